Source: an optimization exercise on an open RTL-to-GDS flow (aim: small area and a short achievable clock period). Production flows keep margins and buffers that such runs may drop.
The RTL was checked by simulation tests, not by an equivalence proof against the original design.
The runs stand in the order in which they began. Some may have run side by side, so a run need not build on the results above it, and the first need not be the original design.
The series may have gaps, and a smaller design here may also do less where the tests do not look.
No activity file was given, so power comes from the tool's default toggle rates.

<file path="design.v">
`default_nettype none
module rv_dmem #(
    parameter int MEM_DEPTH = 64
) (
    input  logic        clk_in,
    input  logic        rst_in,
    input  logic [31:0] dm_addr,
    input  logic [31:0] dm_data_out,
    input  logic [3:0]  dm_wr_mask,
    input  logic        dm_wr_req,
    output logic [31:0] dm_data_in,
    output logic        dm_ready,
    output logic        err_mask,
    output logic        err_range
);
    localparam int c_AW = $clog2(MEM_DEPTH);
    localparam logic       c_ST_CLEAR = 1'b0;
    localparam logic       c_ST_RUN   = 1'b1;
    localparam logic [c_AW-1:0] c_LAST_IDX = c_AW'(MEM_DEPTH - 1);
    logic              r_state;
    logic [c_AW-1:0]   r_clr_idx;
    logic [31:0]       r_mem [MEM_DEPTH];
    logic [c_AW-1:0]   w_idx;
    logic              w_in_range;
    logic              w_mask_legal;
    logic              w_mask_zero;
    logic [31:0]       w_merged;
    logic              w_unused;
    assign w_idx       = dm_addr[c_AW+1:2];
    assign w_mask_zero = (dm_wr_mask == 4'b0000);
    assign w_unused    = ^dm_addr[1:0];
    generate
        if (c_AW + 2 < 32) begin : g_range_chk
            assign w_in_range = (dm_addr[31:c_AW+2] == '0);
        end else begin : g_range_full
            assign w_in_range = 1'b1;
        end
    endgenerate
    always_comb begin
        w_mask_legal = 1'b0;
        case (dm_wr_mask)
            4'b0001, 4'b0010, 4'b0100, 4'b1000,
            4'b0011, 4'b1100, 4'b1111: w_mask_legal = 1'b1;
            default:                   w_mask_legal = 1'b0;
        endcase
    end
    generate
        for (genvar gi = 0; gi < 4; gi++) begin : g_lane
            assign w_merged[8*gi +: 8] = dm_wr_mask[gi] ? dm_data_out[8*gi +: 8]
                                                        : r_mem[w_idx][8*gi +: 8];
        end
    endgenerate
    always_ff @(posedge clk_in) begin
        if (rst_in) begin
            r_state    <= c_ST_CLEAR;
            r_clr_idx  <= '0;
            dm_data_in <= '0;
            dm_ready   <= 1'b0;
            err_mask   <= 1'b0;
            err_range  <= 1'b0;
        end else begin
            case (r_state)
                c_ST_CLEAR: begin
                    r_mem[r_clr_idx] <= '0;
                    r_clr_idx        <= r_clr_idx + 1'b1;
                    dm_data_in       <= '0;
                    if (r_clr_idx == c_LAST_IDX) begin
                        r_state  <= c_ST_RUN;
                        dm_ready <= 1'b1;
                    end
                end
                default: begin
                    if (!w_in_range) begin
                        err_range <= 1'b1;
                    end
                    if (dm_wr_req) begin
                        dm_data_in <= '0;
                        if (!w_mask_legal && !w_mask_zero) begin
                            err_mask <= 1'b1;
                        end
                        if (w_in_range && w_mask_legal) begin
                            r_mem[w_idx] <= w_merged;
                        end
                    end else begin
                        dm_data_in <= w_in_range ? r_mem[w_idx] : 32'd0;
                    end
                end
            endcase
        end
    end
endmodule
`default_nettype wire
</file>
<file path="run.sh">
#!/bin/bash
# synth_recipe.tcl (not shown) runs the flow's synth.tcl, then flattens the netlist and writes it again
# the make line also repeats each setting of config.mk as NAME=value (left out here)
make -C /OpenROAD-flow-scripts/flow DESIGN_CONFIG=/design/flow/config.mk WORK_HOME=/design/flow/orfs CLKGATE_MAP_FILE= SYNTH_SCRIPT=/design/flow/synth_recipe.tcl finish
</file>
<file path="config.mk">
export PLATFORM = sky130hd
export DESIGN_NAME = rv_dmem
export DESIGN_NICKNAME = rv_dmem
export VERILOG_FILES = /design/flow/design.v
export SDC_FILE = /design/flow/constraint.sdc
export NUM_CORES = 4
export LEC_CHECK = 0
export CAP_MARGIN = 20
export CORE_MARGIN = 2
export CORE_UTILIZATION = 40
export SLEW_MARGIN = 20
</file>
<file path="constraint.sdc">
create_clock -name core_clock -period 3.6 [get_ports {clk_in}]
set_input_delay 0.7200 -clock core_clock [delete_from_list [all_inputs] [get_ports {clk_in}]]
set_output_delay 0.7200 -clock core_clock [all_outputs]
set_load 0.01 [all_outputs]
</file>
==> insert_results.sql, run 1 <==
INSERT INTO impl_metrics (metric_group, metric, value, unit) VALUES
('status', 'status', 'complete, no violations', ''),
('detailed_routing', 'route.detailed.vias_per_inst', '5.52', ''),
('timing', 'share_of_the_cycle_needed_by_the_critical_path_after_routing', '0.944', ''),
('clocking', 'post_cts_setup_buffers', '0', ''),
('placement', 'count_of_input_and_output_buffers', '103', ''),
('logic_synthesis', 'syn_area', '81200', 'µm²'),
('floorplanning', 'placementRows', '165', ''),
('clocking', 'clock-root-buffer', 'sky130_fd_sc_hd__clkbuf_16', ''),
('worst_setup_path', 'startpoint_type', 'primary input', ''),
('timing', 'hold-worst-slack', '0.457', 'ns'),
('clocking', 'path_clk_slew', '0.06', 'ns'),
('clocking', 'htreeDepth', '4', ''),
('detailed_routing', 'drt_first_iter_violations', '4816', ''),
('clocking', 'cts.repair.resized', '0', ''),
('timing', 'setup_viol', '0', ''),
('hold_path', 'hold_path_startpoint', 'err_range', ''),
('placement', 'dp_hpwl', '145', 'mm'),
('worst_setup_path', 'worst-r2r-cell-count', '9', ''),
('power', 'switchingPower', '10.2', 'mW'),
('logic_synthesis', 'yosysSeqAreaShare', '0.768', ''),
('logic_synthesis', 'postSynthAreaPerCell', '17.5', 'µm²'),
('hold_path', 'min_delay_path_depth', '2', ''),
('layout', 'share_of_final_layout_standard_cells_stronger_than_drive_strength_1', '0.197', ''),
('logic_synthesis', 'postSynthRegisterBits', '2090', ''),
('flow_run', 'cap_viol_max_count', '0', ''),
('logic_synthesis', 'synthSimpleGateAreaFrac', '0.0412', ''),
('timing', 'final_max_slew_viol_count', '0', ''),
('floorplanning', 'floorplan.die_area', '207000', 'µm²'),
('clocking', 'clk-insertion-delay-late', '0.83', 'ns'),
('placement', 'gpl.final_weighted_congestion', '0.883', ''),
('worst_setup_path', 'critical_path.reg2reg.startpoint', 'r_state', ''),
('detailed_routing', 'drtAntennaViolNets', '0', ''),
('logic_synthesis', 'syn-num-nets', '4722', ''),
('floorplanning', 'dieWidth', '455', 'µm'),
('floorplanning', 'ios', '106', ''),
('grt', 'antenna_found_initial', '3', ''),
('timing', 'fin_crit', '3.40', 'ns'),
('clocking', 'cts-buffers-inserted', '199', ''),
('logic_synthesis', 'synth_warn', '1', ''),
('timing', 'timing.setup.tns', '0', 'ns'),
('timing', 'fin_worst_skew', '0.0305', 'ns'),
('layout', 'finish.cell_count_without_fillers', '8152', ''),
('detailed_routing', 'route.vias.total', '45000', ''),
('grt', 'via_count_of_the_first_global_routing_pass', '44400', ''),
('logic_synthesis', 'synth_enable_flop_cells', '2048', ''),
('detailed_routing', 'drt-wirelength-per-cell', '27.4', 'µm'),
('worst_setup_path', 'timing.setup.critical_path_class', 'primary input to flop', ''),
('clocking', 'tritoncts', 'built', ''),
('logic_synthesis', 'synth_xor_xnor_area_share', '0.000431', ''),
('placement', 'placed_cells', '7776', ''),
('logic_synthesis', 'synth.area.mux_share', '0.130', ''),
('worst_setup_path', 'critical_path.max_fanout', '32', ''),
('layout', 'most-common-layout-cells', 'sky130_fd_sc_hd__edfxtp_1 (2048), sky130_fd_sc_hd__mux2i_1 (964), sky130_fd_sc_hd__buf_4 (403)', ''),
('power', 'power_switching_share', '0.210', ''),
('worst_setup_path', 'cp_data_arrival_time', '3.89', 'ns'),
('power', 'total_leakage_power', '34.0', 'nW'),
('detailed_routing', 'drt_first_pass_iters', '5', ''),
('timing', 'timing.slew.headroom', '0.413', ''),
('floorplanning', 'core', '202000', 'µm²'),
('power', 'power_internal', '38.6', 'mW'),
('worst_setup_path', 'crit_path_end_kind', 'flop', ''),
('detailed_routing', 'wirelength', '223', 'mm'),
('clocking', 'cts.sinks', '2090', ''),
('logic_synthesis', 'synth_compound_gate_area_share', '0.0456', ''),
('grt', 'wire_length_of_the_first_global_routing_pass', '317', 'mm'),
('hold_path', 'worstHoldPathType', 'flop to flop', ''),
('logic_synthesis', 'combinational_family_with_the_most_area_after_synthesis', 'multiplexers', ''),
('logic_synthesis', 'synth_async_sr_flop_share', '0', ''),
('timing', 'max_freq', '294', 'MHz'),
('grt', 'grt_util_all_layers', '0.213', ''),
('worst_setup_path', 'cp.required', '4.09', 'ns');
per-layer routing:
metal  wire length [µm]  vias up  share of wire  GRT usage
met5                  0        -              0          0
met4               7990        0          0.036     0.0791
met3              12600      288          0.056     0.0294
met2             111000     1450           0.50      0.358
met1              91700    23400           0.41      0.282
li1                   -    19900              -          -
power groups by stage:
| stage | clock network (mW) | registers, mW | logic (mW) |
|---|---|---|---|
| floorplan | 0 | 26.9 | 1.07 |
| global placement | 0 | 26.9 | 2.26 |
| detailed placement | 0 | 26.9 | 2.27 |
| CTS | 20.5 | 26.4 | 2.28 |
| global route | 21.4 | 26.4 | 2.36 |
| finish | 20.1 | 26.4 | 2.27 |
flip-flops by register name, summed over array words and instances, names as in the netlist:
name        flops
r_clr_idx       6
err_mask        1
r_mem        2048
r_state         1
err_range       1
dm_data_in     32
dm_ready        1
cell type report:
cell class,instances,area [µm²]
Antenna cell,5,12.5
Clock buffer,276,5490
Clock inverter,95,723
Fill cell,16700,103000
Inverter,4,15.0
Multi-Input combinational cell,2275,18600
Sequential cell,2090,62300
Tap cell,2672,3340
Timing Repair Buffer,735,8640
path summary, 6_finish.rpt:
| check | end | slack [ns] |
|---|---|---|
| setup / recovery | r_mem[42][31] | 0.20 |
| hold / removal | err_range | 0.46 |
| setup reg to reg | r_mem[42][31] | 0.51 |
| hold reg to reg | err_range | 0.46 |
critical path, cell delays in order:
cell and delay [ns]:
sky130_fd_sc_hd__clkdlybuf4s50_1 0.39, sky130_fd_sc_hd__nor4_1 0.34, sky130_fd_sc_hd__nand4_1 0.25, sky130_fd_sc_hd__buf_4 0.22, sky130_fd_sc_hd__buf_4 0.13, sky130_fd_sc_hd__a2111oi_0 0.54
sky130_fd_sc_hd__buf_4 0.23, sky130_fd_sc_hd__o21bai_1 0.23, sky130_fd_sc_hd__o21bai_1 0.35, sky130_fd_sc_hd__nor2_4 0.17, sky130_fd_sc_hd__buf_12 0.23
metrics by stage:
stage | utilization | cell area, µm² | setup WS, ns
finish | 0.491 | 99100 | 0.200
global route | 0.491 | 99100 | 0.131
CTS | 0.491 | 99100 | 0.408
detailed placement | 0.460 | 92900 | -0.460
global placement | 0.460 | 92900 | -0.754
floorplan | - | 82000 | -0.332
synth_stat cells, types with 2 or more instances:
cell	instances	share of area
sky130_fd_sc_hd__a21oi_1	41	0.0025
sky130_fd_sc_hd__nor2b_1	8	0.00062
sky130_fd_sc_hd__nand2b_1	8	0.00062
sky130_fd_sc_hd__nand2_1	101	0.0047
sky130_fd_sc_hd__nand4_1	61	0.0047
sky130_fd_sc_hd__and3_1	7	0.00054
sky130_fd_sc_hd__a32oi_1	2	0.00022
sky130_fd_sc_hd__mux4_2	24	0.0067
sky130_fd_sc_hd__nand3b_1	25	0.0023
sky130_fd_sc_hd__nor3b_1	3	0.00028
sky130_fd_sc_hd__a2111oi_0	2	0.00022
sky130_fd_sc_hd__buf_4	4	0.00037
sky130_fd_sc_hd__or3b_2	3	0.00032
sky130_fd_sc_hd__o22ai_1	184	0.014
sky130_fd_sc_hd__o21ai_0	57	0.0035
sky130_fd_sc_hd__xor2_1	3	0.00032
sky130_fd_sc_hd__buf_1	8	0.00037
sky130_fd_sc_hd__a21o_1	4	0.00037
sky130_fd_sc_hd__edfxtp_1	2048	0.76
sky130_fd_sc_hd__or3_1	5	0.00039
sky130_fd_sc_hd__inv_1	3	0.00014
sky130_fd_sc_hd__o21bai_1	4	0.00037
sky130_fd_sc_hd__nor4bb_1	2	0.00025
sky130_fd_sc_hd__dfxtp_1	42	0.010
sky130_fd_sc_hd__nand4bb_1	3	0.00042
sky130_fd_sc_hd__or2_2	6	0.00046
sky130_fd_sc_hd__a41oi_1	2	0.00022
sky130_fd_sc_hd__nor3_1	57	0.0035
sky130_fd_sc_hd__a22oi_1	244	0.023
sky130_fd_sc_hd__a31oi_1	4	0.00031
sky130_fd_sc_hd__nand3_1	137	0.0084
sky130_fd_sc_hd__nor4_1	15	0.0012
sky130_fd_sc_hd__mux2i_1	964	0.12
sky130_fd_sc_hd__nand4b_1	3	0.00032
sky130_fd_sc_hd__nor2_1	250	0.012
sky130_fd_sc_hd__clkbuf_1	148	0.0068
sky130_fd_sc_hd__mux2_2	28	0.0039
sky130_fd_sc_hd__buf_2	121	0.0075
sky130_fd_sc_hd__a211oi_1	4	0.00037
cells by family after synthesis:
logic type	after synthesis
muxes	1017
xor gates and xnor gates	4
DFF	2090
AOI/OAI and AO/OA	553
buffers and inverters	285
and+or+nand+nor	700
adders and majority gates	1
==> run 2: changes to the inputs <==
==> design.v (replaced) <==
`default_nettype none
module rv_dmem (
    input  logic        clk_in,
    input  logic        rst_in,
    input  logic [31:0] dm_addr,
    input  logic [31:0] dm_data_out,
    input  logic [3:0]  dm_wr_mask,
    input  logic        dm_wr_req,
    output logic [31:0] dm_data_in,
    output logic        dm_ready,
    output logic        err_mask,
    output logic        err_range
);
    localparam int MEM_DEPTH = 64;
    logic [5:0]  r_clr_idx;
    logic [31:0] r_mem [MEM_DEPTH];
    logic        w_in_range;
    logic        w_mask_legal;
    logic        w_mask_zero;
    logic        w_clear;
    logic        w_wr_ok;
    logic        w_rd_ok;
    logic        w_rd_ok_n;
    logic [7:0]  w_dhi;           
    logic [7:0]  w_dlo;           
    logic [7:0]  w_ra;            
    logic [7:0]  w_npa [4];       
    logic [7:0]  w_npb;           
    logic [MEM_DEPTH-1:0] w_rsel;
    logic [31:0] w_wdata;
    logic [31:0] w_rdata;
    logic        w_unused;
    assign w_unused    = ^dm_addr[1:0];
    assign w_in_range  = (dm_addr[31:8] == 24'd0);
    assign w_mask_zero = (dm_wr_mask == 4'b0000);
    always_comb begin
        case (dm_wr_mask)
            4'b0001, 4'b0010, 4'b0100, 4'b1000,
            4'b0011, 4'b1100, 4'b1111: w_mask_legal = 1'b1;
            default:                   w_mask_legal = 1'b0;
        endcase
    end
    assign w_clear = ~dm_ready;
    assign w_wr_ok = ~rst_in & dm_ready & dm_wr_req & w_in_range & w_mask_legal;
    assign w_rd_ok = ~rst_in & dm_ready & ~dm_wr_req & w_in_range;
    assign w_rd_ok_n = ~w_rd_ok;
    assign w_wdata = dm_data_out & {32{dm_ready}};
    always_comb begin
        for (int j = 0; j < 8; j++) begin
            w_dhi[j] = (dm_addr[7:5] == 3'(j));
            w_dlo[j] = (dm_addr[4:2] == 3'(j));
            w_ra[j]  = w_dhi[j];
            w_npb[j] = ~(w_clear | w_dlo[j]);
            for (int l = 0; l < 4; l++)
                w_npa[l][j] = ~(w_clear | (w_dhi[j] & w_wr_ok & dm_wr_mask[l]));
        end
        for (int i = 0; i < MEM_DEPTH; i++)
            w_rsel[i] = w_ra[i / 8] & w_dlo[i % 8];
    end
    generate
        for (genvar i = 0; i < MEM_DEPTH; i++) begin : g_word
            for (genvar l = 0; l < 4; l++) begin : g_lane
                logic w_en;
                rv_dmem_g_nor2 u_en (.a(w_npa[l][i / 8]), .b(w_npb[i % 8]), .y(w_en));
                always_ff @(posedge clk_in) begin
                    if (w_en)
                        r_mem[i][8*l +: 8] <= w_wdata[8*l +: 8];
                end
            end
        end
    endgenerate
    generate
        for (genvar b = 0; b < 32; b++) begin : g_bit
            logic [21:0] w_t_n;
            logic [5:0]  w_u;
            logic [1:0]  w_v_n;
            for (genvar g = 0; g < 20; g++) begin : g_g3
                rv_dmem_g_aoi222 u_t (
                    .a0(w_rsel[3*g]),   .b0(r_mem[3*g][b]),
                    .a1(w_rsel[3*g+1]), .b1(r_mem[3*g+1][b]),
                    .a2(w_rsel[3*g+2]), .b2(r_mem[3*g+2][b]),
                    .y (w_t_n[g])
                );
            end
            for (genvar g = 0; g < 2; g++) begin : g_g2
                rv_dmem_g_aoi22 u_t (
                    .a0(w_rsel[60+2*g]),   .b0(r_mem[60+2*g][b]),
                    .a1(w_rsel[60+2*g+1]), .b1(r_mem[60+2*g+1][b]),
                    .y (w_t_n[20+g])
                );
            end
            for (genvar g = 0; g < 5; g++) begin : g_n4
                rv_dmem_g_nand4 u_u (.a(w_t_n[4*g]), .b(w_t_n[4*g+1]), .c(w_t_n[4*g+2]),
                                     .d(w_t_n[4*g+3]), .y(w_u[g]));
            end
            rv_dmem_g_nand2 u_u5 (.a(w_t_n[20]), .b(w_t_n[21]), .y(w_u[5]));
            rv_dmem_g_nor3 u_v0 (.a(w_u[0]), .b(w_u[1]), .c(w_u[2]), .y(w_v_n[0]));
            rv_dmem_g_nor3 u_v1 (.a(w_u[3]), .b(w_u[4]), .c(w_u[5]), .y(w_v_n[1]));
            rv_dmem_g_aoi21 u_o (.a0(w_v_n[0]), .a1(w_v_n[1]), .b(w_rd_ok_n), .y(w_rdata[b]));
        end
    endgenerate
    always_ff @(posedge clk_in) begin
        if (rst_in) begin
            r_clr_idx <= '0;
            dm_ready  <= 1'b0;
            err_mask  <= 1'b0;
            err_range <= 1'b0;
        end else begin
            r_clr_idx <= r_clr_idx + 1'b1;
            if (r_clr_idx == 6'd63)
                dm_ready <= 1'b1;
            if (dm_ready) begin
                if (!w_in_range)
                    err_range <= 1'b1;
                if (dm_wr_req && !w_mask_legal && !w_mask_zero)
                    err_mask <= 1'b1;
            end
        end
    end
    always_ff @(posedge clk_in) begin
        dm_data_in <= w_rdata;
    end
endmodule
module rv_dmem_g_aoi222 (
    input  logic a0, b0, a1, b1, a2, b2,
    output logic y
);
    assign y = ~((a0 & b0) | (a1 & b1) | (a2 & b2));
endmodule
module rv_dmem_g_aoi22 (
    input  logic a0, b0, a1, b1,
    output logic y
);
    assign y = ~((a0 & b0) | (a1 & b1));
endmodule
module rv_dmem_g_nand4 (
    input  logic a, b, c, d,
    output logic y
);
    assign y = ~(a & b & c & d);
endmodule
module rv_dmem_g_nand2 (
    input  logic a, b,
    output logic y
);
    assign y = ~(a & b);
endmodule
module rv_dmem_g_aoi21 (
    input  logic a0, a1, b,
    output logic y
);
    assign y = ~((a0 & a1) | b);
endmodule
module rv_dmem_g_nor3 (
    input  logic a, b, c,
    output logic y
);
    assign y = ~(a | b | c);
endmodule
module rv_dmem_g_nor2 (
    input  logic a, b,
    output logic y
);
    assign y = ~(a | b);
endmodule
`default_nettype wire
--- a/config.mk
+++ b/config.mk
@@ -8,4 +8,10 @@
 export CAP_MARGIN = 20
 export CORE_MARGIN = 2
-export CORE_UTILIZATION = 40
+export CORE_UTILIZATION = 60
+export CTS_CLUSTER_DIAMETER = 100
+export CTS_CLUSTER_SIZE = 30
+export GPL_TIMING_DRIVEN = 1
+export SETUP_SLACK_MARGIN = 1.6
 export SLEW_MARGIN = 20
+export SYNTH_HIERARCHICAL = 1
+export SYNTH_MINIMUM_KEEP_SIZE = 0
==> run 2 against run 1 <==
Core utilization rose by 25 points; clock power fell by 44%; register-to-register slack improved by 0.95 ns; non-clock buffer count rose by 9; sequential power barely moved.
==> insert_results.sql, run 2 <==
INSERT INTO impl_metrics (metric_group, metric, value, unit) VALUES
('clocking', 'holdBufCountCts', '0', ''),
('worst_setup_path', 'crit_path_cell_trace', 'buf_8 -> or3b_4 -> buf_12 -> buf_16 -> nor2_4 -> a222oi_1 -> nand4_1 -> nor3_2 -> buf_4 -> a21oi_2', ''),
('detailed_routing', 'drt_first_pass_iters', '10', ''),
('layout', 'largest_reg_flops', '2048', ''),
('worst_setup_path', 'crit_path_end_kind', 'flop', ''),
('logic_synthesis', 'syn_area', '73800', 'µm²'),
('grt', 'grt_overflow', '0', ''),
('layout', 'mostFrequentLayoutCell', 'sky130_fd_sc_hd__edfxtp_1', ''),
('logic_synthesis', 'post_synth_most_frequent_cells', 'sky130_fd_sc_hd__edfxtp_1 (2048), sky130_fd_sc_hd__a222oi_1 (640), sky130_fd_sc_hd__nor2_1 (339), sky130_fd_sc_hd__nand4_1 (160)', ''),
('timing', 'fin_worst_skew', '0.0204', 'ns'),
('logic_synthesis', 'post-synth-top-area-fraction', '0.833', ''),
('power', 'design_power_total', '37.9', 'mW'),
('placement', 'placed_cells', '5714', ''),
('layout', 'registers.top_by_ff_count', 'r_mem', ''),
('layout', 'finish.cell_count_without_fillers', '6059', ''),
('logic_synthesis', 'syn_inst', '3570', ''),
('logic_synthesis', 'postSynthAreaPerCell', '20.7', 'µm²'),
('layout', 'layout.nets', '4460', ''),
('flow_run', 'cap_viol_max_count', '0', ''),
('placement', 'count_of_input_and_output_buffers', '103', ''),
('timing', 'grt_setup_unrepaired', 'true', ''),
('detailed_routing', 'route.detailed.vias_per_inst', '7.16', ''),
('floorplanning', 'floorplan.die.height', '355', 'µm'),
('grt', 'grt_max_degree', '65', ''),
('clocking', 'cts-buffers-inserted', '79', ''),
('power', 'total_leakage_power', '34.4', 'nW'),
('clocking', 'path_clk_slew', '0.11', 'ns'),
('status', 'status', 'complete, no violations', ''),
('layout', 'final-seq-area', '62400', 'µm²'),
('worst_setup_path', 'cp.required', '4.24', 'ns'),
('layout', 'finish.utilization', '0.739', ''),
('floorplanning', 'core', '122000', 'µm²'),
('placement', 'dp_slack', '-0.386', 'ns'),
('logic_synthesis', 'yosys.cell_count.top_type', 'sky130_fd_sc_hd__edfxtp_1', ''),
('power', 'largest_vdd_supply_drop', '455', 'µV'),
('detailed_routing', 'drt-wirelength-per-cell', '34.9', 'µm'),
('timing', 'fin_crit', '2.41', 'ns'),
('clocking', 'clock-root-buffer', 'sky130_fd_sc_hd__clkbuf_16', ''),
('worst_setup_path', 'max_stage_delay', '0.55', 'ns'),
('grt', 'grt_util_all_layers', '0.327', ''),
('worst_setup_path', 'worst_path_top_cell_family_by_delay', 'simple AND/OR/NAND/NOR gates', ''),
('clocking', 'clk-insertion-delay-late', '0.72', 'ns'),
('floorplanning', 'dieWidth', '355', 'µm'),
('layout', 'share_of_final_layout_standard_cells_stronger_than_drive_strength_1', '0.319', ''),
('worst_setup_path', 'startpoint_type', 'primary input', ''),
('grt', 'antenna_found_initial', '9', ''),
('logic_synthesis', 'postSynthRegisterBits', '2089', ''),
('detailed_routing', 'wirelength', '211', 'mm'),
('logic_synthesis', 'synth_cell_types', '39', ''),
('worst_setup_path', 'crit_slowest_cell', 'sky130_fd_sc_hd__nor2_4', ''),
('logic_synthesis', 'syn-num-nets', '3642', ''),
('detailed_routing', 'route.vias.total', '43400', ''),
('hold_path', 'worstHoldPathType', 'flop to flop', ''),
('timing', 'share_of_the_cycle_needed_by_the_critical_path_after_routing', '0.670', ''),
('worst_setup_path', 'cp_data_arrival_time', '3.05', 'ns'),
('floorplanning', 'ios', '106', ''),
('floorplanning', 'placementRows', '128', ''),
('power', 'pwr_density_cell', '421', 'nW/µm²'),
('worst_setup_path', 'cp.buffers_inverters', '4', ''),
('placement', 'dp_hpwl', '130', 'mm'),
('placement', 'gpl.final_weighted_congestion', '0.844', ''),
('detailed_routing', 'drtAntennaViolNets', '0', ''),
('detailed_routing', 'drc', '0', ''),
('timing', 'setup_viol', '0', ''),
('timing', 'timing.slew.headroom', '0.367', ''),
('timing', 'finalHoldViolCount', '0', ''),
('timing', 'max_freq', '414', 'MHz'),
('detailed_routing', 'drt_first_iter_violations', '9392', ''),
('placement', 'placedInstanceArea', '81800', 'µm²'),
('layout', 'layout.filler_cells', '6942', ''),
('floorplanning', 'floorplan.die_area', '126000', 'µm²'),
('layout', 'layout_area_overhead', '22.1', '%'),
('logic_synthesis', 'yosysSeqAreaShare', '0.844', ''),
('layout', 'stdcell_area', '90100', 'µm²'),
('floorplanning', 'start_util', '0.606', ''),
('logic_synthesis', 'synth_warn', '11', ''),
('logic_synthesis', 'synth_enable_flop_cells', '2048', ''),
('logic_synthesis', 'synthTopCellsByArea', 'sky130_fd_sc_hd__edfxtp_1 (83%), sky130_fd_sc_hd__a222oi_1 (8.7%), sky130_fd_sc_hd__nor2_1 (1.7%)', ''),
('timing', 'setup_ws', '1.19', 'ns'),
('timing', 'worstMarginPinSlew', '0.948', 'ns'),
('grt', 'via_count_of_the_first_global_routing_pass', '41500', ''),
('layout', 'multi_input_comb_area', '14400', 'µm²'),
('clocking', 'tritoncts', 'built', ''),
('layout', 'largest_regs', 'r_mem x2048, dm_data_in x32, r_clr_idx x6', ''),
('logic_synthesis', 'dominantRegCellSynth', 'sky130_fd_sc_hd__edfxtp_1', ''),
('worst_setup_path', 'timing.setup.critical_path_class', 'primary input to flop', ''),
('grt', 'wire_length_of_the_first_global_routing_pass', '292', 'mm'),
('logic_synthesis', 'synth_async_sr_flop_share', '0', ''),
('layout', 'most-common-layout-cells', 'sky130_fd_sc_hd__edfxtp_1 (2048), sky130_fd_sc_hd__a222oi_1 (640), sky130_fd_sc_hd__nor2_4 (274)', ''),
('clocking', 'htreeDepth', '3', ''),
('clocking', 'cts.sinks', '2089', ''),
('clocking', 'clock_path_buffers', '3', ''),
('timing', 'final_max_slew_viol_count', '0', ''),
('logic_synthesis', 'post-synth-top-area-cell', 'sky130_fd_sc_hd__edfxtp_1', ''),
('worst_setup_path', 'critical_path.max_fanout', '16', '');
run 2: cell count changes in the layout (fill, tap and decap cells not counted), moves of 66 or more:
cell,delta
sky130_fd_sc_hd__clkbuf_16,-120
sky130_fd_sc_hd__mux2i_1,-964
sky130_fd_sc_hd__nand3_1,-133
sky130_fd_sc_hd__nand4_1,+99
sky130_fd_sc_hd__nor2_4,+208
sky130_fd_sc_hd__o22ai_1,-184
sky130_fd_sc_hd__nand2_1,-66
sky130_fd_sc_hd__nor2_1,-158
sky130_fd_sc_hd__buf_12,-79
sky130_fd_sc_hd__a222oi_1,+640
sky130_fd_sc_hd__buf_4,-181
sky130_fd_sc_hd__a22oi_1,-244
sky130_fd_sc_hd__buf_6,+247
run 2: per-stage QoR:
step | hold slack [ns] | setup TNS, ns
CTS | 0.466 | 0
global route | 0.487 | 0
finish | 0.467 | 0
floorplan | 0.418 | 0
detailed placement | 0.449 | -19.58
global placement | 0.426 | -12.05
run 2: worst register-to-register path, stage by stage (launching register included):
cell                       delay [ns]
sky130_fd_sc_hd__dfxtp_4         0.37
sky130_fd_sc_hd__buf_6           0.12
sky130_fd_sc_hd__nand3b_1        0.09
sky130_fd_sc_hd__buf_6           0.25
sky130_fd_sc_hd__nor2_4          0.09
sky130_fd_sc_hd__buf_12          0.15
sky130_fd_sc_hd__buf_12          0.13
sky130_fd_sc_hd__a31oi_4         0.32
sky130_fd_sc_hd__buf_4           0.19
sky130_fd_sc_hd__nor2_2          0.03
sky130_fd_sc_hd__buf_6           0.15
run 2: power by group:
group	internal [mW]	switching [mW]
combinational	0.206	0.312
sequential	26.2	0.00266
clock	4.38	6.81
run 2: path summary, 6_finish.rpt:
check | startpoint | end | slack, ns | cells after the start
worst max-delay path | dm_addr[7] | dm_data_in[1] | 1.19 | 10
worst min-delay path | err_range | err_range | 0.47 | 2
worst max register to register | dm_ready | r_mem[24][14] | 1.46 | 10
worst min register to register | err_range | err_range | 0.47 | 2
run 2: final cells by class:
| cell class | count | area share |
|---|---|---|
| diodes | 4 | 0.000111 |
| flip-flops and latches | 2089 | 0.692 |
| repair buffers | 744 | 0.0996 |
| well taps | 1625 | 0.0226 |
| multi-input cells | 1472 | 0.160 |
| clock inverters | 3 | 0.000458 |
| inverters | 2 | 0.000167 |
| clock buffers | 120 | 0.0248 |
run 2: Yosys stat by module (local to each module, per instance), a selection:
module	cells	flip-flops and latches	copies in the design
rv_dmem	2322	2089	1
rv_dmem_g_nand2	1	0	32
rv_dmem_g_aoi22	1	0	64
rv_dmem_g_aoi21	1	0	32
rv_dmem_g_nand4	1	0	160
rv_dmem_g_nor2	1	0	256
run 2: timing repair:
item	CTS	global route
endpoints found under the setup margin	3563	2448
setup buffers	111	69
gates cloned	35	3
gates resized for setup	729	404
pin swaps	190	157
run 2: logic make-up (layout without fill, tap and decap cells):
kind of cell,count (synthesis),in the layout,share of synthesized area
other,0,4,0
AO/OA/AOI/OAI,775,775,0.105
XOR/XNOR,4,4,0.000475
adder cells (fa/ha/maj),1,1,0.000169
multiplexers,1,1,0.000136
buffers and inverters,31,869,0.00212
AND/OR/NAND/NOR,669,691,0.0481
flip-flops,2089,2089,0.844
run 2: layer usage:
metal  global-route usage  up-vias  wire (µm)
met5                    0        -         78
met4                0.103       12       7580
met3               0.0707      310      27500
met2                0.501     2904      97700
met1                0.479    22300      78500
li1                     -    17800          -
==> run 3: changes to the inputs <==
--- a/design.v
+++ b/design.v
@@ -24,5 +24,5 @@
     logic [7:0]  w_dhi;           
     logic [7:0]  w_dlo;           
-    logic [7:0]  w_ra;            
+    logic [3:0]  w_lane_wr;       
     logic [7:0]  w_npa [4];       
     logic [7:0]  w_npb;           
@@ -46,16 +46,22 @@
     assign w_rd_ok_n = ~w_rd_ok;
     assign w_wdata = dm_data_out & {32{dm_ready}};
+    rv_dmem_g_dec3 u_dhi (.a(dm_addr[7:5]), .y(w_dhi));
+    rv_dmem_g_dec3 u_dlo (.a(dm_addr[4:2]), .y(w_dlo));
     always_comb begin
-        for (int j = 0; j < 8; j++) begin
-            w_dhi[j] = (dm_addr[7:5] == 3'(j));
-            w_dlo[j] = (dm_addr[4:2] == 3'(j));
-            w_ra[j]  = w_dhi[j];
-            w_npb[j] = ~(w_clear | w_dlo[j]);
-            for (int l = 0; l < 4; l++)
-                w_npa[l][j] = ~(w_clear | (w_dhi[j] & w_wr_ok & dm_wr_mask[l]));
+        for (int l = 0; l < 4; l++)
+            w_lane_wr[l] = w_wr_ok & dm_wr_mask[l];
+    end
+    generate
+        for (genvar j = 0; j < 8; j++) begin : g_pre
+            rv_dmem_g_nor2 u_npb (.a(w_clear), .b(w_dlo[j]), .y(w_npb[j]));
+            for (genvar l = 0; l < 4; l++) begin : g_lane
+                rv_dmem_g_aoi21 u_npa (.a0(w_dhi[j]), .a1(w_lane_wr[l]), .b(w_clear),
+                                       .y(w_npa[l][j]));
+            end
         end
-        for (int i = 0; i < MEM_DEPTH; i++)
-            w_rsel[i] = w_ra[i / 8] & w_dlo[i % 8];
-    end
+        for (genvar i = 0; i < MEM_DEPTH; i++) begin : g_rsel
+            rv_dmem_g_and2 u_rsel (.a(w_dhi[i / 8]), .b(w_dlo[i % 8]), .y(w_rsel[i]));
+        end
+    endgenerate
     generate
         for (genvar i = 0; i < MEM_DEPTH; i++) begin : g_word
@@ -72,30 +78,19 @@
     generate
         for (genvar b = 0; b < 32; b++) begin : g_bit
-            logic [21:0] w_t_n;
-            logic [5:0]  w_u;
-            logic [1:0]  w_v_n;
-            for (genvar g = 0; g < 20; g++) begin : g_g3
-                rv_dmem_g_aoi222 u_t (
-                    .a0(w_rsel[3*g]),   .b0(r_mem[3*g][b]),
-                    .a1(w_rsel[3*g+1]), .b1(r_mem[3*g+1][b]),
-                    .a2(w_rsel[3*g+2]), .b2(r_mem[3*g+2][b]),
-                    .y (w_t_n[g])
-                );
+            logic [63:0] w_t_n;
+            logic [15:0] w_u;
+            logic [3:0]  w_v_n;
+            for (genvar i = 0; i < MEM_DEPTH; i++) begin : g_t
+                rv_dmem_g_nand2 u_t (.a(w_rsel[i]), .b(r_mem[i][b]), .y(w_t_n[i]));
             end
-            for (genvar g = 0; g < 2; g++) begin : g_g2
-                rv_dmem_g_aoi22 u_t (
-                    .a0(w_rsel[60+2*g]),   .b0(r_mem[60+2*g][b]),
-                    .a1(w_rsel[60+2*g+1]), .b1(r_mem[60+2*g+1][b]),
-                    .y (w_t_n[20+g])
-                );
-            end
-            for (genvar g = 0; g < 5; g++) begin : g_n4
+            for (genvar g = 0; g < 16; g++) begin : g_n4
                 rv_dmem_g_nand4 u_u (.a(w_t_n[4*g]), .b(w_t_n[4*g+1]), .c(w_t_n[4*g+2]),
                                      .d(w_t_n[4*g+3]), .y(w_u[g]));
             end
-            rv_dmem_g_nand2 u_u5 (.a(w_t_n[20]), .b(w_t_n[21]), .y(w_u[5]));
-            rv_dmem_g_nor3 u_v0 (.a(w_u[0]), .b(w_u[1]), .c(w_u[2]), .y(w_v_n[0]));
-            rv_dmem_g_nor3 u_v1 (.a(w_u[3]), .b(w_u[4]), .c(w_u[5]), .y(w_v_n[1]));
-            rv_dmem_g_aoi21 u_o (.a0(w_v_n[0]), .a1(w_v_n[1]), .b(w_rd_ok_n), .y(w_rdata[b]));
+            for (genvar g = 0; g < 4; g++) begin : g_r4
+                rv_dmem_g_nor4 u_v (.a(w_u[4*g]), .b(w_u[4*g+1]), .c(w_u[4*g+2]),
+                                    .d(w_u[4*g+3]), .y(w_v_n[g]));
+            end
+            rv_dmem_g_aoi41 u_o (.a(w_v_n), .b(w_rd_ok_n), .y(w_rdata[b]));
         end
     endgenerate
@@ -122,16 +117,4 @@
     end
 endmodule
-module rv_dmem_g_aoi222 (
-    input  logic a0, b0, a1, b1, a2, b2,
-    output logic y
-);
-    assign y = ~((a0 & b0) | (a1 & b1) | (a2 & b2));
-endmodule
-module rv_dmem_g_aoi22 (
-    input  logic a0, b0, a1, b1,
-    output logic y
-);
-    assign y = ~((a0 & b0) | (a1 & b1));
-endmodule
 module rv_dmem_g_nand4 (
     input  logic a, b, c, d,
@@ -152,9 +135,31 @@
     assign y = ~((a0 & a1) | b);
 endmodule
-module rv_dmem_g_nor3 (
-    input  logic a, b, c,
+module rv_dmem_g_and2 (
+    input  logic a, b,
     output logic y
 );
-    assign y = ~(a | b | c);
+    assign y = a & b;
+endmodule
+module rv_dmem_g_dec3 (
+    input  logic [2:0] a,
+    output logic [7:0] y
+);
+    always_comb begin
+        for (int k = 0; k < 8; k++)
+            y[k] = (a == 3'(k));
+    end
+endmodule
+module rv_dmem_g_nor4 (
+    input  logic a, b, c, d,
+    output logic y
+);
+    assign y = ~(a | b | c | d);
+endmodule
+module rv_dmem_g_aoi41 (
+    input  logic [3:0] a,
+    input  logic       b,
+    output logic       y
+);
+    assign y = ~((&a) | b);
 endmodule
 module rv_dmem_g_nor2 (
==> run 3 against run 2 <==
Sequential share of layout area is 2.6 points lower; design area is 3.9% higher; clock skew shrank 0.0016 ns; via count up 11%; synthesized cell count up 48%; critical path type unchanged; largest cell class unchanged; highest routed layer is now met4.
==> insert_results.sql, run 3 <==
INSERT INTO impl_metrics (metric_group, metric, value, unit) VALUES
('status', 'status', 'complete, no violations', ''),
('detailed_routing', 'drt-wirelength-per-cell', '27.1', 'µm'),
('worst_setup_path', 'critical_path.max_fanout', '8', ''),
('logic_synthesis', 'post_synth_fa_ha_maj_area_fraction', '0.000161', ''),
('detailed_routing', 'drc', '0', ''),
('worst_setup_path', 'cp_data_arrival_time', '2.76', 'ns'),
('grt', 'antenna_found_initial', '4', ''),
('detailed_routing', 'route.detailed.vias_per_inst', '6.07', ''),
('layout', 'layout.nets', '6222', ''),
('floorplanning', 'placementRows', '131', ''),
('clocking', 'cts.sinks', '2089', ''),
('clocking', 'clock_path_buffers', '3', ''),
('logic_synthesis', 'synth_warn', '11', ''),
('layout', 'largest_regs', 'r_mem x2048, dm_data_in x32, r_clr_idx x6', ''),
('grt', 'grt_util_all_layers', '0.321', ''),
('worst_setup_path', 'timing.rr.end', 'r_mem[46][12]', ''),
('layout', 'finish.utilization', '0.731', ''),
('layout', 'registers.top_by_ff_count', 'r_mem', ''),
('worst_setup_path', 'cp.required', '4.01', 'ns'),
('worst_setup_path', 'timing.setup.critical_path_class', 'primary input to flop', ''),
('logic_synthesis', 'synth_compound_gate_area_share', '0.0108', ''),
('placement', 'placed_cells', '7612', ''),
('detailed_routing', 'wirelength', '215', 'mm'),
('clocking', 'cts-buffers-inserted', '79', ''),
('clocking', 'holdBufCountCts', '0', ''),
('worst_setup_path', 'critical_path.reg2reg.startpoint', 'dm_ready', ''),
('detailed_routing', 'drt_first_iter_violations', '6129', ''),
('timing', 'share_of_the_cycle_needed_by_the_critical_path_after_routing', '0.651', ''),
('placement', 'gpl.final_weighted_congestion', '0.835', ''),
('detailed_routing', 'route.vias.total', '48100', ''),
('logic_synthesis', 'post_synth_most_frequent_cells', 'sky130_fd_sc_hd__nand2_1 (2050), sky130_fd_sc_hd__edfxtp_1 (2048), sky130_fd_sc_hd__nand4_1 (512), sky130_fd_sc_hd__nor2_1 (273), sky130_fd_sc_hd__nor4_2 (128)', ''),
('timing', 'fin_worst_skew', '0.0188', 'ns'),
('logic_synthesis', 'dominantRegCellSynth', 'sky130_fd_sc_hd__edfxtp_1', ''),
('logic_synthesis', 'synth_async_sr_flop_share', '0', ''),
('logic_synthesis', 'synth_cell_types', '33', ''),
('floorplanning', 'ios', '106', ''),
('grt', 'wire_length_of_the_first_global_routing_pass', '304', 'mm'),
('logic_synthesis', 'syn_area', '77600', 'µm²'),
('logic_synthesis', 'postSynthRegisterBits', '2089', ''),
('logic_synthesis', 'syn-num-nets', '5341', ''),
('logic_synthesis', 'post-synth-top-area-fraction', '0.792', ''),
('logic_synthesis', 'synthSimpleGateAreaFrac', '0.185', ''),
('worst_setup_path', 'startpoint_type', 'primary input', ''),
('logic_synthesis', 'synth_enable_flop_cells', '2048', ''),
('logic_synthesis', 'combinational_family_with_the_most_area_after_synthesis', 'simple AND/OR/NAND/NOR gates', ''),
('logic_synthesis', 'synthTopCellsByArea', 'sky130_fd_sc_hd__edfxtp_1 (79%), sky130_fd_sc_hd__nand2_1 (9.9%), sky130_fd_sc_hd__nand4_1 (4.1%)', ''),
('clocking', 'htreeDepth', '3', ''),
('floorplanning', 'start_util', '0.607', ''),
('timing', 'fin_crit', '2.35', 'ns'),
('worst_setup_path', 'worst-r2r-cell-count', '10', ''),
('layout', 'finish.cell_count_without_fillers', '7933', ''),
('layout', 'layout_area_overhead', '20.6', '%'),
('logic_synthesis', 'synth.area.mux_share', '0.000145', ''),
('clocking', 'path_clk_slew', '0.11', 'ns'),
('logic_synthesis', 'post-synth-top-area-cell', 'sky130_fd_sc_hd__edfxtp_1', ''),
('layout', 'largest_reg_flops', '2048', ''),
('floorplanning', 'dieWidth', '364', 'µm'),
('grt', 'grt_overflow', '0', ''),
('detailed_routing', 'met3_length', '18.2', 'mm'),
('timing', 'worstMarginPinSlew', '0.905', 'ns'),
('grt', 'via_count_of_the_first_global_routing_pass', '45600', ''),
('timing', 'finalHoldViolCount', '0', ''),
('clocking', 'tritoncts', 'built', ''),
('worst_setup_path', 'timing.reg2reg.setup_slack', '1.43', 'ns'),
('hold_path', 'min_delay_path_depth', '1', ''),
('floorplanning', 'floorplan.die_area', '132000', 'µm²'),
('placement', 'count_of_input_and_output_buffers', '103', ''),
('worst_setup_path', 'crit_path_end_kind', 'flop', ''),
('detailed_routing', 'drtAntennaViolNets', '0', ''),
('timing', 'max_freq', '426', 'MHz'),
('logic_synthesis', 'postSynthAreaPerCell', '14.7', 'µm²'),
('hold_path', 'worstHoldEndpoint', 'r_clr_idx[0]', ''),
('timing', 'timing.slew.headroom', '0.396', ''),
('flow_run', 'cap_viol_max_count', '0', ''),
('worst_setup_path', 'max_stage_delay', '0.53', 'ns'),
('logic_synthesis', 'synth_xor_xnor_area_share', '0.000451', ''),
('clocking', 'clk-insertion-delay-late', '0.70', 'ns'),
('worst_setup_path', 'crit_slowest_cell', 'sky130_fd_sc_hd__or4_4', ''),
('hold_path', 'hold_path_startpoint', 'r_clr_idx[0]', ''),
('layout', 'multi_input_comb_area', '17300', 'µm²'),
('timing', 'setup_viol', '0', ''),
('layout', 'most-common-layout-cells', 'sky130_fd_sc_hd__edfxtp_1 (2048), sky130_fd_sc_hd__nand2_1 (1987), sky130_fd_sc_hd__nand4_1 (512)', ''),
('timing', 'grt_setup_unrepaired', 'true', ''),
('layout', 'final-seq-area', '62400', 'µm²'),
('hold_path', 'worstHoldPathType', 'flop to flop', ''),
('logic_synthesis', 'syn_inst', '5269', ''),
('layout', 'share_of_final_layout_standard_cells_stronger_than_drive_strength_1', '0.231', ''),
('floorplanning', 'core', '128000', 'µm²'),
('layout', 'layout.filler_cells', '8151', ''),
('clocking', 'clock-root-buffer', 'sky130_fd_sc_hd__clkbuf_16', ''),
('timing', 'final_max_slew_viol_count', '0', ''),
('worst_setup_path', 'crit_path_cell_trace', 'buf_6 -> or4_4 -> nor2_4 -> nand4b_1 -> buf_4 -> nor3_4 -> buf_12 -> a21oi_4 -> buf_12 -> nor2_4 -> buf_8', ''),
('grt', 'grt_max_degree', '65', ''),
('logic_synthesis', 'yosysSeqAreaShare', '0.803', ''),
('detailed_routing', 'drt_first_pass_iters', '6', ''),
('detailed_routing', 'met2_wirelength', '105', 'mm'),
('detailed_routing', 'maxUsedRoutingLayer', 'met4', ''),
('floorplanning', 'floorplan.die.height', '364', 'µm'),
('placement', 'dp_hpwl', '125', 'mm'),
('layout', 'mostFrequentLayoutCell', 'sky130_fd_sc_hd__edfxtp_1', ''),
('worst_setup_path', 'launching_instance_or_port_of_the_critical_path', 'dm_addr[16]', ''),
('logic_synthesis', 'yosys.cell_count.top_type', 'sky130_fd_sc_hd__nand2_1', ''),
('detailed_routing', 'm1WireLength', '83.4', 'mm');
==> run 3: per-stage QoR <==
| step | TNS, ns | area [µm²] | setup WS [ns] | hold slack (ns) |
|---|---|---|---|---|
| after floorplan | 0 | 77700 | 0.448 | 0.413 |
| after global placement | 0 | 85600 | 0.0147 | 0.428 |
| after detailed placement | -0.194 | 85600 | -0.0268 | 0.432 |
| after CTS | 0 | 92100 | 1.30 | 0.447 |
| after global routing | 0 | 93600 | 1.25 | 0.480 |
| final | 0 | 93600 | 1.25 | 0.445 |
==> run 3: what timing repair did <==
action                      CTS  global route
resized for setup           871           307
gates cloned                 53             6
setup buffers                88            39
setup endpoints to repair  2477          2327
pin swaps                   252           179
==> run 3: critical path, delay by kind of cell <==
| family | cells | cell delay (ns) |
|---|---|---|
| AND/OR/NAND/NOR | 5 | 1.07 |
| AO/OA/AOI/OAI | 1 | 0.09 |
| buffers and inverters | 5 | 0.81 |
==> run 3: logic make-up after synthesis <==
group | Yosys count
and+or+nand+nor | 3095
DFF | 2089
AOI/OAI and AO/OA | 70
buffers and inverters | 9
xor gates and xnor gates | 4
muxes | 1
adders and majority gates | 1
==> run 3: cell type report <==
type	count	share of cell area
well taps	1729	0.0231
multi-input cells	3176	0.185
inverters	5	0.000334
clock buffers	133	0.0237
repair buffers	799	0.101
flip-flops and latches	2089	0.666
diodes	1	0.0000267
clock inverters	1	0.000174
==> run 3: Yosys stat by module, one instance, submodules excluded <==
module | cell area (µm²) | flip-flops and latches | copies in the design | cells inside
rv_dmem | 62800 | 2089 | 1 | 2173
rv_dmem_g_dec3 | 65.1 | 0 | 2 | 8
rv_dmem_g_aoi41 | 16.3 | 0 | 32 | 1
rv_dmem_g_nor4 | 12.5 | 0 | 128 | 1
rv_dmem_g_aoi21 | 8.76 | 0 | 32 | 1
rv_dmem_g_and2 | 6.26 | 0 | 64 | 1
rv_dmem_g_nand4 | 6.26 | 0 | 512 | 1
rv_dmem_g_nand2 | 3.75 | 0 | 2048 | 1
rv_dmem_g_nor2 | 3.75 | 0 | 264 | 1
==> run 3: worst max-delay path by stage <==
stage / depth (start not counted) / slack (ns) / to
after floorplan: 6 / 0.45 / r_mem[0][0]
after global placement: 10 / 0.01 / dm_data_in[2]
after detailed placement: 10 / -0.03 / dm_data_in[25]
after CTS: 10 / 1.30 / r_mem[35][26]
after global routing: 11 / 1.25 / r_mem[28][8]
final: 11 / 1.25 / r_mem[46][12]
==> run 3: layer usage <==
layer | track usage | up-vias
met3 | 0.0516 | 376
met1 | 0.441 | 24300
met5 | 0 | -
met2 | 0.532 | 2174
li1 | - | 21300
met4 | 0.101 | 0
Power of run 3 is not shown: the default activity estimate is doubtful for this run.
==> run 4: changes to the inputs <==
--- a/design.v
+++ b/design.v
@@ -14,4 +14,5 @@
     localparam int MEM_DEPTH = 64;
     logic [5:0]  r_clr_idx;
+    logic        r_clear;         
     logic [31:0] r_mem [MEM_DEPTH];
     logic        w_in_range;
@@ -32,5 +33,17 @@
     logic        w_unused;
     assign w_unused    = ^dm_addr[1:0];
-    assign w_in_range  = (dm_addr[31:8] == 24'd0);
+    logic [5:0] w_z4;             
+    logic [1:0] w_hi_n;           
+    generate
+        for (genvar g = 0; g < 6; g++) begin : g_z4
+            rv_dmem_g_nor4 u_z (.a(dm_addr[8+4*g]), .b(dm_addr[9+4*g]), .c(dm_addr[10+4*g]),
+                                .d(dm_addr[11+4*g]), .y(w_z4[g]));
+        end
+        for (genvar h = 0; h < 2; h++) begin : g_hi
+            rv_dmem_g_nand3 u_h (.a(w_z4[3*h]), .b(w_z4[3*h+1]), .c(w_z4[3*h+2]),
+                                 .y(w_hi_n[h]));
+        end
+    endgenerate
+    rv_dmem_g_nor2 u_in_range (.a(w_hi_n[0]), .b(w_hi_n[1]), .y(w_in_range));
     assign w_mask_zero = (dm_wr_mask == 4'b0000);
     always_comb begin
@@ -41,9 +54,15 @@
         endcase
     end
-    assign w_clear = ~dm_ready;
-    assign w_wr_ok = ~rst_in & dm_ready & dm_wr_req & w_in_range & w_mask_legal;
-    assign w_rd_ok = ~rst_in & dm_ready & ~dm_wr_req & w_in_range;
+    assign w_clear = r_clear;
+    assign w_wr_ok = ~rst_in & ~r_clear & dm_wr_req & w_mask_legal;
+    assign w_rd_ok = ~rst_in & ~r_clear & ~dm_wr_req & w_in_range;
     assign w_rd_ok_n = ~w_rd_ok;
-    assign w_wdata = dm_data_out & {32{dm_ready}};
+    logic w_run;                  
+    assign w_run = ~r_clear;
+    generate
+        for (genvar b = 0; b < 32; b++) begin : g_wd
+            rv_dmem_g_and2 u_wd (.a(dm_data_out[b]), .b(w_run), .y(w_wdata[b]));
+        end
+    endgenerate
     rv_dmem_g_dec3 u_dhi (.a(dm_addr[7:5]), .y(w_dhi));
     rv_dmem_g_dec3 u_dlo (.a(dm_addr[4:2]), .y(w_dlo));
@@ -54,5 +73,5 @@
     generate
         for (genvar j = 0; j < 8; j++) begin : g_pre
-            rv_dmem_g_nor2 u_npb (.a(w_clear), .b(w_dlo[j]), .y(w_npb[j]));
+            rv_dmem_g_aoi21 u_npb (.a0(w_dlo[j]), .a1(w_in_range), .b(w_clear), .y(w_npb[j]));
             for (genvar l = 0; l < 4; l++) begin : g_lane
                 rv_dmem_g_aoi21 u_npa (.a0(w_dhi[j]), .a1(w_lane_wr[l]), .b(w_clear),
@@ -98,4 +117,5 @@
         if (rst_in) begin
             r_clr_idx <= '0;
+            r_clear   <= 1'b1;
             dm_ready  <= 1'b0;
             err_mask  <= 1'b0;
@@ -103,7 +123,9 @@
         end else begin
             r_clr_idx <= r_clr_idx + 1'b1;
-            if (r_clr_idx == 6'd63)
+            if (r_clr_idx == 6'd63) begin
+                r_clear  <= 1'b0;
                 dm_ready <= 1'b1;
-            if (dm_ready) begin
+            end
+            if (!r_clear) begin
                 if (!w_in_range)
                     err_range <= 1'b1;
@@ -163,4 +185,10 @@
     assign y = ~((&a) | b);
 endmodule
+module rv_dmem_g_nand3 (
+    input  logic a, b, c,
+    output logic y
+);
+    assign y = ~(a & b & c);
+endmodule
 module rv_dmem_g_nor2 (
     input  logic a, b,
==> run 4 against run 3 <==
Worst setup slack gained 0.22 ns; first-iteration DRC count shrank 15%; sequential cell count grew 1; die area grew 0.11%; maximum frequency grew 11%; via count shrank 3.3%; critical path type unchanged; clock skew shrank 0.0018 ns; cell count shrank 1.4%; critical path depth grew 2; core utilization shrank 2.4 points; highest routed layer unchanged; global-route usage shrank 0.81 points; synthesized cell count is essentially flat.
==> insert_results.sql, run 4 <==
INSERT INTO impl_metrics (metric_group, metric, value, unit) VALUES
('detailed_routing', 'drt_first_pass_iters', '5', ''),
('detailed_routing', 'drtAntennaViolNets', '0', ''),
('worst_setup_path', 'worst_path_top_cell_family_by_delay', 'buffers and inverters', ''),
('detailed_routing', 'drt-wirelength-per-cell', '26.7', 'µm'),
('grt', 'antenna_found_initial', '2', ''),
('worst_setup_path', 'cp.required', '4.22', 'ns'),
('floorplanning', 'placementRows', '132', ''),
('layout', 'most-common-layout-cells', 'sky130_fd_sc_hd__nand2_1 (2048), sky130_fd_sc_hd__edfxtp_1 (2048), sky130_fd_sc_hd__nand4_1 (513)', ''),
('logic_synthesis', 'syn-num-nets', '5342', ''),
('placement', 'gpl.final_weighted_congestion', '0.806', ''),
('layout', 'largest_reg_flops', '2048', ''),
('logic_synthesis', 'post_synth_most_frequent_cells', 'sky130_fd_sc_hd__nand2_1 (2049), sky130_fd_sc_hd__edfxtp_1 (2048), sky130_fd_sc_hd__nand4_1 (513), sky130_fd_sc_hd__nor2_1 (267), sky130_fd_sc_hd__nor4_2 (134)', ''),
('worst_setup_path', 'critical_path.max_fanout', '16', ''),
('worst_setup_path', 'startpoint_type', 'primary input', ''),
('layout', 'finish.utilization', '0.707', ''),
('detailed_routing', 'wirelength', '209', 'mm'),
('detailed_routing', 'drc', '0', ''),
('logic_synthesis', 'synth_async_sr_flop_share', '0', ''),
('placement', 'dp_hpwl', '127', 'mm'),
('clocking', 'path_clk_slew', '0.11', 'ns'),
('logic_synthesis', 'synth_warn', '11', ''),
('detailed_routing', 'drt_first_iter_violations', '5191', ''),
('logic_synthesis', 'post-synth-top-area-cell', 'sky130_fd_sc_hd__edfxtp_1', ''),
('placement', 'placed_cells', '7543', ''),
('layout', 'largest_regs', 'r_mem x2048, dm_data_in x32, r_clr_idx x6', ''),
('hold_path', 'min_delay_path_depth', '1', ''),
('clocking', 'clk-insertion-delay-late', '0.72', 'ns'),
('grt', 'via_count_of_the_first_global_routing_pass', '43400', ''),
('timing', 'timing.setup.tns', '0', 'ns'),
('timing', 'fin_crit', '2.12', 'ns'),
('timing', 'hold-worst-slack', '0.455', 'ns'),
('hold_path', 'hold_path_startpoint', 'dm_ready', ''),
('clocking', 'cts.sinks', '2090', ''),
('floorplanning', 'start_util', '0.603', ''),
('floorplanning', 'core', '129000', 'µm²'),
('clocking', 'holdBufCountCts', '0', ''),
('worst_setup_path', 'timing.reg2reg.setup_slack', '1.57', 'ns'),
('grt', 'grt_max_degree', '65', ''),
('layout', 'registers.top_by_ff_count', 'r_mem', ''),
('status', 'status', 'complete, no violations', ''),
('logic_synthesis', 'postSynthRegisterBits', '2090', ''),
('timing', 'share_of_the_cycle_needed_by_the_critical_path_after_routing', '0.589', ''),
('timing', 'setup_viol', '0', ''),
('layout', 'share_of_final_layout_standard_cells_stronger_than_drive_strength_1', '0.189', ''),
('logic_synthesis', 'syn_inst', '5270', ''),
('timing', 'fin_worst_skew', '0.0170', 'ns'),
('logic_synthesis', 'synth_enable_flop_cells', '2048', ''),
('logic_synthesis', 'synthTopCellsByArea', 'sky130_fd_sc_hd__edfxtp_1 (79%), sky130_fd_sc_hd__nand2_1 (9.9%), sky130_fd_sc_hd__nand4_1 (4.1%)', ''),
('logic_synthesis', 'yosys.cell_count.top_type', 'sky130_fd_sc_hd__nand2_1', ''),
('grt', 'wire_length_of_the_first_global_routing_pass', '296', 'mm'),
('timing', 'finalHoldViolCount', '0', ''),
('layout', 'layout.nets', '6094', ''),
('layout', 'layout.filler_cells', '8685', ''),
('logic_synthesis', 'post-synth-top-area-fraction', '0.791', ''),
('timing', 'final_max_slew_viol_count', '0', ''),
('logic_synthesis', 'syn_area', '77700', 'µm²'),
('worst_setup_path', 'cp.buffers_inverters', '7', ''),
('timing', 'timing.slew.headroom', '0.554', ''),
('logic_synthesis', 'synth_cell_types', '30', ''),
('logic_synthesis', 'postSynthAreaPerCell', '14.8', 'µm²'),
('worst_setup_path', 'critical-path-top-cell-by-count', 'sky130_fd_sc_hd__buf_12', ''),
('logic_synthesis', 'yosysSeqAreaShare', '0.802', ''),
('hold_path', 'worstHoldPathType', 'flop to flop', ''),
('detailed_routing', 'route.detailed.vias_per_inst', '5.95', ''),
('worst_setup_path', 'crit_path_end_kind', 'flop', ''),
('clocking', 'cts-buffers-inserted', '79', ''),
('clocking', 'htreeDepth', '3', ''),
('floorplanning', 'ios', '106', ''),
('grt', 'grt_overflow', '0', ''),
('placement', 'count_of_input_and_output_buffers', '103', ''),
('worst_setup_path', 'critical_path.reg2reg.startpoint', 'r_clear', ''),
('timing', 'max_freq', '472', 'MHz'),
('logic_synthesis', 'dominantRegCellSynth', 'sky130_fd_sc_hd__edfxtp_1', ''),
('worst_setup_path', 'cp_data_arrival_time', '2.74', 'ns'),
('timing', 'grt_setup_unrepaired', 'true', ''),
('layout', 'finish.cell_count_without_fillers', '7823', ''),
('worst_setup_path', 'crit_path_cell_trace', 'buf_12 -> buf_8 -> buf_12 -> nor3b_4 -> buf_6 -> buf_6 -> and2_4 -> buf_12 -> nand2_1 -> nand4_1 -> nor4_2 -> buf_4 -> a41oi_4', ''),
('detailed_routing', 'route.vias.total', '46500', ''),
('floorplanning', 'floorplan.die.height', '364', 'µm'),
('worst_setup_path', 'max_stage_delay', '0.33', 'ns'),
('clocking', 'tritoncts', 'built', ''),
('worst_setup_path', 'worst-r2r-cell-count', '9', ''),
('flow_run', 'cap_viol_max_count', '0', ''),
('timing', 'worstMarginPinSlew', '0.669', 'ns'),
('worst_setup_path', 'timing.rr.end', 'r_mem[14][22]', ''),
('floorplanning', 'floorplan.die_area', '132000', 'µm²'),
('clocking', 'clock-root-buffer', 'sky130_fd_sc_hd__clkbuf_16', ''),
('worst_setup_path', 'timing.setup.critical_path_class', 'primary input to flop', ''),
('layout', 'layout_area_overhead', '17.3', '%'),
('floorplanning', 'dieWidth', '364', 'µm'),
('clocking', 'clock_path_buffers', '3', ''),
('worst_setup_path', 'crit_slowest_cell', 'sky130_fd_sc_hd__nor3b_4', ''),
('grt', 'grt_util_all_layers', '0.313', ''),
('hold_path', 'worstHoldEndpoint', 'dm_ready', '');
==> run 4: per-stage QoR <==
| stage | cell area, µm² | setup WS (ns) |
|---|---|---|
| finish | 91200 | 1.48 |
| global route | 91200 | 1.48 |
| CTS | 90300 | 1.54 |
| detailed placement | 85300 | 0.156 |
| global placement | 85300 | 0.218 |
| floorplan | 78100 | 0.613 |
==> run 4: cell families (layout without fill, tap and decap cells) <==
kind of cell	count (synthesis)	in the layout	synth area share
simple gates	3092	3095	0.185
other cells	0	4	0
fa+ha+maj	1	1	0.000161
xor+xnor	3	3	0.000338
buf+inv	3	807	0.000161
compound gates	81	81	0.0119
flops	2090	2090	0.802
==> run 4: routing by layer <==
metal / part of all wire / global-route usage
met1: 0.41 / 0.454
met2: 0.47 / 0.487
met3: 0.089 / 0.0622
met4: 0.029 / 0.0933
met5: 0 / 0
==> run 4: modules after synthesis (local to each module, per instance) <==
module	copies in the design	flops+latches	area, µm²	cells inside
rv_dmem_g_nand2	2048	0	3.75	1
rv_dmem_g_dec3	2	0	65.1	8
rv_dmem_g_nand3	2	0	5.00	1
rv_dmem_g_aoi41	32	0	16.3	1
rv_dmem_g_aoi21	40	0	8.76	1
rv_dmem_g_nor2	257	0	3.75	1
rv_dmem	1	2090	62600	2133
rv_dmem_g_nor4	134	0	12.5	1
rv_dmem_g_and2	96	0	6.26	1
rv_dmem_g_nand4	512	0	6.26	1
==> run 4: worst max-delay path by stage <==
stage                     start             end  slack [ns]  cells after the start
floorplan           dm_addr[13]   dm_data_in[0]        0.61                      5
global placement     dm_addr[6]   dm_data_in[3]        0.22                      7
detailed placement   dm_addr[6]  dm_data_in[28]        0.16                      8
CTS                     r_clear    r_mem[8][17]        1.54                      8
global route            r_clear   r_mem[14][22]        1.48                      9
finish               dm_addr[7]   dm_data_in[3]        1.48                     13
==> run 4: what timing repair did <==
| action | in CTS | in global routing |
|---|---|---|
| gates resized for setup | 613 | 133 |
| pin swaps | 98 | 87 |
| cloned | 34 | 7 |
| setup buffers | 72 | 27 |
| endpoints found under the setup margin | 4163 | 1327 |
==> run 4: final cells by class <==
cell class	instances	area, µm²	share of cell area
Antenna cell	4	10.0	0.000110
Inverter	2	11.3	0.000123
Clock buffer	135	2230	0.0244
Multi-Input combinational cell	3180	17000	0.186
Timing Repair inverter	1	7.51	0.0000823
Sequential cell	2090	62400	0.684
Tap cell	1742	2180	0.0239
Clock inverter	1	11.3	0.000123
Timing Repair Buffer	668	7340	0.0805
Power of run 4 is not shown: the default activity estimate is doubtful for this run.
==> run 5: changes to the inputs <==
--- a/design.v
+++ b/design.v
@@ -55,5 +55,5 @@
     end
     assign w_clear = r_clear;
-    assign w_wr_ok = ~rst_in & ~r_clear & dm_wr_req & w_mask_legal;
+    assign w_wr_ok = ~rst_in & dm_wr_req & w_mask_legal;
     assign w_rd_ok = ~rst_in & ~r_clear & ~dm_wr_req & w_in_range;
     assign w_rd_ok_n = ~w_rd_ok;
==> run 5 against run 4 <==
Sequential cell count stayed put; hold slack better by 0.011 ns; worst setup slack gained 0.025 ns; sequential share of layout area about the same; still clean on timing, DRC and antenna; first-iteration DRC count grew 5.5%; clock-buffer cell count down 16.
==> insert_results.sql, run 5 <==
INSERT INTO impl_metrics (metric_group, metric, value, unit) VALUES
('flow_run', 'cap_viol_max_count', '0', ''),
('worst_setup_path', 'crit_path_cell_trace', 'buf_6 -> buf_8 -> buf_8 -> buf_12 -> and3b_2 -> and2_4 -> buf_12 -> nand2_2 -> nand4_1 -> nor4_2 -> buf_4 -> a41oi_2', ''),
('worst_setup_path', 'crit_slowest_cell', 'sky130_fd_sc_hd__nor4_2', ''),
('layout', 'layout_area_overhead', '17.3', '%'),
('clocking', 'path_clk_slew', '0.11', 'ns'),
('floorplanning', 'ios', '106', ''),
('grt', 'grt_util_all_layers', '0.322', ''),
('layout', 'mostFrequentLayoutCell', 'sky130_fd_sc_hd__edfxtp_1', ''),
('worst_setup_path', 'worst-r2r-cell-count', '5', ''),
('detailed_routing', 'maxUsedRoutingLayer', 'met5', ''),
('clocking', 'cts-buffers-inserted', '79', ''),
('floorplanning', 'dieWidth', '364', 'µm'),
('logic_synthesis', 'dominantRegCellSynth', 'sky130_fd_sc_hd__edfxtp_1', ''),
('layout', 'layout.nets', '6167', ''),
('floorplanning', 'placementRows', '132', ''),
('worst_setup_path', 'critical_path.reg2reg.startpoint', 'r_clear', ''),
('logic_synthesis', 'synth_cell_types', '29', ''),
('timing', 'max_freq', '477', 'MHz'),
('layout', 'largest_regs', 'r_mem x2048, dm_data_in x32, r_clr_idx x6', ''),
('worst_setup_path', 'timing.setup.critical_path_class', 'primary input to flop', ''),
('grt', 'grt_max_degree', '65', ''),
('timing', 'worstMarginPinSlew', '0.916', 'ns'),
('status', 'status', 'complete, no violations', ''),
('layout', 'registers.top_by_ff_count', 'r_mem', ''),
('logic_synthesis', 'synth_enable_flop_cells', '2048', ''),
('detailed_routing', 'route.vias.total', '47100', ''),
('hold_path', 'hold_path_startpoint', 'r_clr_idx[0]', ''),
('floorplanning', 'floorplan.die_area', '132000', 'µm²'),
('logic_synthesis', 'synthTopCellsByArea', 'sky130_fd_sc_hd__edfxtp_1 (79%), sky130_fd_sc_hd__nand2_1 (9.9%), sky130_fd_sc_hd__nand4_1 (4.1%)', ''),
('placement', 'count_of_input_and_output_buffers', '103', ''),
('floorplanning', 'floorplan.die.height', '364', 'µm'),
('grt', 'via_count_of_the_first_global_routing_pass', '44100', ''),
('worst_setup_path', 'timing.rr.end', 'r_mem[9][8]', ''),
('worst_setup_path', 'crit_path_end_kind', 'flop', ''),
('detailed_routing', 'm1WireLength', '84.6', 'mm'),
('floorplanning', 'core', '129000', 'µm²'),
('logic_synthesis', 'post-synth-top-area-cell', 'sky130_fd_sc_hd__edfxtp_1', ''),
('hold_path', 'worstHoldEndpoint', 'r_clr_idx[0]', ''),
('logic_synthesis', 'post-synth-top-area-fraction', '0.791', ''),
('detailed_routing', 'met3_length', '18.1', 'mm'),
('grt', 'grt_overflow', '0', ''),
('timing', 'final_max_slew_viol_count', '0', ''),
('layout', 'most-common-layout-cells', 'sky130_fd_sc_hd__edfxtp_1 (2048), sky130_fd_sc_hd__nand2_1 (2025), sky130_fd_sc_hd__nand4_1 (513)', ''),
('timing', 'grt_setup_unrepaired', 'true', ''),
('grt', 'wire_length_of_the_first_global_routing_pass', '302', 'mm'),
('worst_setup_path', 'cp.required', '4.19', 'ns'),
('logic_synthesis', 'postSynthAreaPerCell', '14.7', 'µm²'),
('clocking', 'clk-insertion-delay-late', '0.72', 'ns'),
('logic_synthesis', 'post_synth_most_frequent_cells', 'sky130_fd_sc_hd__nand2_1 (2053), sky130_fd_sc_hd__edfxtp_1 (2048), sky130_fd_sc_hd__nand4_1 (513), sky130_fd_sc_hd__nor2_1 (265), sky130_fd_sc_hd__nor4_2 (134)', ''),
('detailed_routing', 'drc', '0', ''),
('detailed_routing', 'drtAntennaViolNets', '0', ''),
('timing', 'share_of_the_cycle_needed_by_the_critical_path_after_routing', '0.582', ''),
('detailed_routing', 'route.detailed.vias_per_inst', '5.98', ''),
('timing', 'fin_worst_skew', '0.0215', 'ns'),
('clocking', 'clock-root-buffer', 'sky130_fd_sc_hd__clkbuf_16', ''),
('floorplanning', 'start_util', '0.603', ''),
('logic_synthesis', 'syn-num-nets', '5344', ''),
('timing', 'finalHoldViolCount', '0', ''),
('timing', 'setup_viol', '0', ''),
('logic_synthesis', 'yosysSeqAreaShare', '0.802', ''),
('layout', 'largest_reg_flops', '2048', ''),
('timing', 'timing.slew.headroom', '0.390', ''),
('detailed_routing', 'met2_wirelength', '105', 'mm'),
('clocking', 'tritoncts', 'built', ''),
('detailed_routing', 'wirelength', '215', 'mm'),
('hold_path', 'min_delay_path_depth', '1', ''),
('clocking', 'clock_path_buffers', '3', ''),
('layout', 'share_of_final_layout_standard_cells_stronger_than_drive_strength_1', '0.201', ''),
('placement', 'dp_hpwl', '131', 'mm'),
('logic_synthesis', 'synth_async_sr_flop_share', '0', ''),
('logic_synthesis', 'synth_warn', '11', ''),
('timing', 'fin_crit', '2.10', 'ns'),
('detailed_routing', 'drt-wirelength-per-cell', '27.2', 'µm'),
('clocking', 'htreeDepth', '3', ''),
('logic_synthesis', 'syn_area', '77700', 'µm²'),
('worst_setup_path', 'critical_path.max_fanout', '8', ''),
('detailed_routing', 'drt_first_pass_iters', '6', ''),
('timing', 'timing.setup.tns', '0', 'ns'),
('worst_setup_path', 'cp_data_arrival_time', '2.69', 'ns'),
('hold_path', 'worstHoldPathType', 'flop to flop', ''),
('logic_synthesis', 'yosys.cell_count.top_type', 'sky130_fd_sc_hd__nand2_1', ''),
('clocking', 'cts.sinks', '2090', ''),
('detailed_routing', 'drt_first_iter_violations', '5477', ''),
('grt', 'antenna_found_initial', '2', ''),
('logic_synthesis', 'syn_inst', '5272', ''),
('worst_setup_path', 'max_stage_delay', '0.29', 'ns'),
('worst_setup_path', 'timing.reg2reg.setup_slack', '1.62', 'ns'),
('logic_synthesis', 'postSynthRegisterBits', '2090', ''),
('worst_setup_path', 'startpoint_type', 'primary input', ''),
('placement', 'gpl.final_weighted_congestion', '0.836', ''),
('clocking', 'holdBufCountCts', '0', '');
[run 5: cell types whose count changed after synthesis, sizes merged, moves of 3 or more]
| cell | before | now |
|---|---|---|
| a21oi | 41 | 46 |
| nand2 | 2049 | 2053 |
| o21ai | 5 | 1 |
| and3 | 6 | 3 |
[run 5: through the flow]
step / setup WS (ns) / hold slack (ns) / std cells / instance area, µm² / util
2_1_floorplan: 0.977 / 0.429 / 5272 / 77900 / -
4_1_cts: 1.53 / 0.469 / 7848 / 90000 / 0.698
3_3_place_gp: 0.116 / 0.438 / 7638 / 85700 / 0.664
5_1_grt: 1.49 / 0.489 / 7879 / 91200 / 0.707
6_report: 1.50 / 0.466 / 7882 / 91200 / 0.707
3_5_place_dp: 0.119 / 0.447 / 7639 / 85700 / 0.665
[run 5: modules after synthesis (local to each module, per instance)]
module           times used  flops+latches  cell area, µm²  cells
rv_dmem                   1           2090           62600   2135
rv_dmem_g_dec3            2              0            65.1      8
rv_dmem_g_aoi41          32              0            16.3      1
rv_dmem_g_nor4          134              0            12.5      1
rv_dmem_g_aoi21          40              0            8.76      1
rv_dmem_g_and2           96              0            6.26      1
rv_dmem_g_nand4         512              0            6.26      1
rv_dmem_g_nand3           2              0            5.00      1
rv_dmem_g_nand2        2048              0            3.75      1
rv_dmem_g_nor2          257              0            3.75      1
[run 5: critical path, delay by kind of cell]
| kind | cells | cell delay [ns] |
|---|---|---|
| AOI/OAI and AO/OA | 1 | 0.08 |
| and+or+nand+nor | 5 | 1.01 |
| buffers and inverters | 6 | 0.85 |
[run 5: kinds of logic after synthesis]
logic type / after synthesis / share of synthesized area
buffers and inverters: 3 / 0.000145
DFF: 2090 / 0.802
and+or+nand+nor: 3094 / 0.186
AOI/OAI and AO/OA: 81 / 0.0119
xor gates and xnor gates: 3 / 0.000338
adders and majority gates: 1 / 0.000161
[run 5: how the worst max path moves through the flow]
stage,from,end,slack (ns),cells past startpoint
6_report,dm_addr[5],dm_data_in[22],1.50,12
3_5_place_dp,dm_addr[6],dm_data_in[31],0.12,8
3_3_place_gp,dm_addr[3],r_mem[42][6],0.12,7
2_1_floorplan,dm_wr_mask[0],r_mem[10][16],0.98,4
5_1_grt,dm_addr[5],dm_data_in[22],1.49,12
4_1_cts,dm_addr[5],dm_data_in[26],1.53,12
[run 5: metal layers]
metal  track usage  vias up
li1              -    21200
met4        0.0873        2
met3        0.0374      275
met5             0        -
met2         0.532     2078
met1         0.461    23600
[run 5: what timing repair did]
action	4_1_cts	5_1_grt
endpoints found under the setup margin	4163	2104
setup buffers	57	25
gates resized for setup	513	262
pin swaps	112	109
gates cloned	29	6
[run 5: cell type report]
cell class	instances	area, µm²
Clock inverter	4	37.5
Timing Repair Buffer	734	7750
Multi-Input combinational cell	3187	16600
Tap cell	1742	2180
Sequential cell	2090	62400
Clock buffer	119	2210
Antenna cell	3	7.51
Inverter	2	11.3
Fill cell	8727	37800
Timing Repair inverter	1	7.51
Power of run 5 is not shown: the default activity estimate is doubtful for this run.
==> run 6: changes to the inputs <==
--- a/design.v
+++ b/design.v
@@ -28,5 +28,8 @@
     logic [7:0]  w_npa [4];       
     logic [7:0]  w_npb;           
-    logic [MEM_DEPTH-1:0] w_rsel;
+    logic [MEM_DEPTH-1:0] w_rsel;    
+    logic [MEM_DEPTH-1:0] w_rsel_h;  
+    logic [7:0]  w_rhi;           
+    logic [7:0]  w_rlo;           
     logic [31:0] w_wdata;
     logic [31:0] w_rdata;
@@ -67,4 +70,6 @@
     rv_dmem_g_dec3 u_dhi (.a(dm_addr[7:5]), .y(w_dhi));
     rv_dmem_g_dec3 u_dlo (.a(dm_addr[4:2]), .y(w_dlo));
+    rv_dmem_g_dec3 u_rhi (.a(dm_addr[7:5]), .y(w_rhi));
+    rv_dmem_g_dec3 u_rlo (.a(dm_addr[4:2]), .y(w_rlo));
     always_comb begin
         for (int l = 0; l < 4; l++)
@@ -80,5 +85,6 @@
         end
         for (genvar i = 0; i < MEM_DEPTH; i++) begin : g_rsel
-            rv_dmem_g_and2 u_rsel (.a(w_dhi[i / 8]), .b(w_dlo[i % 8]), .y(w_rsel[i]));
+            rv_dmem_g_and2 u_rsel0 (.a(w_rhi[i / 8]), .b(w_rlo[i % 8]), .y(w_rsel[i]));
+            rv_dmem_g_and2 u_rsel1 (.a(w_rhi[i / 8]), .b(w_rlo[i % 8]), .y(w_rsel_h[i]));
         end
     endgenerate
@@ -101,5 +107,6 @@
             logic [3:0]  w_v_n;
             for (genvar i = 0; i < MEM_DEPTH; i++) begin : g_t
-                rv_dmem_g_nand2 u_t (.a(w_rsel[i]), .b(r_mem[i][b]), .y(w_t_n[i]));
+                rv_dmem_g_nand2 u_t (.a((b < 16) ? w_rsel[i] : w_rsel_h[i]), .b(r_mem[i][b]),
+                                     .y(w_t_n[i]));
             end
             for (genvar g = 0; g < 16; g++) begin : g_n4
==> run 6 against run 5 <==
Worst setup slack got worse by 0.072 ns; critical endpoint is now dm_data_in[15]; non-clock buffer count increased by 71; register-to-register slack about the same; still clean; die area increased by 0.67%; sequential cell count unchanged.
==> insert_results.sql, run 6 <==
INSERT INTO impl_metrics (metric_group, metric, value, unit) VALUES
('grt', 'via_count_of_the_first_global_routing_pass', '44200', ''),
('clocking', 'clock_path_buffers', '3', ''),
('logic_synthesis', 'yosysSeqAreaShare', '0.797', ''),
('floorplanning', 'core', '129000', 'µm²'),
('layout', 'largest_regs', 'r_mem x2048, dm_data_in x32, r_clr_idx x6', ''),
('floorplanning', 'floorplan.die_area', '133000', 'µm²'),
('detailed_routing', 'route.detailed.vias_per_inst', '6.05', ''),
('grt', 'grtUsageMet3', '0.0544', ''),
('layout', 'layout.nets', '6323', ''),
('logic_synthesis', 'synth_async_sr_flop_share', '0', ''),
('worst_setup_path', 'cp.required', '4.19', 'ns'),
('detailed_routing', 'wirelength', '215', 'mm'),
('layout', 'antennaDiodeCount', '0', ''),
('logic_synthesis', 'synth_cell_types', '29', ''),
('logic_synthesis', 'syn_inst', '5352', ''),
('floorplanning', 'dieWidth', '365', 'µm'),
('timing', 'share_of_the_cycle_needed_by_the_critical_path_after_routing', '0.602', ''),
('layout', 'layout_area_overhead', '19.1', '%'),
('layout', 'most-common-layout-cells', 'sky130_fd_sc_hd__edfxtp_1 (2048), sky130_fd_sc_hd__nand2_1 (2032), sky130_fd_sc_hd__nand4_1 (513)', ''),
('logic_synthesis', 'synthTopCellsByArea', 'sky130_fd_sc_hd__edfxtp_1 (79%), sky130_fd_sc_hd__nand2_1 (9.8%), sky130_fd_sc_hd__nand4_1 (4.1%)', ''),
('worst_setup_path', 'timing.reg2reg.setup_slack', '1.62', 'ns'),
('layout', 'mostFrequentLayoutCell', 'sky130_fd_sc_hd__edfxtp_1', ''),
('clocking', 'cts.sinks', '2090', ''),
('timing', 'fin_crit', '2.17', 'ns'),
('detailed_routing', 'drt_first_iter_violations', '6805', ''),
('grt', 'grt_max_degree', '65', ''),
('hold_path', 'worstHoldPathType', 'primary input to flop', ''),
('layout', 'largest_reg_flops', '2048', ''),
('grt', 'grt_most_used_layer', 'met2', ''),
('clocking', 'holdBufCountCts', '0', ''),
('detailed_routing', 'route.vias.total', '48700', ''),
('logic_synthesis', 'post_synth_most_frequent_cells', 'sky130_fd_sc_hd__nand2_1 (2053), sky130_fd_sc_hd__edfxtp_1 (2048), sky130_fd_sc_hd__nand4_1 (513), sky130_fd_sc_hd__nor2_1 (265), sky130_fd_sc_hd__and2_1 (160)', ''),
('logic_synthesis', 'post-synth-top-area-fraction', '0.786', ''),
('timing', 'grt_setup_unrepaired', 'true', ''),
('clocking', 'path_clk_slew', '0.11', 'ns'),
('detailed_routing', 'drt-wirelength-per-cell', '26.8', 'µm'),
('worst_setup_path', 'critical_path.max_fanout', '6', ''),
('clocking', 'htreeDepth', '3', ''),
('clocking', 'clock-root-buffer', 'sky130_fd_sc_hd__clkbuf_16', ''),
('floorplanning', 'start_util', '0.604', ''),
('layout', 'registers.top_by_ff_count', 'r_mem', ''),
('layout', 'finish.utilization', '0.720', ''),
('floorplanning', 'placementRows', '132', ''),
('logic_synthesis', 'postSynthRegisterBits', '2090', ''),
('timing', 'worstMarginPinSlew', '0.892', 'ns'),
('worst_setup_path', 'timing.setup.critical_path_class', 'primary input to flop', ''),
('logic_synthesis', 'yosys.cell_count.top_type', 'sky130_fd_sc_hd__nand2_1', ''),
('timing', 'finalHoldViolCount', '0', ''),
('placement', 'dp_hpwl', '132', 'mm'),
('logic_synthesis', 'dominantRegCellSynth', 'sky130_fd_sc_hd__edfxtp_1', ''),
('placement', 'count_of_input_and_output_buffers', '103', ''),
('grt', 'wire_length_of_the_first_global_routing_pass', '302', 'mm'),
('logic_synthesis', 'synth_enable_flop_cells', '2048', ''),
('logic_synthesis', 'syn-num-nets', '5424', ''),
('layout', 'share_of_final_layout_standard_cells_stronger_than_drive_strength_1', '0.223', ''),
('grt', 'grt_overflow', '0', ''),
('clocking', 'cts-buffers-inserted', '79', ''),
('grt', 'global_route.usage.met2', '0.491', ''),
('clocking', 'tritoncts', 'built', ''),
('timing', 'timing.slew.headroom', '0.405', ''),
('flow_run', 'cap_viol_max_count', '0', ''),
('layout', 'stdcell_area', '93200', 'µm²'),
('logic_synthesis', 'synth_warn', '11', ''),
('grt', 'grt_util_all_layers', '0.318', ''),
('placement', 'gpl.final_weighted_congestion', '0.856', ''),
('detailed_routing', 'drc', '0', ''),
('status', 'status', 'complete, no violations', ''),
('placement', 'placedInstanceArea', '86300', 'µm²'),
('worst_setup_path', 'cp_data_arrival_time', '2.76', 'ns'),
('timing', 'final_max_slew_viol_count', '0', ''),
('logic_synthesis', 'post-synth-top-area-cell', 'sky130_fd_sc_hd__edfxtp_1', ''),
('grt', 'globalRouteMet1Util', '0.485', ''),
('grt', 'antenna_found_initial', '4', ''),
('timing', 'setup_viol', '0', ''),
('timing', 'max_freq', '461', 'MHz'),
('worst_setup_path', 'crit_path_end_kind', 'flop', ''),
('floorplanning', 'floorplan.die.height', '365', 'µm'),
('detailed_routing', 'drtAntennaViolNets', '0', ''),
('logic_synthesis', 'syn_area', '78300', 'µm²'),
('detailed_routing', 'drt_first_pass_iters', '7', ''),
('logic_synthesis', 'postSynthAreaPerCell', '14.6', 'µm²'),
('floorplanning', 'ios', '106', ''),
('clocking', 'clk-insertion-delay-late', '0.73', 'ns'),
('worst_setup_path', 'startpoint_type', 'primary input', ''),
('timing', 'fin_worst_skew', '0.0278', 'ns'),
('timing', 'hold-worst-slack', '0.447', 'ns');
-- run 6: changes by cell type in the layout (fill, tap and decap cells not counted), sizes merged, moves of 3 or more --
cell and change:
buf +76, nor3b +6, and3b +8, diode -3, dlygate4sd2 +4, and2 +69
-- run 6: kinds of logic (layout without fill, tap and decap cells) --
group / count (synthesis) / in the layout / share of synthesized area
AO/OA/AOI/OAI: 81 / 81 / 0.0118
AND/OR/NAND/NOR: 3174 / 3188 / 0.191
flip-flops: 2090 / 2090 / 0.797
buffers and inverters: 3 / 937 / 0.000144
adder cells (fa/ha/maj): 1 / 1 / 0.000160
XOR/XNOR: 3 / 3 / 0.000336
-- run 6: final timing paths --
check,startpoint,endpoint,cells past startpoint
setup / recovery,dm_addr[6],dm_data_in[15],14
hold / removal,rst_in,r_clr_idx[0],3
setup reg to reg,r_clear,r_mem[28][29],4
hold reg to reg,dm_ready,dm_ready,2
-- run 6: per-module statistics from Yosys (local to each module, per instance), excerpt --
module | flip-flops and latches | copies in the design
rv_dmem_g_nand3 | 0 | 2
rv_dmem_g_aoi41 | 0 | 32
rv_dmem_g_dec3 | 0 | 4
rv_dmem_g_nor4 | 0 | 134
rv_dmem_g_nand2 | 0 | 2048
rv_dmem_g_aoi21 | 0 | 40
-- run 6: layer usage --
layer  wire, µm  up-vias
li1           -    21600
met1      88500    24500
met2     100000     2324
met3      22600      217
met4       3900        0
met5          0        -
-- run 6: metrics by stage --
step                setup slack, ns  std cells  setup TNS [ns]
floorplan                     0.977       5352               0
global placement             -0.243       7738           -2.05
detailed placement           -0.309       7738           -3.48
CTS                            1.54       8009               0
global route                   1.45       8042               0
finish                         1.43       8042               0
-- run 6: layout make-up --
type | instances | area, µm²
clock buffer | 126 | 2220
clock inverter | 4 | 45.0
fill | 8632 | 36300
inverter | 2 | 11.3
multi-input combinational | 3273 | 17800
sequential | 2090 | 62400
tap | 1742 | 2180
timing repair buffer | 805 | 8570
-- run 6: repair_timing --
action                     4_1_cts  5_1_grt
setup buffers                  113       26
setup endpoints to repair     3416     1864
gates cloned                    28        7
hold endpoints to repair         0        0
pin swaps                      136      137
gates resized for setup        679      401
-- run 6: critical path: stages --
cell and delay, ns:
sky130_fd_sc_hd__buf_6 0.10, sky130_fd_sc_hd__buf_12 0.13, sky130_fd_sc_hd__buf_12 0.14, sky130_fd_sc_hd__nor3b_4 0.16, sky130_fd_sc_hd__buf_6 0.15, sky130_fd_sc_hd__buf_8 0.15, sky130_fd_sc_hd__buf_12 0.13, sky130_fd_sc_hd__and2_4 0.16
sky130_fd_sc_hd__buf_12 0.13, sky130_fd_sc_hd__nand2_1 0.05, sky130_fd_sc_hd__nand4_1 0.20, sky130_fd_sc_hd__nor4_2 0.20, sky130_fd_sc_hd__buf_4 0.21, sky130_fd_sc_hd__a41oi_2 0.09
Power of run 6 is not shown: the default activity estimate is doubtful for this run.
==> run 7: changes to the inputs <==
--- a/design.v
+++ b/design.v
@@ -28,8 +28,5 @@
     logic [7:0]  w_npa [4];       
     logic [7:0]  w_npb;           
-    logic [MEM_DEPTH-1:0] w_rsel;    
-    logic [MEM_DEPTH-1:0] w_rsel_h;  
-    logic [7:0]  w_rhi;           
-    logic [7:0]  w_rlo;           
+    logic [MEM_DEPTH-1:0] w_rsel;
     logic [31:0] w_wdata;
     logic [31:0] w_rdata;
@@ -70,6 +67,4 @@
     rv_dmem_g_dec3 u_dhi (.a(dm_addr[7:5]), .y(w_dhi));
     rv_dmem_g_dec3 u_dlo (.a(dm_addr[4:2]), .y(w_dlo));
-    rv_dmem_g_dec3 u_rhi (.a(dm_addr[7:5]), .y(w_rhi));
-    rv_dmem_g_dec3 u_rlo (.a(dm_addr[4:2]), .y(w_rlo));
     always_comb begin
         for (int l = 0; l < 4; l++)
@@ -85,6 +80,5 @@
         end
         for (genvar i = 0; i < MEM_DEPTH; i++) begin : g_rsel
-            rv_dmem_g_and2 u_rsel0 (.a(w_rhi[i / 8]), .b(w_rlo[i % 8]), .y(w_rsel[i]));
-            rv_dmem_g_and2 u_rsel1 (.a(w_rhi[i / 8]), .b(w_rlo[i % 8]), .y(w_rsel_h[i]));
+            rv_dmem_g_and2 u_rsel (.a(w_dhi[i / 8]), .b(w_dlo[i % 8]), .y(w_rsel[i]));
         end
     endgenerate
@@ -107,6 +101,5 @@
             logic [3:0]  w_v_n;
             for (genvar i = 0; i < MEM_DEPTH; i++) begin : g_t
-                rv_dmem_g_nand2 u_t (.a((b < 16) ? w_rsel[i] : w_rsel_h[i]), .b(r_mem[i][b]),
-                                     .y(w_t_n[i]));
+                rv_dmem_g_nand2 u_t (.a(w_rsel[i]), .b(r_mem[i][b]), .y(w_t_n[i]));
             end
             for (genvar g = 0; g < 16; g++) begin : g_n4
--- a/config.mk
+++ b/config.mk
@@ -9,6 +9,6 @@
 export CORE_MARGIN = 2
 export CORE_UTILIZATION = 60
-export CTS_CLUSTER_DIAMETER = 100
-export CTS_CLUSTER_SIZE = 30
+export CTS_CLUSTER_DIAMETER = 80
+export CTS_CLUSTER_SIZE = 24
 export GPL_TIMING_DRIVEN = 1
 export SETUP_SLACK_MARGIN = 1.6
==> run 7 against run 6 <==
Synthesized area is 0.68% lower; sequential cell count did not move; hold slack improved by 0.017 ns; critical path depth fell by 3; global-route usage increased by 0.22 points; cell count decreased by 1.8%; core utilization fell by 1.6 points; clock skew is 0.0027 ns lower; first-iteration DRC count is 25% lower.
==> insert_results.sql, run 7 <==
INSERT INTO impl_metrics (metric_group, metric, value, unit) VALUES
('clocking', 'cts.sinks', '2090', ''),
('hold_path', 'worstHoldPathType', 'flop to flop', ''),
('floorplanning', 'placementRows', '132', ''),
('layout', 'most-common-layout-cells', 'sky130_fd_sc_hd__nand2_1 (2050), sky130_fd_sc_hd__edfxtp_1 (2048), sky130_fd_sc_hd__nand4_1 (513)', ''),
('detailed_routing', 'wirelength', '213', 'mm'),
('worst_setup_path', 'max_stage_delay', '0.23', 'ns'),
('grt', 'wire_length_of_the_first_global_routing_pass', '301', 'mm'),
('layout', 'layout.nets', '6167', ''),
('placement', 'placed_cells', '7639', ''),
('detailed_routing', 'drtAntennaViolNets', '0', ''),
('worst_setup_path', 'critical-path-top-cell-by-count', 'sky130_fd_sc_hd__buf_12', ''),
('timing', 'max_freq', '495', 'MHz'),
('detailed_routing', 'route.vias.total', '47000', ''),
('floorplanning', 'floorplan.die.height', '364', 'µm'),
('layout', 'finish.cell_count_without_fillers', '7896', ''),
('grt', 'antenna_found_initial', '0', ''),
('logic_synthesis', 'post_synth_most_frequent_cells', 'sky130_fd_sc_hd__nand2_1 (2053), sky130_fd_sc_hd__edfxtp_1 (2048), sky130_fd_sc_hd__nand4_1 (513), sky130_fd_sc_hd__nor2_1 (265), sky130_fd_sc_hd__nor4_2 (134)', ''),
('flow_run', 'cap_viol_max_count', '0', ''),
('logic_synthesis', 'postSynthAreaPerCell', '14.7', 'µm²'),
('layout', 'layout_area_overhead', '16.7', '%'),
('timing', 'final_max_slew_viol_count', '0', ''),
('timing', 'fin_worst_skew', '0.0251', 'ns'),
('logic_synthesis', 'post-synth-top-area-fraction', '0.791', ''),
('timing', 'timing.setup.tns', '0', 'ns'),
('layout', 'largest_reg_flops', '2048', ''),
('logic_synthesis', 'syn-num-nets', '5344', ''),
('hold_path', 'hold_path_startpoint', 'r_clr_idx[0]', ''),
('logic_synthesis', 'synth_async_sr_flop_share', '0', ''),
('placement', 'gpl.final_weighted_congestion', '0.836', ''),
('grt', 'via_count_of_the_first_global_routing_pass', '44400', ''),
('status', 'status', 'complete, no violations', ''),
('logic_synthesis', 'dominantRegCellSynth', 'sky130_fd_sc_hd__edfxtp_1', ''),
('timing', 'worstMarginPinSlew', '0.903', 'ns'),
('timing', 'grt_setup_unrepaired', 'true', ''),
('layout', 'mostFrequentLayoutCell', 'sky130_fd_sc_hd__nand2_1', ''),
('clocking', 'clk-insertion-delay-late', '0.73', 'ns'),
('clocking', 'tritoncts', 'built', ''),
('worst_setup_path', 'crit_slowest_cell', 'sky130_fd_sc_hd__nor4_2', ''),
('logic_synthesis', 'yosysSeqAreaShare', '0.802', ''),
('timing', 'timing.slew.headroom', '0.398', ''),
('detailed_routing', 'drc', '0', ''),
('worst_setup_path', 'cp.required', '4.04', 'ns'),
('layout', 'largest_regs', 'r_mem x2048, dm_data_in x32, r_clr_idx x6', ''),
('worst_setup_path', 'crit_path_end_kind', 'flop', ''),
('detailed_routing', 'drt-wirelength-per-cell', '26.9', 'µm'),
('detailed_routing', 'drt_first_pass_iters', '5', ''),
('logic_synthesis', 'synth_cell_types', '29', ''),
('clocking', 'clock_path_buffers', '3', ''),
('logic_synthesis', 'syn_area', '77700', 'µm²'),
('worst_setup_path', 'startpoint_type', 'primary input', ''),
('placement', 'dp_hpwl', '131', 'mm'),
('floorplanning', 'ios', '106', ''),
('worst_setup_path', 'timing.setup.critical_path_class', 'primary input to flop', ''),
('layout', 'registers.top_by_ff_count', 'r_mem', ''),
('clocking', 'clock-root-buffer', 'sky130_fd_sc_hd__clkbuf_16', ''),
('worst_setup_path', 'crit_path_cell_trace', 'clkdlybuf4s15_1 -> nor4_2 -> nand3_2 -> nor2_4 -> buf_12 -> buf_12 -> a21oi_4 -> buf_12 -> buf_12 -> nor2_1 -> buf_6', ''),
('detailed_routing', 'route.detailed.vias_per_inst', '5.96', ''),
('clocking', 'path_clk_slew', '0.09', 'ns'),
('timing', 'fin_crit', '2.02', 'ns'),
('timing', 'share_of_the_cycle_needed_by_the_critical_path_after_routing', '0.561', ''),
('timing', 'setup_viol', '0', ''),
('clocking', 'htreeDepth', '3', ''),
('logic_synthesis', 'yosys.cell_count.top_type', 'sky130_fd_sc_hd__nand2_1', ''),
('floorplanning', 'dieWidth', '364', 'µm'),
('logic_synthesis', 'synthTopCellsByArea', 'sky130_fd_sc_hd__edfxtp_1 (79%), sky130_fd_sc_hd__nand2_1 (9.9%), sky130_fd_sc_hd__nand4_1 (4.1%)', ''),
('worst_setup_path', 'critical_path.max_fanout', '10', ''),
('logic_synthesis', 'synth_warn', '11', ''),
('timing', 'finalHoldViolCount', '0', ''),
('logic_synthesis', 'post-synth-top-area-cell', 'sky130_fd_sc_hd__edfxtp_1', ''),
('grt', 'grt_util_all_layers', '0.321', ''),
('grt', 'grt_overflow', '0', ''),
('detailed_routing', 'drt_first_iter_violations', '5079', ''),
('worst_setup_path', 'launching_instance_or_port_of_the_critical_path', 'dm_addr[11]', ''),
('clocking', 'cts-buffers-inserted', '98', ''),
('logic_synthesis', 'postSynthRegisterBits', '2090', ''),
('logic_synthesis', 'syn_inst', '5272', ''),
('grt', 'grt_max_degree', '65', ''),
('floorplanning', 'core', '129000', 'µm²'),
('logic_synthesis', 'synth_enable_flop_cells', '2048', ''),
('layout', 'share_of_final_layout_standard_cells_stronger_than_drive_strength_1', '0.187', ''),
('placement', 'count_of_input_and_output_buffers', '103', ''),
('worst_setup_path', 'critical_path.reg2reg.startpoint', 'r_clear', ''),
('floorplanning', 'start_util', '0.603', ''),
('worst_setup_path', 'cp_data_arrival_time', '2.46', 'ns'),
('floorplanning', 'floorplan.die_area', '132000', 'µm²');
## run 7: worst paths after layout
check / slack, ns / to / cells after the start
worst max-delay path: 1.58 / r_mem[39][22] / 11
worst max register to register: 1.61 / r_mem[58][25] / 4
worst min-delay path: 0.46 / r_clr_idx[0] / 1
worst min register to register: 0.46 / r_clr_idx[0] / 1
## run 7: area by class of cell
cell class              count  area [µm²]
diodes                      3        7.51
clock buffers             147        2760
clock inverters             9         135
fillers                  8828       38300
inverters                   2        11.3
multi-input cells        3188       16200
flip-flops and latches   2090       62400
well taps                1742        2180
repair buffers            714        7030
repair inverters            1        7.51
## run 7: cell families (layout without fill, tap and decap cells)
family / count (synthesis) / in the layout / share of synthesized area
AOI/OAI and AO/OA: 81 / 81 / 0.0119
xor gates and xnor gates: 3 / 3 / 0.000338
adders and majority gates: 1 / 1 / 0.000161
buffers and inverters: 3 / 873 / 0.000145
DFF: 2090 / 2090 / 0.802
other: 0 / 3 / 0
and+or+nand+nor: 3094 / 3103 / 0.186
## run 7: routing by layer
layer / global-route usage / wire, µm / up-vias / share of wire
met1: 0.459 / 84400 / 23600 / 0.40
met4: 0.0917 / 6550 / 0 / 0.031
li1: - / - / 21200 / -
met5: 0 / 0 / - / 0
met2: 0.525 / 104000 / 1995 / 0.49
met3: 0.0400 / 17500 / 258 / 0.082
## run 7: timing repair
item | 4_1_cts | 5_1_grt
resized for setup | 457 | 116
pin swaps | 67 | 44
endpoints found under the setup margin | 4163 | 1418
setup buffers | 58 | 13
endpoints found under the hold margin | 0 | 0
hold buffers | 0 | 0
cloned | 22 | 5
## run 7: per-stage QoR
step | worst slack, ns | utilization | hold WS (ns) | instance area, µm²
global route | 1.54 | 0.703 | 0.489 | 90700
floorplan | 0.977 | - | 0.429 | 77900
global placement | 0.116 | 0.664 | 0.438 | 85700
CTS | 1.59 | 0.698 | 0.468 | 90100
finish | 1.58 | 0.703 | 0.464 | 90700
detailed placement | 0.119 | 0.665 | 0.447 | 85700
## run 7: per-module statistics from Yosys (local to each module, per instance)
| module | flip-flops and latches | copies in the design | area [µm²] | cells inside |
|---|---|---|---|---|
| rv_dmem_g_aoi41 | 0 | 32 | 16.3 | 1 |
| rv_dmem_g_nand2 | 0 | 2048 | 3.75 | 1 |
| rv_dmem_g_dec3 | 0 | 2 | 65.1 | 8 |
| rv_dmem_g_aoi21 | 0 | 40 | 8.76 | 1 |
| rv_dmem_g_and2 | 0 | 96 | 6.26 | 1 |
| rv_dmem | 2090 | 1 | 62600 | 2135 |
| rv_dmem_g_nor4 | 0 | 134 | 12.5 | 1 |
| rv_dmem_g_nand3 | 0 | 2 | 5.00 | 1 |
| rv_dmem_g_nand4 | 0 | 512 | 6.26 | 1 |
| rv_dmem_g_nor2 | 0 | 257 | 3.75 | 1 |
## run 7: critical path, delay by kind of cell
kind,cells,cell delay [ns]
buffers and inverters,6,0.99
and+or+nand+nor,4,0.63
AOI/OAI and AO/OA,1,0.08
Power of run 7 is not shown: the default activity estimate is doubtful for this run.
==> run 8: changes to the inputs <==
--- a/design.v
+++ b/design.v
@@ -28,5 +28,8 @@
     logic [7:0]  w_npa [4];       
     logic [7:0]  w_npb;           
-    logic [MEM_DEPTH-1:0] w_rsel;
+    logic [MEM_DEPTH-1:0] w_rsel;    
+    logic [MEM_DEPTH-1:0] w_rsel_h;  
+    logic [7:0]  w_rhi;           
+    logic [7:0]  w_rlo;           
     logic [31:0] w_wdata;
     logic [31:0] w_rdata;
@@ -55,5 +58,5 @@
     end
     assign w_clear = r_clear;
-    assign w_wr_ok = ~rst_in & dm_wr_req & w_mask_legal;
+    assign w_wr_ok = dm_wr_req & w_mask_legal;
     assign w_rd_ok = ~rst_in & ~r_clear & ~dm_wr_req & w_in_range;
     assign w_rd_ok_n = ~w_rd_ok;
@@ -67,4 +70,6 @@
     rv_dmem_g_dec3 u_dhi (.a(dm_addr[7:5]), .y(w_dhi));
     rv_dmem_g_dec3 u_dlo (.a(dm_addr[4:2]), .y(w_dlo));
+    rv_dmem_g_dec3 u_rhi (.a(dm_addr[7:5]), .y(w_rhi));
+    rv_dmem_g_dec3 u_rlo (.a(dm_addr[4:2]), .y(w_rlo));
     always_comb begin
         for (int l = 0; l < 4; l++)
@@ -80,5 +85,6 @@
         end
         for (genvar i = 0; i < MEM_DEPTH; i++) begin : g_rsel
-            rv_dmem_g_and2 u_rsel (.a(w_dhi[i / 8]), .b(w_dlo[i % 8]), .y(w_rsel[i]));
+            rv_dmem_g_and2 u_rsel0 (.a(w_rhi[i / 8]), .b(w_rlo[i % 8]), .y(w_rsel[i]));
+            rv_dmem_g_and2 u_rsel1 (.a(w_rhi[i / 8]), .b(w_rlo[i % 8]), .y(w_rsel_h[i]));
         end
     endgenerate
@@ -101,5 +107,6 @@
             logic [3:0]  w_v_n;
             for (genvar i = 0; i < MEM_DEPTH; i++) begin : g_t
-                rv_dmem_g_nand2 u_t (.a(w_rsel[i]), .b(r_mem[i][b]), .y(w_t_n[i]));
+                rv_dmem_g_nand2 u_t (.a((b < 16) ? w_rsel[i] : w_rsel_h[i]), .b(r_mem[i][b]),
+                                     .y(w_t_n[i]));
             end
             for (genvar g = 0; g < 16; g++) begin : g_n4
--- a/config.mk
+++ b/config.mk
@@ -9,6 +9,6 @@
 export CORE_MARGIN = 2
 export CORE_UTILIZATION = 60
-export CTS_CLUSTER_DIAMETER = 80
-export CTS_CLUSTER_SIZE = 24
+export CTS_CLUSTER_DIAMETER = 100
+export CTS_CLUSTER_SIZE = 30
 export GPL_TIMING_DRIVEN = 1
 export SETUP_SLACK_MARGIN = 1.6
==> run 8 against run 7 <==
Hold slack worse by 0.0092 ns; first-iteration DRC count up 31%; clock-buffer cell count down 13; sequential share of layout area down 1.1 points; global-route usage down 0.28 points; sequential cell count unchanged; design area up 1.6%; cell count up 1.5%; synthesized area up 0.67%; critical endpoint is now dm_data_in[29]; largest cell class unchanged.
==> insert_results.sql, run 8 <==
INSERT INTO impl_metrics (metric_group, metric, value, unit) VALUES
('timing', 'fin_crit', '2.20', 'ns'),
('detailed_routing', 'drt_first_pass_iters', '5', ''),
('logic_synthesis', 'synthTopCellsByArea', 'sky130_fd_sc_hd__edfxtp_1 (79%), sky130_fd_sc_hd__nand2_1 (9.8%), sky130_fd_sc_hd__nand4_1 (4.1%)', ''),
('detailed_routing', 'drtAntennaViolNets', '0', ''),
('hold_path', 'hold_path_startpoint', 'dm_ready', ''),
('timing', 'finalHoldViolCount', '0', ''),
('timing', 'setup_ws', '1.40', 'ns'),
('timing', 'fin_worst_skew', '0.0279', 'ns'),
('logic_synthesis', 'yosys.cell_count.top_type', 'sky130_fd_sc_hd__nand2_1', ''),
('floorplanning', 'floorplan.die.height', '365', 'µm'),
('floorplanning', 'placementRows', '132', ''),
('status', 'status', 'complete, no violations', ''),
('floorplanning', 'start_util', '0.604', ''),
('worst_setup_path', 'critical_path.max_fanout', '7', ''),
('floorplanning', 'floorplan.die_area', '133000', 'µm²'),
('hold_path', 'worstHoldEndpoint', 'dm_ready', ''),
('worst_setup_path', 'timing.setup.critical_path_class', 'primary input to flop', ''),
('clocking', 'cts-buffers-inserted', '79', ''),
('timing', 'share_of_the_cycle_needed_by_the_critical_path_after_routing', '0.610', ''),
('detailed_routing', 'route.vias.total', '48500', ''),
('grt', 'via_count_of_the_first_global_routing_pass', '44500', ''),
('logic_synthesis', 'dominantRegCellSynth', 'sky130_fd_sc_hd__edfxtp_1', ''),
('layout', 'finish.utilization', '0.712', ''),
('logic_synthesis', 'post-synth-top-area-cell', 'sky130_fd_sc_hd__edfxtp_1', ''),
('layout', 'largest_reg_flops', '2048', ''),
('grt', 'grt_util_all_layers', '0.318', ''),
('layout', 'share_of_final_layout_standard_cells_stronger_than_drive_strength_1', '0.213', ''),
('hold_path', 'min_delay_path_depth', '2', ''),
('logic_synthesis', 'yosysSeqAreaShare', '0.797', ''),
('flow_run', 'cap_viol_max_count', '0', ''),
('placement', 'count_of_input_and_output_buffers', '103', ''),
('clocking', 'tritoncts', 'built', ''),
('clocking', 'clk-insertion-delay-late', '0.72', 'ns'),
('logic_synthesis', 'post_synth_most_frequent_cells', 'sky130_fd_sc_hd__nand2_1 (2053), sky130_fd_sc_hd__edfxtp_1 (2048), sky130_fd_sc_hd__nand4_1 (513), sky130_fd_sc_hd__nor2_1 (265), sky130_fd_sc_hd__and2_1 (160)', ''),
('logic_synthesis', 'synth_async_sr_flop_share', '0', ''),
('grt', 'grt_overflow', '0', ''),
('clocking', 'clock_path_buffers', '3', ''),
('logic_synthesis', 'postSynthAreaPerCell', '14.6', 'µm²'),
('logic_synthesis', 'syn_area', '78300', 'µm²'),
('logic_synthesis', 'syn-num-nets', '5423', ''),
('detailed_routing', 'drt-wirelength-per-cell', '27.0', 'µm'),
('logic_synthesis', 'syn_inst', '5351', ''),
('floorplanning', 'dieWidth', '365', 'µm'),
('hold_path', 'worstHoldPathType', 'flop to flop', ''),
('detailed_routing', 'drt_first_iter_violations', '6670', ''),
('worst_setup_path', 'timing.rr.end', 'r_mem[42][1]', ''),
('placement', 'dp_slack', '-0.0551', 'ns'),
('clocking', 'holdBufCountCts', '0', ''),
('grt', 'wire_length_of_the_first_global_routing_pass', '301', 'mm'),
('clocking', 'htreeDepth', '3', ''),
('worst_setup_path', 'critical_path.reg2reg.startpoint', 'r_clear', ''),
('logic_synthesis', 'synth_cell_types', '29', ''),
('grt', 'antenna_found_initial', '4', ''),
('timing', 'timing.setup.tns', '0', 'ns'),
('logic_synthesis', 'synth_enable_flop_cells', '2048', ''),
('logic_synthesis', 'post-synth-top-area-fraction', '0.786', ''),
('grt', 'grt_max_degree', '65', ''),
('timing', 'timing.slew.headroom', '0.458', ''),
('placement', 'dp_hpwl', '135', 'mm'),
('layout', 'mostFrequentLayoutCell', 'sky130_fd_sc_hd__edfxtp_1', ''),
('layout', 'most-common-layout-cells', 'sky130_fd_sc_hd__edfxtp_1 (2048), sky130_fd_sc_hd__nand2_1 (2034), sky130_fd_sc_hd__nand4_1 (513)', ''),
('floorplanning', 'ios', '106', ''),
('logic_synthesis', 'synth_warn', '11', ''),
('detailed_routing', 'drc', '0', ''),
('timing', 'setup_viol', '0', ''),
('layout', 'registers.top_by_ff_count', 'r_mem', ''),
('clocking', 'clock-root-buffer', 'sky130_fd_sc_hd__clkbuf_16', ''),
('worst_setup_path', 'crit_path_end_kind', 'flop', ''),
('timing', 'grt_setup_unrepaired', 'true', ''),
('worst_setup_path', 'cp.required', '4.17', 'ns'),
('clocking', 'cts.sinks', '2090', ''),
('worst_setup_path', 'startpoint_type', 'primary input', ''),
('timing', 'max_freq', '455', 'MHz'),
('worst_setup_path', 'cp_data_arrival_time', '2.77', 'ns'),
('timing', 'final_max_slew_viol_count', '0', ''),
('layout', 'largest_regs', 'r_mem x2048, dm_data_in x32, r_clr_idx x6', ''),
('layout', 'layout.nets', '6289', ''),
('placement', 'gpl.final_weighted_congestion', '0.844', ''),
('worst_setup_path', 'timing.reg2reg.setup_slack', '1.67', 'ns'),
('layout', 'layout_area_overhead', '17.8', '%'),
('floorplanning', 'core', '129000', 'µm²'),
('worst_setup_path', 'worst-r2r-cell-count', '4', ''),
('clocking', 'path_clk_slew', '0.11', 'ns'),
('timing', 'worstMarginPinSlew', '0.813', 'ns'),
('detailed_routing', 'route.detailed.vias_per_inst', '6.05', ''),
('logic_synthesis', 'postSynthRegisterBits', '2090', ''),
('detailed_routing', 'wirelength', '217', 'mm');
[run 8: worst max path at each step]
stage                       start             end  slack, ns  cells past startpoint
CTS                    dm_addr[4]  dm_data_in[25]       1.50                     13
global route           dm_addr[4]  dm_data_in[29]       1.40                     14
floorplan           dm_wr_mask[0]    r_mem[0][16]       0.98                      4
finish                 dm_addr[4]  dm_data_in[29]       1.40                     14
detailed placement     dm_addr[4]   dm_data_in[2]      -0.06                      9
global placement       dm_addr[2]   dm_data_in[1]     -0.006                      9
[run 8: critical path: stages]
cell	delay, ns
sky130_fd_sc_hd__buf_8	0.10
sky130_fd_sc_hd__buf_6	0.11
sky130_fd_sc_hd__nor3b_4	0.15
sky130_fd_sc_hd__buf_12	0.12
sky130_fd_sc_hd__buf_6	0.11
sky130_fd_sc_hd__buf_12	0.15
sky130_fd_sc_hd__and2_4	0.17
sky130_fd_sc_hd__buf_12	0.14
sky130_fd_sc_hd__buf_6	0.12
sky130_fd_sc_hd__nand2_2	0.04
sky130_fd_sc_hd__nand4_1	0.16
sky130_fd_sc_hd__nor4_2	0.32
sky130_fd_sc_hd__buf_4	0.21
sky130_fd_sc_hd__a41oi_2	0.11
[run 8: repair_timing]
| action | in CTS | in global routing |
|---|---|---|
| endpoints found under the setup margin | 3920 | 1941 |
| pin swaps | 131 | 100 |
| cloned | 17 | 14 |
| setup buffers | 87 | 31 |
| resized for setup | 662 | 246 |
[run 8: layer usage]
| layer | up-vias | part of all wire | GRT usage |
|---|---|---|---|
| met5 | - | 0 | 0.00763 |
| met4 | 0 | 0.019 | 0.0712 |
| met3 | 204 | 0.11 | 0.0693 |
| met2 | 2374 | 0.46 | 0.489 |
| met1 | 24400 | 0.41 | 0.472 |
| li1 | 21500 | - | - |
[run 8: cells by family (layout without fill, tap and decap cells)]
family / after synthesis / after routing / share of synthesized area
and+or+nand+nor: 3173 / 3182 / 0.191
DFF: 2090 / 2090 / 0.797
AOI/OAI and AO/OA: 81 / 81 / 0.0118
xor gates and xnor gates: 3 / 3 / 0.000336
buffers and inverters: 3 / 914 / 0.000144
adders and majority gates: 1 / 1 / 0.000160
other: 0 / 2 / 0
[run 8: per-stage QoR]
step / area, µm² / std cells / hold slack, ns
2_1_floorplan: 78300 / 5351 / 0.429
3_3_place_gp: 86400 / 7729 / 0.439
3_5_place_dp: 86400 / 7729 / 0.446
4_1_cts: 91100 / 7968 / 0.458
5_1_grt: 92200 / 8013 / 0.481
6_report: 92200 / 8015 / 0.455
[run 8: Yosys stat by module (local to each module, per instance)]
module	cells	times used	flip-flops and latches	cell area, µm²
rv_dmem_g_nand2	1	2048	0	3.75
rv_dmem_g_aoi41	1	32	0	16.3
rv_dmem_g_and2	1	160	0	6.26
rv_dmem_g_nor4	1	134	0	12.5
rv_dmem_g_nand4	1	512	0	6.26
rv_dmem_g_nor2	1	257	0	3.75
rv_dmem_g_dec3	8	4	0	65.1
rv_dmem_g_aoi21	1	40	0	8.76
rv_dmem_g_nand3	1	2	0	5.00
rv_dmem	2134	1	2090	62600
[run 8: layout make-up]
class	count	area [µm²]
sequential	2090	62400
tap	1742	2180
clock inverter	1	11.3
timing repair buffer	777	7930
multi-input combinational	3267	17400
inverter	2	11.3
antenna	2	5.00
clock buffer	134	2230
fill	8687	37300
Power of run 8 is not shown: the default activity estimate is doubtful for this run.
==> run 9: changes to the inputs <==
--- a/design.v
+++ b/design.v
@@ -28,8 +28,5 @@
     logic [7:0]  w_npa [4];       
     logic [7:0]  w_npb;           
-    logic [MEM_DEPTH-1:0] w_rsel;    
-    logic [MEM_DEPTH-1:0] w_rsel_h;  
-    logic [7:0]  w_rhi;           
-    logic [7:0]  w_rlo;           
+    logic [MEM_DEPTH-1:0] w_rsel;
     logic [31:0] w_wdata;
     logic [31:0] w_rdata;
@@ -58,5 +55,5 @@
     end
     assign w_clear = r_clear;
-    assign w_wr_ok = dm_wr_req & w_mask_legal;
+    assign w_wr_ok = ~rst_in & dm_wr_req & w_mask_legal;
     assign w_rd_ok = ~rst_in & ~r_clear & ~dm_wr_req & w_in_range;
     assign w_rd_ok_n = ~w_rd_ok;
@@ -70,6 +67,4 @@
     rv_dmem_g_dec3 u_dhi (.a(dm_addr[7:5]), .y(w_dhi));
     rv_dmem_g_dec3 u_dlo (.a(dm_addr[4:2]), .y(w_dlo));
-    rv_dmem_g_dec3 u_rhi (.a(dm_addr[7:5]), .y(w_rhi));
-    rv_dmem_g_dec3 u_rlo (.a(dm_addr[4:2]), .y(w_rlo));
     always_comb begin
         for (int l = 0; l < 4; l++)
@@ -85,6 +80,5 @@
         end
         for (genvar i = 0; i < MEM_DEPTH; i++) begin : g_rsel
-            rv_dmem_g_and2 u_rsel0 (.a(w_rhi[i / 8]), .b(w_rlo[i % 8]), .y(w_rsel[i]));
-            rv_dmem_g_and2 u_rsel1 (.a(w_rhi[i / 8]), .b(w_rlo[i % 8]), .y(w_rsel_h[i]));
+            rv_dmem_g_and2 u_rsel (.a(w_dhi[i / 8]), .b(w_dlo[i % 8]), .y(w_rsel[i]));
         end
     endgenerate
@@ -107,6 +101,5 @@
             logic [3:0]  w_v_n;
             for (genvar i = 0; i < MEM_DEPTH; i++) begin : g_t
-                rv_dmem_g_nand2 u_t (.a((b < 16) ? w_rsel[i] : w_rsel_h[i]), .b(r_mem[i][b]),
-                                     .y(w_t_n[i]));
+                rv_dmem_g_nand2 u_t (.a(w_rsel[i]), .b(r_mem[i][b]), .y(w_t_n[i]));
             end
             for (genvar g = 0; g < 16; g++) begin : g_n4
--- a/config.mk
+++ b/config.mk
@@ -9,6 +9,6 @@
 export CORE_MARGIN = 2
 export CORE_UTILIZATION = 60
-export CTS_CLUSTER_DIAMETER = 100
-export CTS_CLUSTER_SIZE = 30
+export CTS_CLUSTER_DIAMETER = 70
+export CTS_CLUSTER_SIZE = 20
 export GPL_TIMING_DRIVEN = 1
 export SETUP_SLACK_MARGIN = 1.6
==> run 9 against run 8 <==
Cell count is 0.90% lower; core utilization is 0.84 points higher; global-route usage is 0.81 points higher; hold slack better by 0.0074 ns; highest routed layer unchanged; critical endpoint is now r_mem[50][3]; die area is 0.66% lower; critical path depth is 2 lower; non-clock buffer count is 67 lower; worst setup slack better by 0.14 ns; design area is 0.80% higher; routed wire length hardly changed; critical path type unchanged.
==> insert_results.sql, run 9 <==
INSERT INTO impl_metrics (metric_group, metric, value, unit) VALUES
('worst_setup_path', 'startpoint_type', 'primary input', ''),
('layout', 'layout_area_overhead', '19.6', '%'),
('placement', 'count_of_input_and_output_buffers', '103', ''),
('grt', 'grt_overflow', '0', ''),
('clocking', 'clock_path_buffers', '3', ''),
('clocking', 'clk-insertion-delay-late', '0.76', 'ns'),
('grt', 'grt_most_used_layer', 'met2', ''),
('grt', 'via_count_of_the_first_global_routing_pass', '45000', ''),
('timing', 'hold-worst-slack', '0.462', 'ns'),
('placement', 'dp_hpwl', '131', 'mm'),
('clocking', 'path_clk_slew', '0.08', 'ns'),
('layout', 'share_of_final_layout_standard_cells_stronger_than_drive_strength_1', '0.204', ''),
('grt', 'grt_max_degree', '65', ''),
('logic_synthesis', 'post_synth_most_frequent_cells', 'sky130_fd_sc_hd__nand2_1 (2053), sky130_fd_sc_hd__edfxtp_1 (2048), sky130_fd_sc_hd__nand4_1 (513), sky130_fd_sc_hd__nor2_1 (265), sky130_fd_sc_hd__nor4_2 (134)', ''),
('logic_synthesis', 'post-synth-top-area-cell', 'sky130_fd_sc_hd__edfxtp_1', ''),
('logic_synthesis', 'synthTopCellsByArea', 'sky130_fd_sc_hd__edfxtp_1 (79%), sky130_fd_sc_hd__nand2_1 (9.9%), sky130_fd_sc_hd__nand4_1 (4.1%)', ''),
('timing', 'timing.slew.headroom', '0.398', ''),
('grt', 'antenna_found_initial', '1', ''),
('logic_synthesis', 'synth_enable_flop_cells', '2048', ''),
('worst_setup_path', 'cp_data_arrival_time', '2.52', 'ns'),
('logic_synthesis', 'synth_warn', '11', ''),
('logic_synthesis', 'postSynthAreaPerCell', '14.7', 'µm²'),
('logic_synthesis', 'post-synth-top-area-fraction', '0.791', ''),
('clocking', 'cts-buffers-inserted', '118', ''),
('layout', 'layout.filler_cells', '8508', ''),
('grt', 'global_route.usage.met2', '0.532', ''),
('floorplanning', 'floorplan.die.height', '364', 'µm'),
('clocking', 'cts.sinks', '2090', ''),
('logic_synthesis', 'postSynthRegisterBits', '2090', ''),
('timing', 'fin_worst_skew', '0.0285', 'ns'),
('timing', 'timing.setup.tns', '0', 'ns'),
('worst_setup_path', 'timing.setup.critical_path_class', 'primary input to flop', ''),
('worst_setup_path', 'crit_path_end_kind', 'flop', ''),
('floorplanning', 'placementRows', '132', ''),
('timing', 'setup_viol', '0', ''),
('hold_path', 'worstHoldPathType', 'flop to flop', ''),
('clocking', 'htreeDepth', '3', ''),
('logic_synthesis', 'syn_area', '77700', 'µm²'),
('placement', 'placedInstanceArea', '85700', 'µm²'),
('detailed_routing', 'route.vias.total', '47600', ''),
('clocking', 'clock-root-buffer', 'sky130_fd_sc_hd__clkbuf_16', ''),
('layout', 'largest_reg_flops', '2048', ''),
('detailed_routing', 'drt-wirelength-per-cell', '27.3', 'µm'),
('worst_setup_path', 'cp.required', '4.06', 'ns'),
('layout', 'registers.top_by_ff_count', 'r_mem', ''),
('layout', 'mostFrequentLayoutCell', 'sky130_fd_sc_hd__nand2_1', ''),
('timing', 'grt_setup_unrepaired', 'true', ''),
('flow_run', 'cap_viol_max_count', '0', ''),
('detailed_routing', 'drt_first_iter_violations', '5413', ''),
('timing', 'max_freq', '486', 'MHz'),
('layout', 'largest_regs', 'r_mem x2048, dm_data_in x32, r_clr_idx x6', ''),
('timing', 'fin_crit', '2.06', 'ns'),
('floorplanning', 'core', '129000', 'µm²'),
('layout', 'finish.utilization', '0.721', ''),
('floorplanning', 'start_util', '0.603', ''),
('status', 'status', 'complete, no violations', ''),
('floorplanning', 'dieWidth', '364', 'µm'),
('timing', 'finalHoldViolCount', '0', ''),
('logic_synthesis', 'dominantRegCellSynth', 'sky130_fd_sc_hd__edfxtp_1', ''),
('layout', 'multi_input_comb_area', '17000', 'µm²'),
('logic_synthesis', 'yosysSeqAreaShare', '0.802', ''),
('detailed_routing', 'drc', '0', ''),
('grt', 'globalRouteMet1Util', '0.465', ''),
('timing', 'share_of_the_cycle_needed_by_the_critical_path_after_routing', '0.572', ''),
('logic_synthesis', 'synth_async_sr_flop_share', '0', ''),
('layout', 'most-common-layout-cells', 'sky130_fd_sc_hd__nand2_1 (2053), sky130_fd_sc_hd__edfxtp_1 (2048), sky130_fd_sc_hd__nand4_1 (513)', ''),
('detailed_routing', 'wirelength', '216', 'mm'),
('logic_synthesis', 'syn-num-nets', '5344', ''),
('clocking', 'tritoncts', 'built', ''),
('floorplanning', 'ios', '106', ''),
('layout', 'stdcell_area', '93000', 'µm²'),
('logic_synthesis', 'synth_cell_types', '29', ''),
('floorplanning', 'floorplan.die_area', '132000', 'µm²'),
('layout', 'layout.nets', '6183', ''),
('logic_synthesis', 'yosys.cell_count.top_type', 'sky130_fd_sc_hd__nand2_1', ''),
('worst_setup_path', 'critical_path.max_fanout', '8', ''),
('layout', 'final-seq-area', '62400', 'µm²'),
('timing', 'worstMarginPinSlew', '0.903', 'ns'),
('detailed_routing', 'drt_first_pass_iters', '5', ''),
('grt', 'wire_length_of_the_first_global_routing_pass', '306', 'mm'),
('grt', 'grtUsageMet3', '0.0401', ''),
('logic_synthesis', 'syn_inst', '5272', ''),
('detailed_routing', 'drtAntennaViolNets', '0', ''),
('grt', 'grt_util_all_layers', '0.326', ''),
('placement', 'gpl.final_weighted_congestion', '0.836', ''),
('detailed_routing', 'route.detailed.vias_per_inst', '6.00', ''),
('timing', 'final_max_slew_viol_count', '0', '');
==> run 9: cell count changes after synthesis, sizes merged <==
cell and delta:
and2 -64, and3 -2, and3b -6, nor2b +1, nor3 -2, nor3b -6
==> run 9: final cells by class <==
class / instances / area share
inverters: 2 / 0.000121
flip-flops and latches: 2090 / 0.671
repair buffers: 710 / 0.0837
clock buffers: 192 / 0.0359
multi-input cells: 3188 / 0.183
clock inverters: 17 / 0.00218
repair inverters: 1 / 0.0000808
well taps: 1742 / 0.0234
diodes: 1 / 0.0000269
==> run 9: path summary, 6_finish.rpt <==
path / startpoint / end / slack (ns) / depth (start not counted)
min: r_clr_idx[0] / r_clr_idx[0] / 0.46 / 1
min reg2reg: r_clr_idx[0] / r_clr_idx[0] / 0.46 / 1
max reg2reg: r_clear / r_mem[15][31] / 1.64 / 5
max: dm_addr[21] / r_mem[50][3] / 1.54 / 12
==> run 9: cell families (layout without fill, tap and decap cells) <==
family	after synthesis	count (layout)	share of synthesized area
other cells	0	1	0
compound gates	81	81	0.0119
xor+xnor	3	3	0.000338
simple gates	3094	3103	0.186
buf+inv	3	922	0.000145
flops	2090	2090	0.802
fa+ha+maj	1	1	0.000161
==> run 9: timing repair <==
item / in CTS / in global routing
gates resized for setup: 588 / 338
setup buffers: 48 / 8
cloned: 35 / 3
setup endpoints to repair: 4163 / 2201
hold buffers: 0 / 0
pin swaps: 116 / 114
==> run 9: stage by stage <==
stage,cells,setup slack (ns)
3_5_place_dp,7639,0.119
5_1_grt,7942,1.50
2_1_floorplan,5272,0.977
3_3_place_gp,7638,0.116
4_1_cts,7931,1.54
6_report,7943,1.54
==> run 9: layer usage <==
metal	up-vias	wire, µm	part of all wire
met3	289	19100	0.088
met4	0	6650	0.031
met5	-	0	0
li1	21200	-	-
met1	24000	84900	0.39
met2	2136	106000	0.49
==> run 9: Yosys stat by module (local to each module, per instance) <==
module	cells inside	copies in the design	flops+latches
rv_dmem_g_nor4	1	134	0
rv_dmem_g_nand2	1	2048	0
rv_dmem_g_nand3	1	2	0
rv_dmem_g_and2	1	96	0
rv_dmem_g_aoi41	1	32	0
rv_dmem_g_dec3	8	2	0
rv_dmem_g_aoi21	1	40	0
rv_dmem_g_nor2	1	257	0
rv_dmem	2135	1	2090
rv_dmem_g_nand4	1	512	0
==> run 9: critical path, cell delays in order <==
cell	delay (ns)
sky130_fd_sc_hd__buf_6	0.09
sky130_fd_sc_hd__nor4_2	0.26
sky130_fd_sc_hd__nand3_1	0.16
sky130_fd_sc_hd__nor2_4	0.13
sky130_fd_sc_hd__buf_12	0.14
sky130_fd_sc_hd__buf_4	0.12
sky130_fd_sc_hd__buf_4	0.11
sky130_fd_sc_hd__a21oi_4	0.06
sky130_fd_sc_hd__clkbuf_16	0.20
sky130_fd_sc_hd__buf_12	0.18
sky130_fd_sc_hd__nor2_1	0.11
sky130_fd_sc_hd__buf_4	0.19
Power of run 9 is not shown: the default activity estimate is doubtful for this run.
==> run 10: changes to the inputs <==
--- a/design.v
+++ b/design.v
@@ -69,9 +69,9 @@
     always_comb begin
         for (int l = 0; l < 4; l++)
-            w_lane_wr[l] = w_wr_ok & dm_wr_mask[l];
+            w_lane_wr[l] = w_wr_ok & dm_wr_mask[l] & w_z4[3] & w_z4[4] & w_z4[5];
     end
     generate
         for (genvar j = 0; j < 8; j++) begin : g_pre
-            rv_dmem_g_aoi21 u_npb (.a0(w_dlo[j]), .a1(w_in_range), .b(w_clear), .y(w_npb[j]));
+            rv_dmem_g_aoi41 u_npb (.a({w_dlo[j], w_z4[2:0]}), .b(w_clear), .y(w_npb[j]));
             for (genvar l = 0; l < 4; l++) begin : g_lane
                 rv_dmem_g_aoi21 u_npa (.a0(w_dhi[j]), .a1(w_lane_wr[l]), .b(w_clear),
--- a/config.mk
+++ b/config.mk
@@ -9,6 +9,6 @@
 export CORE_MARGIN = 2
 export CORE_UTILIZATION = 60
-export CTS_CLUSTER_DIAMETER = 70
-export CTS_CLUSTER_SIZE = 20
+export CTS_CLUSTER_DIAMETER = 80
+export CTS_CLUSTER_SIZE = 24
 export GPL_TIMING_DRIVEN = 1
 export SETUP_SLACK_MARGIN = 1.6
==> run 10 against run 9 <==
Critical path type unchanged; critical path depth unchanged; routed wire length decreased by 2.2%; still clean; maximum frequency decreased by 1.6%; core utilization increased by 0.069 points.
==> insert_results.sql, run 10 <==
INSERT INTO impl_metrics (metric_group, metric, value, unit) VALUES
('floorplanning', 'placementRows', '132', ''),
('detailed_routing', 'drtAntennaViolNets', '0', ''),
('timing', 'final_max_slew_viol_count', '0', ''),
('detailed_routing', 'drt-wirelength-per-cell', '26.6', 'µm'),
('timing', 'grt_setup_unrepaired', 'true', ''),
('placement', 'placed_cells', '7644', ''),
('worst_setup_path', 'cp.required', '4.19', 'ns'),
('timing', 'timing.setup.tns', '0', 'ns'),
('clocking', 'cts-buffers-inserted', '100', ''),
('timing', 'setup_viol', '0', ''),
('logic_synthesis', 'post-synth-top-area-fraction', '0.790', ''),
('clocking', 'tritoncts', 'built', ''),
('clocking', 'path_clk_slew', '0.09', 'ns'),
('layout', 'largest_reg_flops', '2048', ''),
('logic_synthesis', 'synth_async_sr_flop_share', '0', ''),
('floorplanning', 'ios', '106', ''),
('detailed_routing', 'drt_first_pass_iters', '6', ''),
('timing', 'timing.slew.headroom', '0.475', ''),
('clocking', 'cts.sinks', '2090', ''),
('clocking', 'clock_path_buffers', '3', ''),
('layout', 'layout.nets', '6205', ''),
('logic_synthesis', 'post-synth-top-area-cell', 'sky130_fd_sc_hd__edfxtp_1', ''),
('logic_synthesis', 'synth_warn', '11', ''),
('timing', 'setup_ws', '1.51', 'ns'),
('floorplanning', 'core', '129000', 'µm²'),
('grt', 'grt_overflow', '0', ''),
('status', 'status', 'complete, no violations', ''),
('clocking', 'clock-root-buffer', 'sky130_fd_sc_hd__clkbuf_16', ''),
('logic_synthesis', 'postSynthRegisterBits', '2090', ''),
('worst_setup_path', 'cp_data_arrival_time', '2.69', 'ns'),
('layout', 'antennaDiodeCount', '0', ''),
('logic_synthesis', 'synth_compound_gate_area_share', '0.0127', ''),
('layout', 'share_of_final_layout_standard_cells_stronger_than_drive_strength_1', '0.219', ''),
('detailed_routing', 'drc', '0', ''),
('placement', 'dp_hpwl', '127', 'mm'),
('floorplanning', 'floorplan.die.height', '364', 'µm'),
('placement', 'gpl.final_weighted_congestion', '0.825', ''),
('logic_synthesis', 'syn_area', '77800', 'µm²'),
('logic_synthesis', 'synthTopCellsByArea', 'sky130_fd_sc_hd__edfxtp_1 (79%), sky130_fd_sc_hd__nand2_1 (9.9%), sky130_fd_sc_hd__nand4_1 (4.1%)', ''),
('hold_path', 'min_delay_path_depth', '2', ''),
('layout', 'stdcell_area', '93200', 'µm²'),
('timing', 'max_freq', '478', 'MHz'),
('grt', 'wire_length_of_the_first_global_routing_pass', '294', 'mm'),
('logic_synthesis', 'syn_inst', '5271', ''),
('logic_synthesis', 'synth.area.mux_share', '0', ''),
('detailed_routing', 'route.detailed.vias_per_inst', '5.99', ''),
('logic_synthesis', 'combinational_family_with_the_most_area_after_synthesis', 'simple AND/OR/NAND/NOR gates', ''),
('worst_setup_path', 'worst-r2r-cell-count', '6', ''),
('clocking', 'holdBufCountCts', '0', ''),
('logic_synthesis', 'dominantRegCellSynth', 'sky130_fd_sc_hd__edfxtp_1', ''),
('detailed_routing', 'drt_first_iter_violations', '5751', ''),
('placement', 'count_of_input_and_output_buffers', '103', ''),
('timing', 'finalHoldViolCount', '0', ''),
('detailed_routing', 'route.vias.total', '47700', ''),
('logic_synthesis', 'synth_cell_types', '29', ''),
('timing', 'fin_worst_skew', '0.0204', 'ns'),
('clocking', 'htreeDepth', '3', ''),
('logic_synthesis', 'yosys.cell_count.top_type', 'sky130_fd_sc_hd__nand2_1', ''),
('layout', 'mostFrequentLayoutCell', 'sky130_fd_sc_hd__edfxtp_1', ''),
('floorplanning', 'start_util', '0.602', ''),
('worst_setup_path', 'startpoint_type', 'primary input', ''),
('worst_setup_path', 'crit_path_end_kind', 'flop', ''),
('placement', 'dp_slack', '0.109', 'ns'),
('placement', 'placedInstanceArea', '86000', 'µm²'),
('grt', 'via_count_of_the_first_global_routing_pass', '43600', ''),
('timing', 'share_of_the_cycle_needed_by_the_critical_path_after_routing', '0.581', ''),
('logic_synthesis', 'synth_xor_xnor_area_share', '0.000338', ''),
('layout', 'registers.top_by_ff_count', 'r_mem', ''),
('timing', 'fin_crit', '2.09', 'ns'),
('logic_synthesis', 'post_synth_fa_ha_maj_area_fraction', '0.000161', ''),
('layout', 'finish.cell_count_without_fillers', '7959', ''),
('layout', 'most-common-layout-cells', 'sky130_fd_sc_hd__edfxtp_1 (2048), sky130_fd_sc_hd__nand2_1 (2038), sky130_fd_sc_hd__nand4_1 (513)', ''),
('logic_synthesis', 'post_synth_most_frequent_cells', 'sky130_fd_sc_hd__nand2_1 (2049), sky130_fd_sc_hd__edfxtp_1 (2048), sky130_fd_sc_hd__nand4_1 (513), sky130_fd_sc_hd__nor2_1 (265), sky130_fd_sc_hd__nor4_2 (134)', ''),
('hold_path', 'worstHoldPathType', 'flop to flop', ''),
('flow_run', 'cap_viol_max_count', '0', ''),
('logic_synthesis', 'postSynthAreaPerCell', '14.8', 'µm²'),
('floorplanning', 'floorplan.die_area', '133000', 'µm²'),
('layout', 'largest_regs', 'r_mem x2048, dm_data_in x32, r_clr_idx x6', ''),
('layout', 'layout_area_overhead', '19.7', '%'),
('timing', 'worstMarginPinSlew', '0.788', 'ns'),
('grt', 'antenna_found_initial', '2', ''),
('floorplanning', 'dieWidth', '364', 'µm'),
('grt', 'grt_max_degree', '65', ''),
('worst_setup_path', 'critical_path.max_fanout', '7', ''),
('logic_synthesis', 'yosysSeqAreaShare', '0.801', ''),
('logic_synthesis', 'syn-num-nets', '5343', ''),
('logic_synthesis', 'synth_enable_flop_cells', '2048', ''),
('grt', 'grt_util_all_layers', '0.308', ''),
('detailed_routing', 'wirelength', '212', 'mm'),
('worst_setup_path', 'timing.setup.critical_path_class', 'primary input to flop', ''),
('logic_synthesis', 'synthSimpleGateAreaFrac', '0.185', ''),
('clocking', 'clk-insertion-delay-late', '0.74', 'ns');
[run 10: cell types whose count changed after synthesis, moves of 2 or more]
cell / previous run / this run
sky130_fd_sc_hd__nor2b_1: 3 / 1
sky130_fd_sc_hd__or2_2: 2 / 0
sky130_fd_sc_hd__and3_1: 1 / 5
sky130_fd_sc_hd__o21ai_0: 1 / 5
sky130_fd_sc_hd__nand2_1: 2053 / 2049
sky130_fd_sc_hd__a41oi_2: 32 / 40
sky130_fd_sc_hd__a21oi_1: 6 / 2
sky130_fd_sc_hd__a21oi_2: 40 / 32
[run 10: worst paths after layout]
path,slack [ns],end,from
max,1.51,dm_data_in[25],dm_addr[5]
min,0.45,dm_ready,dm_ready
max reg2reg,1.59,r_mem[24][23],r_clear
min reg2reg,0.45,dm_ready,dm_ready
[run 10: area by class of cell]
class	instances	area [µm²]
tap	1742	2180
fill	8533	36000
clock inverter	14	195
multi-input combinational	3184	17100
timing repair buffer	755	8430
clock buffer	172	2870
inverter	2	12.5
sequential	2090	62400
[run 10: worst max-delay path, stage by stage]
cell	delay (ns)
sky130_fd_sc_hd__buf_6	0.10
sky130_fd_sc_hd__buf_12	0.13
sky130_fd_sc_hd__and3b_2	0.30
sky130_fd_sc_hd__buf_6	0.17
sky130_fd_sc_hd__and2_4	0.21
sky130_fd_sc_hd__buf_12	0.14
sky130_fd_sc_hd__clkbuf_16	0.15
sky130_fd_sc_hd__nand2_4	0.05
sky130_fd_sc_hd__nand4_1	0.08
sky130_fd_sc_hd__nor4_2	0.29
sky130_fd_sc_hd__buf_4	0.21
sky130_fd_sc_hd__a41oi_2	0.11
[run 10: per-layer routing]
layer	track usage	up-vias	share of wire
met5	0	-	0
met4	0.0672	0	0.019
met3	0.0467	198	0.092
met2	0.486	2104	0.48
met1	0.462	24100	0.41
li1	-	21300	-
[run 10: modules after synthesis, one instance, submodules excluded, excerpt]
module | copies in the design | cells inside
rv_dmem_g_aoi21 | 32 | 1
rv_dmem_g_and2 | 96 | 1
rv_dmem_g_nand2 | 2048 | 1
rv_dmem | 1 | 2134
rv_dmem_g_aoi41 | 40 | 1
rv_dmem_g_nand4 | 512 | 1
[run 10: stage by stage]
step	hold WS, ns	util
2_1_floorplan	0.429	-
6_report	0.451	0.721
5_1_grt	0.494	0.721
3_5_place_dp	0.448	0.666
4_1_cts	0.457	0.704
3_3_place_gp	0.438	0.666
[run 10: repair_timing]
action                     in CTS  in global routing
pin swaps                      67                124
setup endpoints to repair    3346               2136
setup buffers                  59                 33
gates cloned                   16                 21
resized for setup             544                431
[run 10: cell families (layout without fill, tap and decap cells)]
| group | count (synthesis) | in the layout |
|---|---|---|
| buffers and inverters | 3 | 943 |
| AND/OR/NAND/NOR | 3092 | 3098 |
| AO/OA/AOI/OAI | 82 | 82 |
| flip-flops | 2090 | 2090 |
| XOR/XNOR | 3 | 3 |
| adder cells (fa/ha/maj) | 1 | 1 |
Power of run 10 is not shown: the default activity estimate is doubtful for this run.
==> run 11: changes to the inputs <==
--- a/design.v
+++ b/design.v
@@ -22,5 +22,4 @@
     logic        w_wr_ok;
     logic        w_rd_ok;
-    logic        w_rd_ok_n;
     logic [7:0]  w_dhi;           
     logic [7:0]  w_dlo;           
@@ -57,5 +56,4 @@
     assign w_wr_ok = ~rst_in & dm_wr_req & w_mask_legal;
     assign w_rd_ok = ~rst_in & ~r_clear & ~dm_wr_req & w_in_range;
-    assign w_rd_ok_n = ~w_rd_ok;
     logic w_run;                  
     assign w_run = ~r_clear;
@@ -99,5 +97,6 @@
             logic [63:0] w_t_n;
             logic [15:0] w_u;
-            logic [3:0]  w_v_n;
+            logic [7:0]  w_v_n;
+            logic [1:0]  w_w;
             for (genvar i = 0; i < MEM_DEPTH; i++) begin : g_t
                 rv_dmem_g_nand2 u_t (.a(w_rsel[i]), .b(r_mem[i][b]), .y(w_t_n[i]));
@@ -107,9 +106,12 @@
                                      .d(w_t_n[4*g+3]), .y(w_u[g]));
             end
-            for (genvar g = 0; g < 4; g++) begin : g_r4
-                rv_dmem_g_nor4 u_v (.a(w_u[4*g]), .b(w_u[4*g+1]), .c(w_u[4*g+2]),
-                                    .d(w_u[4*g+3]), .y(w_v_n[g]));
-            end
-            rv_dmem_g_aoi41 u_o (.a(w_v_n), .b(w_rd_ok_n), .y(w_rdata[b]));
+            for (genvar g = 0; g < 8; g++) begin : g_r2
+                rv_dmem_g_nor2 u_v (.a(w_u[2*g]), .b(w_u[2*g+1]), .y(w_v_n[g]));
+            end
+            for (genvar g = 0; g < 2; g++) begin : g_w4
+                rv_dmem_g_nand4 u_w (.a(w_v_n[4*g]), .b(w_v_n[4*g+1]), .c(w_v_n[4*g+2]),
+                                     .d(w_v_n[4*g+3]), .y(w_w[g]));
+            end
+            rv_dmem_g_oa21 u_o (.a0(w_w[0]), .a1(w_w[1]), .b(w_rd_ok), .y(w_rdata[b]));
         end
     endgenerate
@@ -178,4 +180,10 @@
     assign y = ~(a | b | c | d);
 endmodule
+module rv_dmem_g_oa21 (
+    input  logic a0, a1, b,
+    output logic y
+);
+    assign y = (a0 | a1) & b;
+endmodule
 module rv_dmem_g_aoi41 (
     input  logic [3:0] a,
==> run 11 against run 10 <==
Synthesized cell count increased by 3.6%; hold slack improved by 0.0059 ns; via count increased by 2.9%; worst setup slack improved by 0.0015 ns; clock-buffer cell count decreased by 8; routed wire length increased by 6.6%; sequential share of layout area increased by 1.1 points; critical path depth decreased by 2; still clean on timing, DRC and antenna; clock skew decreased by 0.0015 ns; first-iteration DRC count increased by 33%; sequential cell count unchanged; cell count increased by 0.82%.
==> insert_results.sql, run 11 <==
INSERT INTO impl_metrics (metric_group, metric, value, unit) VALUES
('status', 'status', 'complete, no violations', ''),
('clocking', 'holdBufCountCts', '0', ''),
('logic_synthesis', 'postSynthAreaPerCell', '14.1', 'µm²'),
('layout', 'share_of_final_layout_standard_cells_stronger_than_drive_strength_1', '0.181', ''),
('clocking', 'tritoncts', 'built', ''),
('flow_run', 'cap_viol_max_count', '0', ''),
('logic_synthesis', 'synth_cell_types', '30', ''),
('detailed_routing', 'drt-wirelength-per-cell', '28.1', 'µm'),
('logic_synthesis', 'synth_enable_flop_cells', '2048', ''),
('clocking', 'clock-root-buffer', 'sky130_fd_sc_hd__clkbuf_16', ''),
('grt', 'grt_util_all_layers', '0.332', ''),
('worst_setup_path', 'cp.required', '4.24', 'ns'),
('logic_synthesis', 'dominantRegCellSynth', 'sky130_fd_sc_hd__edfxtp_1', ''),
('hold_path', 'hold_path_startpoint', 'dm_ready', ''),
('floorplanning', 'core', '128000', 'µm²'),
('placement', 'dp_hpwl', '135', 'mm'),
('clocking', 'clock_path_buffers', '3', ''),
('timing', 'worstMarginPinSlew', '0.972', 'ns'),
('logic_synthesis', 'post_synth_most_frequent_cells', 'sky130_fd_sc_hd__nand2_1 (2049), sky130_fd_sc_hd__edfxtp_1 (2048), sky130_fd_sc_hd__nand4_1 (578), sky130_fd_sc_hd__nor2_1 (522), sky130_fd_sc_hd__and2_1 (96)', ''),
('worst_setup_path', 'timing.reg2reg.setup_slack', '1.69', 'ns'),
('clocking', 'clk-insertion-delay-late', '0.75', 'ns'),
('worst_setup_path', 'startpoint_type', 'primary input', ''),
('logic_synthesis', 'post-synth-top-area-cell', 'sky130_fd_sc_hd__edfxtp_1', ''),
('logic_synthesis', 'synthTopCellsByArea', 'sky130_fd_sc_hd__edfxtp_1 (80%), sky130_fd_sc_hd__nand2_1 (10%), sky130_fd_sc_hd__nand4_1 (4.7%)', ''),
('placement', 'gpl.final_weighted_congestion', '0.850', ''),
('worst_setup_path', 'timing.setup.critical_path_class', 'primary input to flop', ''),
('layout', 'mostFrequentLayoutCell', 'sky130_fd_sc_hd__edfxtp_1', ''),
('placement', 'count_of_input_and_output_buffers', '103', ''),
('layout', 'largest_reg_flops', '2048', ''),
('detailed_routing', 'route.detailed.vias_per_inst', '6.12', ''),
('timing', 'final_max_slew_viol_count', '0', ''),
('timing', 'grt_setup_unrepaired', 'true', ''),
('logic_synthesis', 'syn_area', '77300', 'µm²'),
('layout', 'largest_regs', 'r_mem x2048, dm_data_in x32, r_clr_idx x6', ''),
('logic_synthesis', 'synth_xor_xnor_area_share', '0.000340', ''),
('logic_synthesis', 'combinational_family_with_the_most_area_after_synthesis', 'simple AND/OR/NAND/NOR gates', ''),
('logic_synthesis', 'synth.area.mux_share', '0', ''),
('clocking', 'cts.sinks', '2090', ''),
('worst_setup_path', 'critical_path.reg2reg.startpoint', 'r_clear', ''),
('timing', 'fin_crit', '2.09', 'ns'),
('floorplanning', 'ios', '106', ''),
('logic_synthesis', 'post_synth_fa_ha_maj_area_fraction', '0.000162', ''),
('detailed_routing', 'route.vias.total', '49100', ''),
('worst_setup_path', 'crit_path_end_kind', 'flop', ''),
('grt', 'antenna_found_initial', '9', ''),
('floorplanning', 'floorplan.die_area', '132000', 'µm²'),
('logic_synthesis', 'synth_async_sr_flop_share', '0', ''),
('logic_synthesis', 'post-synth-top-area-fraction', '0.796', ''),
('hold_path', 'min_delay_path_depth', '2', ''),
('floorplanning', 'start_util', '0.605', ''),
('timing', 'timing.slew.headroom', '0.352', ''),
('grt', 'via_count_of_the_first_global_routing_pass', '45400', ''),
('worst_setup_path', 'cp_data_arrival_time', '2.73', 'ns'),
('detailed_routing', 'wirelength', '226', 'mm'),
('detailed_routing', 'drt_first_iter_violations', '7656', ''),
('logic_synthesis', 'synthSimpleGateAreaFrac', '0.183', ''),
('floorplanning', 'floorplan.die.height', '363', 'µm'),
('floorplanning', 'placementRows', '131', ''),
('logic_synthesis', 'syn_inst', '5463', ''),
('timing', 'fin_worst_skew', '0.0189', 'ns'),
('timing', 'setup_viol', '0', ''),
('clocking', 'cts-buffers-inserted', '99', ''),
('floorplanning', 'dieWidth', '363', 'µm'),
('logic_synthesis', 'syn-num-nets', '5535', ''),
('layout', 'layout_area_overhead', '18.7', '%'),
('timing', 'share_of_the_cycle_needed_by_the_critical_path_after_routing', '0.580', ''),
('hold_path', 'worstHoldPathType', 'flop to flop', ''),
('layout', 'layout.nets', '6355', ''),
('layout', 'most-common-layout-cells', 'sky130_fd_sc_hd__edfxtp_1 (2048), sky130_fd_sc_hd__nand2_1 (2046), sky130_fd_sc_hd__nand4_1 (578)', ''),
('worst_setup_path', 'critical_path.max_fanout', '16', ''),
('detailed_routing', 'drtAntennaViolNets', '0', ''),
('timing', 'max_freq', '479', 'MHz'),
('detailed_routing', 'drc', '0', ''),
('grt', 'grt_max_degree', '65', ''),
('grt', 'wire_length_of_the_first_global_routing_pass', '309', 'mm'),
('grt', 'grt_overflow', '0', ''),
('logic_synthesis', 'synth_warn', '11', ''),
('logic_synthesis', 'synth_compound_gate_area_share', '0.00920', ''),
('logic_synthesis', 'yosysSeqAreaShare', '0.807', ''),
('detailed_routing', 'drt_first_pass_iters', '5', ''),
('timing', 'hold-worst-slack', '0.457', 'ns'),
('worst_setup_path', 'timing.rr.end', 'r_mem[41][20]', ''),
('layout', 'registers.top_by_ff_count', 'r_mem', ''),
('logic_synthesis', 'postSynthRegisterBits', '2090', ''),
('worst_setup_path', 'worst-r2r-cell-count', '4', ''),
('logic_synthesis', 'yosys.cell_count.top_type', 'sky130_fd_sc_hd__nand2_1', ''),
('clocking', 'htreeDepth', '3', ''),
('timing', 'finalHoldViolCount', '0', ''),
('clocking', 'path_clk_slew', '0.09', 'ns'),
('hold_path', 'worstHoldEndpoint', 'dm_ready', '');
## run 11: metrics by stage
step / instances / TNS (ns) / worst slack, ns / instance area, µm² / util
floorplan: 5463 / -24.38 / -0.762 / 77300 / -
global placement: 7745 / 0 / 0.228 / 85500 / 0.670
detailed placement: 7745 / 0 / 0.213 / 85500 / 0.670
CTS: 7989 / 0 / 1.53 / 90100 / 0.706
global route: 8022 / 0 / 1.52 / 91700 / 0.718
finish: 8024 / 0 / 1.51 / 91700 / 0.718
## run 11: per-module statistics from Yosys, one instance, submodules excluded
module	flops+latches	cells	copies in the design
rv_dmem_g_nand4	0	1	576
rv_dmem_g_oa21	0	1	32
rv_dmem_g_nor4	0	1	6
rv_dmem_g_aoi21	0	1	32
rv_dmem_g_nor2	0	1	513
rv_dmem_g_and2	0	1	96
rv_dmem_g_nand3	0	1	2
rv_dmem_g_aoi41	0	1	8
rv_dmem_g_nand2	0	1	2048
rv_dmem_g_dec3	0	8	2
rv_dmem	2090	2134	1
## run 11: how the worst max path moves through the flow
| stage | startpoint | end | slack [ns] |
|---|---|---|---|
| 2_1_floorplan | dm_addr[18] | dm_data_in[0] | -0.76 |
| 3_3_place_gp | dm_addr[6] | dm_data_in[0] | 0.23 |
| 3_5_place_dp | dm_addr[6] | dm_data_in[0] | 0.21 |
| 4_1_cts | dm_data_in[3] | dm_data_in[3] | 1.53 |
| 5_1_grt | dm_addr[5] | dm_data_in[28] | 1.52 |
| 6_report | dm_addr[6] | dm_data_in[0] | 1.51 |
## run 11: what timing repair did
item                        CTS  global route
setup buffers                50            16
pin swaps                    91            94
setup endpoints to repair  4163          2084
cloned                       16            17
resized for setup           505           331
## run 11: metal layers
metal / vias to the layer above / routed length [µm] / global-route usage / share of wire
li1: 21600 / - / - / -
met1: 24400 / 88100 / 0.503 / 0.39
met2: 2766 / 104000 / 0.511 / 0.46
met3: 294 / 27700 / 0.0509 / 0.12
met4: 2 / 6190 / 0.0891 / 0.027
met5: - / 8 / 0 / 0.000035
## run 11: area by class of cell
| type | instances | area [µm²] |
|---|---|---|
| tap | 1662 | 2080 |
| timing repair buffer | 716 | 8000 |
| clock inverter | 14 | 155 |
| fill | 8458 | 36000 |
| antenna | 2 | 5.00 |
| clock buffer | 164 | 2840 |
| multi-input combinational | 3373 | 16200 |
| inverter | 2 | 11.3 |
| sequential | 2090 | 62400 |
| timing repair inverter | 1 | 7.51 |
## run 11: critical path, cell delays in order
cell	delay, ns
sky130_fd_sc_hd__buf_4	0.16
sky130_fd_sc_hd__nor3b_2	0.17
sky130_fd_sc_hd__buf_6	0.15
sky130_fd_sc_hd__and2_4	0.18
sky130_fd_sc_hd__buf_12	0.17
sky130_fd_sc_hd__nand2_1	0.09
sky130_fd_sc_hd__nand4_1	0.19
sky130_fd_sc_hd__nor2_4	0.23
sky130_fd_sc_hd__nand4_1	0.33
sky130_fd_sc_hd__o21a_1	0.30
## run 11: cells by family after synthesis
kind of cell | Yosys count
simple gates | 3284
flops | 2090
compound gates | 82
xor+xnor | 3
buf+inv | 3
fa+ha+maj | 1
Power of run 11 is not shown: the default activity estimate is doubtful for this run.
==> run 12: changes to the inputs <==
--- a/config.mk
+++ b/config.mk
@@ -16,2 +16,3 @@
 export SYNTH_HIERARCHICAL = 1
 export SYNTH_MINIMUM_KEEP_SIZE = 0
+export TNS_END_PERCENT = 20
==> run 12 against run 11 <==
Die area stayed put; largest cell class unchanged; register-to-register slack better by 0.03 ns; clock-buffer cell count stayed put; global-route usage hardly changed; first-iteration DRC count is 3.6% lower; clock skew is 0.0021 ns higher; synthesized cell count stayed put; non-clock buffer count is 22 lower; highest routed layer unchanged.
==> insert_results.sql, run 12 <==
INSERT INTO impl_metrics (metric_group, metric, value, unit) VALUES
('status', 'status', 'complete, no violations', ''),
('clocking', 'htreeDepth', '3', ''),
('worst_setup_path', 'critical_path.max_fanout', '16', ''),
('clocking', 'tritoncts', 'built', ''),
('logic_synthesis', 'synth_async_sr_flop_share', '0', ''),
('floorplanning', 'floorplan.die_area', '132000', 'µm²'),
('worst_setup_path', 'timing.setup.critical_path_class', 'primary input to flop', ''),
('layout', 'finish.cell_count_without_fillers', '8003', ''),
('worst_setup_path', 'worst_path_top_cell_family_by_delay', 'buffers and inverters', ''),
('clocking', 'cts.sinks', '2090', ''),
('timing', 'max_freq', '480', 'MHz'),
('detailed_routing', 'wirelength', '220', 'mm'),
('timing', 'setup_viol', '0', ''),
('timing', 'fin_crit', '2.08', 'ns'),
('floorplanning', 'dieWidth', '363', 'µm'),
('flow_run', 'cap_viol_max_count', '0', ''),
('timing', 'share_of_the_cycle_needed_by_the_critical_path_after_routing', '0.579', ''),
('logic_synthesis', 'postSynthAreaPerCell', '14.1', 'µm²'),
('detailed_routing', 'drc', '0', ''),
('layout', 'layout_area_overhead', '17.5', '%'),
('worst_setup_path', 'cp.buffers_inverters', '5', ''),
('worst_setup_path', 'cp.required', '4.26', 'ns'),
('clocking', 'holdBufCountCts', '0', ''),
('logic_synthesis', 'postSynthRegisterBits', '2090', ''),
('clocking', 'clk-insertion-delay-late', '0.76', 'ns'),
('logic_synthesis', 'syn-num-nets', '5535', ''),
('grt', 'antenna_found_initial', '14', ''),
('floorplanning', 'core', '128000', 'µm²'),
('grt', 'grt_util_all_layers', '0.332', ''),
('worst_setup_path', 'cp_data_arrival_time', '2.75', 'ns'),
('floorplanning', 'floorplan.die.height', '363', 'µm'),
('worst_setup_path', 'max_stage_delay', '0.28', 'ns'),
('timing', 'final_max_slew_viol_count', '0', ''),
('layout', 'layout.nets', '6333', ''),
('timing', 'timing.slew.headroom', '0.370', ''),
('detailed_routing', 'drt-wirelength-per-cell', '27.5', 'µm'),
('placement', 'count_of_input_and_output_buffers', '103', ''),
('placement', 'placed_cells', '7745', ''),
('grt', 'grt_overflow', '0', ''),
('clocking', 'clock-root-buffer', 'sky130_fd_sc_hd__clkbuf_16', ''),
('timing', 'grt_setup_unrepaired', 'true', ''),
('logic_synthesis', 'synth_warn', '11', ''),
('layout', 'most-common-layout-cells', 'sky130_fd_sc_hd__nand2_1 (2048), sky130_fd_sc_hd__edfxtp_1 (2048), sky130_fd_sc_hd__nand4_1 (578)', ''),
('floorplanning', 'ios', '106', ''),
('logic_synthesis', 'synthTopCellsByArea', 'sky130_fd_sc_hd__edfxtp_1 (80%), sky130_fd_sc_hd__nand2_1 (10%), sky130_fd_sc_hd__nand4_1 (4.7%)', ''),
('floorplanning', 'placementRows', '131', ''),
('worst_setup_path', 'worst-r2r-cell-count', '4', ''),
('detailed_routing', 'drtAntennaViolNets', '0', ''),
('detailed_routing', 'route.detailed.vias_per_inst', '6.07', ''),
('layout', 'registers.top_by_ff_count', 'r_mem', ''),
('layout', 'largest_regs', 'r_mem x2048, dm_data_in x32, r_clr_idx x6', ''),
('logic_synthesis', 'syn_inst', '5463', ''),
('timing', 'finalHoldViolCount', '0', ''),
('worst_setup_path', 'crit_slowest_cell', 'sky130_fd_sc_hd__nor4_4', ''),
('worst_setup_path', 'crit_path_end_kind', 'flop', ''),
('clocking', 'cts-buffers-inserted', '99', ''),
('logic_synthesis', 'post-synth-top-area-cell', 'sky130_fd_sc_hd__edfxtp_1', ''),
('grt', 'wire_length_of_the_first_global_routing_pass', '309', 'mm'),
('timing', 'fin_worst_skew', '0.0210', 'ns'),
('floorplanning', 'start_util', '0.605', ''),
('hold_path', 'worstHoldPathType', 'flop to flop', ''),
('layout', 'largest_reg_flops', '2048', ''),
('layout', 'share_of_final_layout_standard_cells_stronger_than_drive_strength_1', '0.162', ''),
('placement', 'gpl.final_weighted_congestion', '0.850', ''),
('placement', 'dp_hpwl', '135', 'mm'),
('clocking', 'clock_path_buffers', '3', ''),
('logic_synthesis', 'post-synth-top-area-fraction', '0.796', ''),
('logic_synthesis', 'synth_cell_types', '30', ''),
('logic_synthesis', 'synth_enable_flop_cells', '2048', ''),
('worst_setup_path', 'cp.depth', '10', ''),
('detailed_routing', 'route.vias.total', '48600', ''),
('logic_synthesis', 'post_synth_most_frequent_cells', 'sky130_fd_sc_hd__nand2_1 (2049), sky130_fd_sc_hd__edfxtp_1 (2048), sky130_fd_sc_hd__nand4_1 (578), sky130_fd_sc_hd__nor2_1 (522), sky130_fd_sc_hd__and2_1 (96)', ''),
('logic_synthesis', 'dominantRegCellSynth', 'sky130_fd_sc_hd__edfxtp_1', ''),
('logic_synthesis', 'syn_area', '77300', 'µm²'),
('clocking', 'path_clk_slew', '0.09', 'ns'),
('detailed_routing', 'drt_first_iter_violations', '7377', ''),
('grt', 'grt_max_degree', '65', ''),
('detailed_routing', 'drt_first_pass_iters', '8', ''),
('logic_synthesis', 'yosysSeqAreaShare', '0.807', ''),
('worst_setup_path', 'crit_path_cell_trace', 'dlygate4sd2_1 -> nor4_4 -> buf_6 -> buf_4 -> nand3_1 -> nor2_2 -> nor4b_4 -> buf_12 -> buf_12 -> o21a_1', ''),
('logic_synthesis', 'yosys.cell_count.top_type', 'sky130_fd_sc_hd__nand2_1', ''),
('timing', 'worstMarginPinSlew', '0.945', 'ns'),
('grt', 'via_count_of_the_first_global_routing_pass', '45400', ''),
('worst_setup_path', 'startpoint_type', 'primary input', ''),
('hold_path', 'min_delay_path_depth', '2', ''),
('worst_setup_path', 'critical-path-top-cell-by-count', 'sky130_fd_sc_hd__buf_12', '');
==> run 12: cell counts after synthesis <==
Identical to the previous run, type by type.
==> run 12: worst paths after layout <==
path	from	endpoint	slack (ns)
min reg2reg	dm_ready	dm_ready	0.46
min	dm_ready	dm_ready	0.46
max reg2reg	r_clear	r_mem[33][20]	1.72
max	dm_addr[9]	dm_data_in[17]	1.52
==> run 12: repair_timing <==
| action | CTS | global route |
|---|---|---|
| pin swaps | 91 | 25 |
| endpoints found under the setup margin | 4163 | 2099 |
| gates cloned | 16 | 4 |
| setup buffers | 50 | 7 |
| resized for setup | 462 | 152 |
==> run 12: per-module statistics from Yosys, one instance, submodules excluded, excerpt <==
module	cells	flip-flops and latches	times used
rv_dmem_g_nand3	1	0	2
rv_dmem_g_nor4	1	0	6
rv_dmem_g_and2	1	0	96
rv_dmem_g_aoi41	1	0	8
rv_dmem	2134	2090	1
rv_dmem_g_aoi21	1	0	32
rv_dmem_g_dec3	8	0	2
==> run 12: cell families after synthesis <==
family / count (synthesis) / synth area share
simple gates: 3284 / 0.183
fa+ha+maj: 1 / 0.000162
flops: 2090 / 0.807
buf+inv: 3 / 0.000146
compound gates: 82 / 0.00920
xor+xnor: 3 / 0.000340
==> run 12: area by class of cell <==
class / count / area (µm²)
diodes: 3 / 7.51
clock buffers: 164 / 2840
clock inverters: 14 / 155
fillers: 8564 / 36900
inverters: 2 / 11.3
multi-input cells: 3373 / 15900
flip-flops and latches: 2090 / 62400
well taps: 1662 / 2080
repair buffers: 694 / 7420
repair inverters: 1 / 7.51
==> run 12: through the flow <==
stage / setup WS (ns) / instance area (µm²) / TNS [ns] / hold WS [ns] / utilization
global route: 1.49 / 90800 / 0 / 0.485 / 0.711
CTS: 1.51 / 90200 / 0 / 0.444 / 0.706
global placement: 0.228 / 85500 / 0 / 0.437 / 0.670
floorplan: -0.762 / 77300 / -24.38 / 0.429 / -
detailed placement: 0.213 / 85500 / 0 / 0.444 / 0.670
finish: 1.52 / 90800 / 0 / 0.456 / 0.711
==> run 12: metal layers <==
metal | vias up | track usage | routed length [µm]
li1 | 21500 | - | -
met1 | 24200 | 0.503 | 86800
met2 | 2576 | 0.511 | 101000
met3 | 270 | 0.0512 | 26900
met4 | 4 | 0.0884 | 5820
met5 | - | 0 | 16
==> run 12: worst min-delay path, cell delays in order (launching register included) <==
cell and delay [ns]:
sky130_fd_sc_hd__dfxtp_1 0.32, sky130_fd_sc_hd__inv_1 0.05, sky130_fd_sc_hd__a21oi_1 0.05
Power of run 12 is not shown: the default activity estimate is doubtful for this run.
==> run 13: changes to the inputs <==
--- a/config.mk
+++ b/config.mk
@@ -11,8 +11,7 @@
 export CTS_CLUSTER_DIAMETER = 80
 export CTS_CLUSTER_SIZE = 24
-export GPL_TIMING_DRIVEN = 1
+export GPL_TIMING_DRIVEN = 0
 export SETUP_SLACK_MARGIN = 1.6
 export SLEW_MARGIN = 20
 export SYNTH_HIERARCHICAL = 1
 export SYNTH_MINIMUM_KEEP_SIZE = 0
-export TNS_END_PERCENT = 20
==> run 13 against run 12 <==
Critical endpoint is now dm_data_in[24]; critical path type unchanged; sequential cell count is the same; design area grew 3.6%; clock skew grew 0.0061 ns.
==> insert_results.sql, run 13 <==
INSERT INTO impl_metrics (metric_group, metric, value, unit) VALUES
('logic_synthesis', 'synth_enable_flop_cells', '2048', ''),
('clocking', 'cts-buffers-inserted', '101', ''),
('floorplanning', 'placementRows', '131', ''),
('worst_setup_path', 'critical-path-top-cell-by-count', 'sky130_fd_sc_hd__nand4_1', ''),
('logic_synthesis', 'synthTopCellsByArea', 'sky130_fd_sc_hd__edfxtp_1 (80%), sky130_fd_sc_hd__nand2_1 (10%), sky130_fd_sc_hd__nand4_1 (4.7%)', ''),
('detailed_routing', 'drt-wirelength-per-cell', '30.1', 'µm'),
('logic_synthesis', 'yosys.cell_count.top_type', 'sky130_fd_sc_hd__nand2_1', ''),
('logic_synthesis', 'synth_warn', '11', ''),
('clocking', 'clk-insertion-delay-late', '0.76', 'ns'),
('layout', 'multi_input_comb_area', '18100', 'µm²'),
('timing', 'timing.setup.tns', '0', 'ns'),
('worst_setup_path', 'crit_path_end_kind', 'flop', ''),
('logic_synthesis', 'post-synth-top-area-cell', 'sky130_fd_sc_hd__edfxtp_1', ''),
('detailed_routing', 'wirelength', '238', 'mm'),
('clocking', 'path_clk_slew', '0.10', 'ns'),
('placement', 'count_of_input_and_output_buffers', '103', ''),
('worst_setup_path', 'crit_slowest_cell', 'sky130_fd_sc_hd__nand4_1', ''),
('worst_setup_path', 'crit_path_cell_trace', 'buf_8 -> and3b_4 -> and2_4 -> buf_12 -> nand2_1 -> nand4_1 -> nor2_4 -> nand4_1 -> o21a_1', ''),
('layout', 'final-seq-area', '62400', 'µm²'),
('hold_path', 'worstHoldPathType', 'primary input to flop', ''),
('timing', 'setup_viol', '0', ''),
('floorplanning', 'core', '128000', 'µm²'),
('clocking', 'holdBufCountCts', '0', ''),
('clocking', 'clock-root-buffer', 'sky130_fd_sc_hd__clkbuf_16', ''),
('logic_synthesis', 'syn_inst', '5463', ''),
('grt', 'grt_util_all_layers', '0.348', ''),
('logic_synthesis', 'postSynthRegisterBits', '2090', ''),
('detailed_routing', 'route.detailed.vias_per_inst', '6.31', ''),
('timing', 'fin_crit', '2.26', 'ns'),
('layout', 'registers.top_by_ff_count', 'r_mem', ''),
('logic_synthesis', 'syn_area', '77300', 'µm²'),
('layout', 'layout.filler_cells', '7886', ''),
('timing', 'fin_worst_skew', '0.0270', 'ns'),
('flow_run', 'cap_viol_max_count', '0', ''),
('grt', 'via_count_of_the_first_global_routing_pass', '46000', ''),
('logic_synthesis', 'post-synth-top-area-fraction', '0.796', ''),
('logic_synthesis', 'synth_cell_types', '30', ''),
('layout', 'largest_regs', 'r_mem x2048, dm_data_in x32, r_clr_idx x6', ''),
('timing', 'setup_ws', '1.34', 'ns'),
('layout', 'layout.nets', '6242', ''),
('worst_setup_path', 'timing.setup.critical_path_class', 'primary input to flop', ''),
('timing', 'final_max_slew_viol_count', '0', ''),
('logic_synthesis', 'yosysSeqAreaShare', '0.807', ''),
('floorplanning', 'ios', '106', ''),
('clocking', 'clock_path_buffers', '3', ''),
('timing', 'finalHoldViolCount', '0', ''),
('timing', 'grt_setup_unrepaired', 'true', ''),
('detailed_routing', 'drc', '0', ''),
('logic_synthesis', 'syn-num-nets', '5535', ''),
('logic_synthesis', 'postSynthAreaPerCell', '14.1', 'µm²'),
('layout', 'most-common-layout-cells', 'sky130_fd_sc_hd__edfxtp_1 (2048), sky130_fd_sc_hd__nand2_1 (2028), sky130_fd_sc_hd__nand4_1 (578)', ''),
('logic_synthesis', 'post_synth_most_frequent_cells', 'sky130_fd_sc_hd__nand2_1 (2049), sky130_fd_sc_hd__edfxtp_1 (2048), sky130_fd_sc_hd__nand4_1 (578), sky130_fd_sc_hd__nor2_1 (522), sky130_fd_sc_hd__and2_1 (96)', ''),
('detailed_routing', 'route.vias.total', '49900', ''),
('clocking', 'tritoncts', 'built', ''),
('floorplanning', 'dieWidth', '363', 'µm'),
('timing', 'share_of_the_cycle_needed_by_the_critical_path_after_routing', '0.629', ''),
('worst_setup_path', 'cp.buffers_inverters', '2', ''),
('detailed_routing', 'drtAntennaViolNets', '0', ''),
('worst_setup_path', 'startpoint_type', 'primary input', ''),
('layout', 'share_of_final_layout_standard_cells_stronger_than_drive_strength_1', '0.192', ''),
('clocking', 'htreeDepth', '3', ''),
('layout', 'largest_reg_flops', '2048', ''),
('layout', 'layout_area_overhead', '21.7', '%'),
('placement', 'dp_slack', '-1.03', 'ns'),
('timing', 'timing.slew.headroom', '0.357', ''),
('placement', 'dp_hpwl', '135', 'mm'),
('worst_setup_path', 'max_stage_delay', '0.41', 'ns'),
('logic_synthesis', 'synth_async_sr_flop_share', '0', ''),
('timing', 'max_freq', '442', 'MHz'),
('floorplanning', 'floorplan.die_area', '132000', 'µm²'),
('layout', 'mostFrequentLayoutCell', 'sky130_fd_sc_hd__edfxtp_1', ''),
('grt', 'grt_max_degree', '65', ''),
('clocking', 'cts.sinks', '2090', ''),
('placement', 'gpl.final_weighted_congestion', '0.825', ''),
('grt', 'wire_length_of_the_first_global_routing_pass', '322', 'mm'),
('worst_setup_path', 'cp.required', '4.23', 'ns'),
('worst_setup_path', 'worst_path_top_cell_family_by_delay', 'simple AND/OR/NAND/NOR gates', ''),
('floorplanning', 'floorplan.die.height', '363', 'µm'),
('worst_setup_path', 'critical_path.max_fanout', '19', ''),
('detailed_routing', 'drt_first_pass_iters', '7', ''),
('grt', 'grt_overflow', '0', ''),
('worst_setup_path', 'cp_data_arrival_time', '2.89', 'ns'),
('floorplanning', 'start_util', '0.605', ''),
('grt', 'antenna_found_initial', '5', ''),
('timing', 'worstMarginPinSlew', '0.965', 'ns'),
('detailed_routing', 'drt_first_iter_violations', '7569', ''),
('status', 'status', 'complete, no violations', ''),
('logic_synthesis', 'dominantRegCellSynth', 'sky130_fd_sc_hd__edfxtp_1', '');
[run 13: cell counts after synthesis]
Identical to the previous run, type by type.
[run 13: final cells by class]
| class | count | share of cell area |
|---|---|---|
| diodes | 3 | 0.0000798 |
| plain buffers | 1 | 0.0000399 |
| clock buffers | 156 | 0.0299 |
| clock inverters | 21 | 0.00206 |
| inverters | 2 | 0.000120 |
| multi-input cells | 3401 | 0.193 |
| flip-flops and latches | 2090 | 0.663 |
| well taps | 1662 | 0.0221 |
| repair buffers | 572 | 0.0894 |
| repair inverters | 1 | 0.0000798 |
[run 13: worst register-to-register path, delay by kind of cell (launching register included)]
kind | cells | cell delay, ns
buf+inv | 3 | 0.58
flops | 1 | 0.39
simple gates | 1 | 0.83
[run 13: metrics by stage]
stage / util / hold slack [ns] / cells / cell area [µm²]
final: 0.736 / 0.399 / 7909 / 94000
after global routing: 0.736 / 0.424 / 7906 / 94000
after CTS: 0.719 / 0.341 / 7766 / 91700
after detailed placement: 0.653 / 0.448 / 7341 / 83300
after global placement: 0.630 / 0.439 / 7228 / 80500
after floorplan: - / 0.429 / 5463 / 77300
[run 13: timing repair]
item / in CTS / in global routing
setup buffers: 226 / 122
pin swaps: 202 / 324
resized for setup: 785 / 361
setup endpoints to repair: 4163 / 2293
cloned: 22 / 18
[run 13: per-layer routing]
layer / routed length (µm) / vias to the layer above / GRT usage
met5: 345 / - / 0
met4: 9880 / 8 / 0.133
met3: 30100 / 514 / 0.0808
met2: 110000 / 3097 / 0.530
met1: 88500 / 24900 / 0.493
li1: - / 21400 / -
[run 13: path summary, 6_finish.rpt]
path / startpoint / slack (ns) / to / cells past startpoint
max reg2reg: r_clear / 1.46 / r_mem[24][15] / 4
min reg2reg: dm_ready / 0.46 / dm_ready / 2
max: dm_addr[6] / 1.34 / dm_data_in[24] / 9
min: rst_in / 0.40 / r_clr_idx[1] / 2
[run 13: cell families after synthesis]
logic type      synth area share
fa+ha+maj               0.000162
compound gates           0.00920
buf+inv                 0.000146
simple gates               0.183
xor+xnor                0.000340
flops                      0.807
[run 13: modules after synthesis, one instance, submodules excluded]
module,cells inside,cell area (µm²),flip-flops and latches,times used
rv_dmem,2134,62600,2090,1
rv_dmem_g_dec3,8,65.1,0,2
rv_dmem_g_aoi41,1,16.3,0,8
rv_dmem_g_nor4,1,12.5,0,6
rv_dmem_g_aoi21,1,8.76,0,32
rv_dmem_g_oa21,1,7.51,0,32
rv_dmem_g_and2,1,6.26,0,96
rv_dmem_g_nand4,1,6.26,0,576
rv_dmem_g_nand3,1,5.00,0,2
rv_dmem_g_nand2,1,3.75,0,2048
rv_dmem_g_nor2,1,3.75,0,513
Power of run 13 is not shown: the default activity estimate is doubtful for this run.
==> run 14: changes to the inputs <==
--- a/config.mk
+++ b/config.mk
@@ -8,8 +8,8 @@
 export CAP_MARGIN = 20
 export CORE_MARGIN = 2
-export CORE_UTILIZATION = 60
+export CORE_UTILIZATION = 66
 export CTS_CLUSTER_DIAMETER = 80
 export CTS_CLUSTER_SIZE = 24
-export GPL_TIMING_DRIVEN = 0
+export GPL_TIMING_DRIVEN = 1
 export SETUP_SLACK_MARGIN = 1.6
 export SLEW_MARGIN = 20
==> run 14 against run 13 <==
Hold slack gained 0.060 ns; worst setup slack better by 0.016 ns; register-to-register slack improved by 0.23 ns; non-clock buffer count is 110 higher; maximum frequency increased by 0.70%; via count down 0.82%; sequential share of layout area grew 2.2 points; sequential cell count did not move; die area shrank 9.0%; design area is 3.2% lower; synthesized area is the same; clock-buffer cell count down 15; highest routed layer unchanged; critical path type unchanged.
==> insert_results.sql, run 14 <==
INSERT INTO impl_metrics (metric_group, metric, value, unit) VALUES
('logic_synthesis', 'post_synth_most_frequent_cells', 'sky130_fd_sc_hd__nand2_1 (2049), sky130_fd_sc_hd__edfxtp_1 (2048), sky130_fd_sc_hd__nand4_1 (578), sky130_fd_sc_hd__nor2_1 (522), sky130_fd_sc_hd__and2_1 (96)', ''),
('timing', 'grt_setup_unrepaired', 'true', ''),
('logic_synthesis', 'postSynthAreaPerCell', '14.1', 'µm²'),
('grt', 'grt_util_all_layers', '0.364', ''),
('clocking', 'cts.sinks', '2090', ''),
('logic_synthesis', 'syn_area', '77300', 'µm²'),
('layout', 'registers.top_by_ff_count', 'r_mem', ''),
('clocking', 'cts-buffers-inserted', '97', ''),
('layout', 'most-common-layout-cells', 'sky130_fd_sc_hd__edfxtp_1 (2048), sky130_fd_sc_hd__nand2_1 (2024), sky130_fd_sc_hd__nand4_1 (578)', ''),
('logic_synthesis', 'dominantRegCellSynth', 'sky130_fd_sc_hd__edfxtp_1', ''),
('layout', 'layout_area_overhead', '17.8', '%'),
('logic_synthesis', 'yosysSeqAreaShare', '0.807', ''),
('clocking', 'clk-insertion-delay-late', '0.74', 'ns'),
('detailed_routing', 'drt_first_pass_iters', '9', ''),
('logic_synthesis', 'post-synth-top-area-fraction', '0.796', ''),
('timing', 'share_of_the_cycle_needed_by_the_critical_path_after_routing', '0.625', ''),
('worst_setup_path', 'crit_path_end_kind', 'flop', ''),
('grt', 'via_count_of_the_first_global_routing_pass', '46500', ''),
('floorplanning', 'start_util', '0.665', ''),
('logic_synthesis', 'synth_cell_types', '30', ''),
('worst_setup_path', 'max_stage_delay', '0.39', 'ns'),
('timing', 'max_freq', '445', 'MHz'),
('timing', 'fin_worst_skew', '0.0273', 'ns'),
('clocking', 'clock-root-buffer', 'sky130_fd_sc_hd__clkbuf_16', ''),
('worst_setup_path', 'startpoint_type', 'primary input', ''),
('logic_synthesis', 'yosys.cell_count.top_type', 'sky130_fd_sc_hd__nand2_1', ''),
('timing', 'timing.slew.headroom', '0.428', ''),
('logic_synthesis', 'syn-num-nets', '5535', ''),
('clocking', 'tritoncts', 'built', ''),
('logic_synthesis', 'synth_warn', '11', ''),
('grt', 'globalRouteMet1Util', '0.525', ''),
('timing', 'finalHoldViolCount', '0', ''),
('timing', 'final_max_slew_viol_count', '0', ''),
('flow_run', 'cap_viol_max_count', '0', ''),
('placement', 'dp_hpwl', '133', 'mm'),
('grt', 'global_route.usage.met2', '0.556', ''),
('worst_setup_path', 'critical_path.max_fanout', '8', ''),
('timing', 'fin_crit', '2.25', 'ns'),
('grt', 'grt_overflow', '0', ''),
('worst_setup_path', 'cp_data_arrival_time', '2.86', 'ns'),
('layout', 'mostFrequentLayoutCell', 'sky130_fd_sc_hd__edfxtp_1', ''),
('grt', 'grtUsageMet3', '0.0838', ''),
('placement', 'placed_cells', '7557', ''),
('floorplanning', 'core', '116000', 'µm²'),
('timing', 'worstMarginPinSlew', '0.858', 'ns'),
('detailed_routing', 'drc', '0', ''),
('layout', 'finish.cell_count_without_fillers', '7819', ''),
('detailed_routing', 'wirelength', '223', 'mm'),
('placement', 'gpl.final_weighted_congestion', '0.871', ''),
('floorplanning', 'floorplan.die.height', '346', 'µm'),
('detailed_routing', 'drt_first_iter_violations', '7746', ''),
('detailed_routing', 'route.detailed.vias_per_inst', '6.33', ''),
('logic_synthesis', 'synthSimpleGateAreaFrac', '0.183', ''),
('logic_synthesis', 'syn_inst', '5463', ''),
('placement', 'count_of_input_and_output_buffers', '103', ''),
('worst_setup_path', 'cp.required', '4.21', 'ns'),
('detailed_routing', 'drt-wirelength-per-cell', '28.5', 'µm'),
('worst_setup_path', 'crit_path_cell_trace', 'buf_6 -> buf_6 -> and3b_2 -> buf_6 -> and2_4 -> buf_12 -> nand2_4 -> nand4_1 -> nor2_2 -> nand4_1 -> o21a_1', ''),
('logic_synthesis', 'synthTopCellsByArea', 'sky130_fd_sc_hd__edfxtp_1 (80%), sky130_fd_sc_hd__nand2_1 (10%), sky130_fd_sc_hd__nand4_1 (4.7%)', ''),
('floorplanning', 'placementRows', '125', ''),
('logic_synthesis', 'synth_async_sr_flop_share', '0', ''),
('grt', 'wire_length_of_the_first_global_routing_pass', '310', 'mm'),
('clocking', 'clock_path_buffers', '3', ''),
('grt', 'antenna_found_initial', '9', ''),
('status', 'status', 'complete, no violations', ''),
('layout', 'largest_reg_flops', '2048', ''),
('layout', 'largest_regs', 'r_mem x2048, dm_data_in x32, r_clr_idx x6', ''),
('logic_synthesis', 'combinational_family_with_the_most_area_after_synthesis', 'simple AND/OR/NAND/NOR gates', ''),
('grt', 'grt_max_degree', '65', ''),
('timing', 'setup_viol', '0', ''),
('floorplanning', 'floorplan.die_area', '120000', 'µm²'),
('grt', 'grt_most_used_layer', 'met2', ''),
('clocking', 'path_clk_slew', '0.10', 'ns'),
('logic_synthesis', 'synth_xor_xnor_area_share', '0.000340', ''),
('floorplanning', 'ios', '106', ''),
('logic_synthesis', 'post_synth_fa_ha_maj_area_fraction', '0.000162', ''),
('clocking', 'htreeDepth', '3', ''),
('hold_path', 'worstHoldPathType', 'flop to flop', ''),
('clocking', 'holdBufCountCts', '0', ''),
('logic_synthesis', 'post-synth-top-area-cell', 'sky130_fd_sc_hd__edfxtp_1', ''),
('worst_setup_path', 'critical-path-top-cell-by-count', 'sky130_fd_sc_hd__buf_6', ''),
('layout', 'layout.nets', '6318', ''),
('logic_synthesis', 'synth_enable_flop_cells', '2048', ''),
('detailed_routing', 'drtAntennaViolNets', '0', ''),
('floorplanning', 'dieWidth', '346', 'µm'),
('layout', 'share_of_final_layout_standard_cells_stronger_than_drive_strength_1', '0.182', ''),
('logic_synthesis', 'synth.area.mux_share', '0', ''),
('logic_synthesis', 'postSynthRegisterBits', '2090', ''),
('logic_synthesis', 'synth_compound_gate_area_share', '0.00920', ''),
('detailed_routing', 'route.vias.total', '49500', ''),
('worst_setup_path', 'timing.setup.critical_path_class', 'primary input to flop', ''),
('worst_setup_path', 'crit_slowest_cell', 'sky130_fd_sc_hd__nand4_1', '');
-- run 14: final timing paths --
path	startpoint	to	slack, ns	cells after the start
worst max-delay path	dm_addr[7]	dm_data_in[9]	1.35	11
worst min-delay path	dm_ready	dm_ready	0.46	2
worst max register to register	r_clear	r_mem[59][7]	1.69	4
worst min register to register	dm_ready	dm_ready	0.46	2
-- run 14: metal layers --
metal,share of wire,up-vias
met5,0.00023,-
met4,0.040,8
met3,0.14,448
met2,0.45,3217
met1,0.37,24300
li1,-,21500
-- run 14: stage by stage --
stage / area, µm² / hold WS, ns / util / TNS (ns) / worst slack, ns
finish: 91000 / 0.458 / 0.783 / 0 / 1.35
floorplan: 77300 / 0.429 / - / -24.38 / -0.762
global placement: 84400 / 0.437 / 0.726 / 0 / 0.190
detailed placement: 84400 / 0.450 / 0.726 / 0 / 0.136
CTS: 89400 / 0.462 / 0.770 / 0 / 1.54
global route: 91000 / 0.468 / 0.783 / 0 / 1.45
-- run 14: critical path: cells and delay by family --
| family | cells | cell delay [ns] |
|---|---|---|
| AO/OA/AOI/OAI | 1 | 0.35 |
| buffers and inverters | 4 | 0.56 |
| AND/OR/NAND/NOR | 6 | 1.21 |
-- run 14: layout make-up --
type	instances	area [µm²]
antenna	2	5.00
clock buffer	141	2720
clock inverter	5	61.3
fill	6654	25200
inverter	2	11.3
multi-input combinational	3372	16600
sequential	2090	62400
tap	1524	1910
timing repair buffer	683	7310
-- run 14: Yosys stat by module (local to each module, per instance), excerpt --
module           flip-flops and latches  copies in the design
rv_dmem_g_and2                        0                    96
rv_dmem_g_nand2                       0                  2048
rv_dmem                            2090                     1
rv_dmem_g_nand3                       0                     2
rv_dmem_g_nor2                        0                   513
rv_dmem_g_dec3                        0                     2
rv_dmem_g_aoi41                       0                     8
-- run 14: timing repair --
item / 4_1_cts / 5_1_grt
pin swaps: 164 / 135
setup buffers: 52 / 32
resized for setup: 632 / 341
setup endpoints to repair: 3722 / 2125
cloned: 21 / 9
-- run 14: cells by family after synthesis --
logic type	Yosys count
AO/OA/AOI/OAI	82
adder cells (fa/ha/maj)	1
XOR/XNOR	3
AND/OR/NAND/NOR	3284
buffers and inverters	3
flip-flops	2090
Power of run 14 is not shown: the default activity estimate is doubtful for this run.
==> run 15: changes to the inputs <==
--- a/config.mk
+++ b/config.mk
@@ -8,9 +8,9 @@
 export CAP_MARGIN = 20
 export CORE_MARGIN = 2
-export CORE_UTILIZATION = 66
+export CORE_UTILIZATION = 60
 export CTS_CLUSTER_DIAMETER = 80
 export CTS_CLUSTER_SIZE = 24
 export GPL_TIMING_DRIVEN = 1
-export SETUP_SLACK_MARGIN = 1.6
+export SETUP_SLACK_MARGIN = 1.5
 export SLEW_MARGIN = 20
 export SYNTH_HIERARCHICAL = 1
==> run 15 against run 14 <==
Clock-buffer cell count rose by 23; register-to-register slack improved by 0.02 ns; critical path depth up 1; via count decreased by 2.3%; core utilization is 7.4 points lower; clock skew shrank 0.0086 ns; worst setup slack better by 0.084 ns; maximum frequency rose by 3.9%; routed wire length down 1.2%; sequential share of layout area rose by 0.35 points; still clean; synthesized area unchanged; die area is 9.9% higher.
==> insert_results.sql, run 15 <==
INSERT INTO impl_metrics (metric_group, metric, value, unit) VALUES
('status', 'status', 'complete, no violations', ''),
('logic_synthesis', 'synthTopCellsByArea', 'sky130_fd_sc_hd__edfxtp_1 (80%), sky130_fd_sc_hd__nand2_1 (10%), sky130_fd_sc_hd__nand4_1 (4.7%)', ''),
('layout', 'largest_reg_flops', '2048', ''),
('timing', 'max_freq', '462', 'MHz'),
('timing', 'setup_viol', '0', ''),
('detailed_routing', 'wirelength', '220', 'mm'),
('grt', 'grt_util_all_layers', '0.329', ''),
('floorplanning', 'floorplan.die_area', '132000', 'µm²'),
('worst_setup_path', 'startpoint_type', 'primary input', ''),
('logic_synthesis', 'syn_inst', '5463', ''),
('detailed_routing', 'm1WireLength', '87.4', 'mm'),
('timing', 'timing.setup.tns', '0', 'ns'),
('layout', 'share_of_final_layout_standard_cells_stronger_than_drive_strength_1', '0.156', ''),
('layout', 'mostFrequentLayoutCell', 'sky130_fd_sc_hd__edfxtp_1', ''),
('detailed_routing', 'route.vias.total', '48300', ''),
('timing', 'finalHoldViolCount', '0', ''),
('clocking', 'clk-insertion-delay-late', '0.75', 'ns'),
('hold_path', 'worstHoldPathType', 'primary input to flop', ''),
('logic_synthesis', 'postSynthAreaPerCell', '14.1', 'µm²'),
('placement', 'dp_hpwl', '135', 'mm'),
('worst_setup_path', 'crit_slowest_cell', 'sky130_fd_sc_hd__nand4_1', ''),
('timing', 'timing.slew.headroom', '0.356', ''),
('worst_setup_path', 'crit_path_cell_trace', 'buf_6 -> bufbuf_16 -> nor3_4 -> buf_12 -> and2_1 -> buf_12 -> buf_12 -> nand2_1 -> nand4_1 -> nor2_2 -> nand4_1 -> o21a_1', ''),
('worst_setup_path', 'critical_path.max_fanout', '14', ''),
('floorplanning', 'ios', '106', ''),
('grt', 'wire_length_of_the_first_global_routing_pass', '306', 'mm'),
('detailed_routing', 'met3_length', '25.9', 'mm'),
('worst_setup_path', 'cp.buffers_inverters', '5', ''),
('grt', 'via_count_of_the_first_global_routing_pass', '45100', ''),
('clocking', 'path_clk_slew', '0.10', 'ns'),
('placement', 'gpl.final_weighted_congestion', '0.850', ''),
('detailed_routing', 'maxUsedRoutingLayer', 'met5', ''),
('logic_synthesis', 'synth_cell_types', '30', ''),
('timing', 'grt_setup_unrepaired', 'true', ''),
('timing', 'fin_crit', '2.16', 'ns'),
('timing', 'final_max_slew_viol_count', '0', ''),
('worst_setup_path', 'timing.setup.critical_path_class', 'primary input to flop', ''),
('worst_setup_path', 'worst_path_top_cell_family_by_delay', 'simple AND/OR/NAND/NOR gates', ''),
('logic_synthesis', 'yosysSeqAreaShare', '0.807', ''),
('detailed_routing', 'drt_first_pass_iters', '5', ''),
('clocking', 'cts-buffers-inserted', '99', ''),
('layout', 'multi_input_comb_area', '15800', 'µm²'),
('clocking', 'clock-root-buffer', 'sky130_fd_sc_hd__clkbuf_16', ''),
('logic_synthesis', 'postSynthRegisterBits', '2090', ''),
('detailed_routing', 'met2_wirelength', '101', 'mm'),
('grt', 'grt_overflow', '0', ''),
('floorplanning', 'dieWidth', '363', 'µm'),
('floorplanning', 'start_util', '0.605', ''),
('logic_synthesis', 'synth_enable_flop_cells', '2048', ''),
('layout', 'layout_area_overhead', '17.1', '%'),
('logic_synthesis', 'synth_warn', '11', ''),
('logic_synthesis', 'yosys.cell_count.top_type', 'sky130_fd_sc_hd__nand2_1', ''),
('timing', 'fin_worst_skew', '0.0187', 'ns'),
('clocking', 'clock_path_buffers', '3', ''),
('worst_setup_path', 'max_stage_delay', '0.36', 'ns'),
('grt', 'antenna_found_initial', '9', ''),
('logic_synthesis', 'post-synth-top-area-fraction', '0.796', ''),
('layout', 'largest_regs', 'r_mem x2048, dm_data_in x32, r_clr_idx x6', ''),
('detailed_routing', 'drc', '0', ''),
('timing', 'worstMarginPinSlew', '0.967', 'ns'),
('logic_synthesis', 'post-synth-top-area-cell', 'sky130_fd_sc_hd__edfxtp_1', ''),
('detailed_routing', 'drtAntennaViolNets', '0', ''),
('logic_synthesis', 'synth_async_sr_flop_share', '0', ''),
('floorplanning', 'floorplan.die.height', '363', 'µm'),
('clocking', 'holdBufCountCts', '0', ''),
('placement', 'count_of_input_and_output_buffers', '103', ''),
('detailed_routing', 'drt_first_iter_violations', '6924', ''),
('layout', 'layout.nets', '6331', ''),
('clocking', 'tritoncts', 'built', ''),
('detailed_routing', 'drt-wirelength-per-cell', '27.5', 'µm'),
('detailed_routing', 'route.detailed.vias_per_inst', '6.04', ''),
('logic_synthesis', 'dominantRegCellSynth', 'sky130_fd_sc_hd__edfxtp_1', ''),
('floorplanning', 'core', '128000', 'µm²'),
('layout', 'registers.top_by_ff_count', 'r_mem', ''),
('logic_synthesis', 'syn-num-nets', '5535', ''),
('logic_synthesis', 'syn_area', '77300', 'µm²'),
('logic_synthesis', 'post_synth_most_frequent_cells', 'sky130_fd_sc_hd__nand2_1 (2049), sky130_fd_sc_hd__edfxtp_1 (2048), sky130_fd_sc_hd__nand4_1 (578), sky130_fd_sc_hd__nor2_1 (522), sky130_fd_sc_hd__and2_1 (96)', ''),
('timing', 'share_of_the_cycle_needed_by_the_critical_path_after_routing', '0.601', ''),
('layout', 'layout.filler_cells', '8616', ''),
('grt', 'grt_max_degree', '65', ''),
('worst_setup_path', 'cp.required', '4.25', 'ns'),
('flow_run', 'cap_viol_max_count', '0', ''),
('layout', 'most-common-layout-cells', 'sky130_fd_sc_hd__edfxtp_1 (2048), sky130_fd_sc_hd__nand2_1 (2047), sky130_fd_sc_hd__nand4_1 (578)', ''),
('floorplanning', 'placementRows', '131', ''),
('layout', 'final-seq-area', '62400', 'µm²'),
('worst_setup_path', 'cp_data_arrival_time', '2.81', 'ns'),
('clocking', 'cts.sinks', '2090', ''),
('worst_setup_path', 'crit_path_end_kind', 'flop', ''),
('worst_setup_path', 'critical-path-top-cell-by-count', 'sky130_fd_sc_hd__buf_12', ''),
('clocking', 'htreeDepth', '3', '');
run 15: cell counts after synthesis:
Identical to the previous run, type by type.
run 15: worst register-to-register path, delay by kind of cell, from the launching register on:
kind	cells	cell delay, ns
flip-flops	1	0.39
AO/OA/AOI/OAI	1	0.20
buffers and inverters	5	0.85
AND/OR/NAND/NOR	1	0.37
run 15: logic make-up after synthesis:
family | synth area share
AO/OA/AOI/OAI | 0.00920
XOR/XNOR | 0.000340
adder cells (fa/ha/maj) | 0.000162
buffers and inverters | 0.000146
flip-flops | 0.807
AND/OR/NAND/NOR | 0.183
run 15: path summary, 6_finish.rpt:
kind | from | endpoint | slack [ns] | cells past startpoint
setup / recovery | dm_addr[5] | dm_data_in[0] | 1.44 | 12
hold / removal | dm_wr_req | err_mask | 0.40 | 3
setup reg to reg | r_clear | dm_data_in[31] | 1.71 | 7
hold reg to reg | dm_ready | dm_ready | 0.45 | 2
run 15: Yosys stat by module (local to each module, per instance), excerpt:
module	flops+latches	times used	area, µm²	cells
rv_dmem_g_dec3	0	2	65.1	8
rv_dmem_g_oa21	0	32	7.51	1
rv_dmem_g_nand4	0	576	6.26	1
rv_dmem_g_and2	0	96	6.26	1
rv_dmem_g_aoi21	0	32	8.76	1
rv_dmem_g_nor4	0	6	12.5	1
rv_dmem_g_nand2	0	2048	3.75	1
rv_dmem_g_nand3	0	2	5.00	1
run 15: layout make-up:
cell class / count / area share
sequential: 2090 / 0.689
multi-input combinational: 3374 / 0.175
timing repair buffer: 691 / 0.0795
clock buffer: 164 / 0.0313
tap: 1662 / 0.0230
clock inverter: 14 / 0.00171
inverter: 2 / 0.000124
antenna: 4 / 0.000111
timing repair inverter: 1 / 0.0000829
run 15: through the flow:
step           setup WS [ns]  std cells   util  hold slack, ns  instance area [µm²]
2_1_floorplan         -0.762       5463      -           0.429                77300
3_3_place_gp           0.228       7745  0.670           0.437                85500
3_5_place_dp           0.213       7745  0.670           0.444                85500
4_1_cts                 1.37       7957  0.701           0.456                89600
5_1_grt                 1.44       7998  0.709           0.436                90500
6_report                1.44       8002  0.709           0.401                90500
run 15: per-layer routing:
| metal | vias up | global-route usage |
|---|---|---|
| met3 | 258 | 0.0536 |
| li1 | 21500 | - |
| met5 | - | 0 |
| met2 | 2580 | 0.505 |
| met4 | 6 | 0.0878 |
| met1 | 24000 | 0.496 |
run 15: what timing repair did:
action | CTS | global route
setup buffers | 25 | 31
gates resized for setup | 338 | 153
hold endpoints to repair | 0 | 0
endpoints found under the setup margin | 3113 | 2215
gates cloned | 9 | 10
pin swaps | 69 | 57
Power of run 15 is not shown: the default activity estimate is doubtful for this run.
==> run 16: changes to the inputs <==
--- a/config.mk
+++ b/config.mk
@@ -12,5 +12,5 @@
 export CTS_CLUSTER_SIZE = 24
 export GPL_TIMING_DRIVEN = 1
-export SETUP_SLACK_MARGIN = 1.5
+export SETUP_SLACK_MARGIN = 1.7
 export SLEW_MARGIN = 20
 export SYNTH_HIERARCHICAL = 1
==> run 16 against run 15 <==
Still clean on timing, DRC and antenna; worst setup slack worse by 0.020 ns; maximum frequency shrank 0.94%; sequential share of layout area decreased by 3.5 points; cell count increased by 1.5%; die area is the same; synthesized area is the same; synthesized cell count unchanged; design area grew 5.3%; sequential cell count stayed put; clock-buffer cell count did not move.
==> insert_results.sql, run 16 <==
INSERT INTO impl_metrics (metric_group, metric, value, unit) VALUES
('status', 'status', 'complete, no violations', ''),
('timing', 'setup_viol', '0', ''),
('detailed_routing', 'wirelength', '239', 'mm'),
('logic_synthesis', 'yosysSeqAreaShare', '0.807', ''),
('grt', 'antenna_found_initial', '9', ''),
('timing', 'timing.setup.tns', '0', 'ns'),
('timing', 'grt_setup_unrepaired', 'true', ''),
('logic_synthesis', 'synthTopCellsByArea', 'sky130_fd_sc_hd__edfxtp_1 (80%), sky130_fd_sc_hd__nand2_1 (10%), sky130_fd_sc_hd__nand4_1 (4.7%)', ''),
('logic_synthesis', 'syn-num-nets', '5535', ''),
('worst_setup_path', 'cp.required', '4.22', 'ns'),
('placement', 'gpl.final_weighted_congestion', '0.850', ''),
('logic_synthesis', 'post-synth-top-area-cell', 'sky130_fd_sc_hd__edfxtp_1', ''),
('hold_path', 'min_delay_path_depth', '7', ''),
('clocking', 'cts-buffers-inserted', '99', ''),
('floorplanning', 'core', '128000', 'µm²'),
('floorplanning', 'floorplan.die.height', '363', 'µm'),
('clocking', 'clock-root-buffer', 'sky130_fd_sc_hd__clkbuf_16', ''),
('logic_synthesis', 'synth_async_sr_flop_share', '0', ''),
('worst_setup_path', 'crit_path_cell_trace', 'buf_12 -> buf_12 -> buf_16 -> and3b_4 -> and2_4 -> bufbuf_16 -> nand2_1 -> nand4_1 -> nor2_2 -> nand4_1 -> o21a_1', ''),
('clocking', 'tritoncts', 'built', ''),
('timing', 'fin_crit', '2.19', 'ns'),
('detailed_routing', 'drt-wirelength-per-cell', '29.4', 'µm'),
('detailed_routing', 'route.vias.total', '50500', ''),
('layout', 'most-common-layout-cells', 'sky130_fd_sc_hd__edfxtp_1 (2048), sky130_fd_sc_hd__nand2_1 (2011), sky130_fd_sc_hd__nand4_1 (578)', ''),
('clocking', 'path_clk_slew', '0.09', 'ns'),
('hold_path', 'worstHoldPathType', 'primary input to flop', ''),
('layout', 'largest_regs', 'r_mem x2048, dm_data_in x32, r_clr_idx x6', ''),
('worst_setup_path', 'timing.setup.critical_path_class', 'primary input to flop', ''),
('logic_synthesis', 'synth_cell_types', '30', ''),
('timing', 'timing.slew.headroom', '0.444', ''),
('grt', 'grt_max_degree', '65', ''),
('placement', 'count_of_input_and_output_buffers', '103', ''),
('grt', 'via_count_of_the_first_global_routing_pass', '46600', ''),
('grt', 'grt_overflow', '0', ''),
('logic_synthesis', 'synth_xor_xnor_area_share', '0.000340', ''),
('timing', 'fin_worst_skew', '0.0266', 'ns'),
('layout', 'layout.filler_cells', '7908', ''),
('placement', 'dp_slack', '0.213', 'ns'),
('logic_synthesis', 'synth.area.mux_share', '0', ''),
('logic_synthesis', 'postSynthRegisterBits', '2090', ''),
('worst_setup_path', 'crit_slowest_cell', 'sky130_fd_sc_hd__bufbuf_16', ''),
('flow_run', 'cap_viol_max_count', '0', ''),
('logic_synthesis', 'syn_area', '77300', 'µm²'),
('worst_setup_path', 'cp.buffers_inverters', '4', ''),
('logic_synthesis', 'synth_compound_gate_area_share', '0.00920', ''),
('clocking', 'holdBufCountCts', '0', ''),
('logic_synthesis', 'combinational_family_with_the_most_area_after_synthesis', 'simple AND/OR/NAND/NOR gates', ''),
('worst_setup_path', 'max_stage_delay', '0.29', 'ns'),
('timing', 'finalHoldViolCount', '0', ''),
('placement', 'dp_hpwl', '135', 'mm'),
('timing', 'share_of_the_cycle_needed_by_the_critical_path_after_routing', '0.607', ''),
('floorplanning', 'start_util', '0.605', ''),
('layout', 'layout_area_overhead', '23.3', '%'),
('worst_setup_path', 'worst_path_top_cell_family_by_delay', 'simple AND/OR/NAND/NOR gates', ''),
('floorplanning', 'ios', '106', ''),
('logic_synthesis', 'post-synth-top-area-fraction', '0.796', ''),
('timing', 'setup_ws', '1.41', 'ns'),
('logic_synthesis', 'synthSimpleGateAreaFrac', '0.183', ''),
('logic_synthesis', 'dominantRegCellSynth', 'sky130_fd_sc_hd__edfxtp_1', ''),
('detailed_routing', 'drt_first_iter_violations', '7876', ''),
('layout', 'layout.nets', '6449', ''),
('worst_setup_path', 'crit_path_end_kind', 'flop', ''),
('floorplanning', 'dieWidth', '363', 'µm'),
('floorplanning', 'placementRows', '131', ''),
('layout', 'largest_reg_flops', '2048', ''),
('logic_synthesis', 'syn_inst', '5463', ''),
('worst_setup_path', 'critical_path.max_fanout', '7', ''),
('clocking', 'clock_path_buffers', '3', ''),
('logic_synthesis', 'synth_enable_flop_cells', '2048', ''),
('logic_synthesis', 'postSynthAreaPerCell', '14.1', 'µm²'),
('detailed_routing', 'drtAntennaViolNets', '0', ''),
('timing', 'max_freq', '458', 'MHz'),
('worst_setup_path', 'worst-r2r-cell-count', '4', ''),
('grt', 'grt_util_all_layers', '0.356', ''),
('detailed_routing', 'route.detailed.vias_per_inst', '6.22', ''),
('layout', 'share_of_final_layout_standard_cells_stronger_than_drive_strength_1', '0.228', ''),
('worst_setup_path', 'startpoint_type', 'primary input', ''),
('layout', 'stdcell_area', '95300', 'µm²'),
('clocking', 'htreeDepth', '3', ''),
('worst_setup_path', 'cp_data_arrival_time', '2.81', 'ns'),
('timing', 'worstMarginPinSlew', '0.834', 'ns'),
('timing', 'hold-worst-slack', '0.449', 'ns'),
('timing', 'final_max_slew_viol_count', '0', ''),
('worst_setup_path', 'cp.depth', '11', ''),
('detailed_routing', 'drt_first_pass_iters', '6', ''),
('logic_synthesis', 'post_synth_most_frequent_cells', 'sky130_fd_sc_hd__nand2_1 (2049), sky130_fd_sc_hd__edfxtp_1 (2048), sky130_fd_sc_hd__nand4_1 (578), sky130_fd_sc_hd__nor2_1 (522), sky130_fd_sc_hd__and2_1 (96)', ''),
('clocking', 'cts.sinks', '2090', ''),
('layout', 'mostFrequentLayoutCell', 'sky130_fd_sc_hd__edfxtp_1', ''),
('layout', 'registers.top_by_ff_count', 'r_mem', ''),
('floorplanning', 'floorplan.die_area', '132000', 'µm²'),
('grt', 'wire_length_of_the_first_global_routing_pass', '328', 'mm'),
('detailed_routing', 'drc', '0', ''),
('clocking', 'clk-insertion-delay-late', '0.76', 'ns'),
('logic_synthesis', 'post_synth_fa_ha_maj_area_fraction', '0.000162', ''),
('logic_synthesis', 'yosys.cell_count.top_type', 'sky130_fd_sc_hd__nand2_1', ''),
('logic_synthesis', 'synth_warn', '11', ''),
('placement', 'placedInstanceArea', '85500', 'µm²');
-- run 16: cell counts after synthesis --
Identical to the previous run, type by type.
-- run 16: area by class of cell --
class                   instances  area, µm²  share of cell area
clock buffers                 164       2840              0.0298
clock inverters                14        155             0.00163
flip-flops and latches       2090      62400               0.655
diodes                          6       15.0            0.000158
multi-input cells            3375      17100               0.180
repair buffers                808      10700               0.112
inverters                       2       11.3            0.000118
well taps                    1662       2080              0.0218
repair inverters                1       7.51           0.0000788
-- run 16: logic make-up after synthesis --
| logic type | count (synthesis) |
|---|---|
| buffers and inverters | 3 |
| adder cells (fa/ha/maj) | 1 |
| flip-flops | 2090 |
| AO/OA/AOI/OAI | 82 |
| AND/OR/NAND/NOR | 3284 |
| XOR/XNOR | 3 |
-- run 16: Yosys stat by module (local to each module, per instance) --
module | cells inside | area (µm²) | times used
rv_dmem | 2134 | 62600 | 1
rv_dmem_g_dec3 | 8 | 65.1 | 2
rv_dmem_g_aoi41 | 1 | 16.3 | 8
rv_dmem_g_nor4 | 1 | 12.5 | 6
rv_dmem_g_aoi21 | 1 | 8.76 | 32
rv_dmem_g_oa21 | 1 | 7.51 | 32
rv_dmem_g_and2 | 1 | 6.26 | 96
rv_dmem_g_nand4 | 1 | 6.26 | 576
rv_dmem_g_nand3 | 1 | 5.00 | 2
rv_dmem_g_nand2 | 1 | 3.75 | 2048
rv_dmem_g_nor2 | 1 | 3.75 | 513
-- run 16: repair_timing --
item	4_1_cts	5_1_grt
resized for setup	932	525
gates cloned	59	11
setup buffers	105	18
setup endpoints to repair	4163	2176
pin swaps	253	181
hold endpoints to repair	0	0
-- run 16: worst register-to-register path, cell delays in order (launching register included) --
cell and delay [ns]:
sky130_fd_sc_hd__dfxtp_4 0.40, sky130_fd_sc_hd__clkinvlp_4 0.07, sky130_fd_sc_hd__buf_4 0.17, sky130_fd_sc_hd__and2_2 0.70, sky130_fd_sc_hd__buf_12 0.28
-- run 16: per-stage QoR --
stage | cells | utilization
after floorplan | 5463 | -
after global placement | 7745 | 0.670
after detailed placement | 7745 | 0.670
after CTS | 8087 | 0.730
after global routing | 8118 | 0.746
final | 8122 | 0.746
-- run 16: routing by layer --
| layer | vias up | wire [µm] | track usage |
|---|---|---|---|
| met5 | - | 20 | 0 |
| met1 | 25200 | 90300 | 0.531 |
| li1 | 21800 | - | - |
| met4 | 4 | 8580 | 0.113 |
| met3 | 415 | 31000 | 0.0649 |
| met2 | 3136 | 109000 | 0.540 |
-- run 16: path summary, 6_finish.rpt --
| check | start | endpoint | slack, ns |
|---|---|---|---|
| max reg2reg | r_clear | r_mem[5][27] | 1.76 |
| max | dm_addr[5] | dm_data_in[31] | 1.41 |
| min reg2reg | dm_ready | dm_ready | 0.46 |
| min | dm_addr[24] | err_range | 0.45 |
Power of run 16 is not shown: the default activity estimate is doubtful for this run.
==> run 17: changes to the inputs <==
==> design.v: back to that of run 5 <==
--- a/config.mk
+++ b/config.mk
@@ -8,9 +8,9 @@
 export CAP_MARGIN = 20
 export CORE_MARGIN = 2
-export CORE_UTILIZATION = 60
+export CORE_UTILIZATION = 57
 export CTS_CLUSTER_DIAMETER = 80
 export CTS_CLUSTER_SIZE = 24
 export GPL_TIMING_DRIVEN = 1
-export SETUP_SLACK_MARGIN = 1.7
+export SETUP_SLACK_MARGIN = 1.6
 export SLEW_MARGIN = 20
 export SYNTH_HIERARCHICAL = 1
==> run 17 against run 16 <==
Still clean; core utilization fell by 7.1 points; sequential cell count did not move; global-route usage fell by 5.8 points; first-iteration DRC count fell by 39%; register-to-register slack got worse by 0.09 ns; clock-buffer cell count fell by 12; die area rose by 5.8%; via count fell by 7.1%; maximum frequency rose by 5.8%; hold slack improved by 0.019 ns; largest cell class unchanged.
==> insert_results.sql, run 17 <==
INSERT INTO impl_metrics (metric_group, metric, value, unit) VALUES
('logic_synthesis', 'dominantRegCellSynth', 'sky130_fd_sc_hd__edfxtp_1', ''),
('timing', 'timing.setup.tns', '0', 'ns'),
('layout', 'layout.filler_cells', '9587', ''),
('layout', 'final-seq-area', '62400', 'µm²'),
('timing', 'share_of_the_cycle_needed_by_the_critical_path_after_routing', '0.574', ''),
('grt', 'via_count_of_the_first_global_routing_pass', '44200', ''),
('worst_setup_path', 'timing.setup.critical_path_class', 'primary input to flop', ''),
('grt', 'wire_length_of_the_first_global_routing_pass', '302', 'mm'),
('grt', 'grt_max_degree', '65', ''),
('floorplanning', 'floorplan.die_area', '139000', 'µm²'),
('logic_synthesis', 'postSynthAreaPerCell', '14.7', 'µm²'),
('placement', 'count_of_input_and_output_buffers', '103', ''),
('detailed_routing', 'route.detailed.vias_per_inst', '5.91', ''),
('detailed_routing', 'drc', '0', ''),
('grt', 'grt_overflow', '0', ''),
('logic_synthesis', 'yosys.cell_count.top_type', 'sky130_fd_sc_hd__nand2_1', ''),
('layout', 'stdcell_area', '91500', 'µm²'),
('timing', 'hold-worst-slack', '0.468', 'ns'),
('logic_synthesis', 'syn_area', '77700', 'µm²'),
('layout', 'mostFrequentLayoutCell', 'sky130_fd_sc_hd__nand2_1', ''),
('detailed_routing', 'wirelength', '211', 'mm'),
('detailed_routing', 'drt_first_pass_iters', '5', ''),
('grt', 'antenna_found_initial', '2', ''),
('logic_synthesis', 'synth_cell_types', '29', ''),
('worst_setup_path', 'max_stage_delay', '0.28', 'ns'),
('timing', 'max_freq', '484', 'MHz'),
('layout', 'multi_input_comb_area', '16700', 'µm²'),
('hold_path', 'min_delay_path_depth', '1', ''),
('worst_setup_path', 'crit_slowest_cell', 'sky130_fd_sc_hd__nor4_4', ''),
('logic_synthesis', 'synth_async_sr_flop_share', '0', ''),
('clocking', 'path_clk_slew', '0.09', 'ns'),
('layout', 'most-common-layout-cells', 'sky130_fd_sc_hd__nand2_1 (2050), sky130_fd_sc_hd__edfxtp_1 (2048), sky130_fd_sc_hd__nand4_1 (513)', ''),
('timing', 'grt_setup_unrepaired', 'true', ''),
('clocking', 'cts-buffers-inserted', '100', ''),
('detailed_routing', 'm1WireLength', '87.4', 'mm'),
('floorplanning', 'dieWidth', '373', 'µm'),
('logic_synthesis', 'synthTopCellsByArea', 'sky130_fd_sc_hd__edfxtp_1 (79%), sky130_fd_sc_hd__nand2_1 (9.9%), sky130_fd_sc_hd__nand4_1 (4.1%)', ''),
('layout', 'largest_reg_flops', '2048', ''),
('detailed_routing', 'drt-wirelength-per-cell', '26.5', 'µm'),
('layout', 'layout.nets', '6166', ''),
('detailed_routing', 'met2_wirelength', '101', 'mm'),
('logic_synthesis', 'post-synth-top-area-cell', 'sky130_fd_sc_hd__edfxtp_1', ''),
('timing', 'setup_viol', '0', ''),
('worst_setup_path', 'cp.buffers_inverters', '7', ''),
('worst_setup_path', 'startpoint_type', 'primary input', ''),
('logic_synthesis', 'syn-num-nets', '5344', ''),
('timing', 'timing.slew.headroom', '0.470', ''),
('worst_setup_path', 'worst-r2r-cell-count', '5', ''),
('layout', 'registers.top_by_ff_count', 'r_mem', ''),
('logic_synthesis', 'synth_enable_flop_cells', '2048', ''),
('logic_synthesis', 'post_synth_most_frequent_cells', 'sky130_fd_sc_hd__nand2_1 (2053), sky130_fd_sc_hd__edfxtp_1 (2048), sky130_fd_sc_hd__nand4_1 (513), sky130_fd_sc_hd__nor2_1 (265), sky130_fd_sc_hd__nor4_2 (134)', ''),
('placement', 'dp_hpwl', '133', 'mm'),
('worst_setup_path', 'worst_path_top_cell_family_by_delay', 'buffers and inverters', ''),
('detailed_routing', 'route.vias.total', '46900', ''),
('layout', 'share_of_final_layout_standard_cells_stronger_than_drive_strength_1', '0.201', ''),
('status', 'status', 'complete, no violations', ''),
('worst_setup_path', 'crit_path_cell_trace', 'buf_2 -> nor4_4 -> nand3_2 -> nor2_4 -> buf_12 -> buf_12 -> buf_4 -> a21oi_4 -> buf_12 -> clkbuf_16 -> nor2_1 -> buf_4', ''),
('layout', 'largest_regs', 'r_mem x2048, dm_data_in x32, r_clr_idx x6', ''),
('logic_synthesis', 'postSynthRegisterBits', '2090', ''),
('worst_setup_path', 'cp.depth', '12', ''),
('logic_synthesis', 'post-synth-top-area-fraction', '0.791', ''),
('placement', 'placedInstanceArea', '85700', 'µm²'),
('detailed_routing', 'drt_first_iter_violations', '4836', ''),
('detailed_routing', 'met3_length', '17.5', 'mm'),
('logic_synthesis', 'syn_inst', '5272', ''),
('clocking', 'htreeDepth', '3', ''),
('detailed_routing', 'drtAntennaViolNets', '0', ''),
('placement', 'gpl.final_weighted_congestion', '0.826', ''),
('flow_run', 'cap_viol_max_count', '0', ''),
('detailed_routing', 'maxUsedRoutingLayer', 'met4', ''),
('logic_synthesis', 'yosysSeqAreaShare', '0.802', ''),
('timing', 'fin_crit', '2.07', 'ns'),
('timing', 'final_max_slew_viol_count', '0', ''),
('floorplanning', 'core', '135000', 'µm²'),
('worst_setup_path', 'cp_data_arrival_time', '2.52', 'ns'),
('floorplanning', 'start_util', '0.574', ''),
('clocking', 'tritoncts', 'built', ''),
('clocking', 'clk-insertion-delay-late', '0.73', 'ns'),
('timing', 'worstMarginPinSlew', '0.796', 'ns'),
('timing', 'finalHoldViolCount', '0', ''),
('floorplanning', 'ios', '106', ''),
('clocking', 'cts.sinks', '2090', ''),
('layout', 'layout_area_overhead', '17.7', '%'),
('worst_setup_path', 'cp.required', '4.05', 'ns'),
('floorplanning', 'placementRows', '135', ''),
('hold_path', 'worstHoldPathType', 'flop to flop', ''),
('clocking', 'clock-root-buffer', 'sky130_fd_sc_hd__clkbuf_16', ''),
('clocking', 'clock_path_buffers', '3', ''),
('layout', 'finish.utilization', '0.675', ''),
('worst_setup_path', 'critical_path.max_fanout', '6', ''),
('grt', 'grt_util_all_layers', '0.298', ''),
('worst_setup_path', 'crit_path_end_kind', 'flop', ''),
('logic_synthesis', 'synth_warn', '11', ''),
('floorplanning', 'floorplan.die.height', '373', 'µm'),
('timing', 'fin_worst_skew', '0.0144', 'ns'),
('worst_setup_path', 'critical-path-top-cell-by-count', 'sky130_fd_sc_hd__buf_12', '');
-- run 17: cell count changes in the layout (fill, tap and decap cells not counted), moves of 51 or more --
cell | before | now
sky130_fd_sc_hd__nor2_4 | 90 | 39
sky130_fd_sc_hd__buf_4 | 161 | 419
sky130_fd_sc_hd__nor4_2 | 0 | 103
sky130_fd_sc_hd__buf_6 | 370 | 113
sky130_fd_sc_hd__buf_12 | 139 | 77
sky130_fd_sc_hd__nor2_2 | 253 | 54
sky130_fd_sc_hd__nand4_1 | 578 | 513
-- run 17: repair_timing --
action / CTS / global route
hold buffers: 0 / 0
pin swaps: 86 / 41
setup buffers: 47 / 20
setup endpoints to repair: 3920 / 1727
cloned: 18 / 7
resized for setup: 578 / 160
-- run 17: per-layer routing --
layer,global-route usage,vias to the layer above
met4,0.0663,0
met5,0.00343,-
met2,0.481,1737
met3,0.0515,236
met1,0.432,23800
li1,-,21200
-- run 17: stage by stage --
step                instances  setup slack (ns)
floorplan                5272             0.977
global placement         7681           -0.0726
detailed placement       7681           -0.0981
CTS                      7917              1.55
global route             7945              1.52
finish                   7946              1.53
-- run 17: kinds of logic (layout without fill, tap and decap cells) --
kind of cell,after synthesis,count (layout),synth area share
other,0,2,0
buffers and inverters,3,886,0.000145
XOR/XNOR,3,3,0.000338
AND/OR/NAND/NOR,3094,3102,0.186
AO/OA/AOI/OAI,81,81,0.0119
adder cells (fa/ha/maj),1,1,0.000161
flip-flops,2090,2090,0.802
-- run 17: Yosys stat by module (local to each module, per instance) --
module	cells inside	flip-flops and latches
rv_dmem_g_nor4	1	0
rv_dmem_g_nand3	1	0
rv_dmem_g_dec3	8	0
rv_dmem_g_nand2	1	0
rv_dmem_g_aoi41	1	0
rv_dmem_g_and2	1	0
rv_dmem	2135	2090
rv_dmem_g_aoi21	1	0
rv_dmem_g_nor2	1	0
rv_dmem_g_nand4	1	0
-- run 17: final cells by class --
cell class                 count  share of cell area
clock buffer                 152              0.0304
timing repair buffer         713              0.0781
inverter                       2            0.000123
multi-input combinational   3187               0.182
tap                         1781              0.0244
antenna                        2           0.0000547
sequential                  2090               0.682
clock inverter                19             0.00231
-- run 17: worst reg2reg max path, stage by stage (launching register included) --
cell and delay [ns]:
sky130_fd_sc_hd__dfxtp_4 0.40, sky130_fd_sc_hd__buf_4 0.21, sky130_fd_sc_hd__a21oi_4 0.41, sky130_fd_sc_hd__buf_4 0.38
sky130_fd_sc_hd__nor2_1 0.12, sky130_fd_sc_hd__buf_4 0.19
-- run 17: worst paths after layout --
check                  end  slack, ns         start
max          r_mem[56][11]       1.53   dm_addr[14]
min           r_clr_idx[0]       0.47  r_clr_idx[0]
max reg2reg  r_mem[62][21]       1.67       r_clear
min reg2reg   r_clr_idx[0]       0.47  r_clr_idx[0]
Power of run 17 is not shown: the default activity estimate is doubtful for this run.
==> run 18: changes to the inputs <==
==> design.v: back to that of run 11 <==
--- a/config.mk
+++ b/config.mk
@@ -8,7 +8,7 @@
 export CAP_MARGIN = 20
 export CORE_MARGIN = 2
-export CORE_UTILIZATION = 57
-export CTS_CLUSTER_DIAMETER = 80
-export CTS_CLUSTER_SIZE = 24
+export CORE_UTILIZATION = 60
+export CTS_CLUSTER_DIAMETER = 90
+export CTS_CLUSTER_SIZE = 28
 export GPL_TIMING_DRIVEN = 1
 export SETUP_SLACK_MARGIN = 1.6
==> run 18 against run 17 <==
Non-clock buffer count decreased by 2; synthesized cell count increased by 3.6%; routed wire length increased by 6.2%; hold slack got worse by 0.010 ns; maximum frequency decreased by 0.90%; critical path depth decreased by 2; highest routed layer is now met5.
==> insert_results.sql, run 18 <==
INSERT INTO impl_metrics (metric_group, metric, value, unit) VALUES
('status', 'status', 'complete, no violations', ''),
('logic_synthesis', 'synth_enable_flop_cells', '2048', ''),
('detailed_routing', 'wirelength', '224', 'mm'),
('logic_synthesis', 'synth.area.mux_share', '0', ''),
('worst_setup_path', 'launching_instance_or_port_of_the_critical_path', 'dm_addr[5]', ''),
('hold_path', 'worstHoldPathType', 'flop to flop', ''),
('grt', 'wire_length_of_the_first_global_routing_pass', '309', 'mm'),
('worst_setup_path', 'startpoint_type', 'primary input', ''),
('clocking', 'clock-root-buffer', 'sky130_fd_sc_hd__clkbuf_16', ''),
('timing', 'fin_worst_skew', '0.0300', 'ns'),
('logic_synthesis', 'post-synth-top-area-cell', 'sky130_fd_sc_hd__edfxtp_1', ''),
('logic_synthesis', 'post-synth-top-area-fraction', '0.796', ''),
('clocking', 'htreeDepth', '3', ''),
('floorplanning', 'dieWidth', '363', 'µm'),
('worst_setup_path', 'max_stage_delay', '0.29', 'ns'),
('logic_synthesis', 'synth_compound_gate_area_share', '0.00920', ''),
('layout', 'layout.filler_cells', '8516', ''),
('clocking', 'clock_path_buffers', '3', ''),
('logic_synthesis', 'synth_cell_types', '30', ''),
('detailed_routing', 'drt-wirelength-per-cell', '28.0', 'µm'),
('timing', 'final_max_slew_viol_count', '0', ''),
('detailed_routing', 'drt_first_pass_iters', '5', ''),
('placement', 'gpl.final_weighted_congestion', '0.850', ''),
('layout', 'registers.top_by_ff_count', 'r_mem', ''),
('detailed_routing', 'drt_first_iter_violations', '7337', ''),
('layout', 'largest_regs', 'r_mem x2048, dm_data_in x32, r_clr_idx x6', ''),
('timing', 'fin_crit', '2.09', 'ns'),
('logic_synthesis', 'syn_area', '77300', 'µm²'),
('detailed_routing', 'drtAntennaViolNets', '0', ''),
('timing', 'timing.setup.tns', '0', 'ns'),
('detailed_routing', 'route.detailed.vias_per_inst', '6.12', ''),
('worst_setup_path', 'crit_path_cell_trace', 'buf_8 -> buf_12 -> and3b_2 -> and2_4 -> buf_12 -> nand2_1 -> nand4_1 -> nor2_4 -> nand4_1 -> o21a_1', ''),
('layout', 'stdcell_area', '91100', 'µm²'),
('placement', 'placedInstanceArea', '85500', 'µm²'),
('timing', 'setup_ws', '1.51', 'ns'),
('worst_setup_path', 'critical_path.reg2reg.startpoint', 'r_clear', ''),
('layout', 'share_of_final_layout_standard_cells_stronger_than_drive_strength_1', '0.178', ''),
('layout', 'finish.utilization', '0.714', ''),
('timing', 'timing.slew.headroom', '0.364', ''),
('worst_setup_path', 'critical_path.max_fanout', '16', ''),
('logic_synthesis', 'yosys.cell_count.top_type', 'sky130_fd_sc_hd__nand2_1', ''),
('worst_setup_path', 'crit_path_end_kind', 'flop', ''),
('detailed_routing', 'drc', '0', ''),
('floorplanning', 'start_util', '0.605', ''),
('grt', 'via_count_of_the_first_global_routing_pass', '45000', ''),
('clocking', 'holdBufCountCts', '0', ''),
('worst_setup_path', 'cp_data_arrival_time', '2.73', 'ns'),
('layout', 'multi_input_comb_area', '16200', 'µm²'),
('clocking', 'cts-buffers-inserted', '84', ''),
('timing', 'share_of_the_cycle_needed_by_the_critical_path_after_routing', '0.579', ''),
('worst_setup_path', 'timing.setup.critical_path_class', 'primary input to flop', ''),
('logic_synthesis', 'post_synth_most_frequent_cells', 'sky130_fd_sc_hd__nand2_1 (2049), sky130_fd_sc_hd__edfxtp_1 (2048), sky130_fd_sc_hd__nand4_1 (578), sky130_fd_sc_hd__nor2_1 (522), sky130_fd_sc_hd__and2_1 (96)', ''),
('placement', 'count_of_input_and_output_buffers', '103', ''),
('hold_path', 'hold_path_startpoint', 'dm_ready', ''),
('logic_synthesis', 'synth_xor_xnor_area_share', '0.000340', ''),
('clocking', 'clk-insertion-delay-late', '0.74', 'ns'),
('layout', 'layout.nets', '6336', ''),
('logic_synthesis', 'postSynthAreaPerCell', '14.1', 'µm²'),
('logic_synthesis', 'synth_async_sr_flop_share', '0', ''),
('clocking', 'tritoncts', 'built', ''),
('timing', 'worstMarginPinSlew', '0.954', 'ns'),
('timing', 'finalHoldViolCount', '0', ''),
('layout', 'layout_area_overhead', '17.9', '%'),
('layout', 'final-seq-area', '62400', 'µm²'),
('logic_synthesis', 'syn-num-nets', '5535', ''),
('layout', 'largest_reg_flops', '2048', ''),
('logic_synthesis', 'synth_warn', '11', ''),
('timing', 'grt_setup_unrepaired', 'true', ''),
('worst_setup_path', 'worst_path_top_cell_family_by_delay', 'simple AND/OR/NAND/NOR gates', ''),
('grt', 'grt_util_all_layers', '0.332', ''),
('grt', 'grt_max_degree', '65', ''),
('flow_run', 'cap_viol_max_count', '0', ''),
('layout', 'most-common-layout-cells', 'sky130_fd_sc_hd__edfxtp_1 (2048), sky130_fd_sc_hd__nand2_1 (2046), sky130_fd_sc_hd__nand4_1 (578)', ''),
('grt', 'grt_overflow', '0', ''),
('logic_synthesis', 'post_synth_fa_ha_maj_area_fraction', '0.000162', ''),
('detailed_routing', 'route.vias.total', '48900', ''),
('floorplanning', 'core', '128000', 'µm²'),
('placement', 'dp_slack', '0.213', 'ns'),
('floorplanning', 'floorplan.die_area', '132000', 'µm²'),
('logic_synthesis', 'synthTopCellsByArea', 'sky130_fd_sc_hd__edfxtp_1 (80%), sky130_fd_sc_hd__nand2_1 (10%), sky130_fd_sc_hd__nand4_1 (4.7%)', ''),
('floorplanning', 'ios', '106', ''),
('worst_setup_path', 'cp.required', '4.25', 'ns'),
('layout', 'mostFrequentLayoutCell', 'sky130_fd_sc_hd__edfxtp_1', ''),
('floorplanning', 'placementRows', '131', ''),
('logic_synthesis', 'syn_inst', '5463', ''),
('logic_synthesis', 'synthSimpleGateAreaFrac', '0.183', ''),
('floorplanning', 'floorplan.die.height', '363', 'µm'),
('logic_synthesis', 'dominantRegCellSynth', 'sky130_fd_sc_hd__edfxtp_1', ''),
('logic_synthesis', 'combinational_family_with_the_most_area_after_synthesis', 'simple AND/OR/NAND/NOR gates', ''),
('timing', 'setup_viol', '0', ''),
('timing', 'max_freq', '480', 'MHz'),
('placement', 'dp_hpwl', '135', 'mm'),
('logic_synthesis', 'yosysSeqAreaShare', '0.807', ''),
('clocking', 'path_clk_slew', '0.11', 'ns'),
('logic_synthesis', 'postSynthRegisterBits', '2090', ''),
('worst_setup_path', 'cp.buffers_inverters', '3', ''),
('clocking', 'cts.sinks', '2090', ''),
('grt', 'antenna_found_initial', '9', ''),
('worst_setup_path', 'crit_slowest_cell', 'sky130_fd_sc_hd__nand4_1', '');
[run 18: worst paths after layout]
kind	slack (ns)	cells after the start	endpoint
max	1.51	10	dm_data_in[12]
min	0.46	2	dm_ready
max reg2reg	1.60	7	dm_data_in[31]
min reg2reg	0.46	2	dm_ready
[run 18: layer usage]
layer  global-route usage  up-vias  share of wire
met5                    0        -       0.000089
met4               0.0852        4          0.027
met3               0.0521      273           0.12
met2                0.511     2695           0.46
met1                0.505    24400           0.40
li1                     -    21500              -
[run 18: per-module statistics from Yosys (local to each module, per instance), excerpt]
| module | times used | cell area [µm²] | flops+latches | cells |
|---|---|---|---|---|
| rv_dmem_g_and2 | 96 | 6.26 | 0 | 1 |
| rv_dmem_g_nand2 | 2048 | 3.75 | 0 | 1 |
| rv_dmem_g_aoi21 | 32 | 8.76 | 0 | 1 |
| rv_dmem_g_nor2 | 513 | 3.75 | 0 | 1 |
| rv_dmem_g_nand4 | 576 | 6.26 | 0 | 1 |
| rv_dmem | 1 | 62600 | 2090 | 2134 |
| rv_dmem_g_nor4 | 6 | 12.5 | 0 | 1 |
| rv_dmem_g_nand3 | 2 | 5.00 | 0 | 1 |
[run 18: through the flow]
| step | cells | hold WS (ns) |
|---|---|---|
| after floorplan | 5463 | 0.429 |
| after global placement | 7745 | 0.437 |
| after detailed placement | 7745 | 0.444 |
| after CTS | 7936 | 0.459 |
| after global routing | 7988 | 0.487 |
| final | 7988 | 0.458 |
[run 18: logic make-up after synthesis]
| kind of cell | after synthesis |
|---|---|
| DFF | 2090 |
| adders and majority gates | 1 |
| buffers and inverters | 3 |
| xor gates and xnor gates | 3 |
| AOI/OAI and AO/OA | 82 |
| and+or+nand+nor | 3284 |
[run 18: area by class of cell]
type                       instances  share of cell area
antenna                            1           0.0000275
clock buffer                     146              0.0268
clock inverter                     1            0.000124
inverter                           2            0.000124
multi-input combinational       3374               0.178
sequential                      2090               0.685
tap                             1662              0.0228
timing repair buffer             711              0.0869
timing repair inverter             1           0.0000824
[run 18: repair_timing]
item / in CTS / in global routing
resized for setup: 457 / 381
setup buffers: 27 / 38
cloned: 17 / 13
endpoints found under the setup margin: 4163 / 2080
pin swaps: 79 / 99
[run 18: worst min-delay path, cell delays in order (launching register included)]
cell and delay, ns:
sky130_fd_sc_hd__dfxtp_1 0.33, sky130_fd_sc_hd__inv_1 0.05, sky130_fd_sc_hd__a21oi_1 0.05
Power of run 18 is not shown: the default activity estimate is doubtful for this run.

==> re-timing with driven ports <==
The flow's constraints put no driver on any port. The routed layouts listed below were extracted and timed again, unchanged, in two steps.
Step 1 sets driving cells, clkbuf_16 on the clock port and buf_2 on the other inputs (assumed; they add their load-dependent delay and slew).
Step 2 times the ports against the registers' clock, not the clock port: input delays grow and output delays shrink by t, the midpoint of the rising clock arrivals with the driver on.
Three values: no drivers, after step 1, after step 2; two values: the first two.
run | t, ns | setup slack, ns | slew at the worst register clock pin (ns)
run 1 | 0.902 | 0.200 / 0.259 / -0.643 | 0.07 / 0.07
run 2 | 0.790 | 1.187 / 1.197 / 0.408 | 0.12 / 0.12
run 3 | 0.770 | 1.255 / 1.302 / 0.532 | 0.12 / 0.12
run 4 | 0.781 | 1.479 / 1.505 / 0.724 | 0.12 / 0.12
run 5 | 0.794 | 1.504 / 1.532 / 0.738 | 0.12 / 0.12
run 6 | 0.803 | 1.432 / 1.478 / 0.675 | 0.12 / 0.12
run 7 | 0.802 | 1.580 / 1.551 / 0.749 | 0.10 / 0.10
run 8 | 0.782 | 1.403 / 1.432 / 0.650 | 0.12 / 0.12
run 9 | 0.822 | 1.541 / 1.540 / 0.764 | 0.09 / 0.09
run 10 | 0.812 | 1.509 / 1.531 / 0.740 | 0.10 / 0.10
run 11 | 0.822 | 1.510 / 1.451 / 0.629 | 0.10 / 0.10
run 12 | 0.823 | 1.517 / 1.427 / 0.604 | 0.10 / 0.10
run 13 | 0.830 | 1.335 / 1.171 / 0.342 | 0.11 / 0.11
run 14 | 0.806 | 1.351 / 1.313 / 0.507 | 0.11 / 0.11
run 15 | 0.822 | 1.435 / 1.386 / 0.565 | 0.10 / 0.10
run 16 | 0.822 | 1.415 / 1.400 / 0.578 | 0.10 / 0.10
run 17 | 0.812 | 1.534 / 1.512 / 0.767 | 0.10 / 0.10
run 18 | 0.819 | 1.515 / 1.429 / 0.639 | 0.12 / 0.12
Met with ideal ports but missed after step 2: setup timing in run 1. The setup slack of run 13, which loses most, moves by -0.164 ns with the drivers and by -0.993 ns with both steps.
